This design comes from an exercise in tuning for small area on the open sky130 flow, not from production work. At most, simulation tests tie the RTL to the original design; equivalence was not proved. Runs are listed by start time; runs that overlapped did not see each other's results, and the first one shown may already differ from the original design. Some runs may be left out. An edit can pass the tests and still lose a function that they never use. The RTL of run 9 was laid out without a check of its function. Power and IR drop assume default switching activity.

==> flow/design.v <==
module id_decode_pipe #(
  parameter int XLEN = 32,
  parameter int NREG = 32,
  parameter int AW   = $clog2(NREG)
) (
  input  logic            clk,
  input  logic            rst,
  input  logic            in_valid,
  output logic            in_ready,
  input  logic [XLEN-1:0] in_pc,
  input  logic [31:0]     in_instr,
  input  logic            hz_stall,
  input  logic            flush,
  input  logic            wb_we,
  input  logic [AW-1:0]   wb_rd,
  input  logic [XLEN-1:0] wb_data,
  input  logic            mem_we,
  input  logic [AW-1:0]   mem_rd,
  input  logic [XLEN-1:0] mem_data,
  output logic            out_valid,
  input  logic            out_ready,
  output logic [AW-1:0]   out_rs1,
  output logic [AW-1:0]   out_rs2,
  output logic [AW-1:0]   out_rd,
  output logic [XLEN-1:0] out_rs1_data,
  output logic [XLEN-1:0] out_rs2_data,
  output logic [XLEN-1:0] out_imm,
  output logic [2:0]      out_funct3,
  output logic [6:0]      out_ctrl,
  output logic            br_taken,
  output logic [XLEN-1:0] br_target
);
  localparam logic [6:0] OPC_R      = 7'b0110011;
  localparam logic [6:0] OPC_IMM    = 7'b0010011;
  localparam logic [6:0] OPC_LOAD   = 7'b0000011;
  localparam logic [6:0] OPC_STORE  = 7'b0100011;
  localparam logic [6:0] OPC_LUI    = 7'b0110111;
  localparam logic [6:0] OPC_BRANCH = 7'b1100011;
  localparam logic [6:0] CTRL_R     = 7'b0100010;
  localparam logic [6:0] CTRL_SUB   = 7'b0100100;
  localparam logic [6:0] CTRL_IMM   = 7'b0100001;
  localparam logic [6:0] CTRL_LOAD  = 7'b1101001;
  localparam logic [6:0] CTRL_STORE = 7'b0010001;
  localparam logic [6:0] CTRL_LUI   = 7'b0100001;
  localparam logic [6:0] CTRL_NONE  = 7'b0000000;
  typedef struct packed {
    logic [AW-1:0]   rs1;
    logic [AW-1:0]   rs2;
    logic [AW-1:0]   rd;
    logic [XLEN-1:0] rs1_data;
    logic [XLEN-1:0] rs2_data;
    logic [XLEN-1:0] imm;
    logic [2:0]      funct3;
    logic [6:0]      ctrl;
  } idex_t;
  logic [XLEN-1:0] rf_q [NREG];
  idex_t           idex_q;
  idex_t           idex_d;
  logic            out_valid_q;
  logic            out_valid_d;
  logic [31:0]     instr_s;
  logic [6:0]      opcode_s;
  logic [2:0]      funct3_s;
  logic [AW-1:0]   rs1_s;
  logic [AW-1:0]   rs2_s;
  logic [AW-1:0]   rd_s;
  logic [XLEN-1:0] rs1_val_s;
  logic [XLEN-1:0] rs2_val_s;
  logic [XLEN-1:0] bimm_s;
  logic [XLEN-1:0] imm_s;
  logic [6:0]      ctrl_s;
  logic            is_branch_s;
  logic            br_cond_s;
  logic            in_ready_s;
  logic            accept_s;
  function automatic logic [XLEN-1:0] sext32(input logic [31:0] v);
    sext32 = $signed(v);
  endfunction
  function automatic logic [XLEN-1:0] operand(
    input logic [AW-1:0]   idx,
    input logic [XLEN-1:0] rf_val,
    input logic            m_we,
    input logic [AW-1:0]   m_rd,
    input logic [XLEN-1:0] m_data,
    input logic            w_we,
    input logic [AW-1:0]   w_rd,
    input logic [XLEN-1:0] w_data
  );
    logic [XLEN-1:0] val;
    if (idx == '0) begin
      val = '0;
    end else if (m_we && (m_rd == idx)) begin
      val = m_data;
    end else if (w_we && (w_rd == idx)) begin
      val = w_data;
    end else begin
      val = rf_val;
    end
    operand = val;
  endfunction
  assign instr_s     = in_instr;
  assign opcode_s    = instr_s[6:0];
  assign funct3_s    = instr_s[14:12];
  assign rd_s        = instr_s[7 +: AW];
  assign rs1_s       = instr_s[15 +: AW];
  assign rs2_s       = instr_s[20 +: AW];
  assign is_branch_s = (opcode_s == OPC_BRANCH);
  assign rs1_val_s = operand(rs1_s, rf_q[rs1_s], mem_we, mem_rd, mem_data,
                             wb_we, wb_rd, wb_data);
  assign rs2_val_s = operand(rs2_s, rf_q[rs2_s], mem_we, mem_rd, mem_data,
                             wb_we, wb_rd, wb_data);
  always_comb begin
    ctrl_s = CTRL_NONE;
    case (opcode_s)
      OPC_R: begin
        if (instr_s[30] && (funct3_s == 3'b000)) begin
          ctrl_s = CTRL_SUB;
        end else begin
          ctrl_s = CTRL_R;
        end
      end
      OPC_IMM:   ctrl_s = CTRL_IMM;
      OPC_LOAD:  ctrl_s = CTRL_LOAD;
      OPC_STORE: ctrl_s = CTRL_STORE;
      OPC_LUI:   ctrl_s = CTRL_LUI;
      default:   ctrl_s = CTRL_NONE;
    endcase
  end
  assign bimm_s = sext32({{19{instr_s[31]}}, instr_s[31], instr_s[7], instr_s[30:25],
                          instr_s[11:8], 1'b0});
  always_comb begin
    imm_s = '0;
    case (opcode_s)
      OPC_IMM, OPC_LOAD: imm_s = sext32({{20{instr_s[31]}}, instr_s[31:20]});
      OPC_STORE:         imm_s = sext32({{20{instr_s[31]}}, instr_s[31:25], instr_s[11:7]});
      OPC_BRANCH:        imm_s = bimm_s;
      OPC_LUI:           imm_s = sext32({instr_s[31:12], 12'h000});
      default:           imm_s = '0;
    endcase
  end
  always_comb begin
    br_cond_s = 1'b0;
    case (funct3_s)
      3'b000:  br_cond_s = (rs1_val_s == rs2_val_s);
      3'b001:  br_cond_s = (rs1_val_s != rs2_val_s);
      3'b100:  br_cond_s = ($signed(rs1_val_s) <  $signed(rs2_val_s));
      3'b101:  br_cond_s = ($signed(rs1_val_s) >= $signed(rs2_val_s));
      3'b110:  br_cond_s = (rs1_val_s <  rs2_val_s);
      3'b111:  br_cond_s = (rs1_val_s >= rs2_val_s);
      default: br_cond_s = 1'b0;
    endcase
  end
  assign in_ready_s = !rst && !hz_stall && !flush && (!out_valid_q || out_ready);
  assign accept_s   = in_valid && in_ready_s;
  assign in_ready  = in_ready_s;
  assign br_taken  = accept_s && is_branch_s && br_cond_s;
  assign br_target = in_pc + bimm_s;
  always_comb begin
    out_valid_d = out_valid_q;
    idex_d      = idex_q;
    if (flush) begin
      out_valid_d = 1'b0;
    end else if (accept_s) begin
      out_valid_d     = 1'b1;
      idex_d.rs1      = rs1_s;
      idex_d.rs2      = rs2_s;
      idex_d.rd       = rd_s;
      idex_d.rs1_data = rs1_val_s;
      idex_d.rs2_data = rs2_val_s;
      idex_d.imm      = imm_s;
      idex_d.funct3   = funct3_s;
      idex_d.ctrl     = ctrl_s;
    end else if (out_ready) begin
      out_valid_d = 1'b0;
    end else begin
      out_valid_d = out_valid_q;
    end
  end
  always_ff @(posedge clk) begin
    if (rst) begin
      out_valid_q <= 1'b0;
      idex_q      <= '0;
    end else begin
      out_valid_q <= out_valid_d;
      idex_q      <= idex_d;
    end
  end
  always_ff @(posedge clk) begin
    if (rst) begin
      for (int i = 0; i < NREG; i++) begin
        rf_q[i] <= '0;
      end
    end else if (wb_we && (wb_rd != '0)) begin
      rf_q[wb_rd] <= wb_data;
    end
  end
  assign out_valid    = out_valid_q;
  assign out_rs1      = idex_q.rs1;
  assign out_rs2      = idex_q.rs2;
  assign out_rd       = idex_q.rd;
  assign out_rs1_data = idex_q.rs1_data;
  assign out_rs2_data = idex_q.rs2_data;
  assign out_imm      = idex_q.imm;
  assign out_funct3   = idex_q.funct3;
  assign out_ctrl     = idex_q.ctrl;
endmodule
==> flow/run.sh <==
#!/bin/bash
# synth_recipe.tcl (not shown) runs the flow's synth.tcl, then flattens the netlist and writes it again
# the make line also repeats each setting of config.mk as NAME=value (left out here)
make -C /OpenROAD-flow-scripts/flow DESIGN_CONFIG=/design/flow/config.mk WORK_HOME=/design/flow/orfs CLKGATE_MAP_FILE= SYNTH_SCRIPT=/design/flow/synth_recipe.tcl finish
==> flow/config.mk <==
export PLATFORM = sky130hd
export DESIGN_NAME = id_decode_pipe
export DESIGN_NICKNAME = id_decode_pipe
export VERILOG_FILES = /design/flow/design.v
export SDC_FILE = /design/flow/constraint.sdc
export NUM_CORES = 4
export LEC_CHECK = 0
export CAP_MARGIN = 20
export CORE_MARGIN = 2
export CORE_UTILIZATION = 40
export SLEW_MARGIN = 20
==> flow/constraint.sdc <==
create_clock -name core_clock -period 11.0 [get_ports {clk}]
set_input_delay 2.2000 -clock core_clock [delete_from_list [all_inputs] [get_ports {clk}]]
set_output_delay 2.2000 -clock core_clock [all_outputs]
set_load 0.01 [all_outputs]
==> flow_summary_export.csv, run 1 <==
group,metric,value,unit
status,status,"finished clean",
die,start_util,0.403,
drt,drc,0,
grt,grt_overflow,0,
logic_synthesis,seq_area_frac_synth,0.534,
placed_design,dp_hpwl,131000,µm
sta,fin_crit,10.48,ns
die,io_pins,302,
logic_synthesis,synth_warnings,1,
sta,maxSlewHeadroom,0.216,
grt,grt_pass1_vias,40200,
hold_path,hold_end,"idex_q[42]",
die,core,154000,µm²
setup_path,crit_arrival,8.28,ns
die,die_h,398,µm
sta,setup_tns,0,ns
drt,routed_wl,230000,µm
setup_path,required,8.80,ns
sta,slew_viol_final,0,
placed_design,io_buffers,299,
finish,final_nets,4651,
die,dieArea,158000,µm²
clock_network,cts_buffer_depth,3,
logic_synthesis,synth_commonest_cells,"edfxtp_1, and2_1, mux4_2",
logic_synthesis,ys_types,66,
grt,grt_use_total,0.288,
logic_synthesis,yosysMostFrequentCell,"edfxtp_1",
drt,wl_per_cell,34.8,µm
grt,grt_max_degree,96,
clock_network,cts-resized-gates,0,
setup_path,critPathCaptureType,"primary output",
die,die_w,398,µm
finish,area_growth,15.4,%
sta,skew,0.0386,ns
hold_path,holdPathStages,2,
sta,max_freq,95.4,MHz
flow_run,max_cap_viol_count,0,
sta,period_share,0.953,
logic_synthesis,synth_seq_cells,1145,
clock_network,path_clk_slew,0.06,ns
setup_path,setup.worst_path.start_class,"primary input",
logic_synthesis,synth_edf_count,1024,
logic_synthesis,synth_area,62100,µm²
setup_path,worstSetupPathType,"primary input to primary output",
logic_synthesis,ys_top_cells_by_area,"edfxtp_1, mux4_2, and2_1, dfxtp_1, clkbuf_1",
logic_synthesis,syn_inst,4259,
drt,ant_nets,0,
clock_network,clock_latency,0.77,ns
finish,utilization,0.465,
clock_network,cts_setup_buffers,0,
clock_network,cts_num_sinks,1145,
hold_path,hp-class,"flip-flop to flip-flop",
clock_network,cts_hold_buf,0,
clock_network,h-tree-depth,3,
clock_network,cts_tree,"built",
clock_network,cts_made_buffers,119,
setup_path,reg2reg_slack,7.65,ns
logic_synthesis,dominantRegCellSynth,"edfxtp_1",
placed_design,gp_congestion,0.887,
sta,whs,0.450,ns
logic_synthesis,synthDominantCellAreaShare,0.495,
sta,rsz0062_at_grt,"false",
sta,hold_viol,0,
setup_path,rr_worst_depth,8,
setup_path,cp_max_fo,60,
power_and_ir_drop,ir_worst_vdd,0.000152,V
drt,drt_iter0_drc,6793,
grt,antenna_found_initial,33,
hold_path,min_from,"idex_q[42]",
logic_synthesis,yosys.area.top_type,"edfxtp_1",
die,std_cell_rows,144,
setup_path,reg2reg_to,"idex_q[90]",
drt,drt-pass1-iter-count,7,
drt,drt-vias-per-instance,6.28,
logic_synthesis,postSynthAreaPerCell,14.6,µm²
clock_network,cts-root-buf,"clkbuf_16",
setup_path,rr_startpoint,"out_valid_q",
drt,vias,41500,
finish,drive_gt1_frac,0.235,
logic_synthesis,async_reset_ff_frac,0,
sta,setup_viol,0,
sta,tightest_slew,1.17,ns
power_and_ir_drop,p_leak,24.5,nW
grt,grt_pass1_wl,317000,µm
power_and_ir_drop,power.density,153,nW/µm²
-- report_power, final --
group | switching (mW) | internal [mW]
Sequential | 0.117 | 4.96
Clock | 1.79 | 2.44
Combinational | 0.916 | 0.747
-- flip-flops by register name, summed over array words and instances (netlist names) --
name	flops
rf_q	1024
idex_q	120
out_valid_q	1
-- logic make-up (layout without fill, tap and decap cells) --
family,count (synthesis),in the layout,share of synthesized area
other,1,43,0.0000604
AOI/OAI and AO/OA,371,371,0.0378
buffers and inverters,447,703,0.0313
adders and majority gates,63,63,0.0128
xor gates and xnor gates,45,45,0.00635
and+or+nand+nor,1482,1482,0.135
muxes,705,705,0.243
DFF,1145,1145,0.534
-- how the worst max path moves through the flow --
| stage | from | endpoint | depth (start not counted) |
|---|---|---|---|
| 3_5_place_dp | in_instr[15] | br_taken | 18 |
| 3_3_place_gp | in_instr[15] | br_taken | 18 |
| 6_report | in_instr[15] | br_taken | 18 |
| 5_1_grt | in_instr[15] | br_taken | 19 |
| 4_1_cts | in_instr[15] | br_taken | 18 |
| 2_1_floorplan | in_instr[15] | br_taken | 18 |
-- placed cells by master, fill, tap and decap left out, drive strengths merged, types with 38 or more instances in the layout --
cell,count
edfxtp,1024
and2,996
mux4,640
clkdlybuf4s50,285
nand2,210
buf,175
clkbuf,149
nor2,144
dfxtp,121
o21ai,115
a21oi,98
mux2i,65
ha,62
clkinv,55
a211oi,38
-- worst max-delay path: stages --
cell	delay, ns
buf_8	0.55
buf_4	0.60
mux4_2	0.58
mux4_2	0.48
mux2i_1	0.21
a211oi_1	0.17
a21oi_1	0.22
nor2_1	0.07
ha_1	0.32
nand4_1	0.13
nor4_1	0.76
a21boi_0	0.30
o311ai_1	0.25
a211oi_1	0.27
o21ai_0	0.10
a21boi_1	0.14
o21ai_1	0.19
clkdlybuf4s50_1	0.57
-- per-stage QoR --
step | total power [mW] | instance area [µm²] | setup WS, ns | std cells
global placement | 6.79 | 67600 | 0.493 | 6365
floorplan | 6.12 | 62200 | 2.48 | 4290
global route | 11.2 | 71600 | 0.0825 | 6591
detailed placement | 6.80 | 67600 | 0.426 | 6365
CTS | 11.0 | 71600 | 0.415 | 6590
finish | 11.0 | 71600 | 0.522 | 6601
-- metal layers --
layer / GRT usage / part of all wire / vias up
met4: 0.105 / 0.037 / 16
met2: 0.439 / 0.45 / 2909
li1: - / - / 16700
met5: 0 / 0.00047 / -
met3: 0.0808 / 0.13 / 458
met1: 0.393 / 0.38 / 21400
-- final cells by class --
type | count | area, µm²
Inverter | 18 | 67.6
Tap cell | 2044 | 2560
Multi-Input combinational cell | 2698 | 27400
Clock buffer | 149 | 3230
Fill cell | 13300 | 82400
Timing Repair Buffer | 460 | 4430
Sequential cell | 1145 | 33200
Antenna cell | 11 | 27.5
Clock inverter | 76 | 771
==> run 2: changes to the inputs <==
==> flow/design.v (replaced) <==
module id_decode_pipe #(
  parameter int XLEN = 32,
  parameter int NREG = 32,
  parameter int AW   = $clog2(NREG)
) (
  input  logic            clk,
  input  logic            rst,
  input  logic            in_valid,
  output logic            in_ready,
  input  logic [XLEN-1:0] in_pc,
  input  logic [31:0]     in_instr,
  input  logic            hz_stall,
  input  logic            flush,
  input  logic            wb_we,
  input  logic [AW-1:0]   wb_rd,
  input  logic [XLEN-1:0] wb_data,
  input  logic            mem_we,
  input  logic [AW-1:0]   mem_rd,
  input  logic [XLEN-1:0] mem_data,
  output logic            out_valid,
  input  logic            out_ready,
  output logic [AW-1:0]   out_rs1,
  output logic [AW-1:0]   out_rs2,
  output logic [AW-1:0]   out_rd,
  output logic [XLEN-1:0] out_rs1_data,
  output logic [XLEN-1:0] out_rs2_data,
  output logic [XLEN-1:0] out_imm,
  output logic [2:0]      out_funct3,
  output logic [6:0]      out_ctrl,
  output logic            br_taken,
  output logic [XLEN-1:0] br_target
);
  localparam logic [6:0] OPC_R      = 7'b0110011;
  localparam logic [6:0] OPC_IMM    = 7'b0010011;
  localparam logic [6:0] OPC_LOAD   = 7'b0000011;
  localparam logic [6:0] OPC_STORE  = 7'b0100011;
  localparam logic [6:0] OPC_LUI    = 7'b0110111;
  localparam logic [6:0] OPC_BRANCH = 7'b1100011;
  localparam logic [2:0] CL_NONE   = 3'd0;
  localparam logic [2:0] CL_R      = 3'd1;
  localparam logic [2:0] CL_IMM    = 3'd2;
  localparam logic [2:0] CL_LOAD   = 3'd3;
  localparam logic [2:0] CL_STORE  = 3'd4;
  localparam logic [2:0] CL_LUI    = 3'd5;
  localparam logic [2:0] CL_BRANCH = 3'd6;
  logic [NREG-1:1][XLEN-1:0] rf_q;
  logic [XLEN-1:0] wr_data;
  logic [NREG-1:1] wr_en;
  assign wr_data = wb_data & {XLEN{~rst}};
  always_comb begin
    for (int i = 1; i < NREG; i++) begin
      wr_en[i] = rst | (wb_we && (wb_rd == AW'(i)));
    end
  end
  always_ff @(posedge clk) begin
    for (int i = 1; i < NREG; i++) begin
      if (wr_en[i]) rf_q[i] <= wr_data;
    end
  end
  logic [AW-1:0]   rs1_s, rs2_s;
  logic [XLEN-1:0] rs1_val_s, rs2_val_s;
  logic [AW-1:0]   rd_idx [2];
  logic [XLEN-1:0] rd_val [2];
  assign rs1_s     = in_instr[19:15];
  assign rs2_s     = in_instr[24:20];
  assign rd_idx[0] = rs1_s;
  assign rd_idx[1] = rs2_s;
  for (genvar p = 0; p < 2; p++) begin : g_rd
    logic            nz, m_hit, w_hit;
    logic [NREG-1:1] sel;
    logic [XLEN-1:0] acc;
    assign nz    = (rd_idx[p] != '0);
    assign m_hit = nz && mem_we && (mem_rd == rd_idx[p]);
    assign w_hit = nz && !m_hit && wb_we && (wb_rd == rd_idx[p]);
    always_comb begin
      for (int i = 1; i < NREG; i++) begin
        sel[i] = (rd_idx[p] == AW'(i)) && !m_hit && !w_hit;
      end
      acc = ({XLEN{m_hit}} & mem_data) | ({XLEN{w_hit}} & wb_data);
      for (int i = 1; i < NREG; i++) begin
        acc = acc | ({XLEN{sel[i]}} & rf_q[i]);
      end
    end
    assign rd_val[p] = acc;
  end
  assign rs1_val_s = rd_val[0];
  assign rs2_val_s = rd_val[1];
  logic [6:0]  opcode_s;
  logic [2:0]  funct3_s;
  logic        is_branch_s;
  logic [32:0] diff_s;
  logic        eq_s, ltu_s, lts_s, br_cond_s;
  logic        in_ready_s, accept_s;
  assign opcode_s    = in_instr[6:0];
  assign funct3_s    = in_instr[14:12];
  assign is_branch_s = (opcode_s == OPC_BRANCH);
  assign diff_s = {1'b0, rs1_val_s} - {1'b0, rs2_val_s};
  assign eq_s   = (rs1_val_s == rs2_val_s);
  assign ltu_s  = diff_s[32];
  assign lts_s  = ltu_s ^ rs1_val_s[XLEN-1] ^ rs2_val_s[XLEN-1];
  always_comb begin
    case (funct3_s)
      3'b000:  br_cond_s = eq_s;
      3'b001:  br_cond_s = !eq_s;
      3'b100:  br_cond_s = lts_s;
      3'b101:  br_cond_s = !lts_s;
      3'b110:  br_cond_s = ltu_s;
      3'b111:  br_cond_s = !ltu_s;
      default: br_cond_s = 1'b0;
    endcase
  end
  assign in_ready_s = !rst && !hz_stall && !flush && (!out_valid || out_ready);
  assign accept_s   = in_valid && in_ready_s;
  assign in_ready  = in_ready_s;
  assign br_taken  = accept_s && is_branch_s && br_cond_s;
  assign br_target = in_pc + {{19{in_instr[31]}}, in_instr[31], in_instr[7], in_instr[30:25],
                              in_instr[11:8], 1'b0};
  logic [2:0]      class_s;
  logic [31:7]     q_ins;
  logic [2:0]      q_class;
  logic [XLEN-1:0] q_rs1_data, q_rs2_data;
  logic            valid_q;
  always_comb begin
    case (opcode_s)
      OPC_R:      class_s = CL_R;
      OPC_IMM:    class_s = CL_IMM;
      OPC_LOAD:   class_s = CL_LOAD;
      OPC_STORE:  class_s = CL_STORE;
      OPC_LUI:    class_s = CL_LUI;
      OPC_BRANCH: class_s = CL_BRANCH;
      default:    class_s = CL_NONE;
    endcase
  end
  always_ff @(posedge clk) begin
    if (rst) begin
      valid_q <= 1'b0;
    end else if (flush) begin
      valid_q <= 1'b0;
    end else if (accept_s) begin
      valid_q <= 1'b1;
    end else if (out_ready) begin
      valid_q <= 1'b0;
    end
  end
  always_ff @(posedge clk) begin
    if (!flush && accept_s) begin
      q_ins      <= in_instr[31:7];
      q_class    <= class_s;
      q_rs1_data <= rs1_val_s;
      q_rs2_data <= rs2_val_s;
    end
  end
  logic [XLEN-1:0] imm_o;
  logic [6:0]      ctrl_o;
  always_comb begin
    imm_o  = '0;
    ctrl_o = 7'b0000000;
    case (q_class)
      CL_R: begin
        ctrl_o = (q_ins[30] && (q_ins[14:12] == 3'b000)) ? 7'b0100100 : 7'b0100010;
      end
      CL_IMM: begin
        imm_o  = {{20{q_ins[31]}}, q_ins[31:20]};
        ctrl_o = 7'b0100001;
      end
      CL_LOAD: begin
        imm_o  = {{20{q_ins[31]}}, q_ins[31:20]};
        ctrl_o = 7'b1101001;
      end
      CL_STORE: begin
        imm_o  = {{20{q_ins[31]}}, q_ins[31:25], q_ins[11:7]};
        ctrl_o = 7'b0010001;
      end
      CL_LUI: begin
        imm_o  = {q_ins[31:12], 12'h000};
        ctrl_o = 7'b0100001;
      end
      CL_BRANCH: begin
        imm_o  = {{20{q_ins[31]}}, q_ins[7], q_ins[30:25], q_ins[11:8], 1'b0};
      end
      default: ;
    endcase
  end
  assign out_valid    = valid_q;
  assign out_rs1      = q_ins[19:15];
  assign out_rs2      = q_ins[24:20];
  assign out_rd       = q_ins[11:7];
  assign out_funct3   = q_ins[14:12];
  assign out_rs1_data = q_rs1_data;
  assign out_rs2_data = q_rs2_data;
  assign out_imm      = imm_o;
  assign out_ctrl     = ctrl_o;
endmodule
==> run 2 against run 1 <==
Effect of this change:
- the layout now fails its checks (setup timing)
- combinational power fell by 19%
- clock skew rose by 0.014 ns
- maximum frequency is 5.0% lower
- worst hold slack improved by 0.21 ns
- power decreased by 3.5%
- register-to-register slack improved by 0.71 ns
- cell area fell by 16%
- worst setup slack worse by 0.56 ns
- critical path type unchanged
- largest power group unchanged
==> flow_summary_export.csv, run 2 <==
group,metric,value,unit
sta,maxSlewHeadroom,0.205,
setup_path,required,8.80,ns
die,core,122000,µm²
sta,hold_viol,0,
finish,final_nets,4135,
clock_network,path_clk_slew,0.06,ns
finish,mostFrequentLayoutCells,"edfxtp_1, a22oi_1, clkdlybuf4s50_1",
grt,antenna_found_initial,12,
finish,largest_reg_flops,992,
finish,drive_gt1_frac,0.164,
drt,routed_wl,255000,µm
power_and_ir_drop,ir_worst_vdd,0.000129,V
finish,area_growth,23.9,%
drt,drc,0,
drt,wl_per_cell,45.1,µm
grt,grt_pass1_wl,336000,µm
finish,final_common_cell,"edfxtp_1",
sta,skew,0.0523,ns
hold_path,min_from,"valid_q",
setup_path,worstSetupPathType,"primary input to primary output",
logic_synthesis,syn_inst,3451,
clock_network,cts_num_sinks,1085,
drt,drt-pass1-iter-count,13,
status,status,"complete, but fails checks",
power_and_ir_drop,power.density,175,nW/µm²
finish,multi_input_area,15800,µm²
die,io_pins,302,
sta,tightest_slew,1.19,ns
hold_path,hp-class,"flip-flop to flip-flop",
flow_run,max_cap_viol_count,0,
clock_network,cts-root-buf,"clkbuf_16",
logic_synthesis,synth_edf_count,1084,
sta,setup_viol,1,
grt,grt_max_degree,62,
sta,slew_viol_final,0,
drt,drt-vias-per-instance,7.57,
logic_synthesis,yosysMostFrequentCell,"edfxtp_1",
finish,reg_top3,"rf_q x992, q_rs1_data x32, q_rs2_data x32",
sta,period_share,1.00,
logic_synthesis,synth_commonest_cells,"edfxtp_1, a22oi_1, nand2_1",
logic_synthesis,ys_types,68,
logic_synthesis,synthDominantCellAreaShare,0.666,
die,die_h,353,µm
setup_path,critPathCaptureType,"primary output",
setup_path,cp-startpoint,"in_instr[15]",
logic_synthesis,async_reset_ff_frac,0,
logic_synthesis,postSynthAreaPerCell,14.2,µm²
die,start_util,0.402,
clock_network,cts_tree,"built",
sta,setup_tns,-0.0350,ns
placed_design,dp_hpwl,146000,µm
clock_network,cts_hold_buf,0,
sta,fin_ws,-0.0350,ns
setup_path,cp_max_fo,10,
drt,ant_nets,0,
clock_network,h-tree-depth,3,
finish,fillerInstances,10300,
die,std_cell_rows,128,
finish,regArea,32600,µm²
finish,regMostFlops,"rf_q",
sta,max_freq,90.6,MHz
logic_synthesis,synth_seq_cells,1085,
clock_network,cts_made_buffers,110,
status,failed_checks,"setup timing",
drt,drt_iter0_drc,10300,
die,dieArea,125000,µm²
grt,grt_overflow,0,
grt,grt_use_total,0.393,
power_and_ir_drop,p_leak,20.5,nW
grt,grt_pass1_vias,39600,
logic_synthesis,seq_area_frac_synth,0.667,
clock_network,clock_latency,0.76,ns
setup_path,rr_startpoint,"valid_q",
sta,fin_crit,11.03,ns
drt,vias,42800,
logic_synthesis,dominantRegCellSynth,"edfxtp_1",
placed_design,dp_slack,-0.409,ns
setup_path,setup.worst_path.start_class,"primary input",
placed_design,gp_congestion,1.02,
setup_path,crit_arrival,8.83,ns
logic_synthesis,yosys.area.top_type,"edfxtp_1",
logic_synthesis,synth_area,48900,µm²
logic_synthesis,ys_top_cells_by_area,"edfxtp_1, a22oi_1, a22o_1, a221oi_1, a222oi_1",
logic_synthesis,synth_warnings,3,
clock_network,cts_buffer_depth,3,
placed_design,io_buffers,299,
die,die_w,353,µm
==> run 2: changes by cell type after synthesis, sizes merged, moves of 60 or more <==
cell	change
nand4	+123
a22oi	+425
mux4	-640
and2	-976
edfxtp	+60
o21ai	-77
a22o	+207
a221oi	+187
dfxtp	-120
a222oi	+86
buf	+80
nor2	-65
clkbuf	-236
==> run 2: kinds of logic after synthesis <==
family	after synthesis	share of synthesized area
and+or+nand+nor	788	0.0868
muxes	20	0.00443
AOI/OAI and AO/OA	1153	0.189
buffers and inverters	295	0.0286
adders and majority gates	63	0.0163
xor gates and xnor gates	47	0.00843
DFF	1085	0.667
==> run 2: area by class of cell <==
| cell class | count | area share |
|---|---|---|
| antenna | 12 | 0.000496 |
| clock buffer | 129 | 0.0477 |
| clock inverter | 75 | 0.0163 |
| inverter | 22 | 0.00141 |
| multi-input combinational | 2072 | 0.261 |
| sequential | 1085 | 0.538 |
| tap | 1625 | 0.0336 |
| timing repair buffer | 635 | 0.102 |
==> run 2: worst max-delay path: stages <==
cell and delay, ns:
clkdlybuf4s50_1 0.52, or3_1 0.41, nor2_1 0.24, buf_4 0.20
nor3_4 0.05, buf_4 0.16, bufbuf_16 0.29, nor4_4 0.74
buf_4 0.43, a22o_1 0.18, a221oi_1 0.05, nand4_1 0.13
a2111oi_0 0.07, nand4_1 0.13, buf_4 0.16, ha_1 0.25
a21o_1 0.14, a21o_1 0.18, a21oi_1 0.09, buf_4 0.16
or2_2 0.31, and3_1 0.24, a211oi_4 0.29, buf_4 0.16
o211ai_1 0.07, a21oi_1 0.15, o211a_1 0.24, clkdlybuf4s50_1 0.56
==> run 2: path summary, 6_finish.rpt <==
path	to	slack [ns]	cells past startpoint
hold reg to reg	valid_q	0.66	2
setup reg to reg	q_rs2_data[15]	8.36	5
hold / removal	valid_q	0.66	2
setup / recovery	br_taken	-0.03	28
==> run 2: power by group <==
group          internal, mW  leakage, nW  total, mW  switching, mW
combinational         0.453         8.17       1.34          0.884
clock                  2.36         1.89       4.07           1.71
sequential             4.95         10.5       5.18          0.235
total                  7.76         20.5       10.6           2.83
==> run 2: timing repair <==
action | 4_1_cts | 5_1_grt
cloned | 1 | 1
resized for setup | 10 | 43
setup endpoints to repair | 1 | 1
setup buffers | 11 | 13
pin swaps | 5 | 10
==> run 2: metrics by stage <==
step / power, mW / instances / hold slack (ns) / utilization / instance area [µm²]
after floorplan: 5.68 / 3451 / 0.539 / - / 48900
after global placement: 6.47 / 5412 / 0.625 / 0.461 / 56100
after detailed placement: 6.46 / 5412 / 0.645 / 0.461 / 56100
after CTS: 10.4 / 5628 / 0.666 / 0.495 / 60100
after global routing: 10.8 / 5643 / 0.684 / 0.498 / 60500
final: 10.6 / 5655 / 0.660 / 0.498 / 60500
==> run 2: routing by layer <==
metal / up-vias / routed length (µm) / track usage
li1: 15600 / - / -
met1: 20500 / 85600 / 0.493
met2: 5163 / 101000 / 0.555
met3: 1493 / 44900 / 0.171
met4: 16 / 22900 / 0.249
met5: - / 195 / 0
==> run 3: changes to the inputs <==
--- a/flow/design.v
+++ b/flow/design.v
@@ -69,4 +69,3 @@
     logic            nz, m_hit, w_hit;
-    logic [NREG-1:1] sel;
-    logic [XLEN-1:0] acc;
+    logic [32:0]     sel;
     assign nz    = (rd_idx[p] != '0);
@@ -75,11 +74,17 @@
     always_comb begin
+      sel[0] = m_hit;
+      sel[1] = w_hit;
       for (int i = 1; i < NREG; i++) begin
-        sel[i] = (rd_idx[p] == AW'(i)) && !m_hit && !w_hit;
-      end
-      acc = ({XLEN{m_hit}} & mem_data) | ({XLEN{w_hit}} & wb_data);
-      for (int i = 1; i < NREG; i++) begin
-        acc = acc | ({XLEN{sel[i]}} & rf_q[i]);
-      end
-    end
-    assign rd_val[p] = acc;
+        sel[i+1] = (rd_idx[p] == AW'(i)) && !m_hit && !w_hit;
+      end
+    end
+    for (genvar b = 0; b < XLEN; b++) begin : g_bit
+      logic [32:0] d;
+      always_comb begin
+        d[0] = mem_data[b];
+        d[1] = wb_data[b];
+        for (int i = 1; i < NREG; i++) d[i+1] = rf_q[i][b];
+      end
+      idp_rd_bit u_bit (.d(d), .s(sel), .y(rd_val[p][b]));
+    end
   end
@@ -193 +198,23 @@
 endmodule
+module idp_rd_bit (
+  input  logic [32:0] d,
+  input  logic [32:0] s,
+  output logic        y
+);
+  logic [10:0] n;
+  for (genvar g = 0; g < 11; g++) begin : g_aoi
+    idp_aoi222 u_aoi (
+      .a1(d[3*g]),   .a2(s[3*g]),
+      .b1(d[3*g+1]), .b2(s[3*g+1]),
+      .c1(d[3*g+2]), .c2(s[3*g+2]),
+      .y(n[g])
+    );
+  end
+  assign y = ~&n;
+endmodule
+module idp_aoi222 (
+  input  logic a1, a2, b1, b2, c1, c2,
+  output logic y
+);
+  assign y = ~((a1 & a2) | (b1 & b2) | (c1 & c2));
+endmodule
--- a/flow/config.mk
+++ b/flow/config.mk
@@ -11 +11,2 @@
 export SLEW_MARGIN = 20
+export SYNTH_HIERARCHICAL = 1
==> run 3 against run 2 <==
Effect of this change:
- now clean on timing, DRC and antenna
- worst hold slack better by 0.011 ns
- sequential share of layout area is 3.0 points higher
- first-iteration DRC count is 15% lower
- final cell count is 12% lower
- routed wire length is 26% lower
- critical endpoint unchanged
==> flow_summary_export.csv, run 3 <==
group,metric,value,unit
status,status,"finished clean",
clock_network,cts-root-buf,"clkbuf_16",
logic_synthesis,postSynthAreaPerCell,16.7,µm²
finish,regMostFlops,"rf_q",
die,io_pins,302,
power_and_ir_drop,switchingPower,2.60,mW
logic_synthesis,synthDominantCellAreaShare,0.717,
finish,area_growth,26.2,%
logic_synthesis,async_reset_ff_frac,0,
grt,antenna_found_initial,5,
drt,routed_wl,188000,µm
logic_synthesis,dominantRegCellSynth,"edfxtp_1",
die,die_h,341,µm
setup_path,reg2reg_slack,8.17,ns
logic_synthesis,ys_top_cells_by_area,"edfxtp_1, a222oi_1, nand4_1, ha_1, nand3_1",
logic_synthesis,syn_inst,2715,
sta,fin_crit,10.81,ns
logic_synthesis,synth_commonest_cells,"edfxtp_1, a222oi_1, nand4_1",
clock_network,h-tree-depth,3,
clock_network,cts_buffer_depth,3,
finish,mostFrequentLayoutCells,"edfxtp_1, a222oi_1, clkdlybuf4s50_1",
sta,fin_ws,0.190,ns
die,start_util,0.404,
logic_synthesis,synth_edf_count,1084,
sta,tightest_slew,1.18,ns
logic_synthesis,ys_types,61,
setup_path,cp_max_fo,20,
clock_network,path_clk_slew,0.06,ns
drt,drt-vias-per-instance,7.18,
setup_path,crit_top_cell,"buf_4",
setup_path,worstSetupPathType,"primary input to primary output",
setup_path,cpPeakStageDelay,0.55,ns
power_and_ir_drop,seqPwrFrac,0.500,
sta,max_freq,92.5,MHz
logic_synthesis,synth_warnings,10,
power_and_ir_drop,internal_power,7.63,mW
drt,drt-pass1-iter-count,13,
die,die_w,341,µm
drt,wl_per_cell,37.7,µm
flow_run,max_cap_viol_count,0,
setup_path,rr_startpoint,"valid_q",
finish,largest_reg_flops,992,
finish,drive_gt1_frac,0.174,
placed_design,place_inst,4763,
setup_path,cp-startpoint,"in_instr[18]",
die,std_cell_rows,123,
drt,vias,35800,
sta,setup_tns,0,ns
hold_path,min_from,"valid_q",
finish,fillerInstances,9209,
finish,final_nets,3592,
placed_design,io_buffers,299,
drt,drc,0,
clock_network,cts_num_sinks,1085,
sta,whs,0.671,ns
grt,grt_max_degree,54,
sta,hold_viol,0,
setup_path,critPathCaptureType,"primary output",
clock_network,clock_latency,0.73,ns
drt,ant_nets,0,
setup_path,slowest_stage,"clkdlybuf4s50_1",
power_and_ir_drop,power.density,178,nW/µm²
placed_design,dp_slack,-0.287,ns
grt,grt_overflow,0,
drt,drt_iter0_drc,8697,
finish,reg_top3,"rf_q x992, q_rs1_data x32, q_rs2_data x32",
finish,antenna_cells,0,
power_and_ir_drop,p_clk_frac,0.383,
finish,final_common_cell,"edfxtp_1",
clock_network,cts_tree,"built",
sta,skew,0.0368,ns
logic_synthesis,synth_area,45400,µm²
logic_synthesis,seq_area_frac_synth,0.717,
power_and_ir_drop,comb_power_share,0.117,
clock_network,cts_made_buffers,113,
logic_synthesis,yosysMostFrequentCell,"edfxtp_1",
grt,grt_pass1_wl,259000,µm
setup_path,required,8.80,ns
setup_path,crit_arrival,8.61,ns
logic_synthesis,synth_seq_cells,1085,
placed_design,gp_congestion,0.993,
grt,grt_use_total,0.312,
power_and_ir_drop,p_sw_frac,0.254,
logic_synthesis,yosys.area.top_type,"edfxtp_1",
sta,maxSlewHeadroom,0.213,
finish,fin_cells,4981,
sta,setup_viol,0,
die,dieArea,116000,µm²
sta,slew_viol_final,0,
power_and_ir_drop,ir_worst_vdd,0.000119,V
placed_design,dp_hpwl,122000,µm
die,core,112000,µm²
power_and_ir_drop,p_leak,19.7,nW
sta,period_share,0.983,
hold_path,hp-class,"flip-flop to flip-flop",
setup_path,setup.worst_path.start_class,"primary input",
grt,grt_pass1_vias,34300,
-- run 3: cell types whose count changed in the layout (fill, tap and decap cells not counted), sizes merged, moves of 14 or more --
cell     previous run  this run
nand2             213        56
clkinv             42        56
inv                29        56
a221oi            187         2
nor2               80        96
a222oi             90       704
a22o              207         4
nor4               53        11
a22oi             435         0
a2111oi            25         1
or3                18        64
buf               336       300
and4               24         2
and3               50         7
-- run 3: final cells by class --
class,instances,area (µm²),share of cell area
timing repair buffer,598,5800,0.101
clock inverter,80,866,0.0151
multi-input combinational,1533,13100,0.228
inverter,52,198,0.00345
tap,1500,1880,0.0328
clock buffer,133,2920,0.0510
sequential,1085,32600,0.568
-- run 3: modules after synthesis (local to each module, per instance) --
module	cells	times used
idp_rd_bit	4	64
id_decode_pipe	1755	1
idp_aoi222	1	704
-- run 3: per-stage QoR --
step / power, mW / instance area [µm²] / util
after floorplan: 5.62 / 45400 / -
after global placement: 6.30 / 53200 / 0.473
after detailed placement: 6.33 / 53300 / 0.474
after CTS: 10.2 / 57100 / 0.508
after global routing: 10.5 / 57300 / 0.509
final: 10.2 / 57300 / 0.509
-- run 3: final timing paths --
kind | to | cells past startpoint
setup / recovery | br_taken | 27
hold / removal | valid_q | 2
setup reg to reg | q_rs2_data[7] | 5
hold reg to reg | valid_q | 2
-- run 3: power groups by stage --
| stage | combinational [mW] | clock [mW] | sequential [mW] |
|---|---|---|---|
| after floorplan | 0.470 | 0 | 5.15 |
| after global placement | 1.14 | 0 | 5.17 |
| after detailed placement | 1.14 | 0 | 5.19 |
| after CTS | 1.15 | 3.95 | 5.11 |
| after global routing | 1.24 | 4.12 | 5.14 |
| final | 1.20 | 3.92 | 5.11 |
-- run 3: per-layer routing --
metal / global-route usage / vias up / wire length (µm)
met3: 0.0739 / 516 / 24500
met5: 0 / - / 43
met4: 0.183 / 6 / 13000
met2: 0.474 / 3131 / 82800
li1: - / 14200 / -
met1: 0.410 / 17900 / 67600
-- run 3: timing repair --
action	in CTS	in global routing
pin swaps	1	18
hold buffers	0	0
hold endpoints to repair	0	0
setup buffers	0	5
resized for setup	9	30
endpoints found under the setup margin	1	1
-- run 3: kinds of logic (layout without fill, tap and decap cells) --
family / after synthesis / in the layout / synth area share
flip-flops: 1085 / 1085 / 0.717
AO/OA/AOI/OAI: 878 / 878 / 0.181
AND/OR/NAND/NOR: 544 / 544 / 0.0648
buffers and inverters: 97 / 863 / 0.00989
adder cells (fa/ha/maj): 63 / 63 / 0.0175
XOR/XNOR: 47 / 47 / 0.00907
multiplexers: 1 / 1 / 0.000220
-- run 3: worst max-delay path, delay by kind of cell --
family	cells	cell delay [ns]
and+or+nand+nor	10	2.34
buffers and inverters	8	2.05
AOI/OAI and AO/OA	8	1.70
adders and majority gates	1	0.32
==> run 4: changes to the inputs <==
--- a/flow/design.v
+++ b/flow/design.v
@@ -120,4 +120,24 @@
   assign br_taken  = accept_s && is_branch_s && br_cond_s;
-  assign br_target = in_pc + {{19{in_instr[31]}}, in_instr[31], in_instr[7], in_instr[30:25],
-                              in_instr[11:8], 1'b0};
+  logic [12:1]  bimm_lo;
+  logic [13:1]  cy;
+  logic [31:13] pfx_one, pfx_zero;
+  logic         tgt_inc, tgt_dec;
+  assign bimm_lo = {in_instr[31], in_instr[7], in_instr[30:25], in_instr[11:8]};
+  assign cy[1]   = 1'b0;
+  assign br_target[0] = in_pc[0];
+  for (genvar i = 1; i <= 12; i++) begin : g_tgt_lo
+    assign br_target[i] = in_pc[i] ^ bimm_lo[i] ^ cy[i];
+    assign cy[i+1]      = (in_pc[i] & bimm_lo[i]) | (cy[i] & (in_pc[i] ^ bimm_lo[i]));
+  end
+  assign tgt_inc      = cy[13] & ~in_instr[31];
+  assign tgt_dec      = ~cy[13] & in_instr[31];
+  assign pfx_one[13]  = 1'b1;
+  assign pfx_zero[13] = 1'b1;
+  for (genvar i = 14; i <= 31; i++) begin : g_tgt_pfx
+    assign pfx_one[i]  = pfx_one[i-1] & in_pc[i-1];
+    assign pfx_zero[i] = pfx_zero[i-1] & ~in_pc[i-1];
+  end
+  for (genvar i = 13; i <= 31; i++) begin : g_tgt_hi
+    assign br_target[i] = in_pc[i] ^ ((tgt_inc & pfx_one[i]) | (tgt_dec & pfx_zero[i]));
+  end
   logic [2:0]      class_s;
==> flow/flow/run.sh (new file) <==
#!/bin/bash
# The standard layout (standard.sh, standard synthesis) with two changes:
#  - port buffers use the smallest buffer cell (buf_1) instead of the flow's default pick;
#  - the clock tree uses small clock buffers in small clusters and no dummy loads.
# Each make step's full output is in orfs/logs/...; this script's own output is in flow_run.log.
set -euo pipefail
export BUFFER_PORTS_ARGS="-buffer_cell sky130_fd_sc_hd__buf_1"
export CTS_ARGS="-sink_clustering_enable -repair_clock_nets -dont_use_dummy_load -buf_list {sky130_fd_sc_hd__clkbuf_8}"
bash standard.sh > flow_run.log 2>&1
==> flow/standard.sh (new file) <==
#!/bin/bash
# synth_recipe.tcl (not shown) runs the flow's synth.tcl, then flattens the netlist and writes it again
# the make line also repeats each setting of config.mk as NAME=value (left out here)
make -C /OpenROAD-flow-scripts/flow DESIGN_CONFIG=/design/flow/config.mk WORK_HOME=/design/flow/orfs CLKGATE_MAP_FILE= SYNTH_SCRIPT=/design/flow/synth_recipe.tcl "${@:-finish}"
removed: flow/run.sh
==> run 4 against run 3 <==
Effect of this change:
- clock power down 29%
- worst setup slack worse by 0.024 ns
- combinational power down 24%
- largest power group unchanged
- worst hold slack worse by 0.0023 ns
- final cell count down 6.2%
- still clean on timing, DRC and antenna
- synthesized area down 1.6%
- critical path depth down 5
- power down 14%
==> flow_summary_export.csv, run 4 <==
group,metric,value,unit
status,status,"finished clean",
die,dieArea,114000,µm²
hold_path,holdPathStages,2,
grt,use_met3,0.0872,
clock_network,cts_num_sinks,1085,
setup_path,setup.worst_path.start_class,"primary input",
finish,reg_top3,"rf_q x992, q_rs1_data x32, q_rs2_data x32",
drt,drt-vias-per-instance,7.39,
logic_synthesis,synth_warnings,10,
finish,mostFrequentLayoutCells,"edfxtp_1, a222oi_1, buf_1",
clock_network,cts-root-buf,"clkbuf_8",
setup_path,slowest_stage,"nor2_4",
die,std_cell_rows,122,
logic_synthesis,postSynthAreaPerCell,17.2,µm²
grt,grt_pass1_vias,33500,
finish,final_common_cell,"edfxtp_1",
drt,drt-pass1-iter-count,14,
setup_path,cp_max_fo,22,
sta,setup_viol,0,
die,die_h,338,µm
drt,vias,34500,
power_and_ir_drop,power.density,170,nW/µm²
die,die_w,338,µm
power_and_ir_drop,seqPwrFrac,0.580,
grt,grt_max_degree,53,
logic_synthesis,dominantRegCellSynth,"edfxtp_1",
finish,fillerInstances,9508,
setup_path,rr_worst_depth,5,
setup_path,rr_startpoint,"valid_q",
hold_path,min_from,"valid_q",
die,core,111000,µm²
drt,ant_nets,0,
finish,regMostFlops,"rf_q",
sta,maxSlewHeadroom,0.157,
logic_synthesis,synth_seq_cells,1085,
drt,drt_iter0_drc,8597,
grt,met1_usage,0.384,
logic_synthesis,ys_top_cells_by_area,"edfxtp_1, a222oi_1, nand4_1, ha_1, or3_1",
power_and_ir_drop,p_clk_frac,0.317,
logic_synthesis,syn_inst,2598,
logic_synthesis,synthDominantCellAreaShare,0.729,
logic_synthesis,async_reset_ff_frac,0,
finish,area_growth,16.3,%
hold_path,hp-class,"flip-flop to flip-flop",
logic_synthesis,yosys.area.top_type,"edfxtp_1",
sta,rsz0062_at_grt,"false",
logic_synthesis,yosysMostFrequentCell,"edfxtp_1",
logic_synthesis,synth_commonest_cells,"edfxtp_1, a222oi_1, nand4_1",
power_and_ir_drop,ir_worst_vdd,0.0000900,V
placed_design,dp_hpwl,105000,µm
power_and_ir_drop,switchingPower,2.27,mW
grt,grt_pass1_wl,247000,µm
sta,period_share,0.985,
logic_synthesis,ys_types,54,
hold_path,hold_end,"valid_q",
finish,drive_gt1_frac,0.148,
sta,tightest_slew,1.26,ns
finish,largest_reg_flops,992,
setup_path,reg2reg_to,"q_rs2_data[29]",
power_and_ir_drop,comb_power_share,0.103,
sta,hold_viol,0,
drt,routed_wl,178000,µm
sta,setup_tns,0,ns
setup_path,cpPeakStageDelay,1.02,ns
drt,wl_per_cell,38.1,µm
placed_design,io_buffers,299,
setup_path,critPathCaptureType,"primary output",
die,io_pins,302,
power_and_ir_drop,p_leak,17.1,nW
power_and_ir_drop,internal_power,6.55,mW
grt,grtUsageMet2,0.460,
power_and_ir_drop,p_total,8.82,mW
setup_path,path_cells,"buf_1, nor4b_1, buf_4, nor4_4, nand2b_1, nor2_2, or3_1, nor2_4, buf_4, a222oi_1, nand4_1, or3_1, ha_1, nand4_1, nor4_1, buf_4, a21boi_0, o31a_1, or3_1, a32oi_1, nor4_1, buf_1",
finish,final_nets,3377,
logic_synthesis,seq_area_frac_synth,0.729,
setup_path,worstSetupPathType,"primary input to primary output",
clock_network,clock_latency,0.86,ns
clock_network,h-tree-depth,4,
grt,grt_overflow,0,
drt,drc,0,
sta,max_freq,92.3,MHz
logic_synthesis,synth_area,44700,µm²
logic_synthesis,synth_edf_count,1084,
grt,busiest_layer,"met2",
die,start_util,0.404,
sta,slew_viol_final,0,
flow_run,max_cap_viol_count,0,
sta,skew,0.0943,ns
clock_network,cts_hold_buf,0,
clock_network,cts_made_buffers,171,
setup_path,reg2reg_slack,8.12,ns
clock_network,cts_tree,"built",
sta,fin_crit,10.83,ns
grt,grt_use_total,0.300,
clock_network,cts_buffer_depth,3,
setup_path,crit_arrival,8.63,ns
grt,antenna_found_initial,9,
placed_design,gp_congestion,0.997,
setup_path,required,8.80,ns
power_and_ir_drop,p_sw_frac,0.257,
clock_network,path_clk_slew,0.05,ns
-- run 4: cell count changes in the layout (fill, tap and decap cells not counted), moves of 23 or more --
cell             change
a21o_1              -26
buf_1              +295
buf_4              -115
clkbuf_16          -114
clkbuf_8           +171
clkdlybuf4s50_1    -298
clkinv_1            -24
clkinv_2            -23
ha_1                -26
-- run 4: worst max path at each step --
stage                       from             to  depth (start not counted)
floorplan           in_instr[22]       br_taken                         21
global placement     in_instr[8]  br_target[31]                         23
detailed placement   in_instr[8]  br_target[31]                         23
CTS                  in_instr[8]  br_target[31]                         23
global route        in_instr[16]       br_taken                         21
finish              in_instr[15]       br_taken                         22
-- run 4: cells by family (layout without fill, tap and decap cells) --
family	after synthesis	count (layout)	share of synthesized area
xor gates and xnor gates	43	43	0.00860
buffers and inverters	93	677	0.00961
DFF	1085	1085	0.729
and+or+nand+nor	536	536	0.0664
other	0	4	0
AOI/OAI and AO/OA	791	791	0.171
muxes	3	3	0.000672
adders and majority gates	47	47	0.0150
-- run 4: critical path: cells and delay by family --
| kind | cells | cell delay, ns |
|---|---|---|
| compound gates | 4 | 0.78 |
| fa+ha+maj | 1 | 0.23 |
| buf+inv | 5 | 1.32 |
| simple gates | 12 | 4.09 |
-- run 4: timing repair --
| item | CTS | global route |
|---|---|---|
| gates resized for setup | 0 | 13 |
| setup endpoints to repair | 0 | 7 |
| setup buffers | 0 | 0 |
-- run 4: modules after synthesis (local to each module, per instance) --
module	copies in the design	flip-flops and latches	cells inside
id_decode_pipe	1	1085	1638
idp_rd_bit	64	0	4
idp_aoi222	704	0	1
-- run 4: layer usage --
metal,share of wire,vias to the layer above,wire length [µm]
li1,-,13500,-
met2,0.45,3459,79800
met5,0.00037,-,65
met1,0.34,17000,61300
met4,0.056,10,9980
met3,0.15,545,26900
-- run 4: layout make-up --
class / count / area (µm²) / share of cell area
Timing Repair Buffer: 462 / 2670 / 0.0514
Tap cell: 1488 / 1860 / 0.0358
Antenna cell: 4 / 10.0 / 0.000193
Sequential cell: 1085 / 32600 / 0.627
Clock buffer: 171 / 2350 / 0.0453
Inverter: 44 / 168 / 0.00323
Multi-Input combinational cell: 1420 / 12300 / 0.237
-- run 4: metrics by stage --
| step | util | setup slack, ns | hold slack, ns | cell area, µm² | cells |
|---|---|---|---|---|---|
| after floorplan | - | 0.343 | 0.645 | 44700 | 2598 |
| after global placement | 0.446 | 0.0303 | 0.653 | 49400 | 4495 |
| after detailed placement | 0.447 | 0.0309 | 0.665 | 49400 | 4495 |
| after CTS | 0.468 | 0.0141 | 0.673 | 51800 | 4666 |
| after global routing | 0.469 | 0.00687 | 0.680 | 52000 | 4671 |
| final | 0.470 | 0.165 | 0.669 | 52000 | 4674 |
-- run 4: power by group through the flow --
stage | combinational (mW) | clock, mW | sequential, mW
after floorplan | 0.406 | 0 | 5.15
after global placement | 0.850 | 0 | 5.16
after detailed placement | 0.863 | 0 | 5.19
after CTS | 0.869 | 2.82 | 5.11
after global routing | 0.934 | 2.99 | 5.14
final | 0.908 | 2.80 | 5.12
==> run 5: changes to the inputs <==
--- a/flow/flow/run.sh
+++ b/flow/flow/run.sh
@@ -7,3 +7,3 @@
 export BUFFER_PORTS_ARGS="-buffer_cell sky130_fd_sc_hd__buf_1"
-export CTS_ARGS="-sink_clustering_enable -repair_clock_nets -dont_use_dummy_load -buf_list {sky130_fd_sc_hd__clkbuf_8}"
+export CTS_ARGS="-sink_clustering_enable -repair_clock_nets -dont_use_dummy_load -buf_list {sky130_fd_sc_hd__clkbuf_4 sky130_fd_sc_hd__clkbuf_8} -sink_clustering_size 16 -sink_clustering_max_diameter 50"
 bash standard.sh > flow_run.log 2>&1
==> run 5 against run 4 <==
Effect of this change:
- flip-flop and latch count unchanged
- still clean
- sequential power about the same
- cell area down 1.8%
- via count down 1.0%
- maximum frequency up 0.66%
- routed wire length down 1.1%
- global-route usage down 0.40 points
- final cell count down 1.5%
- largest power group unchanged
==> flow_summary_export.csv, run 5 <==
group,metric,value,unit
finish,final_nets,3309,
clock_network,clock_latency,0.78,ns
finish,reg_top3,"rf_q x992, q_rs1_data x32, q_rs2_data x32",
die,die_h,338,µm
setup_path,cp-startpoint,"in_instr[15]",
drt,vias,34200,
logic_synthesis,synth-simple-area-share,0.0664,
finish,drive_gt1_frac,0.129,
setup_path,cp_max_fo,22,
logic_synthesis,synth_edf_count,1084,
setup_path,crit_arrival,8.56,ns
logic_synthesis,yosysMostFrequentCell,"edfxtp_1",
logic_synthesis,ys_types,54,
sta,rsz0062_at_grt,"false",
setup_path,cp-endpoint,"br_taken",
die,core,111000,µm²
drt,routed_wl,176000,µm
finish,postLayoutCellArea,51000,µm²
power_and_ir_drop,p_total,8.14,mW
clock_network,cts_tree,"built",
clock_network,path_clk_slew,0.05,ns
logic_synthesis,ys_top_cells_by_area,"edfxtp_1, a222oi_1, nand4_1, ha_1, or3_1",
clock_network,cts-root-buf,"clkbuf_8",
die,std_cell_rows,122,
drt,drt_iter0_drc,8404,
setup_path,required,8.80,ns
sta,max_freq,92.9,MHz
sta,maxSlewHeadroom,0.134,
hold_path,hp-class,"flip-flop to flip-flop",
die,dieArea,114000,µm²
placed_design,io_buffers,299,
die,die_w,338,µm
grt,antenna_found_initial,9,
logic_synthesis,async_reset_ff_frac,0,
logic_synthesis,synth_warnings,10,
finish,final_common_cell,"edfxtp_1",
sta,fin_crit,10.76,ns
setup_path,reg2reg_slack,8.11,ns
setup_path,rr_startpoint,"valid_q",
clock_network,cts-resized-gates,0,
power_and_ir_drop,p_leak,16.6,nW
grt,grt_pass1_vias,32800,
grt,grt_use_total,0.296,
drt,wl_per_cell,38.2,µm
die,start_util,0.404,
sta,period_share,0.978,
logic_synthesis,synth_comb_area_leader,"compound AO/OA/AOI/OAI gates",
placed_design,gp_congestion,0.997,
grt,grt_overflow,0,
grt,grt_max_degree,53,
setup_path,setup.worst_path.start_class,"primary input",
logic_synthesis,seq_area_frac_synth,0.729,
setup_path,rr_worst_depth,5,
clock_network,h-tree-depth,3,
logic_synthesis,synthDominantCellAreaShare,0.729,
clock_network,cts_made_buffers,104,
logic_synthesis,dominantRegCellSynth,"edfxtp_1",
setup_path,critPathCaptureType,"primary output",
clock_network,cts_setup_buffers,0,
sta,whs,0.666,ns
placed_design,dpl_cell_area,49400,µm²
power_and_ir_drop,ir_worst_vdd,0.0000995,V
hold_path,holdPathStages,2,
clock_network,cts_hold_buf,0,
logic_synthesis,synth_area,44700,µm²
clock_network,cts_num_sinks,1085,
finish,largest_reg_flops,992,
logic_synthesis,synthAdderAreaFrac,0.0150,
grt,grt_pass1_wl,244000,µm
drt,drc,0,
logic_synthesis,postSynthAreaPerCell,17.2,µm²
placed_design,dp_hpwl,105000,µm
drt,ant_nets,0,
placed_design,dp_slack,0.0309,ns
die,io_pins,302,
sta,hold_viol,0,
sta,slew_viol_final,0,
finish,area_growth,14.2,%
placed_design,place_inst,4495,
logic_synthesis,yosys.area.top_type,"edfxtp_1",
finish,regArea,32600,µm²
clock_network,cts_buffer_depth,3,
logic_synthesis,synth_xor_area_frac,0.00860,
logic_synthesis,synth_compound_area_frac,0.171,
sta,setup_tns,0,ns
finish,multi_input_area,12300,µm²
logic_synthesis,synth_commonest_cells,"edfxtp_1, a222oi_1, nand4_1",
setup_path,reg2reg_to,"q_rs2_data[30]",
finish,utilization,0.461,
flow_run,max_cap_viol_count,0,
logic_synthesis,yosys-mux-area-fraction,0.000672,
drt,drt-vias-per-instance,7.42,
finish,fillerInstances,9553,
sta,tightest_slew,1.30,ns
finish,mostFrequentLayoutCells,"edfxtp_1, a222oi_1, buf_1",
logic_synthesis,syn_inst,2598,
finish,fin_cells,4606,
sta,setup_viol,0,
drt,drt-pass1-iter-count,14,
power_and_ir_drop,power.density,160,nW/µm²
finish,regMostFlops,"rf_q",
sta,skew,0.0791,ns
sta,fin_ws,0.237,ns
logic_synthesis,synth_seq_cells,1085,
setup_path,worstSetupPathType,"primary input to primary output",
status,status,"finished clean",
## run 5: cells by family after synthesis
group	after synthesis
compound gates	791
flops	1085
xor+xnor	43
buf+inv	93
fa+ha+maj	47
mux	3
simple gates	536
## run 5: final cells by class
cell class | instances | area share
flip-flops and latches | 1085 | 0.639
multi-input cells | 1420 | 0.242
repair buffers | 461 | 0.0519
well taps | 1488 | 0.0365
clock buffers | 104 | 0.0281
inverters | 44 | 0.00329
diodes | 4 | 0.000196
## run 5: where the power goes
group          switching [mW]  total [mW]  internal, mW  leakage [nW]
logic                   0.662       0.905         0.243          5.37
clock network            1.29        2.13         0.836         0.748
registers               0.171        5.11          4.93          10.5
## run 5: routing by layer
| layer | part of all wire | global-route usage | up-vias |
|---|---|---|---|
| li1 | - | - | 13300 |
| met1 | 0.34 | 0.386 | 16900 |
| met2 | 0.44 | 0.454 | 3414 |
| met3 | 0.15 | 0.0700 | 541 |
| met4 | 0.065 | 0.166 | 6 |
| met5 | 0.00022 | 0 | - |
## run 5: worst min-delay path by stage
stage	slack, ns	from	endpoint
after floorplan	0.64	rf_q[736]	q_rs1_data[0]
after detailed placement	0.67	valid_q	valid_q
after global placement	0.65	valid_q	valid_q
after CTS	0.67	valid_q	valid_q
final	0.67	valid_q	valid_q
after global routing	0.68	valid_q	valid_q
## run 5: modules after synthesis (local to each module, per instance)
module          copies in the design  area (µm²)
idp_aoi222                       704        10.0
id_decode_pipe                     1       36100
idp_rd_bit                        64        23.8
## run 5: worst max-delay path, cell delays in order
cell and delay (ns):
buf_1 0.38, nor4b_1 0.12, buf_4 0.18, nor4_4 0.38
nand2b_1 0.25, nor2_2 0.06, or3_1 0.50, nor2_4 1.02
buf_4 0.35, a222oi_1 0.10, nand4_1 0.23, or3_1 0.34
ha_1 0.22, nand4_1 0.24, nor4_1 0.43, buf_4 0.21
a21boi_0 0.21, o31a_1 0.28, or3_1 0.14, a32oi_1 0.16
nor4_1 0.33, buf_1 0.20
==> run 6: changes to the inputs <==
--- a/flow/config.mk
+++ b/flow/config.mk
@@ -7,6 +7,6 @@
 export LEC_CHECK = 0
-export CAP_MARGIN = 20
+export CAP_MARGIN = 0
 export CORE_MARGIN = 2
-export CORE_UTILIZATION = 40
-export SLEW_MARGIN = 20
+export CORE_UTILIZATION = 65
+export SLEW_MARGIN = 0
 export SYNTH_HIERARCHICAL = 1
==> run 6 against run 5 <==
Effect of this change:
- clock power decreased by 6%
- clock skew decreased by 0.0019 ns
- critical endpoint unchanged
- still clean
- worst hold slack got worse by 0.015 ns
- synthesized area unchanged
==> flow_summary_export.csv, run 6 <==
group,metric,value,unit
sta,fin_ws,0.138,ns
setup_path,reg2reg_slack,8.21,ns
power_and_ir_drop,comb_power_share,0.108,
die,io_pins,302,
drt,drt-pass1-iter-count,15,
finish,largest_reg_flops,992,
setup_path,setup.worst_path.start_class,"primary input",
logic_synthesis,synth_warnings,10,
clock_network,cts_hold_buf,0,
die,die_w,266,µm
setup_path,reg2reg_to,"q_rs1_data[25]",
placed_design,gp_congestion,1.09,
power_and_ir_drop,p_clk_frac,0.252,
setup_path,crit_arrival,8.66,ns
hold_path,min_from,"valid_q",
power_and_ir_drop,switchingPower,2.05,mW
logic_synthesis,synth_edf_count,1084,
grt,grt_pass1_vias,32800,
clock_network,h-tree-depth,3,
clock_network,path_clk_slew,0.10,ns
finish,regMostFlops,"rf_q",
finish,regArea,32600,µm²
hold_path,hold_end,"valid_q",
grt,grt_max_degree,78,
sta,hold_viol,0,
clock_network,cts_num_sinks,1085,
drt,routed_wl,158000,µm
sta,setup_tns,0,ns
finish,final_nets,3279,
logic_synthesis,synth_commonest_cells,"edfxtp_1, a222oi_1, nand4_1",
grt,antenna_found_initial,6,
grt,grt_overflow,0,
placed_design,dpl_cell_area,48200,µm²
clock_network,cts-root-buf,"clkbuf_8",
setup_path,rr_startpoint,"valid_q",
sta,fin_crit,10.86,ns
die,core,68300,µm²
setup_path,cp-startpoint,"in_instr[19]",
finish,postLayoutCellArea,49600,µm²
setup_path,rr_worst_depth,5,
finish,final_common_cell,"edfxtp_1",
placed_design,dp_hpwl,95000,µm
setup_path,cp_max_fo,34,
logic_synthesis,yosys.area.top_type,"edfxtp_1",
sta,maxSlewHeadroom,0.0877,
sta,rsz0062_at_grt,"false",
logic_synthesis,ys_top_cells_by_area,"edfxtp_1, a222oi_1, nand4_1, ha_1, or3_1",
setup_path,required,8.80,ns
die,dieArea,70800,µm²
sta,skew,0.0773,ns
finish,fillerInstances,4345,
power_and_ir_drop,internal_power,5.93,mW
power_and_ir_drop,p_leak,16.3,nW
logic_synthesis,synth_area,44700,µm²
drt,ant_nets,0,
clock_network,cts_buffer_depth,3,
logic_synthesis,dominantRegCellSynth,"edfxtp_1",
logic_synthesis,synth_seq_cells,1085,
finish,reg_top3,"rf_q x992, q_rs1_data x32, q_rs2_data x32",
sta,period_share,0.987,
setup_path,worstSetupPathType,"primary input to primary output",
grt,grt_pass1_wl,221000,µm
logic_synthesis,seq_area_frac_synth,0.729,
power_and_ir_drop,power.density,161,nW/µm²
clock_network,cts_tree,"built",
logic_synthesis,yosysMostFrequentCell,"edfxtp_1",
logic_synthesis,async_reset_ff_frac,0,
finish,mostFrequentLayoutCells,"edfxtp_1, a222oi_1, buf_1",
hold_path,holdPathStages,2,
drt,drt_iter0_drc,9233,
drt,vias,34100,
power_and_ir_drop,seqPwrFrac,0.640,
logic_synthesis,postSynthAreaPerCell,17.2,µm²
clock_network,cts_setup_buffers,0,
clock_network,cts_made_buffers,95,
power_and_ir_drop,p_sw_frac,0.257,
setup_path,critPathCaptureType,"primary output",
grt,grt_use_total,0.439,
sta,slew_viol_final,0,
placed_design,io_buffers,299,
finish,area_growth,11.1,%
power_and_ir_drop,ir_worst_vdd,0.000136,V
die,die_h,266,µm
flow_run,max_cap_viol_count,0,
sta,setup_viol,0,
drt,drt-vias-per-instance,8.59,
die,std_cell_rows,96,
drt,drc,0,
sta,tightest_slew,1.36,ns
finish,drive_gt1_frac,0.122,
sta,max_freq,92.1,MHz
finish,multi_input_area,12200,µm²
die,start_util,0.654,
drt,wl_per_cell,39.9,µm
hold_path,hp-class,"flip-flop to flip-flop",
logic_synthesis,synthDominantCellAreaShare,0.729,
status,status,"finished clean",
logic_synthesis,ys_types,54,
clock_network,clock_latency,0.75,ns
placed_design,dp_slack,-0.0295,ns
logic_synthesis,syn_inst,2598,
-- run 6: per-layer routing --
metal / vias to the layer above / track usage / wire length, µm
met3: 655 / 0.131 / 28400
met4: 2 / 0.309 / 13100
met1: 16200 / 0.576 / 49300
li1: 13300 / - / -
met2: 3971 / 0.635 / 67500
met5: - / 0 / 18
-- run 6: worst max-delay path by stage --
stage                          to  slack [ns]  depth (start not counted)
finish                   br_taken        0.14                         24
floorplan                br_taken        0.34                         21
global placement    br_target[31]        0.09                         23
global route        br_target[31]       0.008                         23
detailed placement  br_target[31]       -0.03                         23
CTS                 br_target[31]        0.03                         23
-- run 6: logic make-up after synthesis --
family | count (synthesis) | synth area share
DFF | 1085 | 0.729
and+or+nand+nor | 536 | 0.0664
buffers and inverters | 93 | 0.00961
muxes | 3 | 0.000672
adders and majority gates | 47 | 0.0150
xor gates and xnor gates | 43 | 0.00860
AOI/OAI and AO/OA | 791 | 0.171
-- run 6: cell type report --
class,instances,area share
Sequential cell,1085,0.656
Multi-Input combinational cell,1420,0.246
Timing Repair Buffer,440,0.0453
Clock buffer,95,0.0264
Tap cell,882,0.0222
Inverter,44,0.00338
Antenna cell,3,0.000151
-- run 6: timing repair --
action	in CTS	in global routing
pin swaps	0	2
gates cloned	0	0
endpoints found under the setup margin	2	8
resized for setup	2	19
-- run 6: through the flow --
stage                     cells  utilization  hold slack, ns  power, mW
after floorplan            2598            -           0.645       5.55
after global placement     3870        0.706           0.628       5.95
after detailed placement   3870        0.706           0.623       6.00
after CTS                  3965        0.725           0.651       7.91
after global routing       3967        0.726           0.692       8.16
final                      3969        0.726           0.650       7.98
-- run 6: critical path, cell delays in order --
cell	delay, ns
buf_1	0.10
nor2_1	0.21
nor4b_1	0.27
buf_4	0.18
nor4_4	0.05
buf_6	0.24
nor2b_1	0.28
nand2_1	0.31
nor2_2	1.05
buf_4	0.47
a222oi_1	0.13
nand4_1	0.25
or3_1	0.20
ha_1	0.25
nand4_1	0.25
nor4_1	0.60
buf_4	0.26
a21boi_0	0.23
o31a_1	0.20
or3_1	0.12
a32oi_1	0.16
nor4_1	0.30
buf_4	0.18
buf_1	0.16
-- run 6: modules after synthesis, one instance, submodules excluded --
module,cells inside,flip-flops and latches,times used,area [µm²]
id_decode_pipe,1638,1085,1,36100
idp_aoi222,1,0,704,10.0
idp_rd_bit,4,0,64,23.8
-- run 6: power groups by stage --
stage	sequential, mW	clock (mW)	combinational [mW]
floorplan	5.15	0	0.406
global placement	5.16	0	0.791
detailed placement	5.19	0	0.806
CTS	5.10	2.00	0.811
global route	5.14	2.14	0.886
finish	5.11	2.01	0.861
==> run 7: changes to the inputs <==
--- a/flow/flow/run.sh
+++ b/flow/flow/run.sh
@@ -7,3 +7,3 @@
 export BUFFER_PORTS_ARGS="-buffer_cell sky130_fd_sc_hd__buf_1"
-export CTS_ARGS="-sink_clustering_enable -repair_clock_nets -dont_use_dummy_load -buf_list {sky130_fd_sc_hd__clkbuf_4 sky130_fd_sc_hd__clkbuf_8} -sink_clustering_size 16 -sink_clustering_max_diameter 50"
+export CTS_ARGS="-sink_clustering_enable -repair_clock_nets -dont_use_dummy_load -buf_list {sky130_fd_sc_hd__clkbuf_4 sky130_fd_sc_hd__clkbuf_8} -sink_clustering_size 20 -sink_clustering_max_diameter 55"
 bash standard.sh > flow_run.log 2>&1
--- a/flow/config.mk
+++ b/flow/config.mk
@@ -9,3 +9,4 @@
 export CORE_MARGIN = 2
-export CORE_UTILIZATION = 65
+export CORE_UTILIZATION = 55
+export GPL_TIMING_DRIVEN = 0
 export SLEW_MARGIN = 0
==> run 7 against run 6 <==
Effect of this change:
- the layout now fails its checks (setup timing)
- count of clock-buffer cells in the layout shrank 5
- sequential share of layout area shrank 4.5 points
- routed wire length grew 8.8%
- first-iteration DRC count shrank 4.9%
- final cell count grew 8.3%
- worst setup slack lost 0.22 ns
- sequential power is essentially flat
==> flow_summary_export.csv, run 7 <==
group,metric,value,unit
status,status,"complete, but fails checks",
status,failed_checks,"setup timing",
finish,mostFrequentLayoutCells,"edfxtp_1, a222oi_1, buf_1",
grt,antenna_found_initial,7,
logic_synthesis,synth_commonest_cells,"edfxtp_1, a222oi_1, nand4_1",
drt,ant_nets,0,
clock_network,cts_tree,"built",
finish,final_common_cell,"edfxtp_1",
logic_synthesis,synth_seq_cells,1085,
power_and_ir_drop,power.density,152,nW/µm²
logic_synthesis,postSynthAreaPerCell,17.2,µm²
setup_path,rr_startpoint,"valid_q",
setup_path,setup.worst_path.start_class,"primary input",
sta,slew_viol_final,0,
setup_path,cp_max_fo,33,
drt,routed_wl,172000,µm
placed_design,dp_hpwl,116000,µm
hold_path,min_from,"valid_q",
placed_design,gp_congestion,1.00,
die,io_pins,302,
finish,final_nets,3423,
drt,vias,34700,
clock_network,h-tree-depth,3,
clock_network,cts-root-buf,"clkbuf_8",
logic_synthesis,ys_types,54,
placed_design,dp_slack,-1.81,ns
grt,grt_use_total,0.404,
sta,hold_viol,0,
drt,drt_iter0_drc,8785,
power_and_ir_drop,p_total,8.07,mW
drt,drt-pass1-iter-count,13,
die,core,80400,µm²
finish,fin_cells,4297,
grt,grt_overflow,0,
die,start_util,0.556,
logic_synthesis,yosysMostFrequentCell,"edfxtp_1",
drt,drc,0,
clock_network,cts_num_sinks,1085,
placed_design,io_buffers,296,
finish,largest_reg_flops,992,
logic_synthesis,synth_area,44700,µm²
grt,grt_max_degree,54,
sta,rsz0062_at_grt,"true",
sta,period_share,1.01,
finish,reg_top3,"rf_q x992, q_rs1_data x32, q_rs2_data x32",
logic_synthesis,synth_warnings,10,
setup_path,critPathCaptureType,"primary output",
power_and_ir_drop,ir_worst_vdd,0.000136,V
sta,setup_viol,1,
logic_synthesis,synthDominantCellAreaShare,0.729,
clock_network,cts_buffer_depth,3,
grt,grt_pass1_wl,237000,µm
logic_synthesis,syn_inst,2598,
hold_path,hp-class,"flip-flop to flip-flop",
finish,drive_gt1_frac,0.164,
flow_run,max_cap_viol_count,0,
sta,skew,0.0826,ns
finish,utilization,0.662,
logic_synthesis,seq_area_frac_synth,0.729,
sta,fin_crit,11.09,ns
sta,max_freq,90.2,MHz
setup_path,crit_arrival,8.89,ns
logic_synthesis,ys_top_cells_by_area,"edfxtp_1, a222oi_1, nand4_1, ha_1, or3_1",
logic_synthesis,synth_edf_count,1084,
logic_synthesis,async_reset_ff_frac,0,
finish,regMostFlops,"rf_q",
logic_synthesis,yosys.area.top_type,"edfxtp_1",
setup_path,required,8.80,ns
power_and_ir_drop,p_leak,17.6,nW
finish,area_growth,19.2,%
placed_design,place_inst,4117,
sta,tightest_slew,1.31,ns
drt,drt-vias-per-instance,8.07,
die,die_h,289,µm
logic_synthesis,dominantRegCellSynth,"edfxtp_1",
clock_network,cts_made_buffers,90,
die,dieArea,83500,µm²
die,die_w,289,µm
die,std_cell_rows,104,
sta,maxSlewHeadroom,0.128,
clock_network,path_clk_slew,0.11,ns
sta,whs,0.662,ns
grt,grt_pass1_vias,33100,
drt,wl_per_cell,40.1,µm
setup_path,worstSetupPathType,"primary input to primary output",
setup_path,cp-startpoint,"in_instr[22]",
sta,fin_ws,-0.0858,ns
clock_network,clock_latency,0.78,ns
[run 7: changes by cell type in the layout (fill, tap and decap cells not counted), moves of 6 or more]
cell	delta
buf_4	-23
buf_16	+52
nor2b_2	+8
buf_12	+52
nor2_2	-55
nor2b_1	-8
nor2_4	+56
diode_2	+6
clkbuf_1	+19
buf_8	+39
[run 7: worst paths after layout]
check,slack [ns],to,cells after the start
max,-0.09,br_taken,23
min,0.66,valid_q,2
max reg2reg,8.62,q_rs2_data[13],5
min reg2reg,0.66,valid_q,2
[run 7: power breakdown]
part	internal, mW	switching (mW)	total (mW)	leakage [nW]
clock	0.729	1.25	1.98	0.647
combinational	0.299	0.691	0.990	6.49
sequential	4.93	0.168	5.10	10.5
total	5.96	2.11	8.07	17.6
[run 7: cells by family (layout without fill, tap and decap cells)]
group | after synthesis | in the layout | synth area share
XOR/XNOR | 43 | 43 | 0.00860
AND/OR/NAND/NOR | 536 | 537 | 0.0664
buffers and inverters | 93 | 722 | 0.00961
multiplexers | 3 | 3 | 0.000672
other | 0 | 9 | 0
flip-flops | 1085 | 1085 | 0.729
adder cells (fa/ha/maj) | 47 | 47 | 0.0150
AO/OA/AOI/OAI | 791 | 791 | 0.171
[run 7: per-module statistics from Yosys, one instance, submodules excluded]
module | times used | cells inside | cell area, µm²
id_decode_pipe | 1 | 1638 | 36100
idp_aoi222 | 704 | 1 | 10.0
idp_rd_bit | 64 | 4 | 23.8
[run 7: final cells by class]
type | count | area (µm²)
Tap cell | 1060 | 1330
Buffer | 47 | 262
Multi-Input combinational cell | 1421 | 12700
Inverter | 44 | 181
Fill cell | 5531 | 27200
Antenna cell | 9 | 22.5
Sequential cell | 1085 | 32600
Clock buffer | 90 | 1240
Timing Repair Buffer | 541 | 5010
[run 7: critical path, cell delays in order]
cell,delay [ns]
buf_1,0.18
buf_2,0.30
xnor2_1,0.15
nand4_1,0.20
nor4_2,0.55
nand2b_1,0.24
bufinv_8,0.46
or3_4,0.36
nor2_4,0.14
buf_12,0.21
a222oi_1,0.40
nand4_1,0.31
or3_1,0.48
inv_1,0.07
ha_1,0.23
nand2_1,0.27
o21ai_1,0.26
a221o_1,0.42
o31a_1,0.40
o21ai_0,0.19
a32oi_1,0.15
nor4_2,0.44
buf_1,0.20
[run 7: per-stage QoR]
stage,cell area (µm²),setup TNS [ns]
after floorplan,44700,0
after global placement,47100,-90.20
after detailed placement,51000,-1.91
after CTS,53000,-0.00836
after global routing,53300,-0.176
final,53300,-0.0858
[run 7: layer usage]
metal  wire, µm  global-route usage
met1      58400               0.547
met2      74500               0.596
met3      27200               0.106
met4      12100               0.236
met5         66                   0
[run 7: what timing repair did]
| action | in CTS | in global routing |
|---|---|---|
| gates resized for setup | 21 | 25 |
| pin swaps | 17 | 13 |
| cloned | 1 | 0 |
| endpoints found under the hold margin | 0 | 0 |
| hold buffers | 0 | 0 |
| setup buffers | 66 | 16 |
| endpoints found under the setup margin | 4 | 7 |
==> run 8: changes to the inputs <==
--- a/flow/flow/run.sh
+++ b/flow/flow/run.sh
@@ -7,3 +7,3 @@
 export BUFFER_PORTS_ARGS="-buffer_cell sky130_fd_sc_hd__buf_1"
-export CTS_ARGS="-sink_clustering_enable -repair_clock_nets -dont_use_dummy_load -buf_list {sky130_fd_sc_hd__clkbuf_4 sky130_fd_sc_hd__clkbuf_8} -sink_clustering_size 20 -sink_clustering_max_diameter 55"
+export CTS_ARGS="-sink_clustering_enable -repair_clock_nets -dont_use_dummy_load -buf_list {sky130_fd_sc_hd__clkbuf_4 sky130_fd_sc_hd__clkbuf_8} -sink_clustering_size 16 -sink_clustering_max_diameter 50"
 bash standard.sh > flow_run.log 2>&1
--- a/flow/config.mk
+++ b/flow/config.mk
@@ -7,7 +7,6 @@
 export LEC_CHECK = 0
-export CAP_MARGIN = 0
+export CAP_MARGIN = 10
 export CORE_MARGIN = 2
-export CORE_UTILIZATION = 55
-export GPL_TIMING_DRIVEN = 0
-export SLEW_MARGIN = 0
+export CORE_UTILIZATION = 60
+export SLEW_MARGIN = 10
 export SYNTH_HIERARCHICAL = 1
==> run 8 against run 7 <==
Effect of this change:
- the run now finishes clean
- routed wire length is 3.6% lower
- maximum frequency up 2.9%
- highest routed layer unchanged
- register-to-register slack got worse by 0.21 ns
- via count fell by 1.2%
- count of clock-buffer cells in the layout increased by 12
- non-clock buffer count is 127 lower
- final cell count down 4.7%
- worst setup slack better by 0.31 ns
- flip-flop and latch count did not move
- largest cell class unchanged
- core utilization increased by 1.8 points
==> flow_summary_export.csv, run 8 <==
group,metric,value,unit
status,status,"finished clean",
grt,grt_pass1_wl,233000,µm
die,dieArea,76700,µm²
logic_synthesis,ys_types,54,
clock_network,path_clk_slew,0.05,ns
sta,period_share,0.979,
power_and_ir_drop,power.density,161,nW/µm²
logic_synthesis,async_reset_ff_frac,0,
logic_synthesis,synth_warnings,10,
placed_design,dp_hpwl,102000,µm
clock_network,cts_buffer_depth,3,
power_and_ir_drop,switchingPower,2.10,mW
drt,routed_wl,166000,µm
logic_synthesis,synth_edf_count,1084,
sta,setup_viol,0,
hold_path,hp-class,"flip-flop to flip-flop",
grt,grt_use_total,0.424,
sta,rsz0062_at_grt,"false",
sta,fin_crit,10.77,ns
die,core,74100,µm²
setup_path,crit_arrival,8.57,ns
finish,drive_gt1_frac,0.131,
logic_synthesis,dominantRegCellSynth,"edfxtp_1",
power_and_ir_drop,p_leak,16.6,nW
logic_synthesis,ys_top_cells_by_area,"edfxtp_1, a222oi_1, nand4_1, ha_1, or3_1",
finish,regMostFlops,"rf_q",
sta,hold_viol,0,
grt,grt_max_degree,62,
finish,area_growth,12.9,%
power_and_ir_drop,seqPwrFrac,0.631,
logic_synthesis,yosysMostFrequentCell,"edfxtp_1",
drt,drc,0,
drt,ant_nets,0,
grt,busiest_layer,"met2",
grt,grt_pass1_vias,33500,
setup_path,required,8.80,ns
finish,largest_reg_flops,992,
flow_run,max_cap_viol_count,0,
finish,final_common_cell,"edfxtp_1",
clock_network,cts_tree,"built",
drt,drt-pass1-iter-count,15,
clock_network,clock_latency,0.77,ns
power_and_ir_drop,p_clk_frac,0.260,
die,die_w,277,µm
drt,drt-vias-per-instance,8.38,
placed_design,gp_congestion,0.995,
sta,slew_viol_final,0,
finish,final_nets,3307,
drt,vias,34300,
logic_synthesis,seq_area_frac_synth,0.729,
setup_path,setup.worst_path.start_class,"primary input",
die,die_h,277,µm
drt,wl_per_cell,40.6,µm
sta,whs,0.662,ns
logic_synthesis,syn_inst,2598,
logic_synthesis,synthDominantCellAreaShare,0.729,
logic_synthesis,synth_area,44700,µm²
grt,grt_overflow,0,
die,std_cell_rows,100,
die,start_util,0.603,
sta,fin_ws,0.227,ns
power_and_ir_drop,ir_worst_vdd,0.000136,V
grt,grtUsageMet2,0.652,
setup_path,worstSetupPathType,"primary input to primary output",
sta,tightest_slew,1.32,ns
power_and_ir_drop,comb_power_share,0.109,
grt,met1_usage,0.548,
drt,drt_iter0_drc,8972,
clock_network,h-tree-depth,3,
grt,antenna_found_initial,6,
die,io_pins,302,
logic_synthesis,yosys.area.top_type,"edfxtp_1",
finish,reg_top3,"rf_q x992, q_rs1_data x32, q_rs2_data x32",
sta,maxSlewHeadroom,0.114,
sta,max_freq,92.8,MHz
placed_design,io_buffers,299,
finish,mostFrequentLayoutCells,"edfxtp_1, a222oi_1, buf_1",
grt,use_met3,0.109,
power_and_ir_drop,p_sw_frac,0.259,
sta,skew,0.101,ns
setup_path,critPathCaptureType,"primary output",
clock_network,cts_num_sinks,1085,
clock_network,cts_made_buffers,102,
logic_synthesis,synth_commonest_cells,"edfxtp_1, a222oi_1, nand4_1",
logic_synthesis,synth_seq_cells,1085,
placed_design,dp_slack,-0.0373,ns
setup_path,cp_max_fo,3,
logic_synthesis,postSynthAreaPerCell,17.2,µm²
power_and_ir_drop,internal_power,6.00,mW
clock_network,cts-root-buf,"clkbuf_8",
[run 8: power groups by stage]
stage | clock network, mW | registers [mW] | logic (mW)
after floorplan | 0 | 5.15 | 0.406
after global placement | 0 | 5.16 | 0.825
after detailed placement | 0 | 5.19 | 0.837
after CTS | 2.09 | 5.10 | 0.842
after global routing | 2.25 | 5.14 | 0.914
final | 2.10 | 5.11 | 0.886
[run 8: per-stage QoR]
stage / utilization / cell area (µm²) / TNS, ns / std cells / total power, mW
after global routing: 0.680 / 50400 / 0 / 4083 / 8.30
after floorplan: - / 44700 / 0 / 2598 / 5.55
after detailed placement: 0.660 / 48900 / -0.0373 / 3976 / 6.03
final: 0.681 / 50400 / 0 / 4093 / 8.10
after global placement: 0.660 / 48900 / 0 / 3976 / 5.98
after CTS: 0.679 / 50300 / 0 / 4078 / 8.04
[run 8: path summary, 6_finish.rpt]
| kind | start | to | slack (ns) | cells after the start |
|---|---|---|---|---|
| max | in_instr[8] | br_target[31] | 0.23 | 23 |
| min | valid_q | valid_q | 0.66 | 2 |
| max reg2reg | valid_q | q_rs2_data[9] | 8.41 | 5 |
| min reg2reg | valid_q | valid_q | 0.66 | 2 |
[run 8: Yosys stat by module, one instance, submodules excluded]
module,flip-flops and latches,area (µm²)
id_decode_pipe,1085,36100
idp_aoi222,0,10.0
idp_rd_bit,0,23.8
[run 8: cells by family (layout without fill, tap and decap cells)]
family / after synthesis / after routing / synth area share
simple gates: 536 / 536 / 0.0664
fa+ha+maj: 47 / 47 / 0.0150
mux: 3 / 3 / 0.000672
xor+xnor: 43 / 43 / 0.00860
flops: 1085 / 1085 / 0.729
other cells: 0 / 12 / 0
compound gates: 791 / 791 / 0.171
buf+inv: 93 / 607 / 0.00961
[run 8: layout make-up]
class | instances | area, µm²
fillers | 5026 | 23600
clock buffers | 102 | 1400
inverters | 44 | 168
flip-flops and latches | 1085 | 32600
well taps | 969 | 1210
diodes | 12 | 30.0
repair buffers | 461 | 2760
multi-input cells | 1420 | 12300
[run 8: what timing repair did]
action,CTS,global route
cloned,0,0
gates resized for setup,3,9
setup buffers,0,1
hold endpoints to repair,0,0
pin swaps,0,2
hold buffers,0,0
setup endpoints to repair,1,6
[run 8: layer usage]
layer  wire, µm  share of wire
met4      11800          0.071
met1      53300           0.32
met2      74600           0.45
met5         11       0.000066
met3      26400           0.16
[run 8: worst max-delay path, cell delays in order]
cell and delay (ns):
buf_1 0.09, ha_1 0.19, fa_2 0.35, fa_2 0.36, fa_2 0.35, fa_2 0.35
fa_2 0.35, fa_2 0.36, fa_1 0.39, fa_1 0.39, fa_1 0.38, fa_1 0.36
inv_1 0.09, fa_2 0.21, ha_1 0.16, or4b_4 0.49, nor4_4 0.27, nand4_2 0.15
or3_4 0.36, or3_1 0.32, o21a_2 0.14, xnor2_2 0.12, buf_2 0.14
==> run 9: changes to the inputs <==
--- a/flow/design.v
+++ b/flow/design.v
@@ -49,6 +49,12 @@
   assign wr_data = wb_data & {XLEN{~rst}};
+  logic [NREG-1:1] wr_dec;
+  logic [NREG-1:1] wr_en_hi;
   always_comb begin
     for (int i = 1; i < NREG; i++) begin
-      wr_en[i] = rst | (wb_we && (wb_rd == AW'(i)));
-    end
+      wr_dec[i] = wb_we && (wb_rd == AW'(i));
+    end
+  end
+  for (genvar i = 1; i < NREG; i++) begin : g_wen
+    idp_or2 u_lo (.a(rst), .b(wr_dec[i]), .y(wr_en[i]));
+    idp_or2 u_hi (.a(rst), .b(wr_dec[i]), .y(wr_en_hi[i]));
   end
@@ -56,3 +62,4 @@
     for (int i = 1; i < NREG; i++) begin
-      if (wr_en[i]) rf_q[i] <= wr_data;
+      if (wr_en[i])    rf_q[i][XLEN/2-1:0]    <= wr_data[XLEN/2-1:0];
+      if (wr_en_hi[i]) rf_q[i][XLEN-1:XLEN/2] <= wr_data[XLEN-1:XLEN/2];
     end
@@ -69,12 +76,19 @@
     logic            nz, m_hit, w_hit;
-    logic [32:0]     sel;
-    assign nz    = (rd_idx[p] != '0);
-    assign m_hit = nz && mem_we && (mem_rd == rd_idx[p]);
-    assign w_hit = nz && !m_hit && wb_we && (wb_rd == rd_idx[p]);
+    logic            no_hit;
+    logic [NREG-1:1] dec;
+    logic [32:0]     sel, sel_hi;
+    assign nz     = (rd_idx[p] != '0);
+    assign m_hit  = nz && mem_we && (mem_rd == rd_idx[p]);
+    assign w_hit  = nz && !m_hit && wb_we && (wb_rd == rd_idx[p]);
+    assign no_hit = !m_hit && !w_hit;
     always_comb begin
-      sel[0] = m_hit;
-      sel[1] = w_hit;
-      for (int i = 1; i < NREG; i++) begin
-        sel[i+1] = (rd_idx[p] == AW'(i)) && !m_hit && !w_hit;
-      end
+      for (int i = 1; i < NREG; i++) dec[i] = (rd_idx[p] == AW'(i));
+    end
+    assign sel[0]    = m_hit;
+    assign sel[1]    = w_hit;
+    assign sel_hi[0] = m_hit;
+    assign sel_hi[1] = w_hit;
+    for (genvar i = 1; i < NREG; i++) begin : g_sel
+      idp_and2 u_lo (.a(dec[i]), .b(no_hit), .y(sel[i+1]));
+      idp_and2 u_hi (.a(dec[i]), .b(no_hit), .y(sel_hi[i+1]));
     end
@@ -87,3 +101,3 @@
       end
-      idp_rd_bit u_bit (.d(d), .s(sel), .y(rd_val[p][b]));
+      idp_rd_bit u_bit (.d(d), .s((b < XLEN/2) ? sel : sel_hi), .y(rd_val[p][b]));
     end
@@ -240 +254,13 @@
 endmodule
+module idp_or2 (
+  input  logic a, b,
+  output logic y
+);
+  assign y = a | b;
+endmodule
+module idp_and2 (
+  input  logic a, b,
+  output logic y
+);
+  assign y = a & b;
+endmodule
==> run 9 against run 8 <==
Effect of this change:
- now fails the layout checks on setup timing
- clock skew down 0.011 ns
- power down 0.72%
- synthesized area up 2.4%
- worst setup slack worse by 0.58 ns
- worst hold slack worse by 0.0041 ns
- final cell count up 3.0%
- count of clock-buffer cells in the layout unchanged
- sequential power about the same
- routed wire length down 1.6%
- die area up 2.3%
- flip-flop and latch count unchanged
- register-to-register slack worse by 0.29 ns
==> flow_summary_export.csv, run 9 <==
group,metric,value,unit
finish,drive_gt1_frac,0.0917,
setup_path,crit_family,"adder cells",
logic_synthesis,ys_types,50,
logic_synthesis,seq_area_frac_synth,0.712,
logic_synthesis,syn_inst,2779,
drt,wl_per_cell,38.8,µm
die,io_pins,302,
logic_synthesis,synth_area,45700,µm²
grt,grt_max_degree,62,
logic_synthesis,yosys.area.top_type,"edfxtp_1",
die,start_util,0.604,
grt,grt_pass1_vias,33600,
drt,drc,0,
sta,max_freq,88.1,MHz
setup_path,rr_worst_depth,5,
setup_path,worstSetupPathType,"primary input to primary output",
finish,mostFrequentLayoutCells,"edfxtp_1, a222oi_1, buf_1",
logic_synthesis,yosysMostFrequentCell,"edfxtp_1",
logic_synthesis,ys_top_cells_by_area,"edfxtp_1, a222oi_1, nand4_1, and2_1, ha_1",
drt,drt-vias-per-instance,8.21,
logic_synthesis,dominantRegCellSynth,"edfxtp_1",
clock_network,cts-root-buf,"clkbuf_8",
placed_design,gp_congestion,1.01,
setup_path,critPathCaptureType,"primary output",
setup_path,crit_top_cell,"fa_2",
die,dieArea,78500,µm²
setup_path,path_cells,"buf_8, ha_4, fa_2, fa_2, fa_2, fa_2, fa_2, fa_2, fa_2, fa_2, fa_2, fa_2, inv_2, fa_2, ha_4, or4b_4, nor3_4, or4b_4, or4_4, or4b_4, buf_4, nand2_2, xor2_1, buf_2",
clock_network,h-tree-depth,3,
setup_path,reg2reg_to,"q_class[1]",
setup_path,rr_startpoint,"valid_q",
placed_design,dp_hpwl,106000,µm
setup_path,crit_arrival,9.16,ns
sta,fin_crit,11.36,ns
die,std_cell_rows,101,
logic_synthesis,synth_warnings,10,
grt,antenna_found_initial,12,
setup_path,critical_path_buf_inv_count,4,
clock_network,cts_buffer_depth,3,
flow_run,max_cap_viol_count,0,
sta,tightest_slew,1.32,ns
drt,drt-pass1-iter-count,14,
setup_path,required,8.80,ns
grt,grt_overflow,0,
finish,area_growth,10.0,%
sta,maxSlewHeadroom,0.118,
setup_path,setup.worst_path.start_class,"primary input",
power_and_ir_drop,p_leak,16.7,nW
finish,reg_top3,"rf_q x992, q_rs1_data x32, q_rs2_data x32",
sta,slew_viol_final,0,
clock_network,cts_tree,"built",
logic_synthesis,async_reset_ff_frac,0,
grt,grt_pass1_wl,229000,µm
clock_network,cts_hold_buf,0,
placed_design,place_inst,4097,
setup_path,cp-startpoint,"in_instr[8]",
clock_network,cts_made_buffers,102,
logic_synthesis,synth_seq_cells,1085,
drt,routed_wl,164000,µm
status,status,"complete, but fails checks",
die,die_w,280,µm
sta,fin_ws,-0.356,ns
finish,largest_reg_flops,992,
power_and_ir_drop,ir_worst_vdd,0.000109,V
sta,skew,0.0896,ns
clock_network,cts_num_sinks,1085,
setup_path,cpPeakStageDelay,0.53,ns
sta,hold_viol,0,
setup_path,reg2reg_slack,8.12,ns
sta,setup_viol,7,
setup_path,worst-path-stages,24,
sta,whs,0.657,ns
finish,final_nets,3422,
finish,final_common_cell,"edfxtp_1",
logic_synthesis,synth_edf_count,1084,
drt,vias,34600,
die,core,75700,µm²
setup_path,slowest_stage,"or4_4",
power_and_ir_drop,p_total,8.04,mW
finish,regMostFlops,"rf_q",
grt,grt_use_total,0.409,
die,die_h,280,µm
clock_network,clock_latency,0.75,ns
clock_network,path_clk_slew,0.08,ns
setup_path,cp_max_fo,3,
drt,drt_iter0_drc,8736,
drt,ant_nets,0,
sta,setup_tns,-1.66,ns
hold_path,hp-class,"flip-flop to flip-flop",
logic_synthesis,postSynthAreaPerCell,16.5,µm²
sta,rsz0062_at_grt,"true",
placed_design,dp_slack,-0.334,ns
placed_design,io_buffers,299,
logic_synthesis,synth_commonest_cells,"edfxtp_1, a222oi_1, nand4_1",
setup_path,cp-endpoint,"br_target[29]",
finish,fillerInstances,5334,
finish,fin_cells,4216,
status,failed_checks,"setup timing",
logic_synthesis,synthDominantCellAreaShare,0.712,
power_and_ir_drop,power.density,160,nW/µm²
sta,period_share,1.03,
==> run 9: cell types whose count changed after synthesis, moves of 16 or more <==
cell and delta:
nand2_1 -16, and2_1 +125, nor2_1 +16, nor3_1 +27, or2_1 +62
==> run 9: worst reg2reg max path: stages (launching register included) <==
cell and delay [ns]:
dfxtp_1 0.32, nor2b_1 0.13, nor4_1 0.26, nand2_1 0.42
inv_4 0.59, buf_4 0.72
==> run 9: per-layer routing <==
metal | track usage | vias up | share of wire
met3 | 0.0895 | 626 | 0.15
met4 | 0.241 | 10 | 0.073
li1 | - | 13700 | -
met2 | 0.637 | 3360 | 0.45
met5 | 0 | - | 0.00072
met1 | 0.532 | 16900 | 0.32
==> run 9: worst min path at each step <==
stage                   start            end  slack [ns]  cells past startpoint
floorplan           rf_q[736]  q_rs1_data[0]        0.64                      3
global placement      valid_q        valid_q        0.62                      2
detailed placement    valid_q        valid_q        0.64                      2
CTS                   valid_q        valid_q        0.66                      2
global route          valid_q        valid_q        0.68                      2
finish                valid_q        valid_q        0.66                      2
==> run 9: kinds of logic after synthesis <==
group	count (synthesis)	share of synthesized area
AO/OA/AOI/OAI	775	0.165
XOR/XNOR	40	0.00766
adder cells (fa/ha/maj)	47	0.0147
buffers and inverters	95	0.00944
flip-flops	1085	0.712
multiplexers	4	0.000903
AND/OR/NAND/NOR	733	0.0906
==> run 9: final cells by class <==
cell class / instances / area (µm²) / area share
multi-input combinational: 1599 / 13000 / 0.258
antenna: 11 / 27.5 / 0.000547
clock buffer: 102 / 1400 / 0.0279
timing repair buffer: 399 / 1940 / 0.0385
sequential: 1085 / 32600 / 0.647
tap: 978 / 1220 / 0.0243
inverter: 42 / 160 / 0.00318
==> run 9: report_power, final <==
group          switching (mW)  internal [mW]  leakage, nW  total, mW
registers               0.170           4.94         10.5       5.11
clock network            1.27          0.821        0.733       2.09
logic                   0.621          0.224         5.47      0.845
==> run 9: metrics by stage <==
step	instance area, µm²	utilization
after CTS	50200	0.663
after floorplan	45800	-
final	50300	0.665
after global placement	48700	0.643
after detailed placement	48700	0.643
after global routing	50300	0.664
==> run 9: Yosys stat by module, one instance, submodules excluded <==
module / area [µm²] / times used / cells / flops+latches
idp_and2: 6.26 / 124 / 1 / 0
idp_rd_bit: 23.8 / 64 / 4 / 0
idp_or2: 6.26 / 62 / 1 / 0
id_decode_pipe: 36000 / 1 / 1633 / 1085
idp_aoi222: 10.0 / 704 / 1 / 0
==> run 9: repair_timing <==
| action | 4_1_cts | 5_1_grt |
|---|---|---|
| gates resized for setup | 13 | 23 |
| endpoints found under the hold margin | 0 | 0 |
| cloned | 0 | 0 |
| setup buffers | 1 | 3 |
| setup endpoints to repair | 6 | 8 |
| pin swaps | 1 | 6 |
==> run 10: changes to the inputs <==
--- a/flow/design.v
+++ b/flow/design.v
@@ -49,12 +49,6 @@
   assign wr_data = wb_data & {XLEN{~rst}};
-  logic [NREG-1:1] wr_dec;
-  logic [NREG-1:1] wr_en_hi;
   always_comb begin
     for (int i = 1; i < NREG; i++) begin
-      wr_dec[i] = wb_we && (wb_rd == AW'(i));
-    end
-  end
-  for (genvar i = 1; i < NREG; i++) begin : g_wen
-    idp_or2 u_lo (.a(rst), .b(wr_dec[i]), .y(wr_en[i]));
-    idp_or2 u_hi (.a(rst), .b(wr_dec[i]), .y(wr_en_hi[i]));
+      wr_en[i] = rst | (wb_we && (wb_rd == AW'(i)));
+    end
   end
@@ -62,4 +56,3 @@
     for (int i = 1; i < NREG; i++) begin
-      if (wr_en[i])    rf_q[i][XLEN/2-1:0]    <= wr_data[XLEN/2-1:0];
-      if (wr_en_hi[i]) rf_q[i][XLEN-1:XLEN/2] <= wr_data[XLEN-1:XLEN/2];
+      if (wr_en[i]) rf_q[i] <= wr_data;
     end
@@ -76,19 +69,12 @@
     logic            nz, m_hit, w_hit;
-    logic            no_hit;
-    logic [NREG-1:1] dec;
-    logic [32:0]     sel, sel_hi;
-    assign nz     = (rd_idx[p] != '0);
-    assign m_hit  = nz && mem_we && (mem_rd == rd_idx[p]);
-    assign w_hit  = nz && !m_hit && wb_we && (wb_rd == rd_idx[p]);
-    assign no_hit = !m_hit && !w_hit;
+    logic [32:0]     sel;
+    assign nz    = (rd_idx[p] != '0);
+    assign m_hit = nz && mem_we && (mem_rd == rd_idx[p]);
+    assign w_hit = nz && !m_hit && wb_we && (wb_rd == rd_idx[p]);
     always_comb begin
-      for (int i = 1; i < NREG; i++) dec[i] = (rd_idx[p] == AW'(i));
-    end
-    assign sel[0]    = m_hit;
-    assign sel[1]    = w_hit;
-    assign sel_hi[0] = m_hit;
-    assign sel_hi[1] = w_hit;
-    for (genvar i = 1; i < NREG; i++) begin : g_sel
-      idp_and2 u_lo (.a(dec[i]), .b(no_hit), .y(sel[i+1]));
-      idp_and2 u_hi (.a(dec[i]), .b(no_hit), .y(sel_hi[i+1]));
+      sel[0] = m_hit;
+      sel[1] = w_hit;
+      for (int i = 1; i < NREG; i++) begin
+        sel[i+1] = (rd_idx[p] == AW'(i)) && !m_hit && !w_hit;
+      end
     end
@@ -101,3 +87,3 @@
       end
-      idp_rd_bit u_bit (.d(d), .s((b < XLEN/2) ? sel : sel_hi), .y(rd_val[p][b]));
+      idp_rd_bit u_bit (.d(d), .s(sel), .y(rd_val[p][b]));
     end
@@ -254,13 +240 @@
 endmodule
-module idp_or2 (
-  input  logic a, b,
-  output logic y
-);
-  assign y = a | b;
-endmodule
-module idp_and2 (
-  input  logic a, b,
-  output logic y
-);
-  assign y = a & b;
-endmodule
--- a/flow/flow/run.sh
+++ b/flow/flow/run.sh
@@ -7,3 +7,3 @@
 export BUFFER_PORTS_ARGS="-buffer_cell sky130_fd_sc_hd__buf_1"
-export CTS_ARGS="-sink_clustering_enable -repair_clock_nets -dont_use_dummy_load -buf_list {sky130_fd_sc_hd__clkbuf_4 sky130_fd_sc_hd__clkbuf_8} -sink_clustering_size 16 -sink_clustering_max_diameter 50"
+export CTS_ARGS="-sink_clustering_enable -repair_clock_nets -dont_use_dummy_load -buf_list {sky130_fd_sc_hd__clkbuf_16} -sink_clustering_size 30 -sink_clustering_max_diameter 50"
 bash standard.sh > flow_run.log 2>&1
--- a/flow/config.mk
+++ b/flow/config.mk
@@ -7,6 +7,6 @@
 export LEC_CHECK = 0
-export CAP_MARGIN = 10
+export CAP_MARGIN = 20
 export CORE_MARGIN = 2
-export CORE_UTILIZATION = 60
-export SLEW_MARGIN = 10
+export CORE_UTILIZATION = 40
+export SLEW_MARGIN = 20
 export SYNTH_HIERARCHICAL = 1
==> run 10 against run 9 <==
Effect of this change:
- now clean on timing, DRC and antenna
- first-iteration DRC count fell by 2.3%
- sequential share of layout area fell by 2.2 points
- synthesized cell count fell by 6.5%
- core utilization fell by 19 points
- worst setup slack improved by 0.57 ns
- routed wire length rose by 7.7%
- register-to-register slack barely moved
- critical endpoint is now br_taken
- largest cell class unchanged
- highest routed layer unchanged
==> flow_summary_export.csv, run 10 <==
group,metric,value,unit
status,status,"finished clean",
placed_design,dp_slack,0.0309,ns
grt,grt_pass1_wl,244000,µm
die,core,111000,µm²
drt,vias,34400,
setup_path,cpPeakStageDelay,0.90,ns
hold_path,hp-class,"flip-flop to flip-flop",
logic_synthesis,synth_area,44700,µm²
drt,drt-vias-per-instance,7.47,
finish,final_common_cell,"edfxtp_1",
setup_path,setup.worst_path.start_class,"primary input",
logic_synthesis,yosysMostFrequentCell,"edfxtp_1",
setup_path,critPathCaptureType,"primary output",
logic_synthesis,syn_inst,2598,
logic_synthesis,synthDominantCellAreaShare,0.729,
setup_path,crit_top_cell,"buf_4",
finish,utilization,0.470,
power_and_ir_drop,comb_power_share,0.101,
logic_synthesis,ys_top_cells_by_area,"edfxtp_1, a222oi_1, nand4_1, ha_1, or3_1",
sta,slew_viol_final,0,
sta,hold_viol,0,
power_and_ir_drop,p_sw_frac,0.248,
setup_path,path_cells,"buf_1, nor4b_1, buf_4, nor4_4, nand2b_1, nand3_1, nor2_4, buf_4, a222oi_1, nand4_1, or3_1, ha_1, nand4_1, nor4_1, buf_4, a21boi_0, o31a_1, or3_1, a32oi_1, nor4_1, buf_1",
setup_path,worstSetupPathType,"primary input to primary output",
drt,routed_wl,176000,µm
flow_run,max_cap_viol_count,0,
logic_synthesis,seq_area_frac_synth,0.729,
placed_design,gp_congestion,0.997,
grt,grt_overflow,0,
setup_path,rr_worst_depth,5,
power_and_ir_drop,internal_power,6.75,mW
setup_path,rr_startpoint,"valid_q",
clock_network,cts-root-buf,"clkbuf_16",
logic_synthesis,async_reset_ff_frac,0,
die,die_h,338,µm
sta,maxSlewHeadroom,0.132,
logic_synthesis,synth_seq_cells,1085,
power_and_ir_drop,seqPwrFrac,0.570,
logic_synthesis,ys_types,54,
sta,max_freq,92.7,MHz
clock_network,cts_buffer_depth,3,
finish,area_growth,16.5,%
finish,drive_gt1_frac,0.128,
die,std_cell_rows,122,
sta,fin_ws,0.218,ns
setup_path,crit_arrival,8.58,ns
drt,drc,0,
sta,rsz0062_at_grt,"false",
die,io_pins,302,
power_and_ir_drop,p_leak,17.1,nW
setup_path,required,8.80,ns
drt,drt_iter0_drc,8533,
placed_design,dp_hpwl,105000,µm
logic_synthesis,yosys.area.top_type,"edfxtp_1",
setup_path,reg2reg_slack,8.11,ns
logic_synthesis,dominantRegCellSynth,"edfxtp_1",
clock_network,cts_hold_buf,0,
logic_synthesis,synth_edf_count,1084,
drt,drt-pass1-iter-count,12,
sta,setup_viol,0,
sta,tightest_slew,1.30,ns
setup_path,critical_path_buf_inv_count,5,
power_and_ir_drop,power.density,172,nW/µm²
clock_network,cts_tree,"built",
setup_path,slowest_stage,"nor2_4",
finish,regMostFlops,"rf_q",
finish,fin_cells,4600,
clock_network,cts_setup_buffers,0,
die,dieArea,114000,µm²
finish,final_nets,3304,
clock_network,clock_latency,0.68,ns
sta,setup_tns,0,ns
hold_path,min_from,"valid_q",
placed_design,io_buffers,299,
sta,skew,0.0638,ns
clock_network,cts_num_sinks,1085,
hold_path,hold_end,"valid_q",
die,die_w,338,µm
power_and_ir_drop,p_total,8.97,mW
setup_path,reg2reg_to,"q_rs2_data[30]",
clock_network,cts-resized-gates,0,
drt,wl_per_cell,38.3,µm
hold_path,holdPathStages,2,
placed_design,place_inst,4495,
power_and_ir_drop,p_clk_frac,0.329,
logic_synthesis,synth_warnings,10,
sta,fin_crit,10.78,ns
clock_network,h-tree-depth,3,
grt,grt_pass1_vias,32900,
logic_synthesis,synth_commonest_cells,"edfxtp_1, a222oi_1, nand4_1",
setup_path,cp_max_fo,17,
power_and_ir_drop,ir_worst_vdd,0.000117,V
power_and_ir_drop,switchingPower,2.22,mW
clock_network,cts_made_buffers,99,
clock_network,path_clk_slew,0.04,ns
grt,antenna_found_initial,5,
finish,mostFrequentLayoutCells,"edfxtp_1, a222oi_1, buf_1",
drt,ant_nets,0,
finish,largest_reg_flops,992,
finish,fillerInstances,9415,
die,start_util,0.404,
logic_synthesis,postSynthAreaPerCell,17.2,µm²
sta,period_share,0.980,
finish,reg_top3,"rf_q x992, q_rs1_data x32, q_rs2_data x32",
grt,grt_max_degree,53,
grt,grt_use_total,0.296,
setup_path,crit_family,"simple AND/OR/NAND/NOR gates",
[run 10: tightest hold or removal path, cell delays in order, from the launching register on]
cell     delay [ns]
dfxtp_1        0.30
nor2b_1        0.14
o21a_1         0.18
[run 10: routing by layer]
layer	wire [µm]	GRT usage	share of wire
met4	11600	0.170	0.066
met1	60000	0.382	0.34
met5	13	0	0.000074
met3	26700	0.0761	0.15
met2	77800	0.452	0.44
[run 10: how the worst max path moves through the flow]
stage | startpoint | endpoint | slack [ns] | cells past startpoint
2_1_floorplan | in_instr[22] | br_taken | 0.34 | 21
3_3_place_gp | in_instr[8] | br_target[31] | 0.03 | 23
3_5_place_dp | in_instr[8] | br_target[31] | 0.03 | 23
4_1_cts | in_instr[8] | br_target[31] | 0.01 | 23
5_1_grt | in_instr[16] | br_taken | 0.04 | 21
6_report | in_instr[15] | br_taken | 0.22 | 21
[run 10: cells by family after synthesis]
| kind of cell | synth area share |
|---|---|
| compound gates | 0.171 |
| xor+xnor | 0.00860 |
| fa+ha+maj | 0.0150 |
| buf+inv | 0.00961 |
| flops | 0.729 |
| mux | 0.000672 |
| simple gates | 0.0664 |
[run 10: final cells by class]
type / count / area [µm²] / area share
clock buffers: 99 / 2480 / 0.0476
diodes: 3 / 7.51 / 0.000144
repair buffers: 461 / 2650 / 0.0508
multi-input cells: 1420 / 12300 / 0.237
well taps: 1488 / 1860 / 0.0358
inverters: 44 / 168 / 0.00322
flip-flops and latches: 1085 / 32600 / 0.626
[run 10: power groups by stage]
stage	clock (mW)	sequential [mW]	combinational, mW
floorplan	0	5.15	0.406
global placement	0	5.16	0.850
detailed placement	0	5.19	0.863
CTS	2.98	5.10	0.869
global route	3.14	5.14	0.933
finish	2.96	5.11	0.908
[run 10: per-module statistics from Yosys (local to each module, per instance)]
module	cell area (µm²)	times used
idp_rd_bit	23.8	64
idp_aoi222	10.0	704
id_decode_pipe	36100	1
[run 10: through the flow]
stage               hold slack (ns)  cell area [µm²]
floorplan                     0.645            44700
global placement              0.653            49400
detailed placement            0.665            49400
CTS                           0.672            51900
global route                  0.678            52000
finish                        0.669            52100
==> run 11: changes to the inputs <==
--- a/flow/design.v
+++ b/flow/design.v
@@ -47,3 +47,4 @@
   logic [XLEN-1:0] wr_data;
-  logic [NREG-1:1] wr_en;
+  logic [NREG-1:1] wr_en, wr_en_n;
+  logic [NREG-1:1][XLEN-1:0] rf_nx;
   assign wr_data = wb_data & {XLEN{~rst}};
@@ -54,6 +55,12 @@
   end
+  assign wr_en_n = ~wr_en;
+  for (genvar i = 1; i < NREG; i++) begin : g_rf
+    for (genvar b = 0; b < XLEN; b++) begin : g_b
+      idp_hold u_hold (
+        .q(rf_q[i][b]), .hn(wr_en_n[i]), .d(wr_data[b]), .h(wr_en[i]), .y(rf_nx[i][b])
+      );
+    end
+  end
   always_ff @(posedge clk) begin
-    for (int i = 1; i < NREG; i++) begin
-      if (wr_en[i]) rf_q[i] <= wr_data;
-    end
+    rf_q <= rf_nx;
   end
@@ -169,10 +176,17 @@
   end
+  localparam int IDEX_W = 25 + 3 + 2 * XLEN;
+  logic              idex_ld, idex_ld_n;
+  logic [IDEX_W-1:0] idex_q, idex_d, idex_nx;
+  assign idex_ld   = !flush && accept_s;
+  assign idex_ld_n = !idex_ld;
+  assign idex_d    = {in_instr[31:7], class_s, rs1_val_s, rs2_val_s};
+  for (genvar b = 0; b < IDEX_W; b++) begin : g_idex
+    idp_hold u_hold (
+      .q(idex_q[b]), .hn(idex_ld_n), .d(idex_d[b]), .h(idex_ld), .y(idex_nx[b])
+    );
+  end
   always_ff @(posedge clk) begin
-    if (!flush && accept_s) begin
-      q_ins      <= in_instr[31:7];
-      q_class    <= class_s;
-      q_rs1_data <= rs1_val_s;
-      q_rs2_data <= rs2_val_s;
-    end
-  end
+    idex_q <= idex_nx;
+  end
+  assign {q_ins, q_class, q_rs1_data, q_rs2_data} = idex_q;
   logic [XLEN-1:0] imm_o;
@@ -240 +254,10 @@
 endmodule
+module idp_hold (
+  input  logic q,
+  input  logic hn,
+  input  logic d,
+  input  logic h,
+  output logic y
+);
+  assign y = (q & hn) | (d & h);
+endmodule
--- a/flow/flow/run.sh
+++ b/flow/flow/run.sh
@@ -7,3 +7,3 @@
 export BUFFER_PORTS_ARGS="-buffer_cell sky130_fd_sc_hd__buf_1"
-export CTS_ARGS="-sink_clustering_enable -repair_clock_nets -dont_use_dummy_load -buf_list {sky130_fd_sc_hd__clkbuf_16} -sink_clustering_size 30 -sink_clustering_max_diameter 50"
+export CTS_ARGS="-sink_clustering_enable -repair_clock_nets -dont_use_dummy_load -buf_list {sky130_fd_sc_hd__clkbuf_4 sky130_fd_sc_hd__clkbuf_8} -sink_clustering_size 16 -sink_clustering_max_diameter 50"
 bash standard.sh > flow_run.log 2>&1
==> run 11 against run 10 <==
Effect of this change:
- still clean
- maximum frequency fell by 0.27%
- synthesized area is 1.4% lower
- clock power decreased by 21%
- core utilization down 1.6 points
- sequential power decreased by about 10%
- critical path type unchanged
- largest power group unchanged
- highest routed layer unchanged
==> flow_summary_export.csv, run 11 <==
group,metric,value,unit
sta,rsz0062_at_grt,"true",
finish,final_common_cell,"a22o_1",
die,std_cell_rows,121,
clock_network,cts_num_sinks,1085,
power_and_ir_drop,switchingPower,2.53,mW
logic_synthesis,ys_top_cells_by_area,"dfxtp_1, a22o_1, a222oi_1, nand4_1, buf_4",
placed_design,dp_hpwl,129000,µm
finish,fillerInstances,10200,
logic_synthesis,async_reset_ff_frac,0,
die,core,109000,µm²
sta,maxSlewHeadroom,0.149,
sta,tightest_slew,1.27,ns
finish,final_nets,4429,
sta,max_freq,92.5,MHz
logic_synthesis,synth_commonest_cells,"a22o_1, dfxtp_1, a222oi_1",
grt,grtUsageMet2,0.506,
power_and_ir_drop,p_clk_frac,0.281,
finish,regMostFlops,"rf_q",
hold_path,hold_end,"idex_q[51]",
logic_synthesis,yosysMostFrequentCell,"a22o_1",
drt,drc,0,
clock_network,cts_tree,"built",
drt,drt_iter0_drc,9702,
power_and_ir_drop,ir_worst_vdd,0.0000921,V
logic_synthesis,yosys.area.top_type,"dfxtp_1",
finish,reg_top3,"rf_q x992, idex_q x92, valid_q x1",
setup_path,cp_max_fo,33,
setup_path,required,8.80,ns
hold_path,hp-class,"flip-flop to flip-flop",
logic_synthesis,synth_edf_count,0,
grt,use_met3,0.121,
clock_network,cts-root-buf,"clkbuf_8",
clock_network,cts_buffer_depth,3,
clock_network,h-tree-depth,3,
grt,grt_use_total,0.351,
placed_design,dp_slack,0.307,ns
power_and_ir_drop,comb_power_share,0.162,
drt,routed_wl,209000,µm
finish,drive_gt1_frac,0.0938,
placed_design,dpl_cell_area,47900,µm²
drt,drt-pass1-iter-count,14,
finish,postLayoutCellArea,49600,µm²
sta,skew,0.145,ns
finish,fin_cells,5657,
setup_path,critPathCaptureType,"primary output",
grt,grt_pass1_wl,292000,µm
hold_path,holdPathStages,1,
setup_path,reg2reg_slack,7.64,ns
setup_path,crit_arrival,8.61,ns
sta,fin_crit,10.81,ns
die,io_pins,302,
grt,grt_max_degree,61,
power_and_ir_drop,internal_power,5.74,mW
setup_path,rr_worst_depth,7,
finish,area_growth,12.6,%
logic_synthesis,seq_area_frac_synth,0.493,
clock_network,cts_setup_buffers,0,
die,start_util,0.404,
clock_network,cts_made_buffers,117,
sta,whs,0.485,ns
clock_network,path_clk_slew,0.07,ns
sta,fin_ws,0.189,ns
die,die_w,336,µm
status,status,"finished clean",
sta,period_share,0.983,
grt,antenna_found_initial,18,
drt,ant_nets,0,
setup_path,worstSetupPathType,"primary input to primary output",
power_and_ir_drop,p_leak,19.1,nW
clock_network,clock_latency,0.87,ns
power_and_ir_drop,seqPwrFrac,0.556,
placed_design,place_inst,5527,
logic_synthesis,syn_inst,3773,
power_and_ir_drop,power.density,167,nW/µm²
finish,mostFrequentLayoutCells,"a22o_1, dfxtp_1, a222oi_1",
die,die_h,336,µm
logic_synthesis,synth_seq_cells,1085,
setup_path,reg2reg_to,"idex_q[32]",
sta,hold_viol,0,
logic_synthesis,ys_types,59,
power_and_ir_drop,p_sw_frac,0.306,
hold_path,min_from,"idex_q[51]",
drt,drt-vias-per-instance,7.69,
grt,met1_usage,0.450,
grt,grt_overflow,0,
sta,setup_viol,0,
logic_synthesis,synthDominantCellAreaShare,0.493,
logic_synthesis,postSynthAreaPerCell,11.7,µm²
die,dieArea,113000,µm²
drt,vias,43500,
logic_synthesis,dominantRegCellSynth,"dfxtp_1",
placed_design,gp_congestion,0.938,
drt,wl_per_cell,36.9,µm
setup_path,rr_startpoint,"valid_q",
sta,slew_viol_final,0,
grt,grt_pass1_vias,40400,
setup_path,setup.worst_path.start_class,"primary input",
grt,busiest_layer,"met2",
placed_design,io_buffers,299,
flow_run,max_cap_viol_count,0,
finish,largest_reg_flops,992,
logic_synthesis,synth_area,44000,µm²
logic_synthesis,synth_warnings,10,
-- run 11: worst max path at each step --
stage | slack (ns) | depth (start not counted) | endpoint | from
after floorplan | 0.86 | 20 | br_taken | in_instr[18]
after global placement | 0.31 | 23 | br_target[25] | in_pc[1]
after detailed placement | 0.31 | 23 | br_target[24] | in_pc[1]
after CTS | 0.30 | 23 | br_target[24] | in_pc[1]
after global routing | -0.006 | 23 | br_target[23] | in_pc[1]
final | 0.19 | 22 | br_taken | in_instr[22]
-- run 11: Yosys stat by module (local to each module, per instance) --
module,cells inside,cell area (µm²),times used,flip-flops and latches
id_decode_pipe,1729,26000,1,1085
idp_aoi222,1,10.0,704,0
idp_hold,1,8.76,1084,0
idp_rd_bit,4,23.8,64,0
-- run 11: layout make-up --
class                      instances  area (µm²)  share of cell area
sequential                      1085       21700               0.438
antenna                            9        22.5            0.000454
timing repair buffer             458        2350              0.0475
multi-input combinational       2499       21800               0.440
clock buffer                     117        1610              0.0325
inverter                          75         284             0.00573
tap                             1414        1770              0.0357
-- run 11: repair_timing --
item / 4_1_cts / 5_1_grt
resized for setup: 0 / 1
hold buffers: 0 / 0
setup endpoints to repair: 0 / 1
-- run 11: logic make-up (layout without fill, tap and decap cells) --
group,Yosys count,after routing,share of synthesized area
DFF,1085,1085,0.493
muxes,5,5,0.00116
and+or+nand+nor,520,520,0.0664
adders and majority gates,47,47,0.0152
other,0,9,0
AOI/OAI and AO/OA,1883,1883,0.391
buffers and inverters,189,650,0.0242
xor gates and xnor gates,44,44,0.00875
-- run 11: power by group through the flow --
stage / clock network, mW / logic [mW] / registers (mW)
final: 2.33 / 1.34 / 4.60
after detailed placement: 0 / 1.29 / 4.67
after global placement: 0 / 1.28 / 4.67
after CTS: 2.33 / 1.29 / 4.59
after global routing: 2.49 / 1.39 / 4.65
after floorplan: 0 / 0.833 / 4.59
-- run 11: metrics by stage --
stage	util	TNS (ns)	total power, mW
2_1_floorplan	-	0	5.43
3_3_place_gp	0.439	0	5.94
3_5_place_dp	0.439	0	5.96
4_1_cts	0.454	0	8.21
5_1_grt	0.455	-0.0107	8.52
6_report	0.455	0	8.27
-- run 11: critical path: stages --
cell,delay (ns)
buf_1,0.50
nor2_4,0.09
nor4b_4,0.16
nor4_4,0.34
buf_4,0.51
nor2_1,0.19
nand2_1,0.35
nor2_4,0.26
a222oi_1,0.73
nand4_1,0.47
or3_1,0.59
inv_1,0.10
ha_1,0.24
a21oi_1,0.15
nor2_1,0.05
a211oi_1,0.58
o21ai_0,0.17
a211oi_1,0.24
buf_4,0.18
xnor2_1,0.11
a32o_1,0.20
buf_1,0.17
-- run 11: per-layer routing --
metal  share of wire  vias up  routed length (µm)
met2            0.41     3757               85500
met1            0.37    21300               78100
met3            0.15      641               30600
met4           0.068       16               14100
li1                -    17800                   -
met5         0.00098        -                 204
==> run 12: changes to the inputs <==
--- a/flow/design.v
+++ b/flow/design.v
@@ -49,9 +49,11 @@
   logic [NREG-1:1][XLEN-1:0] rf_nx;
-  assign wr_data = wb_data & {XLEN{~rst}};
+  logic wr_we;
+  assign wr_data = wb_data;
+  assign wr_we   = wb_we && !rst;
   always_comb begin
     for (int i = 1; i < NREG; i++) begin
-      wr_en[i] = rst | (wb_we && (wb_rd == AW'(i)));
-    end
-  end
-  assign wr_en_n = ~wr_en;
+      wr_en[i]   = wr_we && (wb_rd == AW'(i));
+      wr_en_n[i] = !(wr_en[i] || rst);
+    end
+  end
   for (genvar i = 1; i < NREG; i++) begin : g_rf
@@ -147,3 +149,6 @@
   for (genvar i = 13; i <= 31; i++) begin : g_tgt_hi
-    assign br_target[i] = in_pc[i] ^ ((tgt_inc & pfx_one[i]) | (tgt_dec & pfx_zero[i]));
+    idp_incdec_bit u_bit (
+      .a(in_pc[i]), .p(pfx_one[i]), .z(pfx_zero[i]), .inc(tgt_inc), .dec(tgt_dec),
+      .y(br_target[i])
+    );
   end
@@ -263 +268,11 @@
 endmodule
+module idp_incdec_bit (
+  input  logic a,
+  input  logic p,
+  input  logic z,
+  input  logic inc,
+  input  logic dec,
+  output logic y
+);
+  assign y = a ^ ((inc & p) | (dec & z));
+endmodule
==> run 12 against run 11 <==
Effect of this change:
- maximum frequency is essentially flat
- die area shrank 0.59%
- synthesized cell count shrank 0.66%
- clock power is essentially flat
- final cell count shrank 0.18%
- worst hold slack gained 0.0023 ns
- critical path depth shrank 1
- first-iteration DRC count grew 11%
- critical endpoint unchanged
==> flow_summary_export.csv, run 12 <==
group,metric,value,unit
finish,drive_gt1_frac,0.115,
sta,max_freq,92.5,MHz
logic_synthesis,synth_warnings,10,
drt,vias,44200,
power_and_ir_drop,p_leak,18.0,nW
drt,drt-pass1-iter-count,15,
grt,grt_max_degree,52,
setup_path,critical_path_buf_inv_count,4,
grt,grt_overflow,0,
logic_synthesis,yosysMostFrequentCell,"a22o_1",
clock_network,path_clk_slew,0.06,ns
grt,grt_use_total,0.364,
power_and_ir_drop,power.density,140,nW/µm²
die,dieArea,112000,µm²
drt,routed_wl,215000,µm
logic_synthesis,ys_top_cells_by_area,"dfxtp_1, a22o_1, a222oi_1, nand4_1, buf_4",
clock_network,cts-root-buf,"clkbuf_8",
sta,period_share,0.983,
finish,mostFrequentLayoutCells,"a22o_1, dfxtp_1, a222oi_1",
clock_network,clock_latency,0.84,ns
finish,reg_top3,"rf_q x992, idex_q x92, valid_q x1",
finish,final_nets,4415,
setup_path,cp-endpoint,"br_taken",
die,start_util,0.403,
setup_path,crit_arrival,8.61,ns
status,status,"finished clean",
logic_synthesis,synth_seq_cells,1085,
drt,drc,0,
die,core,109000,µm²
setup_path,rr_worst_depth,6,
logic_synthesis,ys_types,55,
finish,largest_reg_flops,992,
sta,skew,0.111,ns
hold_path,hp-class,"flip-flop to flip-flop",
clock_network,cts_buffer_depth,3,
grt,grt_pass1_vias,40000,
drt,drt_iter0_drc,10700,
placed_design,dp_slack,-0.0875,ns
sta,setup_viol,0,
sta,whs,0.488,ns
grt,antenna_found_initial,22,
logic_synthesis,yosys.area.top_type,"dfxtp_1",
logic_synthesis,syn_inst,3748,
setup_path,critPathCaptureType,"primary output",
die,die_h,335,µm
die,io_pins,302,
logic_synthesis,synth_edf_count,0,
clock_network,h-tree-depth,3,
power_and_ir_drop,ir_worst_vdd,0.0000832,V
setup_path,worst-path-stages,21,
setup_path,required,8.80,ns
flow_run,max_cap_viol_count,0,
sta,tightest_slew,1.31,ns
finish,final_common_cell,"a22o_1",
sta,setup_tns,0,ns
setup_path,cp-startpoint,"in_instr[17]",
drt,wl_per_cell,38.1,µm
placed_design,dp_hpwl,134000,µm
logic_synthesis,postSynthAreaPerCell,11.7,µm²
setup_path,crit_family,"simple AND/OR/NAND/NOR gates",
setup_path,slowest_stage,"or3_1",
sta,maxSlewHeadroom,0.122,
hold_path,holdPathStages,1,
finish,regMostFlops,"rf_q",
logic_synthesis,seq_area_frac_synth,0.496,
finish,postLayoutCellArea,50100,µm²
clock_network,cts_setup_buffers,0,
setup_path,worstSetupPathType,"primary input to primary output",
sta,hold_viol,0,
drt,drt-vias-per-instance,7.83,
clock_network,cts_tree,"built",
drt,ant_nets,0,
logic_synthesis,synth_area,43800,µm²
setup_path,cp_max_fo,18,
placed_design,gp_congestion,1.01,
setup_path,reg2reg_to,"idex_q[41]",
logic_synthesis,synth_commonest_cells,"a22o_1, dfxtp_1, a222oi_1",
sta,fin_ws,0.188,ns
clock_network,cts_made_buffers,117,
setup_path,path_cells,"buf_1, nor2_2, nor4b_2, nor4_4, or4_1, nand3b_1, buf_4, nor2_4, buf_4, a222oi_1, nand4_1, or3_1, ha_1, a21oi_1, a2111o_1, o211ai_1, a211oi_2, xnor2_1, a21oi_1, nor3_1, buf_1",
sta,slew_viol_final,0,
placed_design,io_buffers,299,
die,std_cell_rows,121,
placed_design,dpl_cell_area,48300,µm²
finish,fillerInstances,10100,
die,die_w,335,µm
logic_synthesis,async_reset_ff_frac,0,
logic_synthesis,synthDominantCellAreaShare,0.496,
setup_path,setup.worst_path.start_class,"primary input",
clock_network,cts_num_sinks,1085,
setup_path,cpPeakStageDelay,0.64,ns
sta,rsz0062_at_grt,"false",
sta,fin_crit,10.81,ns
setup_path,rr_startpoint,"valid_q",
setup_path,reg2reg_slack,8.07,ns
finish,area_growth,14.5,%
grt,grt_pass1_wl,300000,µm
logic_synthesis,dominantRegCellSynth,"dfxtp_1",
==> run 12: cells by family (layout without fill, tap and decap cells) <==
kind of cell,after synthesis,count (layout),share of synthesized area
flops,1085,1085,0.496
simple gates,548,550,0.0668
buf+inv,162,634,0.0212
other cells,1,12,0.0000857
xor+xnor,44,44,0.00880
mux,1,1,0.000257
fa+ha+maj,44,44,0.0145
compound gates,1863,1863,0.392
==> run 12: worst register-to-register path, stage by stage (launching register included) <==
cell and delay, ns:
dfxtp_1 0.31, nor2b_1 0.14, nor4_1 0.45, nand2_4 0.31, inv_4 0.57, buf_4 0.65
a22o_1 0.44
==> run 12: how the worst min path moves through the flow <==
stage,from,endpoint,slack [ns]
after floorplan,idex_q[65],idex_q[65],0.45
after global placement,idex_q[22],idex_q[22],0.47
after detailed placement,idex_q[3],idex_q[3],0.47
after CTS,idex_q[61],idex_q[61],0.49
after global routing,idex_q[29],idex_q[29],0.50
final,idex_q[16],idex_q[16],0.49
==> run 12: repair_timing <==
action | 4_1_cts | 5_1_grt
pin swaps | 0 | 4
hold buffers | 0 | 0
setup endpoints to repair | 1 | 1
gates cloned | 0 | 2
resized for setup | 1 | 6
==> run 12: per-layer routing <==
| layer | GRT usage | share of wire | vias to the layer above |
|---|---|---|---|
| met1 | 0.476 | 0.37 | 21700 |
| met4 | 0.214 | 0.073 | 12 |
| met2 | 0.518 | 0.40 | 3911 |
| met5 | 0 | 0.00039 | - |
| li1 | - | - | 17800 |
| met3 | 0.123 | 0.15 | 815 |
==> run 12: through the flow <==
stage / std cells / total power [mW] / utilization
floorplan: 3749 / 4.38 / -
global placement: 5502 / 4.72 / 0.442
detailed placement: 5511 / 4.73 / 0.444
CTS: 5628 / 6.97 / 0.459
global route: 5643 / 7.17 / 0.461
finish: 5647 / 7.00 / 0.461
==> run 12: modules after synthesis, one instance, submodules excluded <==
| module | times used | flip-flops and latches | cells |
|---|---|---|---|
| idp_hold | 1084 | 0 | 1 |
| idp_rd_bit | 64 | 0 | 4 |
| idp_incdec_bit | 19 | 0 | 2 |
| id_decode_pipe | 1 | 1085 | 1666 |
| idp_aoi222 | 704 | 0 | 1 |
==> run 12: final cells by class <==
type                            instances  area, µm²  area share
Clock buffer                          117       1610      0.0321
Timing Repair Buffer                  463       2650      0.0529
Tap cell                             1414       1770      0.0353
Multi-Input combinational cell       2504      22100       0.442
Sequential cell                      1085      21700       0.434
Antenna cell                           10       25.0    0.000499
Inverter                               54        205     0.00410
==> run 12: power breakdown <==
group	switching, mW	internal [mW]
combinational	0.480	0.169
sequential	0.0523	3.98
clock	1.39	0.934
total	1.92	5.08
==> run 13: changes to the inputs <==
--- a/flow/design.v
+++ b/flow/design.v
@@ -49,11 +49,9 @@
   logic [NREG-1:1][XLEN-1:0] rf_nx;
-  logic wr_we;
-  assign wr_data = wb_data;
-  assign wr_we   = wb_we && !rst;
+  assign wr_data = wb_data & {XLEN{~rst}};
   always_comb begin
     for (int i = 1; i < NREG; i++) begin
-      wr_en[i]   = wr_we && (wb_rd == AW'(i));
-      wr_en_n[i] = !(wr_en[i] || rst);
-    end
-  end
+      wr_en[i] = rst | (wb_we && (wb_rd == AW'(i)));
+    end
+  end
+  assign wr_en_n = ~wr_en;
   for (genvar i = 1; i < NREG; i++) begin : g_rf
@@ -149,6 +147,3 @@
   for (genvar i = 13; i <= 31; i++) begin : g_tgt_hi
-    idp_incdec_bit u_bit (
-      .a(in_pc[i]), .p(pfx_one[i]), .z(pfx_zero[i]), .inc(tgt_inc), .dec(tgt_dec),
-      .y(br_target[i])
-    );
+    assign br_target[i] = in_pc[i] ^ ((tgt_inc & pfx_one[i]) | (tgt_dec & pfx_zero[i]));
   end
@@ -268,11 +263 @@
 endmodule
-module idp_incdec_bit (
-  input  logic a,
-  input  logic p,
-  input  logic z,
-  input  logic inc,
-  input  logic dec,
-  output logic y
-);
-  assign y = a ^ ((inc & p) | (dec & z));
-endmodule
==> flow/flow/run.sh (replaced) <==
#!/bin/bash
# The standard layout (standard.sh, standard synthesis) with two changes:
#  - port buffers use the smallest buffer cell (buf_1) instead of the flow's default pick;
#  - the clock tree uses clkbuf_4 buffers in small clusters and no dummy loads.
# Each make step's full output is in orfs/logs/...; this script's own output is in flow_run.log.
set -euo pipefail
export BUFFER_PORTS_ARGS="-buffer_cell sky130_fd_sc_hd__buf_1"
export CTS_ARGS="-sink_clustering_enable -repair_clock_nets -dont_use_dummy_load -buf_list {sky130_fd_sc_hd__clkbuf_4} -sink_clustering_size 10 -sink_clustering_max_diameter 30"
bash standard.sh > flow_run.log 2>&1
==> run 13 against run 12 <==
Effect of this change:
- maximum frequency increased by 0.77%
- synthesized area rose by 0.60%
- routed wire length decreased by 2.8%
- critical path depth is the same
- cell area decreased by 0.99%
- synthesized cell count up 0.67%
- power grew 18%
- non-clock buffer count is 5 lower
- critical path type unchanged
- critical endpoint unchanged
==> flow_summary_export.csv, run 13 <==
group,metric,value,unit
logic_synthesis,yosys.area.top_type,"dfxtp_1",
die,dieArea,113000,µm²
clock_network,h-tree-depth,4,
sta,fin_crit,10.73,ns
logic_synthesis,synthDominantCellAreaShare,0.493,
finish,area_growth,12.7,%
die,die_h,336,µm
logic_synthesis,dominantRegCellSynth,"dfxtp_1",
power_and_ir_drop,p_leak,19.3,nW
drt,vias,44200,
sta,maxSlewHeadroom,0.130,
drt,drc,0,
setup_path,path_cells,"buf_1, xor2_1, nor3_1, nand3_1, nor3_2, or4_1, nand3b_2, nor2_4, a222oi_1, nand4_1, or3_1, ha_1, a21oi_1, nor2_1, a211oi_1, o21ai_0, a211oi_1, buf_4, xnor2_1, a32o_1, buf_1",
sta,skew,0.140,ns
drt,routed_wl,209000,µm
grt,grt_max_degree,61,
power_and_ir_drop,ir_worst_vdd,0.000103,V
clock_network,cts-root-buf,"clkbuf_4",
sta,max_freq,93.2,MHz
clock_network,cts_buffer_depth,3,
clock_network,clock_latency,1.20,ns
sta,tightest_slew,1.30,ns
setup_path,critical_path_buf_inv_count,3,
finish,fillerInstances,10300,
grt,grt_overflow,0,
drt,ant_nets,0,
die,core,109000,µm²
clock_network,cts_num_sinks,1085,
setup_path,slowest_stage,"a222oi_1",
finish,regMostFlops,"rf_q",
logic_synthesis,async_reset_ff_frac,0,
finish,final_nets,4530,
sta,period_share,0.975,
sta,setup_viol,0,
logic_synthesis,synth_warnings,10,
finish,mostFrequentLayoutCells,"a22o_1, dfxtp_1, a222oi_1",
finish,multi_input_area,21800,µm²
die,io_pins,302,
logic_synthesis,synth_edf_count,0,
grt,grt_use_total,0.353,
sta,setup_tns,0,ns
setup_path,critPathCaptureType,"primary output",
status,status,"finished clean",
setup_path,crit_arrival,8.53,ns
logic_synthesis,yosysMostFrequentCell,"a22o_1",
setup_path,crit_family,"simple AND/OR/NAND/NOR gates",
placed_design,gp_congestion,0.938,
sta,fin_ws,0.270,ns
clock_network,cts_made_buffers,218,
flow_run,max_cap_viol_count,0,
die,die_w,336,µm
logic_synthesis,postSynthAreaPerCell,11.7,µm²
die,std_cell_rows,121,
placed_design,dp_hpwl,129000,µm
sta,whs,0.483,ns
sta,hold_viol,0,
setup_path,setup.worst_path.start_class,"primary input",
setup_path,cpPeakStageDelay,0.67,ns
drt,wl_per_cell,36.3,µm
setup_path,cp_max_fo,32,
power_and_ir_drop,power.density,167,nW/µm²
grt,grt_pass1_wl,293000,µm
clock_network,cts_setup_buffers,0,
clock_network,cts_tree,"built",
clock_network,cts_hold_buf,0,
finish,regArea,21700,µm²
logic_synthesis,synth_seq_cells,1085,
logic_synthesis,syn_inst,3773,
logic_synthesis,synth_commonest_cells,"a22o_1, dfxtp_1, a222oi_1",
drt,drt-vias-per-instance,7.67,
clock_network,path_clk_slew,0.06,ns
setup_path,required,8.80,ns
drt,drt-pass1-iter-count,15,
finish,reg_top3,"rf_q x992, idex_q x92, valid_q x1",
placed_design,io_buffers,299,
logic_synthesis,seq_area_frac_synth,0.493,
grt,antenna_found_initial,13,
die,start_util,0.404,
grt,grt_pass1_vias,41000,
finish,largest_reg_flops,992,
placed_design,dp_slack,0.307,ns
drt,drt_iter0_drc,9832,
logic_synthesis,ys_types,59,
logic_synthesis,synth_area,44000,µm²
hold_path,hp-class,"flip-flop to flip-flop",
finish,final_common_cell,"a22o_1",
logic_synthesis,ys_top_cells_by_area,"dfxtp_1, a22o_1, a222oi_1, nand4_1, buf_4",
setup_path,worstSetupPathType,"primary input to primary output",
sta,slew_viol_final,0,
sta,rsz0062_at_grt,"true",
finish,drive_gt1_frac,0.115,
==> run 13: cell count changes in the layout (fill, tap and decap cells not counted), moves of 32 or more <==
cell and change:
nor2_4 -63, clkbuf_2 -34, clkbuf_8 -117, buf_1 +34, nor2b_2 +32, clkbuf_4 +218
==> run 13: through the flow <==
stage	utilization	std cells	cell area, µm²	power [mW]
6_report	0.455	5756	49600	8.28
5_1_grt	0.455	5750	49600	8.55
4_1_cts	0.454	5745	49500	8.23
3_5_place_dp	0.439	5527	47900	5.96
3_3_place_gp	0.439	5527	47900	5.94
2_1_floorplan	-	3773	44000	5.43
==> run 13: cell families after synthesis <==
kind of cell             share of synthesized area
XOR/XNOR                                   0.00875
AND/OR/NAND/NOR                             0.0664
AO/OA/AOI/OAI                                0.391
adder cells (fa/ha/maj)                     0.0152
flip-flops                                   0.493
buffers and inverters                       0.0242
multiplexers                               0.00116
==> run 13: repair_timing <==
item                                    in CTS  in global routing
endpoints found under the setup margin       0                  1
resized for setup                            0                  1
hold endpoints to repair                     0                  0
==> run 13: cell type report <==
cell class,instances,area share
multi-input combinational,2499,0.440
sequential,1085,0.438
timing repair buffer,458,0.0478
tap,1414,0.0357
clock buffer,218,0.0330
inverter,75,0.00573
antenna,7,0.000353
==> run 13: where the power goes <==
part | switching, mW | internal (mW)
registers | 0.296 | 4.31
logic | 0.843 | 0.501
clock network | 1.43 | 0.893
==> run 13: path summary, 6_finish.rpt <==
kind / startpoint / endpoint / slack, ns / cells past startpoint
max: in_instr[19] / br_taken / 0.27 / 21
min: idex_q[34] / idex_q[34] / 0.48 / 1
max reg2reg: valid_q / idex_q[32] / 7.62 / 7
min reg2reg: idex_q[34] / idex_q[34] / 0.48 / 1
==> run 13: per-module statistics from Yosys, one instance, submodules excluded <==
| module | cells | flops+latches | area (µm²) | copies in the design |
|---|---|---|---|---|
| idp_aoi222 | 1 | 0 | 10.0 | 704 |
| idp_rd_bit | 4 | 0 | 23.8 | 64 |
| id_decode_pipe | 1729 | 1085 | 26000 | 1 |
| idp_hold | 1 | 0 | 8.76 | 1084 |
==> run 13: routing by layer <==
metal | vias up | share of wire | track usage
met5 | - | 0.00036 | 0
met4 | 12 | 0.069 | 0.219
li1 | 18100 | - | -
met3 | 718 | 0.15 | 0.127
met2 | 3843 | 0.41 | 0.508
met1 | 21500 | 0.37 | 0.448
==> run 13: worst reg2reg max path, stage by stage, from the launching register on <==
cell	delay (ns)
dfxtp_1	0.30
nor2b_1	0.14
nor4_1	0.43
nand2_4	0.43
buf_4	0.44
inv_4	0.52
buf_4	0.72
a22o_1	0.36
==> run 14: changes to the inputs <==
--- a/flow/flow/run.sh
+++ b/flow/flow/run.sh
@@ -7,3 +7,3 @@
 export BUFFER_PORTS_ARGS="-buffer_cell sky130_fd_sc_hd__buf_1"
-export CTS_ARGS="-sink_clustering_enable -repair_clock_nets -dont_use_dummy_load -buf_list {sky130_fd_sc_hd__clkbuf_4} -sink_clustering_size 10 -sink_clustering_max_diameter 30"
+export CTS_ARGS="-sink_clustering_enable -repair_clock_nets -dont_use_dummy_load -buf_list {sky130_fd_sc_hd__clkbuf_4} -sink_clustering_size 8 -sink_clustering_max_diameter 35"
 bash standard.sh > flow_run.log 2>&1
==> run 14 against run 13 <==
Effect of this change:
- clock skew fell by 0.0069 ns
- clock power is 6% lower
- critical endpoint unchanged
- synthesized cell count unchanged
- cell area fell by 0.39%
- sequential share of layout area is 0.17 points higher
- worst setup slack better by 0.016 ns
- worst hold slack gained 0.0028 ns
- still clean on timing, DRC and antenna
- routed wire length grew 0.32%
- die area unchanged
- highest routed layer unchanged
- via count fell by 0.32%
- count of clock-buffer cells in the layout fell by 32
- sequential power is essentially flat
==> flow_summary_export.csv, run 14 <==
group,metric,value,unit
grt,grt_max_degree,61,
drt,ant_nets,0,
drt,top_layer,"met5",
setup_path,crit_arrival,8.51,ns
drt,wl_met2,86100,µm
setup_path,worstSetupPathType,"primary input to primary output",
sta,slew_viol_final,0,
clock_network,cts_num_sinks,1085,
drt,drt-pass1-iter-count,17,
grt,grt_overflow,0,
logic_synthesis,seq_area_frac_synth,0.493,
setup_path,cp_max_fo,33,
logic_synthesis,yosys.area.top_type,"dfxtp_1",
die,core,109000,µm²
setup_path,critPathCaptureType,"primary output",
logic_synthesis,ys_types,59,
flow_run,max_cap_viol_count,0,
finish,utilization,0.453,
grt,antenna_found_initial,16,
clock_network,h-tree-depth,4,
grt,grt_use_total,0.353,
clock_network,cts_tree,"built",
drt,drt_iter0_drc,9750,
power_and_ir_drop,p_sw_frac,0.314,
power_and_ir_drop,internal_power,5.58,mW
setup_path,cpPeakStageDelay,1.08,ns
drt,routed_wl,210000,µm
sta,hold_viol,0,
hold_path,hp-class,"flip-flop to flip-flop",
drt,vias,44000,
finish,mostFrequentLayoutCells,"a22o_1, dfxtp_1, a222oi_1",
sta,tightest_slew,1.29,ns
logic_synthesis,yosysMostFrequentCell,"a22o_1",
finish,fin_cells,5722,
die,io_pins,302,
logic_synthesis,ys_top_cells_by_area,"dfxtp_1, a22o_1, a222oi_1, nand4_1, buf_4",
logic_synthesis,synthDominantCellAreaShare,0.493,
sta,whs,0.486,ns
power_and_ir_drop,switchingPower,2.55,mW
sta,max_freq,93.3,MHz
finish,regMostFlops,"rf_q",
logic_synthesis,async_reset_ff_frac,0,
power_and_ir_drop,p_leak,19.2,nW
logic_synthesis,synth_area,44000,µm²
clock_network,path_clk_slew,0.05,ns
finish,largest_reg_flops,992,
sta,setup_viol,0,
sta,period_share,0.974,
sta,fin_ws,0.286,ns
logic_synthesis,syn_inst,3773,
grt,grt_pass1_vias,40900,
power_and_ir_drop,comb_power_share,0.166,
drt,routedLengthMet1,77900,µm
power_and_ir_drop,ir_worst_vdd,0.0000943,V
finish,multi_input_area,21800,µm²
setup_path,critical_path_buf_inv_count,6,
grt,grt_pass1_wl,293000,µm
sta,maxSlewHeadroom,0.140,
setup_path,slowest_stage,"nor2_4",
drt,route.met3.wl,31800,µm
power_and_ir_drop,p_total,8.13,mW
die,die_h,336,µm
logic_synthesis,synth_commonest_cells,"a22o_1, dfxtp_1, a222oi_1",
setup_path,path_cells,"buf_1, nor2_4, nor4b_4, nor4_4, buf_4, nor2_1, nand3_1, nor2_4, a222oi_1, nand4_1, or3_1, inv_1, ha_1, a21oi_1, o21ai_0, a221oi_1, o211ai_1, buf_4, a211oi_1, buf_4, xnor2_1, a32o_1, buf_1",
power_and_ir_drop,p_clk_frac,0.268,
clock_network,cts_buffer_depth,3,
die,std_cell_rows,121,
placed_design,place_inst,5527,
die,dieArea,113000,µm²
finish,area_growth,12.2,%
logic_synthesis,postSynthAreaPerCell,11.7,µm²
finish,reg_top3,"rf_q x992, idex_q x92, valid_q x1",
clock_network,cts_setup_buffers,0,
sta,setup_tns,0,ns
drt,wl_per_cell,36.7,µm
finish,final_nets,4501,
setup_path,required,8.80,ns
sta,fin_crit,10.71,ns
finish,postLayoutCellArea,49400,µm²
placed_design,dp_slack,0.307,ns
finish,drive_gt1_frac,0.109,
die,start_util,0.404,
power_and_ir_drop,power.density,165,nW/µm²
power_and_ir_drop,seqPwrFrac,0.566,
clock_network,clock_latency,1.18,ns
clock_network,cts_made_buffers,186,
placed_design,dp_hpwl,129000,µm
setup_path,crit_family,"simple AND/OR/NAND/NOR gates",
status,status,"finished clean",
setup_path,setup.worst_path.start_class,"primary input",
placed_design,io_buffers,299,
clock_network,cts-root-buf,"clkbuf_4",
drt,drt-vias-per-instance,7.69,
sta,skew,0.133,ns
logic_synthesis,synth_edf_count,0,
placed_design,dpl_cell_area,47900,µm²
placed_design,gp_congestion,0.938,
setup_path,crit_top_cell,"buf_4",
setup_path,reg2reg_slack,7.64,ns
finish,final_common_cell,"a22o_1",
die,die_w,336,µm
sta,rsz0062_at_grt,"true",
logic_synthesis,synth_seq_cells,1085,
finish,regArea,21700,µm²
logic_synthesis,dominantRegCellSynth,"dfxtp_1",
logic_synthesis,synth_warnings,10,
drt,drc,0,
finish,fillerInstances,10200,
[run 14: cell counts after synthesis]
No cell type changed its count.
[run 14: repair_timing]
action                                 CTS  global route
resized for setup                        0             1
hold buffers                             0             0
endpoints found under the hold margin    0             0
setup endpoints to repair                0             1
[run 14: cell families after synthesis]
group,count (synthesis),synth area share
buf+inv,189,0.0242
flops,1085,0.493
simple gates,520,0.0664
fa+ha+maj,47,0.0152
mux,5,0.00116
xor+xnor,44,0.00875
compound gates,1883,0.391
[run 14: layer usage]
metal,track usage,vias to the layer above
li1,-,18000
met3,0.119,708
met2,0.508,3832
met4,0.220,10
met5,0,-
met1,0.454,21500
[run 14: per-module statistics from Yosys, one instance, submodules excluded]
module / copies in the design / cell area (µm²) / flops+latches
id_decode_pipe: 1 / 26000 / 1085
idp_aoi222: 704 / 10.0 / 0
idp_hold: 1084 / 8.76 / 0
idp_rd_bit: 64 / 23.8 / 0
[run 14: path summary, 6_finish.rpt]
kind | start | end | cells after the start
min reg2reg | idex_q[36] | idex_q[36] | 1
max reg2reg | valid_q | idex_q[32] | 7
max | in_instr[22] | br_taken | 23
min | idex_q[36] | idex_q[36] | 1
[run 14: worst register-to-register path, stage by stage, from the launching register on]
cell and delay, ns:
dfxtp_1 0.30, nor2b_1 0.14, nor4_1 0.43, nand2_4 0.43, buf_4 0.45, inv_4 0.52
buf_4 0.71, a22o_1 0.35
[run 14: area by class of cell]
| type | count | share of cell area |
|---|---|---|
| antenna | 2 | 0.000101 |
| clock buffer | 186 | 0.0283 |
| inverter | 75 | 0.00575 |
| multi-input combinational | 2499 | 0.441 |
| sequential | 1085 | 0.440 |
| tap | 1414 | 0.0358 |
| timing repair buffer | 461 | 0.0493 |
[run 14: power by group through the flow]
| stage | sequential (mW) | clock, mW | combinational [mW] |
|---|---|---|---|
| after global placement | 4.67 | 0 | 1.28 |
| after detailed placement | 4.67 | 0 | 1.29 |
| after floorplan | 4.59 | 0 | 0.833 |
| final | 4.60 | 2.18 | 1.35 |
| after global routing | 4.65 | 2.35 | 1.39 |
| after CTS | 4.59 | 2.20 | 1.29 |

[what the ideal ports hide]
The results above use ideal ports. As a check the final layouts listed here were re-extracted and re-timed, cells and wires unchanged. Step 1: set_driving_cell puts a clkbuf_16 on clk and a buf_2 on each other input, an assumption about the parent block. Step 2 also shifts input and output timing later by t, the mid clock arrival at the registers, as if the neighbouring blocks saw the same clock. Three values: no drivers, after step 1, after step 2; two values: the first two.
| run | t (ns) | setup slack, ns | worst hold slack (ns) | worst data-port slew with drivers (ns) |
|---|---|---|---|---|
| run 1 | 0.833 | 0.522 / 0.405 / 0.405 | 0.450 / 0.450 / 0.450 | 0.16 |
| run 2 | 0.806 | -0.035 / -0.064 / -0.064 | 0.660 / 0.660 / 0.660 | 0.12 |
| run 3 | 0.781 | 0.190 / 0.156 / 0.156 | 0.671 / 0.671 / 0.671 | 0.13 |
| run 4 | 0.890 | 0.165 / 0.121 / 0.121 | 0.669 / 0.669 / 0.669 | 0.09 |
| run 5 | 0.818 | 0.237 / 0.194 / 0.194 | 0.666 / 0.666 / 0.666 | 0.09 |
| run 6 | 0.781 | 0.138 / 0.117 / 0.117 | 0.650 / 0.650 / 0.650 | 0.11 |
| run 7 | 0.792 | -0.086 / -0.126 / -0.126 | 0.662 / 0.662 / 0.662 | 0.09 |
| run 8 | 0.782 | 0.227 / 0.201 / 0.201 | 0.662 / 0.662 / 0.662 | 0.09 |
| run 9 | 0.782 | -0.356 / -0.402 / -0.402 | 0.657 / 0.657 / 0.657 | 0.15 |
| run 10 | 0.728 | 0.218 / 0.179 / 0.179 | 0.669 / 0.669 / 0.669 | 0.09 |
| run 11 | 0.881 | 0.189 / 0.141 / 0.141 | 0.485 / 0.485 / 0.485 | 0.16 |
| run 12 | 0.863 | 0.188 / 0.167 / 0.167 | 0.488 / 0.488 / 0.488 | 0.17 |
| run 13 | 1.190 | 0.270 / 0.247 / 0.247 | 0.483 / 0.483 / 0.483 | 0.14 |
| run 14 | 1.179 | 0.286 / 0.247 / 0.247 | 0.486 / 0.486 / 0.486 | 0.14 |
The setup slack of run 1, which loses most, moves by -0.117 ns with the drivers and by -0.117 ns with both steps.
